What follows belongs to an exercise in optimizing a design on an open flow for small area and a short achievable clock period; a production flow would make more cautious choices. Where RTL was checked, it was by simulation tests only, not by an equivalence proof against the original. Order is by start time. A run may have started before the one above it ended, and the first run may already hold edits. The series may have gaps, and a smaller design here may also do less where the tests do not look. Only the layout flow was run in runs 2, 7, 11 to 18 and 22; the RTL was not checked for function there.

==> design.v <==
package adpll_cfg_pkg;
   localparam int FCWW = 26;
   localparam int INTW = 12;
   localparam int FRAW = 14;
   localparam int ACCW = 27;
   localparam int OTWW = 13;
   localparam int LW  = 5;
   localparam int MSW = 8;
   localparam int L_MAX  = 12;
   localparam int L_MIN  = -13;
   localparam int MS_MAX = 127;
   localparam int MS_MIN = -128;
   localparam int OTW_SHIFT = 7;
   localparam int TCW       = 9;
   localparam int T_TDC_PU  = 16;
   localparam int T_INJ_PU  = 48;
   localparam int T_PU_DONE = 112;
   localparam int T_CH_LOCK = 480;
   localparam int LCW           = 5;
   localparam int LOCK_N_FINE   = 15;
   localparam int LOCK_N_COARSE = 8;
endpackage
package adpll_types_pkg;
   typedef enum logic [1:0] {
      MODE_PD   = 2'd0,
      MODE_TEST = 2'd1,
      MODE_RX   = 2'd2,
      MODE_TX   = 2'd3
   } adpll_mode_e;
   typedef enum logic [2:0] {
      ST_IDLE = 3'd0,
      ST_PU   = 3'd1,
      ST_CL   = 3'd2,
      ST_CM   = 3'd3,
      ST_CS   = 3'd4
   } acq_state_e;
   typedef struct packed {
      logic [3:0] alpha;
      logic [3:0] beta;
      logic [2:0] lambda;
      logic [1:0] iir_n;
      logic       en_integral;
   } filt_cfg_s;
   typedef struct packed {
      logic [3:0] alpha_s;
      logic [2:0] lambda;
      logic [1:0] iir_n;
   } coef_set_s;
   typedef struct packed {
      logic [3:0] alpha_l;
      logic [3:0] alpha_m;
      logic [3:0] beta;
      coef_set_s  rx;
      coef_set_s  tx;
   } coef_regs_s;
   typedef struct packed {
      logic signed [4:0]  l;
      logic signed [7:0] m;
      logic signed [7:0] s;
   } bank_words_s;
   typedef struct packed {
      logic dco_pd;
      logic tdc_pd;
      logic tdc_pd_inj;
   } pwr_ctrl_s;
   typedef struct packed {
      bank_words_s words;
      pwr_ctrl_s   pd;
   } test_ctrl_s;
endpackage
module loop_filter (
   input  logic                                     clk,
   input  logic                                     rst_accum_all,
   input  logic                                     accum_clr,
   input  logic [adpll_cfg_pkg::FCWW-1:0]           fcw,
   input  logic [adpll_cfg_pkg::INTW-1:0]           tdc_word,
   input  adpll_types_pkg::filt_cfg_s               filt,
   output logic signed [adpll_cfg_pkg::OTWW-1:0]    otw_round
);
   logic                                   clr;
   logic signed [adpll_cfg_pkg::ACCW-1:0]  ph_diff;
   logic signed [adpll_cfg_pkg::ACCW-1:0]  acc_d, acc_q;
   logic signed [adpll_cfg_pkg::ACCW-1:0]  iir1_d, iir2_d, iir3_d;
   logic signed [adpll_cfg_pkg::ACCW-1:0]  iir1_q, iir2_q, iir3_q;
   logic signed [adpll_cfg_pkg::ACCW-1:0]  tap;
   logic signed [adpll_cfg_pkg::ACCW-1:0]  integ_d, integ_q;
   logic signed [adpll_cfg_pkg::ACCW-1:0]  ntw, otw;
   logic signed [adpll_cfg_pkg::OTWW-1:0]  otw_int;
   function automatic logic signed [adpll_cfg_pkg::ACCW-1:0] iir_step(
      input logic signed [adpll_cfg_pkg::ACCW-1:0] x,
      input logic signed [adpll_cfg_pkg::ACCW-1:0] y,
      input logic [2:0]                            lam
   );
      iir_step = (x >>> lam) - (y >>> lam) + y;
   endfunction
   assign clr = rst_accum_all | accum_clr;
   assign ph_diff = $signed({1'b0, fcw}) -
                    $signed({1'b0, tdc_word, {adpll_cfg_pkg::FRAW{1'b0}}});
   assign acc_d   = acc_q + ph_diff;
   assign iir1_d = iir_step(acc_d,  iir1_q, filt.lambda);
   assign iir2_d = iir_step(iir1_d, iir2_q, filt.lambda);
   assign iir3_d = iir_step(iir2_d, iir3_q, filt.lambda);
   always_comb begin
      case (filt.iir_n)
         2'd0:    tap = acc_d;
         2'd1:    tap = iir1_d;
         2'd2:    tap = iir2_d;
         default: tap = iir3_d;
      endcase
   end
   assign integ_d = tap + integ_q;
   always_ff @(posedge clk) begin
      if (clr) begin
         acc_q   <= '0;
         iir1_q  <= '0;
         iir2_q  <= '0;
         iir3_q  <= '0;
         integ_q <= '0;
      end else begin
         acc_q  <= acc_d;
         iir1_q <= iir1_d;
         iir2_q <= iir2_d;
         iir3_q <= iir3_d;
         if (filt.en_integral) begin
            integ_q <= integ_d;
         end
      end
   end
   assign ntw = filt.en_integral ? (integ_d >>> filt.beta) + (tap >>> filt.alpha)
                                 : (tap >>> filt.alpha);
   assign otw     = ntw <<< adpll_cfg_pkg::OTW_SHIFT;
   assign otw_int = otw[adpll_cfg_pkg::ACCW-1:adpll_cfg_pkg::FRAW];
   assign otw_round = otw_int + $signed({{(adpll_cfg_pkg::OTWW-1){1'b0}},
                                         otw[adpll_cfg_pkg::FRAW-1]});
endmodule
module acq_sequencer (
   input  logic                                     clk,
   input  logic                                     rst_accum_all,
   input  logic [adpll_cfg_pkg::FCWW-1:0]           fcw,
   input  adpll_types_pkg::adpll_mode_e             mode,
   input  adpll_types_pkg::coef_regs_s              coefs,
   input  logic                                     lock_seen,
   input  logic signed [adpll_cfg_pkg::OTWW-1:0]    lock_word,
   output adpll_types_pkg::acq_state_e              state,
   output adpll_types_pkg::filt_cfg_s               filt,
   output logic                                     accum_clr,
   output logic                                     ld_en,
   output logic                                     ld_clr,
   output adpll_types_pkg::bank_words_s             fixed_words,
   output adpll_types_pkg::pwr_ctrl_s               pwr,
   output logic                                     channel_lock
);
   logic [adpll_cfg_pkg::FCWW-1:0]  fcw_last;
   adpll_types_pkg::adpll_mode_e    mode_last;
   logic [adpll_cfg_pkg::TCW-1:0]   time_cnt;
   logic                            en_integral;
   adpll_types_pkg::coef_set_s      cs;
   assign cs = (mode == adpll_types_pkg::MODE_TX) ? coefs.tx : coefs.rx;
   always_comb begin
      filt.alpha       = coefs.rx.alpha_s;
      filt.beta        = coefs.beta;
      filt.lambda      = coefs.rx.lambda;
      filt.iir_n       = 2'd0;
      filt.en_integral = en_integral;
      case (state)
         adpll_types_pkg::ST_CL: filt.alpha = coefs.alpha_l;
         adpll_types_pkg::ST_CM: filt.alpha = coefs.alpha_m;
         adpll_types_pkg::ST_CS: begin
            filt.alpha  = cs.alpha_s;
            filt.lambda = cs.lambda;
            filt.iir_n  = cs.iir_n;
         end
         default: ;
      endcase
   end
   always_ff @(posedge clk) begin
      if (rst_accum_all) begin
         state        <= adpll_types_pkg::ST_IDLE;
         time_cnt     <= '0;
         pwr          <= '1;
         accum_clr    <= 1'b0;
         ld_en        <= 1'b0;
         ld_clr       <= 1'b0;
         fixed_words  <= '0;
         channel_lock <= 1'b0;
         en_integral  <= 1'b0;
         fcw_last     <= '0;
         mode_last    <= adpll_types_pkg::MODE_PD;
      end else begin
         fcw_last  <= fcw;
         mode_last <= mode;
         if (fcw != fcw_last || mode != mode_last) begin
            state <= adpll_types_pkg::ST_IDLE;
         end else begin
            case (state)
               adpll_types_pkg::ST_IDLE: begin
                  time_cnt     <= '0;
                  fixed_words  <= '0;
                  ld_en        <= 1'b0;
                  ld_clr       <= 1'b1;
                  channel_lock <= 1'b0;
                  en_integral  <= 1'b0;
                  if (mode == adpll_types_pkg::MODE_PD) begin
                     pwr <= '1;
                  end
                  if (mode == adpll_types_pkg::MODE_RX || mode == adpll_types_pkg::MODE_TX) begin
                     state <= adpll_types_pkg::ST_PU;
                  end
               end
               adpll_types_pkg::ST_PU: begin
                  time_cnt   <= time_cnt + 1'b1;
                  pwr.dco_pd <= 1'b0;
                  if (time_cnt == adpll_cfg_pkg::T_TDC_PU) begin
                     pwr.tdc_pd <= 1'b0;
                  end
                  if (time_cnt == adpll_cfg_pkg::T_INJ_PU) begin
                     pwr.tdc_pd_inj <= 1'b0;
                  end
                  if (time_cnt == adpll_cfg_pkg::T_PU_DONE) begin
                     state     <= adpll_types_pkg::ST_CL;
                     accum_clr <= 1'b1;
                     time_cnt  <= '0;
                  end
               end
               adpll_types_pkg::ST_CL: begin
                  accum_clr <= 1'b0;
                  ld_clr    <= 1'b0;
                  ld_en     <= 1'b1;
                  if (lock_seen && !ld_clr) begin
                     fixed_words.l <= lock_word[adpll_cfg_pkg::LW-1:0];
                     state         <= adpll_types_pkg::ST_CM;
                     accum_clr     <= 1'b1;
                     ld_clr        <= 1'b1;
                  end
               end
               adpll_types_pkg::ST_CM: begin
                  accum_clr <= 1'b0;
                  ld_clr    <= 1'b0;
                  if (lock_seen && !ld_clr) begin
                     fixed_words.m <= lock_word[adpll_cfg_pkg::MSW-1:0];
                     state         <= adpll_types_pkg::ST_CS;
                     accum_clr     <= 1'b1;
                     ld_en         <= 1'b0;
                  end
               end
               adpll_types_pkg::ST_CS: begin
                  accum_clr <= 1'b0;
                  time_cnt  <= time_cnt + 1'b1;
                  if (coefs.beta != 4'd0) begin
                     en_integral <= 1'b1;
                  end
                  if (time_cnt == adpll_cfg_pkg::T_CH_LOCK) begin
                     channel_lock <= 1'b1;
                  end
               end
               default: state <= adpll_types_pkg::ST_IDLE;
            endcase
         end
      end
   end
endmodule
module freq_lock_detector (
   input  logic                                     clk,
   input  logic                                     rst_accum_all,
   input  logic                                     ld_en,
   input  logic                                     ld_clr,
   input  adpll_types_pkg::acq_state_e              state,
   input  logic signed [adpll_cfg_pkg::OTWW-1:0]    otw_sat,
   output logic                                     lock_seen,
   output logic signed [adpll_cfg_pkg::OTWW-1:0]    lock_word
);
   logic signed [adpll_cfg_pkg::OTWW-1:0]  cand1, cand2;
   logic [adpll_cfg_pkg::LCW-1:0]          cnt1, cnt2;
   logic [adpll_cfg_pkg::LCW-1:0]          inc1, inc2;
   int                                     lock_n;
   assign inc1 = cnt1 + 1'b1;
   assign inc2 = cnt2 + 1'b1;
   assign lock_n = (state == adpll_types_pkg::ST_CL) ? adpll_cfg_pkg::LOCK_N_COARSE
                                                     : adpll_cfg_pkg::LOCK_N_FINE;
   always_ff @(posedge clk) begin
      if (rst_accum_all || ld_clr) begin
         cand1     <= '1;
         cand2     <= '1;
         cnt1      <= '0;
         cnt2      <= '0;
         lock_seen <= 1'b0;
         lock_word <= '1;
      end else if (ld_en) begin
         if (otw_sat == cand1) begin
            cnt1 <= inc1;
            if (inc1 == lock_n) begin
               lock_seen <= 1'b1;
               lock_word <= cand1;
            end
         end else if (otw_sat == cand2) begin
            cnt2 <= inc2;
            if (inc2 == lock_n) begin
               lock_seen <= 1'b1;
               lock_word <= cand2;
            end
         end else begin
            cand1 <= otw_sat;
            cnt1  <= 1;
            cand2 <= cand1;
            cnt2  <= cnt1;
         end
      end
   end
endmodule
module bank_word_combiner (
   input  adpll_types_pkg::acq_state_e              state,
   input  adpll_types_pkg::adpll_mode_e             mode,
   input  logic                                     accum_clr,
   input  logic signed [adpll_cfg_pkg::OTWW-1:0]    otw_round,
   input  adpll_types_pkg::bank_words_s             fixed_words,
   input  adpll_types_pkg::test_ctrl_s              test,
   output logic signed [adpll_cfg_pkg::OTWW-1:0]    otw_sat,
   output adpll_types_pkg::bank_words_s             dco_words,
   output logic                                     channel_sat
);
   function automatic logic signed [adpll_cfg_pkg::OTWW-1:0] clamp(
      input logic signed [adpll_cfg_pkg::OTWW-1:0] v,
      input int                                    hi,
      input int                                    lo
   );
      if (v > hi) begin
         clamp = hi[adpll_cfg_pkg::OTWW-1:0];
      end else if (v < lo) begin
         clamp = lo[adpll_cfg_pkg::OTWW-1:0];
      end else begin
         clamp = v;
      end
   endfunction
   assign otw_sat = (state == adpll_types_pkg::ST_CL) ?
                    clamp(otw_round, adpll_cfg_pkg::L_MAX, adpll_cfg_pkg::L_MIN) :
                    clamp(otw_round, adpll_cfg_pkg::MS_MAX, adpll_cfg_pkg::MS_MIN);
   always_comb begin
      if (mode == adpll_types_pkg::MODE_TEST) begin
         dco_words = test.words;
      end else begin
         dco_words.l = (state == adpll_types_pkg::ST_CL && !accum_clr) ?
                       otw_sat[adpll_cfg_pkg::LW-1:0] : fixed_words.l;
         dco_words.m = (state == adpll_types_pkg::ST_CM && !accum_clr) ?
                       otw_sat[adpll_cfg_pkg::MSW-1:0] : fixed_words.m;
         dco_words.s = (state == adpll_types_pkg::ST_CS && !accum_clr) ?
                       otw_sat[adpll_cfg_pkg::MSW-1:0] : fixed_words.s;
      end
   end
   assign channel_sat = (dco_words.s == adpll_cfg_pkg::MS_MIN) ||
                        (dco_words.s == adpll_cfg_pkg::MS_MAX);
endmodule
module adpll_ctrl (
   input  logic         clk,
   input  logic         rst_accum_all,
   input  logic [25:0]  fcw,
   input  logic [1:0]   adpll_mode,
   input  logic [11:0]  tdc_word,
   input  logic [29:0]  coefs,
   input  logic [23:0]  test,
   output logic [20:0]  dco_words,
   output logic [2:0]   pwr,
   output logic         channel_lock,
   output logic         channel_sat
);
   adpll_types_pkg::adpll_mode_e           adpll_mode_t;
   adpll_types_pkg::coef_regs_s            coefs_t;
   adpll_types_pkg::test_ctrl_s            test_t;
   adpll_types_pkg::bank_words_s           dco_words_t;
   adpll_types_pkg::pwr_ctrl_s             pwr_t;
   assign adpll_mode_t = adpll_types_pkg::adpll_mode_e'(adpll_mode);
   assign coefs_t      = coefs;
   assign test_t       = test;
   assign dco_words    = dco_words_t;
   assign pwr          = pwr_t;
   adpll_types_pkg::acq_state_e            state;
   adpll_types_pkg::filt_cfg_s             filt;
   adpll_types_pkg::bank_words_s           fixed_words;
   adpll_types_pkg::pwr_ctrl_s             pwr_seq;
   logic                                   accum_clr;
   logic                                   ld_en, ld_clr;
   logic                                   lock_seen;
   logic signed [adpll_cfg_pkg::OTWW-1:0]  lock_word;
   logic signed [adpll_cfg_pkg::OTWW-1:0]  otw_round, otw_sat;
   loop_filter loop_filter0 (
      .clk(clk), .rst_accum_all(rst_accum_all), .accum_clr(accum_clr),
      .fcw(fcw), .tdc_word(tdc_word), .filt(filt), .otw_round(otw_round)
   );
   acq_sequencer acq_sequencer0 (
      .clk(clk), .rst_accum_all(rst_accum_all), .fcw(fcw), .mode(adpll_mode_t),
      .coefs(coefs_t), .lock_seen(lock_seen), .lock_word(lock_word), .state(state),
      .filt(filt), .accum_clr(accum_clr), .ld_en(ld_en), .ld_clr(ld_clr),
      .fixed_words(fixed_words), .pwr(pwr_seq), .channel_lock(channel_lock)
   );
   freq_lock_detector freq_lock_detector0 (
      .clk(clk), .rst_accum_all(rst_accum_all), .ld_en(ld_en), .ld_clr(ld_clr),
      .state(state), .otw_sat(otw_sat), .lock_seen(lock_seen), .lock_word(lock_word)
   );
   bank_word_combiner bank_word_combiner0 (
      .state(state), .mode(adpll_mode_t), .accum_clr(accum_clr), .otw_round(otw_round),
      .fixed_words(fixed_words), .test(test_t), .otw_sat(otw_sat),
      .dco_words(dco_words_t), .channel_sat(channel_sat)
   );
   assign pwr_t = (adpll_mode_t == adpll_types_pkg::MODE_TEST) ? test_t.pd : pwr_seq;
endmodule
==> run.sh <==
#!/bin/bash
# synth_recipe.tcl (not shown) runs the flow's synth.tcl, then flattens the netlist and writes it again
# the make line also repeats each setting of config.mk as NAME=value (left out here)
make -C /OpenROAD-flow-scripts/flow DESIGN_CONFIG=/design/flow/config.mk WORK_HOME=/design/flow/orfs CLKGATE_MAP_FILE= SYNTH_SCRIPT=/design/flow/synth_recipe.tcl finish
==> config.mk <==
export PLATFORM = sky130hd
export DESIGN_NAME = adpll_ctrl
export DESIGN_NICKNAME = adpll_ctrl
export VERILOG_FILES = /design/flow/design.v
export SDC_FILE = /design/flow/constraint.sdc
export NUM_CORES = 4
export LEC_CHECK = 0
export CAP_MARGIN = 20
export CORE_MARGIN = 2
export CORE_UTILIZATION = 40
export SLEW_MARGIN = 20
==> constraint.sdc <==
create_clock -name core_clock -period 33.0 [get_ports {clk}]
set_input_delay 6.6000 -clock core_clock [delete_from_list [all_inputs] [get_ports {clk}]]
set_output_delay 6.6000 -clock core_clock [all_outputs]
set_load 0.01 [all_outputs]
==> summary.txt, run 1 <==
GRT
  – Overall routing resource usage: 0.283
  – First-pass GRT wire length: 183000 µm
  – Largest net degree at the start of global routing: 79
  – Initial antenna violation count: 2
  – Congestion Overflow GR: 0
  – Vias in the first global route: 31700

Yosys
  – Number of synthesized flops with an enable pin: 0
  – Post-synthesis sequential area ratio: 0.153
  – Ys async rst share: 0
  – Count of cell types in the netlist: 126
  – Syn avg cell area: 6.98 µm²
  – Syn Inst Count: 4508
  – Main flop type after synthesis: dfxtp_1
  – Synthesis Warnings: 4
  – Post-Syn Nets: 4865
  – Post-synth top area share: 0.153
  – Top post-synthesis cells by area: dfxtp_1 (15%), a21oi_1 (6.9%), nor2_1 (6.8%)
  – Flops & latches, synth: 241
  – Synth area leader: dfxtp_1
  – Synth Cell Area: 31500 µm²

Floorplanning
  – IO Count: 122
  – Die Y: 285 µm
  – Die X: 285 µm
  – Num rows: 102
  – Die area: 81000 µm²
  – CORE AREA: 77700 µm²
  – Initial Utilization: 0.405

STA
  – Skew final: 30.2 ps
  – Final Cycle Share: 0.973
  – Post-layout min period: 32120 ps
  – Hold Fails Final Rpt: 0
  – Slew headroom: 0.261
  – Min Hold Slack: 447 ps
  – Worst slew pin tran: 1110 ps
  – Fin worst setup slack: 884 ps
  – Setup violators final: 0
  – Peak Freq: 0.0311 GHz
  – Max Slew Vio Count: 0

Drt
  – Vias: 34100
  – Vias per cell: 5.82
  – Final WL: 120000 µm
  – Initial DRT Pass Iterations: 8
  – 1st-iter DRT viols: 3027
  – DRC: 0
  – DRT antenna net count: 0
  – WL/cell: 20.4 µm

Worst setup path
  – Worst setup EP type: output port
  – Worst Path Required: 26400 ps
  – Crit path DAT: 25520 ps
  – Critical Path Start Type: input pin
  – CP max-delay cell: fa_1
  – Most used cell, CP: inv_1
  – Crit-path max cell delay: 560 ps
  – Crit-path max FO: 9
  – WS Path Type: input pin to output port
  – Critical path buffers and inverters: 15
  – Top delay family on crit path: compound AO/OA/AOI/OAI gates

Placed design
  – IO buf count: 121
  – Routability Congestion: 0.964
  – Half-perimeter wire length after placement: 94000 µm
  – Post-DP Area: 35800 µm²
  – Dpl ws: -191 ps

Clock network
  – Clock root buffer master: clkbuf_16
  – CTS max path bufs: 3
  – CTS tree: done
  – Clock-pin slew on the worst setup and hold paths: 60 ps
  – Clk Latency, worst-skew pair: 570 ps
  – # clock sinks: 241
  – H-tree Lvls: 2
  – Num CTS Buffers: 34

Cells and area
  – Share of layout cells above drive strength 1: 0.155
  – Commonest non-fill, non-tap cell in the layout: nor2_1
  – Area Growth Syn to Fin: 20.9%
  – Commonest non-fill, non-tap cells in the layout: nor2_1 (560), nand2_1 (536), a21oi_1 (397)
  – Layout Nets: 5145
  – Final cell area excluding filler cells: 38100 µm²

Run
  – Max-cap viol count: 0

Outcome
  – Status: timing/DRC/antenna clean

Worst hold path
  – Worst Hold Class: register to register
[worst reg2reg max path, delay by kind of cell (launching register included)]
family	cells	cell delay, ps
and+or+nand+nor	22	5850
AOI/OAI and AO/OA	28	5570
adders and majority gates	9	3550
buffers and inverters	15	2190
muxes	5	2100
xor gates and xnor gates	4	730
DFF	1	300
[final cells by class]
cell class	instances	area [µm²]
Timing Repair Buffer	505	4120
Clock inverter	16	171
Antenna cell	1	2.50
Clock buffer	45	963
Sequential cell	241	4830
Multi-Input combinational cell	3622	25300
Fill cell	7840	39600
Tap cell	1040	1300
Inverter	384	1440
[sequential cells by signal, summed over array words and instances, names as in the netlist]
signal	count
loop_filter0.iir3_q	27
acq_sequencer0.mode_last	2
freq_lock_detector0.cnt2	5
loop_filter0.iir2_q	27
acq_sequencer0.pwr	3
freq_lock_detector0.lock_word	8
freq_lock_detector0.cand2	13
acq_sequencer0.ld_clr	1
loop_filter0.iir1_q	27
acq_sequencer0.accum_clr	1
loop_filter0.acc_q	27
freq_lock_detector0.cand1	13
acq_sequencer0.ld_en	1
acq_sequencer0.fixed_words	13
acq_sequencer0.fcw_last	26
freq_lock_detector0.lock_seen	1
loop_filter0.integ_q	27
acq_sequencer0.channel_lock	1
freq_lock_detector0.cnt1	5
acq_sequencer0.time_cnt	9
acq_sequencer0.en_integral	1
acq_sequencer0.state	3
[final timing paths]
check | startpoint | endpoint | slack [ps] | cells after the start
max | fcw[9] | dco_words[8] | 880 | 86
min | acq_sequencer0.fixed_words[11] | acq_sequencer0.fixed_words[11] | 450 | 2
max reg2reg | acq_sequencer0.state[0] | freq_lock_detector0.lock_seen | 12720 | 83
min reg2reg | acq_sequencer0.fixed_words[11] | acq_sequencer0.fixed_words[11] | 450 | 2
[through the flow]
step / util / TNS, ps / cells
2_1_floorplan: - / 0 / 4508
3_3_place_gp: 0.461 / -336 / 5771
3_5_place_dp: 0.461 / -425 / 5771
4_1_cts: 0.476 / 0 / 5832
5_1_grt: 0.490 / -783 / 5853
6_report: 0.490 / 0 / 5854
[cell families after synthesis]
family | Yosys count | synth area share
and+or+nand+nor | 1656 | 0.242
AOI/OAI and AO/OA | 1304 | 0.273
buffers and inverters | 646 | 0.0783
adders and majority gates | 261 | 0.125
DFF | 241 | 0.153
muxes | 237 | 0.0817
xor gates and xnor gates | 163 | 0.0463
[synth_stat cells, drive strengths merged, types with 69 or more instances]
cell and n:
nor2 572, nand2 540, a21oi 436, inv 382
o21ai 265, dfxtp 241, mux2i 195, clkbuf 193
ha 170, nand3 104, xnor2 100, a211oi 92
fa 91, and2 76, nor3 76, buf 69
[repair_timing]
| action | in CTS | in global routing |
|---|---|---|
| resized for setup | 9 | 220 |
| pin swaps | 0 | 32 |
| cloned | 0 | 1 |
| hold buffers | 0 | 0 |
| setup endpoints to repair | 7 | 22 |
| setup buffers | 0 | 20 |
| endpoints found under the hold margin | 0 | 0 |
[routing by layer]
layer | share of wire | global-route usage
met1 | 0.45 | 0.393
met2 | 0.46 | 0.464
met4 | 0.027 | 0.0729
met3 | 0.066 | 0.0315
met5 | 0.000092 | 0
Power of run 1 is left out: the tool's default activity adds up to more than one toggle a clock period on the data nets, which glitch-free logic cannot reach.
==> run 2: changes to the inputs <==
--- a/design.v
+++ b/design.v
@@ -68,7 +68,88 @@
       pwr_ctrl_s   pd;
    } test_ctrl_s;
 endpackage
-module loop_filter (
+module lf_add #(
+   parameter int W    = 27,
+   parameter int ARCH = 0
+) (
+   input  logic [W-1:0] a,
+   input  logic [W-1:0] b,
+   input  logic         ci,
+   output logic [W-1:0] s,
+   output logic [W:0]   c       
+);
+   localparam int LG = $clog2(W);
+   logic [W-1:0] g, p;
+   assign g = a & b;
+   assign p = a ^ b;
+   if (ARCH == 0) begin : g_tool
+      logic [W:0] sum;
+      assign sum = {1'b0, a} + {1'b0, b} + {{W{1'b0}}, ci};
+      assign s   = sum[W-1:0];
+      assign c   = {sum[W], sum[W-1:0] ^ a ^ b};
+   end else if (ARCH == 1) begin : g_rca
+      assign c[0] = ci;
+      for (genvar i = 0; i < W; i++) begin : g_bit
+         assign c[i+1] = g[i] | (p[i] & c[i]);
+      end
+      assign s = p ^ c[W-1:0];
+   end else begin : g_pre
+      logic [W-1:0] gg [0:2*LG];
+      logic [W-1:0] pp [0:2*LG];
+      assign gg[0] = {g[W-1:1], g[0] | (p[0] & ci)};
+      assign pp[0] = p;
+      if (ARCH == 2) begin : g_bk
+         for (genvar l = 0; l < LG; l++) begin : g_up
+            for (genvar i = 0; i < W; i++) begin : g_bit
+               if ((i % (2 << l)) == (2 << l) - 1) begin : g_n
+                  assign gg[l+1][i] = gg[l][i] | (pp[l][i] & gg[l][i-(1<<l)]);
+                  assign pp[l+1][i] = pp[l][i] & pp[l][i-(1<<l)];
+               end else begin : g_w
+                  assign gg[l+1][i] = gg[l][i];
+                  assign pp[l+1][i] = pp[l][i];
+               end
+            end
+         end
+         for (genvar k = 0; k < LG; k++) begin : g_dn
+            localparam int L = LG - 1 - k;    
+            for (genvar i = 0; i < W; i++) begin : g_bit
+               if (i >= (3 << L) - 1 && ((i - ((3 << L) - 1)) % (2 << L)) == 0 && L < LG - 1) begin : g_n
+                  assign gg[LG+k+1][i] = gg[LG+k][i] | (pp[LG+k][i] & gg[LG+k][i-(1<<L)]);
+                  assign pp[LG+k+1][i] = pp[LG+k][i] & pp[LG+k][i-(1<<L)];
+               end else begin : g_w
+                  assign gg[LG+k+1][i] = gg[LG+k][i];
+                  assign pp[LG+k+1][i] = pp[LG+k][i];
+               end
+            end
+         end
+      end else begin : g_sk
+         for (genvar l = 0; l < LG; l++) begin : g_lv
+            for (genvar i = 0; i < W; i++) begin : g_bit
+               if ((i >> l) & 1) begin : g_n
+                  assign gg[l+1][i] = gg[l][i] | (pp[l][i] & gg[l][((i >> l) << l) - 1]);
+                  assign pp[l+1][i] = pp[l][i] & pp[l][((i >> l) << l) - 1];
+               end else begin : g_w
+                  assign gg[l+1][i] = gg[l][i];
+                  assign pp[l+1][i] = pp[l][i];
+               end
+            end
+         end
+         for (genvar k = LG; k < 2*LG; k++) begin : g_pad
+            assign gg[k+1] = gg[k];
+            assign pp[k+1] = pp[k];
+         end
+      end
+      assign c = {gg[2*LG], ci};
+      assign s = p ^ c[W-1:0];
+   end
+endmodule
+module loop_filter #(
+   parameter int A_ACC = 0,
+   parameter int A_R   = 0,
+   parameter int A_IIR = 0,
+   parameter int A_INT = 0,
+   parameter int A_NTW = 0
+) (
    input  logic                                     clk,
    input  logic                                     rst_accum_all,
    input  logic                                     accum_clr,
@@ -77,61 +158,82 @@
    input  adpll_types_pkg::filt_cfg_s               filt,
    output logic signed [adpll_cfg_pkg::OTWW-1:0]    otw_round
 );
-   logic                                   clr;
-   logic signed [adpll_cfg_pkg::ACCW-1:0]  ph_diff;
-   logic signed [adpll_cfg_pkg::ACCW-1:0]  acc_d, acc_q;
-   logic signed [adpll_cfg_pkg::ACCW-1:0]  iir1_d, iir2_d, iir3_d;
-   logic signed [adpll_cfg_pkg::ACCW-1:0]  iir1_q, iir2_q, iir3_q;
-   logic signed [adpll_cfg_pkg::ACCW-1:0]  tap;
-   logic signed [adpll_cfg_pkg::ACCW-1:0]  integ_d, integ_q;
-   logic signed [adpll_cfg_pkg::ACCW-1:0]  ntw, otw;
-   logic signed [adpll_cfg_pkg::OTWW-1:0]  otw_int;
-   function automatic logic signed [adpll_cfg_pkg::ACCW-1:0] iir_step(
-      input logic signed [adpll_cfg_pkg::ACCW-1:0] x,
-      input logic signed [adpll_cfg_pkg::ACCW-1:0] y,
-      input logic [2:0]                            lam
-   );
-      iir_step = (x >>> lam) - (y >>> lam) + y;
-   endfunction
+   localparam int N = adpll_cfg_pkg::ACCW;
+   logic                  clr;
+   logic signed [N-1:0]   acc_d, acc_q;
+   logic signed [N-1:0]   iir_q [1:3];
+   logic signed [N-1:0]   iir_d [0:3];
+   logic signed [N-1:0]   tap;
+   logic signed [N-1:0]   integ_d, integ_q;
    assign clr = rst_accum_all | accum_clr;
-   assign ph_diff = $signed({1'b0, fcw}) -
-                    $signed({1'b0, tdc_word, {adpll_cfg_pkg::FRAW{1'b0}}});
-   assign acc_d   = acc_q + ph_diff;
-   assign iir1_d = iir_step(acc_d,  iir1_q, filt.lambda);
-   assign iir2_d = iir_step(iir1_d, iir2_q, filt.lambda);
-   assign iir3_d = iir_step(iir2_d, iir3_q, filt.lambda);
+   logic [12:0] hs, hc;
+   logic [12:0] hx, hy;
+   assign hx = {1'b0, fcw[25:14]};
+   assign hy = ~{1'b0, tdc_word};
+   assign hs = acc_q[26:14] ^ hx ^ hy;
+   assign hc = (acc_q[26:14] & hx) | (acc_q[26:14] & hy) | (hx & hy);
+   logic [N:0] acc_c;
+   lf_add #(.W(N), .ARCH(A_ACC)) u_acc (
+      .a({hs, acc_q[13:0]}), .b({hc[11:0], 1'b1, fcw[13:0]}), .ci(1'b0),
+      .s(acc_d), .c(acc_c)
+   );
+   assign iir_d[0] = acc_d;
+   for (genvar k = 1; k <= 3; k++) begin : g_iir
+      logic signed [N-1:0] ysh, xsh, r;
+      logic [N:0] rc, ic;
+      assign ysh = iir_q[k] >>> filt.lambda;
+      assign xsh = iir_d[k-1] >>> filt.lambda;
+      logic [N-1:0] cs_s, cs_c;
+      assign cs_s = xsh ^ iir_q[k] ^ ~ysh;
+      assign cs_c = (xsh & iir_q[k]) | (xsh & ~ysh) | (iir_q[k] & ~ysh);
+      assign r  = '0;
+      assign rc = '0;
+      lf_add #(.W(N), .ARCH(A_IIR)) u_i (
+         .a(cs_s), .b({cs_c[N-2:0], 1'b1}), .ci(1'b0), .s(iir_d[k]), .c(ic)
+      );
+   end
    always_comb begin
       case (filt.iir_n)
-         2'd0:    tap = acc_d;
-         2'd1:    tap = iir1_d;
-         2'd2:    tap = iir2_d;
-         default: tap = iir3_d;
+         2'd0:    tap = iir_d[0];
+         2'd1:    tap = iir_d[1];
+         2'd2:    tap = iir_d[2];
+         default: tap = iir_d[3];
       endcase
    end
-   assign integ_d = tap + integ_q;
+   logic [N:0] int_c;
+   lf_add #(.W(N), .ARCH(A_INT)) u_int (
+      .a(tap), .b(integ_q), .ci(1'b0), .s(integ_d), .c(int_c)
+   );
    always_ff @(posedge clk) begin
       if (clr) begin
-         acc_q   <= '0;
-         iir1_q  <= '0;
-         iir2_q  <= '0;
-         iir3_q  <= '0;
-         integ_q <= '0;
+         acc_q    <= '0;
+         iir_q[1] <= '0;
+         iir_q[2] <= '0;
+         iir_q[3] <= '0;
+         integ_q  <= '0;
       end else begin
-         acc_q  <= acc_d;
-         iir1_q <= iir1_d;
-         iir2_q <= iir2_d;
-         iir3_q <= iir3_d;
+         acc_q    <= acc_d;
+         iir_q[1] <= iir_d[1];
+         iir_q[2] <= iir_d[2];
+         iir_q[3] <= iir_d[3];
          if (filt.en_integral) begin
             integ_q <= integ_d;
          end
       end
    end
-   assign ntw = filt.en_integral ? (integ_d >>> filt.beta) + (tap >>> filt.alpha)
-                                 : (tap >>> filt.alpha);
-   assign otw     = ntw <<< adpll_cfg_pkg::OTW_SHIFT;
-   assign otw_int = otw[adpll_cfg_pkg::ACCW-1:adpll_cfg_pkg::FRAW];
-   assign otw_round = otw_int + $signed({{(adpll_cfg_pkg::OTWW-1){1'b0}},
-                                         otw[adpll_cfg_pkg::FRAW-1]});
+   logic signed [N-1:0] psh, ish;
+   logic [19:0] pa, pb, ps, pc, ntw;
+   logic [20:0] ntw_c;
+   assign psh = tap >>> filt.alpha;
+   assign ish = integ_d >>> filt.beta;
+   assign pa  = psh[19:0];
+   assign pb  = filt.en_integral ? ish[19:0] : 20'd0;
+   assign ps  = pa ^ pb ^ 20'd64;
+   assign pc  = (pa & pb) | ((pa | pb) & 20'd64);
+   lf_add #(.W(20), .ARCH(A_NTW)) u_ntw (
+      .a(ps), .b({pc[18:0], 1'b0}), .ci(1'b0), .s(ntw), .c(ntw_c)
+   );
+   assign otw_round = ntw[19:7];
 endmodule
 module acq_sequencer (
    input  logic                                     clk,
@@ -140,21 +242,28 @@
    input  adpll_types_pkg::adpll_mode_e             mode,
    input  adpll_types_pkg::coef_regs_s              coefs,
    input  logic                                     lock_seen,
-   input  logic signed [adpll_cfg_pkg::OTWW-1:0]    lock_word,
-   output adpll_types_pkg::acq_state_e              state,
+   input  logic signed [7:0]                        lock_word,
+   output logic                                     st_cl,
+   output logic                                     st_cm,
+   output logic                                     st_cs,
    output adpll_types_pkg::filt_cfg_s               filt,
    output logic                                     accum_clr,
    output logic                                     ld_en,
    output logic                                     ld_clr,
-   output adpll_types_pkg::bank_words_s             fixed_words,
+   output logic signed [4:0]                        fixed_l,
+   output logic signed [7:0]                        fixed_m,
    output adpll_types_pkg::pwr_ctrl_s               pwr,
    output logic                                     channel_lock
 );
+   adpll_types_pkg::acq_state_e     state;
    logic [adpll_cfg_pkg::FCWW-1:0]  fcw_last;
    adpll_types_pkg::adpll_mode_e    mode_last;
    logic [adpll_cfg_pkg::TCW-1:0]   time_cnt;
    logic                            en_integral;
    adpll_types_pkg::coef_set_s      cs;
+   assign st_cl = (state == adpll_types_pkg::ST_CL);
+   assign st_cm = (state == adpll_types_pkg::ST_CM);
+   assign st_cs = (state == adpll_types_pkg::ST_CS);
    assign cs = (mode == adpll_types_pkg::MODE_TX) ? coefs.tx : coefs.rx;
    always_comb begin
       filt.alpha       = coefs.rx.alpha_s;
@@ -181,7 +290,8 @@
          accum_clr    <= 1'b0;
          ld_en        <= 1'b0;
          ld_clr       <= 1'b0;
-         fixed_words  <= '0;
+         fixed_l      <= '0;
+         fixed_m      <= '0;
          channel_lock <= 1'b0;
          en_integral  <= 1'b0;
          fcw_last     <= '0;
@@ -195,7 +305,8 @@
             case (state)
                adpll_types_pkg::ST_IDLE: begin
                   time_cnt     <= '0;
-                  fixed_words  <= '0;
+                  fixed_l      <= '0;
+                  fixed_m      <= '0;
                   ld_en        <= 1'b0;
                   ld_clr       <= 1'b1;
                   channel_lock <= 1'b0;
@@ -227,20 +338,20 @@
                   ld_clr    <= 1'b0;
                   ld_en     <= 1'b1;
                   if (lock_seen && !ld_clr) begin
-                     fixed_words.l <= lock_word[adpll_cfg_pkg::LW-1:0];
-                     state         <= adpll_types_pkg::ST_CM;
-                     accum_clr     <= 1'b1;
-                     ld_clr        <= 1'b1;
+                     fixed_l   <= lock_word[4:0];
+                     state     <= adpll_types_pkg::ST_CM;
+                     accum_clr <= 1'b1;
+                     ld_clr    <= 1'b1;
                   end
                end
                adpll_types_pkg::ST_CM: begin
                   accum_clr <= 1'b0;
                   ld_clr    <= 1'b0;
                   if (lock_seen && !ld_clr) begin
-                     fixed_words.m <= lock_word[adpll_cfg_pkg::MSW-1:0];
-                     state         <= adpll_types_pkg::ST_CS;
-                     accum_clr     <= 1'b1;
-                     ld_en         <= 1'b0;
+                     fixed_m   <= lock_word;
+                     state     <= adpll_types_pkg::ST_CS;
+                     accum_clr <= 1'b1;
+                     ld_en     <= 1'b0;
                   end
                end
                adpll_types_pkg::ST_CS: begin
@@ -264,19 +375,18 @@
    input  logic                                     rst_accum_all,
    input  logic                                     ld_en,
    input  logic                                     ld_clr,
-   input  adpll_types_pkg::acq_state_e              state,
-   input  logic signed [adpll_cfg_pkg::OTWW-1:0]    otw_sat,
+   input  logic                                     st_cl,
+   input  logic signed [7:0]                        otw_sat,
    output logic                                     lock_seen,
-   output logic signed [adpll_cfg_pkg::OTWW-1:0]    lock_word
+   output logic signed [7:0]                        lock_word
 );
-   logic signed [adpll_cfg_pkg::OTWW-1:0]  cand1, cand2;
-   logic [adpll_cfg_pkg::LCW-1:0]          cnt1, cnt2;
-   logic [adpll_cfg_pkg::LCW-1:0]          inc1, inc2;
-   int                                     lock_n;
+   logic signed [7:0]              cand1, cand2;
+   logic [adpll_cfg_pkg::LCW-1:0]  cnt1, cnt2;
+   logic [adpll_cfg_pkg::LCW-1:0]  inc1, inc2;
+   logic [adpll_cfg_pkg::LCW-1:0]  lock_n;
    assign inc1 = cnt1 + 1'b1;
    assign inc2 = cnt2 + 1'b1;
-   assign lock_n = (state == adpll_types_pkg::ST_CL) ? adpll_cfg_pkg::LOCK_N_COARSE
-                                                     : adpll_cfg_pkg::LOCK_N_FINE;
+   assign lock_n = st_cl ? 5'(adpll_cfg_pkg::LOCK_N_COARSE) : 5'(adpll_cfg_pkg::LOCK_N_FINE);
    always_ff @(posedge clk) begin
       if (rst_accum_all || ld_clr) begin
          cand1     <= '1;
@@ -308,42 +418,36 @@
    end
 endmodule
 module bank_word_combiner (
-   input  adpll_types_pkg::acq_state_e              state,
-   input  adpll_types_pkg::adpll_mode_e             mode,
+   input  logic                                     st_cl,
+   input  logic                                     st_cm,
+   input  logic                                     st_cs,
+   input  logic                                     mode_test,
    input  logic                                     accum_clr,
    input  logic signed [adpll_cfg_pkg::OTWW-1:0]    otw_round,
-   input  adpll_types_pkg::bank_words_s             fixed_words,
+   input  logic signed [4:0]                        fixed_l,
+   input  logic signed [7:0]                        fixed_m,
    input  adpll_types_pkg::test_ctrl_s              test,
-   output logic signed [adpll_cfg_pkg::OTWW-1:0]    otw_sat,
+   output logic signed [7:0]                        otw_sat,
    output adpll_types_pkg::bank_words_s             dco_words,
    output logic                                     channel_sat
 );
-   function automatic logic signed [adpll_cfg_pkg::OTWW-1:0] clamp(
-      input logic signed [adpll_cfg_pkg::OTWW-1:0] v,
-      input int                                    hi,
-      input int                                    lo
-   );
-      if (v > hi) begin
-         clamp = hi[adpll_cfg_pkg::OTWW-1:0];
-      end else if (v < lo) begin
-         clamp = lo[adpll_cfg_pkg::OTWW-1:0];
-      end else begin
-         clamp = v;
-      end
-   endfunction
-   assign otw_sat = (state == adpll_types_pkg::ST_CL) ?
-                    clamp(otw_round, adpll_cfg_pkg::L_MAX, adpll_cfg_pkg::L_MIN) :
-                    clamp(otw_round, adpll_cfg_pkg::MS_MAX, adpll_cfg_pkg::MS_MIN);
+   logic signed [7:0] sat_l, sat_ms;
+   always_comb begin
+      if (otw_round > adpll_cfg_pkg::L_MAX)      sat_l = 8'(adpll_cfg_pkg::L_MAX);
+      else if (otw_round < adpll_cfg_pkg::L_MIN) sat_l = 8'(adpll_cfg_pkg::L_MIN);
+      else                                       sat_l = otw_round[7:0];
+      if (otw_round > adpll_cfg_pkg::MS_MAX)      sat_ms = 8'(adpll_cfg_pkg::MS_MAX);
+      else if (otw_round < adpll_cfg_pkg::MS_MIN) sat_ms = 8'(adpll_cfg_pkg::MS_MIN);
+      else                                        sat_ms = otw_round[7:0];
+   end
+   assign otw_sat = st_cl ? sat_l : sat_ms;
    always_comb begin
-      if (mode == adpll_types_pkg::MODE_TEST) begin
+      if (mode_test) begin
          dco_words = test.words;
       end else begin
-         dco_words.l = (state == adpll_types_pkg::ST_CL && !accum_clr) ?
-                       otw_sat[adpll_cfg_pkg::LW-1:0] : fixed_words.l;
-         dco_words.m = (state == adpll_types_pkg::ST_CM && !accum_clr) ?
-                       otw_sat[adpll_cfg_pkg::MSW-1:0] : fixed_words.m;
-         dco_words.s = (state == adpll_types_pkg::ST_CS && !accum_clr) ?
-                       otw_sat[adpll_cfg_pkg::MSW-1:0] : fixed_words.s;
+         dco_words.l = (st_cl && !accum_clr) ? sat_l[4:0] : fixed_l;
+         dco_words.m = (st_cm && !accum_clr) ? sat_ms : fixed_m;
+         dco_words.s = (st_cs && !accum_clr) ? sat_ms : 8'sd0;
       end
    end
    assign channel_sat = (dco_words.s == adpll_cfg_pkg::MS_MIN) ||
@@ -372,33 +476,40 @@
    assign test_t       = test;
    assign dco_words    = dco_words_t;
    assign pwr          = pwr_t;
-   adpll_types_pkg::acq_state_e            state;
+   logic                                   st_cl, st_cm, st_cs, mode_test;
    adpll_types_pkg::filt_cfg_s             filt;
-   adpll_types_pkg::bank_words_s           fixed_words;
+   logic signed [4:0]                      fixed_l;
+   logic signed [7:0]                      fixed_m;
    adpll_types_pkg::pwr_ctrl_s             pwr_seq;
    logic                                   accum_clr;
    logic                                   ld_en, ld_clr;
    logic                                   lock_seen;
-   logic signed [adpll_cfg_pkg::OTWW-1:0]  lock_word;
-   logic signed [adpll_cfg_pkg::OTWW-1:0]  otw_round, otw_sat;
-   loop_filter loop_filter0 (
+   logic signed [7:0]                      lock_word;
+   logic signed [adpll_cfg_pkg::OTWW-1:0]  otw_round;
+   logic signed [7:0]                      otw_sat;
+   assign mode_test = (adpll_mode_t == adpll_types_pkg::MODE_TEST);
+   loop_filter #(
+      .A_ACC(2), .A_R(2), .A_IIR(2), .A_INT(2), .A_NTW(2)
+   ) loop_filter0 (
       .clk(clk), .rst_accum_all(rst_accum_all), .accum_clr(accum_clr),
       .fcw(fcw), .tdc_word(tdc_word), .filt(filt), .otw_round(otw_round)
    );
    acq_sequencer acq_sequencer0 (
       .clk(clk), .rst_accum_all(rst_accum_all), .fcw(fcw), .mode(adpll_mode_t),
-      .coefs(coefs_t), .lock_seen(lock_seen), .lock_word(lock_word), .state(state),
+      .coefs(coefs_t), .lock_seen(lock_seen), .lock_word(lock_word),
+      .st_cl(st_cl), .st_cm(st_cm), .st_cs(st_cs),
       .filt(filt), .accum_clr(accum_clr), .ld_en(ld_en), .ld_clr(ld_clr),
-      .fixed_words(fixed_words), .pwr(pwr_seq), .channel_lock(channel_lock)
+      .fixed_l(fixed_l), .fixed_m(fixed_m), .pwr(pwr_seq), .channel_lock(channel_lock)
    );
    freq_lock_detector freq_lock_detector0 (
       .clk(clk), .rst_accum_all(rst_accum_all), .ld_en(ld_en), .ld_clr(ld_clr),
-      .state(state), .otw_sat(otw_sat), .lock_seen(lock_seen), .lock_word(lock_word)
+      .st_cl(st_cl), .otw_sat(otw_sat), .lock_seen(lock_seen), .lock_word(lock_word)
    );
    bank_word_combiner bank_word_combiner0 (
-      .state(state), .mode(adpll_mode_t), .accum_clr(accum_clr), .otw_round(otw_round),
-      .fixed_words(fixed_words), .test(test_t), .otw_sat(otw_sat),
+      .st_cl(st_cl), .st_cm(st_cm), .st_cs(st_cs), .mode_test(mode_test),
+      .accum_clr(accum_clr), .otw_round(otw_round),
+      .fixed_l(fixed_l), .fixed_m(fixed_m), .test(test_t), .otw_sat(otw_sat),
       .dco_words(dco_words_t), .channel_sat(channel_sat)
    );
-   assign pwr_t = (adpll_mode_t == adpll_types_pkg::MODE_TEST) ? test_t.pd : pwr_seq;
+   assign pwr_t = mode_test ? test_t.pd : pwr_seq;
 endmodule
--- a/config.mk
+++ b/config.mk
@@ -5,6 +5,7 @@
 export SDC_FILE = /design/flow/constraint.sdc
 export NUM_CORES = 4
 export LEC_CHECK = 0
+export ABC_AREA = 1
 export CAP_MARGIN = 20
 export CORE_MARGIN = 2
 export CORE_UTILIZATION = 40
==> run 2 against run 1 <==
Compared with the run above:
- register-to-register slack hardly changed
- hold slack better by 3.2 ps
- via count is 26% lower
- sequential share of layout area is 2.3 points higher
- highest routed layer is now met4
- first-iteration DRC count is 42% lower
- still clean on timing, DRC and antenna
- synthesized cell count is 15% lower
- worst setup slack better by 350 ps
- flip-flop and latch count is 10 lower
- largest cell class unchanged
==> summary.txt, run 2 <==
Drt
  – Vias: 25400 (-26%)
  – 1st-iter DRT viols: 1762 (-42%)
  – WL/cell: 16.1 µm (-21%)
  – Vias per cell: 5.14 (-12%)
  – DRC: 0 (unchanged)
  – Final WL: 79500 µm (-34%)
  – DRT antenna net count: 0 (unchanged)
  – Initial DRT Pass Iterations: 6 (-2)

Placed design
  – Routability Congestion: 0.914 (-5.2%)
  – IO buf count: 121 (unchanged)
  – Post-DP Area: 28800 µm² (-20%)
  – Dpl ws: -368 ps (-178 ps)
  – Half-perimeter wire length after placement: 61900 µm (-34%)

Yosys
  – Syn Inst Count: 3847 (-15%)
  – Count leader, synth: nand2_1
  – Number of synthesized flops with an enable pin: 0 (unchanged)
  – Synthesis Warnings: 14 (+10)
  – Post-synth top area share: 0.181 (+0.0278)
  – Post-Syn Nets: 4263 (-12%)
  – Ys async rst share: 0 (unchanged)
  – Synth area leader: dfxtp_1
  – Synth Cell Area: 25500 µm² (-19%)
  – Flops & latches, synth: 231 (-4.1%)
  – Top post-synthesis cells by area: dfxtp_1 (18%), fa_1 (13%), nand2_1 (13%)
  – Main flop type after synthesis: dfxtp_1
  – Commonest cells post-synth: nand2_1 (852), inv_1 (613), o21ai_0 (546), nor2_1 (269), dfxtp_1 (231)
  – Count of cell types in the netlist: 63 (-50%)
  – Syn avg cell area: 6.64 µm² (-4.9%)
  – Post-synthesis sequential area ratio: 0.181 (+0.0278)

Worst setup path
  – Crit-path max FO: 5 (-4)
  – Worst Path Required: 26400 ps (about the same)
  – Stages on worst setup path: 121 (+41%)
  – WS Path Type: input pin to output port
  – Top delay family on crit path: adder cells
  – Worst setup EP type: output port
  – Critical Path Start Type: input pin
  – Critical path buffers and inverters: 24 (+9)
  – Most used cell, CP: nand2_1
  – R2R depth: 130 (+57%)
  – CP max-delay cell: fa_1
  – Crit-path max cell delay: 610 ps (+50 ps)
  – RR Endpoint: freq_lock_detector0.cand1[6]
  – Flop-to-flop setup slack: 12710 ps (about the same)
  – Reg2reg start: loop_filter0.acc_q[0]
  – Crit path DAT: 25170 ps (-350 ps)

Clock network
  – Num CTS Buffers: 30 (-12%)
  – H-tree Lvls: 1 (-1)
  – CTS tree: done
  – CTS max path bufs: 3 (unchanged)
  – Clock-pin slew on the worst setup and hold paths: 60 ps (about the same)
  – Clk Latency, worst-skew pair: 600 ps (+30 ps)
  – # clock sinks: 231 (-4.1%)
  – Clock root buffer master: clkbuf_16

STA
  – Fin worst setup slack: 1230 ps (+347 ps)
  – Peak Freq: 0.0315 GHz (+1.1%)
  – Hold Fails Final Rpt: 0 (unchanged)
  – TNS Setup: 0 ps (unchanged)
  – Final Cycle Share: 0.963 (-0.0105)
  – Worst slew pin tran: 987 ps (-121 ps)
  – Min Hold Slack: 450 ps (+3.22 ps)
  – Max Slew Vio Count: 0 (unchanged)
  – Post-layout min period: 31770 ps (-347 ps)
  – Skew final: 16.3 ps (-13.9 ps)
  – Setup violators final: 0 (unchanged)
  – Slew headroom: 0.340 (+0.0784)

Cells and area
  – Area Growth Syn to Fin: 20.9% (about the same)
  – Commonest non-fill, non-tap cells in the layout: nand2_1 (842), inv_1 (597), o21ai_0 (443)
  – Share of layout cells above drive strength 1: 0.138 (-0.0171)
  – Max reg flops: 81
  – Layout Nets: 4483 (-13%)
  – Final cell area excluding filler cells: 30900 µm² (-19%)
  – Commonest non-fill, non-tap cell in the layout: nand2_1
  – Largest Register: loop_filter0.iir_q
  – Biggest regs: loop_filter0.iir_q: 81 flops, loop_filter0.acc_q: 27 flops, loop_filter0.integ_q: 27 flops
  – Fillers: 6484 (-17%)

GRT
  – First-pass GRT wire length: 127000 µm (-31%)
  – Largest net degree at the start of global routing: 101 (+28%)
  – Overall routing resource usage: 0.236 (-0.0467)
  – Initial antenna violation count: 0 (-2)
  – Vias in the first global route: 23800 (-25%)
  – Congestion Overflow GR: 0 (unchanged)

Worst hold path
  – Worst Hold Class: register to register
  – Critical hold path startpoint: acq_sequencer0.channel_lock
  – Hold Path End: acq_sequencer0.channel_lock
  – Hold Crit Depth: 2 (unchanged)

Floorplanning
  – Die X: 257 µm (-9.8%)
  – Die area: 65900 µm² (-19%)
  – Die Y: 257 µm (-9.8%)
  – IO Count: 122 (unchanged)
  – CORE AREA: 63100 µm² (-19%)
  – Initial Utilization: 0.405 (about the same)
  – Num rows: 92 (-9.8%)

Outcome
  – Status: timing/DRC/antenna clean

Run
  – Max-cap viol count: 0 (unchanged)
-- run 2: cell count changes after synthesis, moves of 52 or more --
cell	delta
o21ai_0	+298
inv_1	+232
and2_1	-73
nand3_1	+52
a211oi_1	-72
clkbuf_1	-61
a21oi_1	-294
mux2i_1	-127
xnor2_1	-61
nor2_1	-300
nand2_1	+314
fa_1	+69
-- run 2: final cells by class --
type                            count  area (µm²)  area share
Antenna cell                        1        2.50   0.0000810
Sequential cell                   231        4620       0.150
Inverter                          636        2390      0.0773
Clock buffer                       38         821      0.0266
Timing Repair Buffer              369        3100       0.100
Clock inverter                     18         240     0.00778
Multi-Input combinational cell   2799       18700       0.604
Tap cell                          846        1060      0.0343
-- run 2: worst max-delay path by stage --
stage	from	endpoint	slack (ps)
2_1_floorplan	fcw[15]	channel_sat	2410
3_3_place_gp	fcw[0]	channel_sat	-80
3_5_place_dp	fcw[0]	channel_sat	-370
4_1_cts	fcw[0]	dco_words[18]	60
5_1_grt	tdc_word[1]	dco_words[18]	-250
6_report	tdc_word[1]	dco_words[19]	1230
-- run 2: layer usage --
| metal | vias to the layer above | track usage | part of all wire |
|---|---|---|---|
| li1 | 12800 | - | - |
| met1 | 11800 | 0.328 | 0.46 |
| met2 | 627 | 0.380 | 0.45 |
| met3 | 98 | 0.0323 | 0.060 |
| met4 | 0 | 0.0678 | 0.030 |
| met5 | - | 0 | 0 |
-- run 2: logic make-up (layout without fill, tap and decap cells) --
kind of cell,Yosys count,count (layout),share of synthesized area
mux,68,68,0.0266
xor+xnor,105,105,0.0360
simple gates,1423,1423,0.239
compound gates,883,883,0.192
other cells,0,1,0
buf+inv,817,1061,0.122
flops,231,231,0.181
fa+ha+maj,320,320,0.204
-- run 2: metrics by stage --
| stage | util | instances |
|---|---|---|
| 6_report | 0.490 | 4938 |
| 3_5_place_dp | 0.457 | 4854 |
| 2_1_floorplan | - | 3847 |
| 3_3_place_gp | 0.457 | 4854 |
| 5_1_grt | 0.490 | 4937 |
| 4_1_cts | 0.474 | 4911 |
-- run 2: what timing repair did --
action | CTS | global route
hold buffers | 0 | 0
setup endpoints to repair | 20 | 22
pin swaps | 0 | 71
setup buffers | 1 | 26
gates resized for setup | 15 | 277
-- run 2: worst min-delay path, delay by kind of cell (launching register included) --
kind / cells / cell delay, ps
DFF: 1 / 310
AOI/OAI and AO/OA: 1 / 50
buffers and inverters: 1 / 50
Power of run 2 is left out for the same reason.
==> run 3: changes to the inputs <==
--- a/design.v
+++ b/design.v
@@ -78,7 +78,7 @@
    output logic [W-1:0] s,
    output logic [W:0]   c       
 );
-   localparam int LG = $clog2(W);
+   localparam int LG = (W > 16) ? 5 : (W > 8) ? 4 : (W > 4) ? 3 : (W > 2) ? 2 : 1;
    logic [W-1:0] g, p;
    assign g = a & b;
    assign p = a ^ b;
@@ -489,7 +489,7 @@
    logic signed [7:0]                      otw_sat;
    assign mode_test = (adpll_mode_t == adpll_types_pkg::MODE_TEST);
    loop_filter #(
-      .A_ACC(2), .A_R(2), .A_IIR(2), .A_INT(2), .A_NTW(2)
+      .A_ACC(0), .A_R(0), .A_IIR(0), .A_INT(0), .A_NTW(0)
    ) loop_filter0 (
       .clk(clk), .rst_accum_all(rst_accum_all), .accum_clr(accum_clr),
       .fcw(fcw), .tdc_word(tdc_word), .filt(filt), .otw_round(otw_round)
==> run 3 against run 2 <==
Compared with the run above:
- still clean
- utilization down 4.5 points
- clock-buffer cell count down 1
- flip-flop and latch count unchanged
- area after synthesis up 7.4%
- critical path depth down 28
- sequential share of layout area up 0.26 points
- cell count up 8.8%
- non-clock buffer count down 225
- critical endpoint is now channel_sat
==> summary.txt, run 3 <==
Drt
  – 1st-iter DRT viols: 2240 (+27%)
  – Met1 WL: 40800 µm (+12%)
  – Metal3 WL: 5110 µm (+6.5%)
  – Vias per cell: 5.29 (+2.9%)
  – Final WL: 91000 µm (+14%)
  – Initial DRT Pass Iterations: 6 (unchanged)
  – DRC: 0 (unchanged)
  – Metal2 WL: 42500 µm (+18%)
  – WL/cell: 16.9 µm (+5.2%)
  – Highest Signal Layer: met5
  – Vias: 28400 (+12%)
  – DRT antenna net count: 0 (unchanged)

STA
  – RSZ-0062 raised after global routing: no
  – Max Slew Vio Count: 0 (unchanged)
  – Setup violators final: 0 (unchanged)
  – Min Hold Slack: 450 ps (-0.290 ps)
  – Peak Freq: 0.0317 GHz (+0.74%)
  – Hold Fails Final Rpt: 0 (unchanged)
  – Post-layout min period: 31540 ps (-233 ps)
  – Slew headroom: 0.272 (-0.0673)
  – Worst slew pin tran: 1090 ps (+105 ps)
  – Skew final: 20.5 ps (+4.12 ps)
  – Final Cycle Share: 0.956 (-0.00707)
  – TNS Setup: 0 ps (unchanged)

Cells and area
  – Share of layout cells above drive strength 1: 0.0479 (-0.0902)
  – Layout Cells excl Fill: 5373 (+8.8%)
  – Area of the multi-input gates: 19600 µm² (+4.8%)
  – Antenna diodes: 0 (-1)
  – Fillers: 7407 (+14%)
  – Commonest non-fill, non-tap cells in the layout: nand2_1 (1137), inv_1 (671), o21ai_0 (540)
  – Biggest regs: loop_filter0.iir_q: 81 flops, loop_filter0.acc_q: 27 flops, loop_filter0.integ_q: 27 flops
  – Max reg flops: 81 (unchanged)
  – Largest Register: loop_filter0.iir_q
  – Area Growth Syn to Fin: 10.7%
  – Commonest non-fill, non-tap cell in the layout: nand2_1
  – Layout Nets: 4824 (+7.6%)
  – Core Util, Final: 0.445 (-0.0447)
  – FF+latch area: 4630 µm² (about the same)

Floorplanning
  – Die Y: 266 µm (+3.6%)
  – Die area: 70700 µm² (+7.3%)
  – CORE AREA: 68200 µm² (+8.2%)
  – IO Count: 122 (unchanged)
  – Die X: 266 µm (+3.6%)
  – Num rows: 96 (+4.3%)
  – Initial Utilization: 0.402 (-0.00287)

Yosys
  – Synth Cell Area: 27400 µm² (+7.4%)
  – Top post-synthesis cells by area: dfxtp_1 (17%), nand2_1 (16%), o21ai_0 (9.9%)
  – Commonest cells post-synth: nand2_1 (1137), inv_1 (674), o21ai_0 (543), nor2_1 (323), nand3_1 (255)
  – Ys async rst share: 0 (unchanged)
  – Post-Syn Nets: 4823 (+13%)
  – Count leader, synth: nand2_1
  – Syn avg cell area: 6.14 µm² (-7.5%)
  – Post-synthesis sequential area ratio: 0.169 (-0.0125)
  – Main flop type after synthesis: dfxtp_1
  – Flops & latches, synth: 231 (unchanged)
  – Number of synthesized flops with an enable pin: 0 (unchanged)
  – Synthesis Warnings: 8 (-6)
  – Count of cell types in the netlist: 70 (+11%)
  – Post-synth top area share: 0.169 (-0.0125)
  – Synth area leader: dfxtp_1
  – Syn Inst Count: 4467 (+16%)

Placed design
  – IO buf count: 121 (unchanged)
  – Half-perimeter wire length after placement: 72900 µm (+18%)
  – Routability Congestion: 0.966 (+5.7%)
  – DP Cell Count: 5317 (+9.5%)

Worst setup path
  – Most used cell, CP: nand2_1
  – RR Endpoint: freq_lock_detector0.cand1[5]
  – WS Path Type: input pin to output port
  – Flop-to-flop setup slack: 14290 ps (+1580 ps)
  – Critical Path Start Type: input pin
  – Reg2reg start: loop_filter0.acc_q[16]
  – Critical path buffers and inverters: 13 (-46%)
  – Worst setup EP type: output port
  – R2R depth: 100 (-23%)
  – Crit-path max FO: 13 (+8)
  – Top delay family on crit path: simple AND/OR/NAND/NOR gates
  – Crit path DAT: 24940 ps (-230 ps)
  – CP max-delay cell: clkdlybuf4s50_1
  – Worst Path Required: 26400 ps (about the same)
  – Crit-path max cell delay: 570 ps (-40 ps)

Clock network
  – # clock sinks: 231 (unchanged)
  – Num CTS Buffers: 30 (unchanged)
  – # hold bufs at CTS: 0 (unchanged)
  – Clock-pin slew on the worst setup and hold paths: 70 ps (about the same)
  – H-tree Lvls: 1 (unchanged)
  – Clk Latency, worst-skew pair: 610 ps (about the same)
  – CTS max path bufs: 3 (unchanged)
  – CTS tree: done
  – Clock root buffer master: clkbuf_16

Worst hold path
  – Hold Path End: acq_sequencer0.channel_lock
  – Critical hold path startpoint: acq_sequencer0.channel_lock
  – Hold Crit Depth: 2 (unchanged)
  – Worst Hold Class: register to register

GRT
  – Congestion Overflow GR: 0 (unchanged)
  – Vias in the first global route: 26700 (+12%)
  – First-pass GRT wire length: 143000 µm (+13%)
  – Overall routing resource usage: 0.251 (+0.0154)
  – Initial antenna violation count: 2 (+2)
  – Largest net degree at the start of global routing: 157 (+55%)

Outcome
  – Status: timing/DRC/antenna clean

Run
  – Max-cap viol count: 0 (unchanged)
==> run 3: cell count changes in the layout (fill, tap and decap cells not counted), moves of 19 or more <==
cell	previous run	this run
nand2_1	842	1137
nor2_1	260	321
nand3_1	154	255
ha_1	141	165
a21oi_1	126	251
buf_4	247	22
o211ai_1	10	31
clkdlybuf4s50_1	98	120
ha_4	19	0
o21ai_0	443	540
o21ai_1	83	24
o21ai_2	54	9
fa_1	154	95
inv_1	597	671
==> run 3: worst max-delay path by stage <==
stage                        from     endpoint  slack, ps  depth (start not counted)
floorplan                 fcw[16]  channel_sat       6200                         95
global placement           fcw[6]  channel_sat       1150                         96
detailed placement  adpll_mode[1]  channel_sat       1270                         88
CTS                 adpll_mode[1]  channel_sat       1210                         88
global route              fcw[16]  channel_sat         10                         97
finish                    fcw[16]  channel_sat       1460                         93
==> run 3: logic make-up (layout without fill, tap and decap cells) <==
group,Yosys count,count (layout),synth area share
adders and majority gates,260,260,0.145
buffers and inverters,874,898,0.122
DFF,231,231,0.169
AOI/OAI and AO/OA,1001,1001,0.202
xor gates and xnor gates,124,124,0.0396
muxes,83,83,0.0303
and+or+nand+nor,1894,1894,0.293
==> run 3: stage by stage <==
stage / cell area [µm²] / setup slack [ps]
floorplan: 27400 / 6200
global placement: 29300 / 1150
detailed placement: 29300 / 1270
CTS: 30300 / 1210
global route: 30400 / 11.9
finish: 30400 / 1460
==> run 3: per-layer routing <==
metal / track usage / vias to the layer above
li1: - / 14500
met1: 0.333 / 13000
met2: 0.432 / 747
met3: 0.0257 / 145
met4: 0.0718 / 4
met5: 0 / -
==> run 3: cell type report <==
cell class	instances	area share
Timing Repair Buffer	144	0.0458
Inverter	699	0.0867
Clock buffer	37	0.0262
Multi-Input combinational cell	3362	0.644
Sequential cell	231	0.152
Clock inverter	18	0.00849
Tap cell	882	0.0363
==> run 3: what timing repair did <==
| action | in CTS | in global routing |
|---|---|---|
| setup buffers | 0 | 1 |
| endpoints found under the setup margin | 0 | 11 |
| gates resized for setup | 0 | 12 |
| endpoints found under the hold margin | 0 | 0 |
==> run 3: worst register-to-register path, delay by kind of cell, from the launching register on <==
kind            cells  cell delay, ps
simple gates       48            6620
compound gates     25            5220
fa+ha+maj          11            4540
buf+inv            12            1200
xor+xnor            2             470
mux                 2             320
flops               1             310
Power of run 3 is left out for the same reason.
==> run 4: changes to the inputs <==
--- a/config.mk
+++ b/config.mk
@@ -6,7 +6,7 @@
 export NUM_CORES = 4
 export LEC_CHECK = 0
 export ABC_AREA = 1
-export CAP_MARGIN = 20
+export CAP_MARGIN = 0
 export CORE_MARGIN = 2
-export CORE_UTILIZATION = 40
-export SLEW_MARGIN = 20
+export CORE_UTILIZATION = 65
+export SLEW_MARGIN = 0
==> run 4 against run 3 <==
Compared with the run above:
- critical path depth rose by 4
- cell area fell by 2.0%
- flip-flop and latch count did not move
- sequential share of layout area rose by 0.31 points
- first-iteration DRC count rose by 48%
- register-to-register slack improved by 110 ps
- hold slack got worse by 4.9 ps
- synthesized cell count did not move
- maximum frequency rose by 0.19%
- cell count fell by 6.5%
- utilization rose by 27 points
- critical endpoint unchanged
- highest routed layer is now met4
==> summary.txt, run 4 <==
Outcome
  – Status: timing/DRC/antenna clean

Drt
  – Vias: 28900 (+1.7%)
  – Vias per cell: 5.75 (+8.7%)
  – DRT antenna net count: 0 (unchanged)
  – WL/cell: 16.8 µm (-0.49%)
  – 1st-iter DRT viols: 3317 (+48%)
  – DRC: 0 (unchanged)
  – Initial DRT Pass Iterations: 6 (unchanged)
  – Final WL: 84600 µm (-7.0%)

Yosys
  – Mux cell area share after synthesis: 0.0303 (unchanged)
  – Post-synthesis sequential area ratio: 0.169 (unchanged)
  – Number of synthesized flops with an enable pin: 0 (unchanged)
  – Syn avg cell area: 6.14 µm² (unchanged)
  – Synth area leader: dfxtp_1
  – Syn Inst Count: 4467 (unchanged)
  – Synthesis Warnings: 8 (unchanged)
  – Post-synth top area share: 0.169 (unchanged)
  – Synth Cell Area: 27400 µm² (unchanged)
  – Count leader, synth: nand2_1
  – Adder-Cell Fraction of Synth Area: 0.145 (unchanged)
  – Count of cell types in the netlist: 70 (unchanged)
  – Simple-gate area share of the yosys netlist: 0.293 (unchanged)
  – Main flop type after synthesis: dfxtp_1
  – Post-synthesis compound-gate area fraction: 0.202 (unchanged)
  – Xor/xnor share of the synthesized area: 0.0396 (unchanged)
  – Post-Syn Nets: 4823 (unchanged)
  – Top post-synthesis cells by area: dfxtp_1 (17%), nand2_1 (16%), o21ai_0 (9.9%)
  – Ys async rst share: 0 (unchanged)
  – Flops & latches, synth: 231 (unchanged)
  – Main combinational cell family by area after synthesis: simple AND/OR/NAND/NOR gates
  – Commonest cells post-synth: nand2_1 (1137), inv_1 (674), o21ai_0 (543), nor2_1 (323), nand3_1 (255)

Worst setup path
  – Reg2reg start: acq_sequencer0.state[0]
  – Critical path origin: fcw[16]
  – Crit-path max cell delay: 580 ps (about the same)
  – RR Endpoint: freq_lock_detector0.cand1[5]
  – Most used cell, CP: nand2_1
  – Worst setup EP type: output port
  – Crit path DAT: 24880 ps (-60 ps)
  – Critical Path Start Type: input pin
  – Flop-to-flop setup slack: 14400 ps (+110 ps)
  – Critical path buffers and inverters: 11 (-2)
  – Top delay family on crit path: simple AND/OR/NAND/NOR gates
  – R2R depth: 96 (-4.0%)
  – Worst Path Required: 26400 ps (about the same)
  – WS Path Type: input pin to output port
  – CP max-delay cell: clkdlybuf4s50_1
  – Crit-path max FO: 13 (unchanged)

GRT
  – Overall routing resource usage: 0.380 (+0.129)
  – First-pass GRT wire length: 136000 µm (-5.3%)
  – Met1 Usage GRT: 0.508 (+0.175)
  – Routing usage on met2: 0.627 (+0.196)
  – GRT Max-Usage Layer: met2
  – Largest net degree at the start of global routing: 243 (+55%)
  – Vias in the first global route: 26700 (-0.064%)
  – Met3 usage: 0.0587 (+0.0330)
  – Initial antenna violation count: 1 (-1)
  – Congestion Overflow GR: 0 (unchanged)

Worst hold path
  – Critical hold path startpoint: acq_sequencer0.channel_lock
  – Hold Path End: acq_sequencer0.channel_lock
  – Hold Crit Depth: 2 (unchanged)
  – Worst Hold Class: register to register

Cells and area
  – Max reg flops: 81 (unchanged)
  – Biggest regs: loop_filter0.iir_q: 81 flops, loop_filter0.acc_q: 27 flops, loop_filter0.integ_q: 27 flops
  – Commonest non-fill, non-tap cell in the layout: nand2_1
  – Area of the multi-input gates: 19500 µm² (-0.20%)
  – Share of layout cells above drive strength 1: 0.0435 (-0.00438)
  – FF+latch area: 4630 µm² (unchanged)
  – Commonest non-fill, non-tap cells in the layout: nand2_1 (1137), inv_1 (671), o21ai_0 (542)
  – Area Growth Syn to Fin: 8.46%
  – Fillers: 3860 (-48%)
  – Largest Register: loop_filter0.iir_q
  – Layout Nets: 4818 (-0.12%)

Placed design
  – Dpl ws: 1530 ps (+252 ps)
  – IO buf count: 121 (unchanged)
  – Routability Congestion: 1.05 (+8.9%)
  – Half-perimeter wire length after placement: 66800 µm (-8.4%)

Floorplanning
  – Die area: 43900 µm² (-38%)
  – Num rows: 75 (-22%)
  – Die Y: 209 µm (-21%)
  – Die X: 209 µm (-21%)
  – IO Count: 122 (unchanged)
  – CORE AREA: 41800 µm² (-39%)
  – Initial Utilization: 0.657 (+0.255)

Clock network
  – H-tree Lvls: 1 (unchanged)
  – CTS max path bufs: 3 (unchanged)
  – # clock sinks: 231 (unchanged)
  – CTS tree: done
  – Clock root buffer master: clkbuf_16
  – # hold bufs at CTS: 0 (unchanged)
  – Num CTS Buffers: 28 (-6.7%)
  – Clk Latency, worst-skew pair: 590 ps (-20 ps)
  – Clock-pin slew on the worst setup and hold paths: 60 ps (about the same)

STA
  – Slew headroom: 0.199 (-0.0737)
  – Skew final: 26.4 ps (+5.89 ps)
  – TNS Setup: 0 ps (unchanged)
  – Setup violators final: 0 (unchanged)
  – Worst slew pin tran: 1190 ps (+98.0 ps)
  – RSZ-0062 raised after global routing: no
  – Final Cycle Share: 0.954 (-0.00179)
  – Peak Freq: 0.0318 GHz (+0.19%)
  – Hold Fails Final Rpt: 0 (unchanged)
  – Fin worst setup slack: 1520 ps (+59.0 ps)
  – Max Slew Vio Count: 0 (unchanged)
  – Post-layout min period: 31480 ps (-59.0 ps)

Run
  – Max-cap viol count: 0 (unchanged)
==> run 4: cell counts after synthesis <==
Identical to the previous run, type by type.
==> run 4: kinds of logic (layout without fill, tap and decap cells) <==
group | after synthesis | after routing
other cells | 0 | 1
simple gates | 1894 | 1894
compound gates | 1001 | 1001
flops | 231 | 231
fa+ha+maj | 260 | 260
xor+xnor | 124 | 124
buf+inv | 874 | 890
mux | 83 | 83
==> run 4: worst min-delay path, stage by stage, from the launching register on <==
cell and delay [ps]:
dfxtp_1 300, inv_1 50, a21oi_1 50
==> run 4: what timing repair did <==
action                     in CTS  in global routing
setup buffers                   0                  0
setup endpoints to repair       0                  3
resized for setup               0                  3
==> run 4: how the worst max path moves through the flow <==
stage	end	slack, ps	cells past startpoint
after CTS	channel_sat	1510	92
after global placement	channel_sat	1500	92
after floorplan	channel_sat	6200	95
after global routing	channel_sat	10	100
after detailed placement	channel_sat	1530	92
final	channel_sat	1520	97
==> run 4: layout make-up <==
cell class	count	area share
Antenna cell	1	0.0000841
Clock buffer	46	0.0282
Clock inverter	5	0.00336
Inverter	699	0.0884
Multi-Input combinational cell	3362	0.656
Sequential cell	231	0.155
Tap cell	539	0.0227
Timing Repair Buffer	140	0.0459
==> run 4: through the flow <==
step	area [µm²]	cells	util	hold WS (ps)
after CTS	29700	5022	0.712	447
after global routing	29800	5022	0.712	477
final	29800	5023	0.713	445
after global placement	28800	4971	0.690	436
after detailed placement	28800	4971	0.690	437
after floorplan	27400	4467	-	429
==> run 4: layer usage <==
layer	up-vias	share of wire
li1	14500	-
met4	0	0.038
met3	193	0.092
met2	1179	0.45
met5	-	0
met1	13000	0.42
Power of run 4 is left out for the same reason.
==> run 5: changes to the inputs <==
--- a/config.mk
+++ b/config.mk
@@ -6,7 +6,8 @@
 export NUM_CORES = 4
 export LEC_CHECK = 0
 export ABC_AREA = 1
-export CAP_MARGIN = 0
+export CAP_MARGIN = 20
 export CORE_MARGIN = 2
-export CORE_UTILIZATION = 65
-export SLEW_MARGIN = 0
+export CORE_UTILIZATION = 40
+export CTS_BUF_LIST = sky130_fd_sc_hd__clkbuf_4
+export SLEW_MARGIN = 20
==> run 5 against run 4 <==
Compared with the run above:
- still clean
- cell count increased by 8.6%
- clock skew grew 55 ps
- clock-buffer cell count increased by 70
==> summary.txt, run 5 <==
Outcome
  – Status: timing/DRC/antenna clean

Worst setup path
  – Critical Path Start Type: input pin
  – Crit-path max FO: 13 (unchanged)
  – RR Endpoint: freq_lock_detector0.cand1[2]
  – Crit path DAT: 24940 ps (+60 ps)
  – Flop-to-flop setup slack: 14370 ps (-30 ps)
  – Crit-path max cell delay: 570 ps (about the same)
  – CP max-delay cell: clkdlybuf4s50_1
  – Worst setup EP type: output port
  – Worst Path Required: 26400 ps (about the same)
  – Reg2reg start: loop_filter0.acc_q[18]
  – Most used cell, CP: nand2_1
  – WS Path Type: input pin to output port
  – R2R depth: 98 (+2.1%)

Clock network
  – CTS tree: done
  – # clock sinks: 231 (unchanged)
  – # hold bufs at CTS: 0 (unchanged)
  – Clock-pin slew on the worst setup and hold paths: 50 ps (about the same)
  – Clock root buffer master: clkbuf_4
  – H-tree Lvls: 3 (+2)
  – CTS max path bufs: 3 (unchanged)
  – Clk Latency, worst-skew pair: 830 ps (+240 ps)
  – Num CTS Buffers: 77 (+180%)

Placed design
  – Half-perimeter wire length after placement: 72900 µm (+9.2%)
  – Dpl ws: 1270 ps (-252 ps)
  – Routability Congestion: 0.966 (-8.2%)
  – IO buf count: 121 (unchanged)

GRT
  – Vias in the first global route: 27100 (+1.4%)
  – Overall routing resource usage: 0.254 (-0.126)
  – Largest net degree at the start of global routing: 157 (-35%)
  – First-pass GRT wire length: 144000 µm (+6.0%)
  – Initial antenna violation count: 2 (+1)
  – Congestion Overflow GR: 0 (unchanged)

Cells and area
  – Biggest regs: loop_filter0.iir_q: 81 flops, loop_filter0.acc_q: 27 flops, loop_filter0.integ_q: 27 flops
  – Max reg flops: 81 (unchanged)
  – Area Growth Syn to Fin: 10.4%
  – Layout Nets: 4871 (+1.1%)
  – Commonest non-fill, non-tap cell in the layout: nand2_1
  – Largest Register: loop_filter0.iir_q
  – Share of layout cells above drive strength 1: 0.0630 (+0.0195)
  – Commonest non-fill, non-tap cells in the layout: nand2_1 (1137), inv_1 (671), o21ai_0 (540)

Worst hold path
  – Hold Crit Depth: 2 (unchanged)
  – Critical hold path startpoint: acq_sequencer0.channel_lock
  – Hold Path End: acq_sequencer0.channel_lock
  – Worst Hold Class: register to register

Drt
  – Vias: 28700 (-0.66%)
  – Vias per cell: 5.26 (-8.5%)
  – DRC: 0 (unchanged)
  – Highest Signal Layer: met5
  – WL/cell: 16.8 µm (-0.53%)
  – Metal3 WL: 5460 µm (-30%)
  – Final WL: 91400 µm (+8.0%)
  – 1st-iter DRT viols: 2347 (-29%)
  – Metal2 WL: 42300 µm (+12%)
  – Initial DRT Pass Iterations: 8 (+2)
  – Met1 WL: 40700 µm (+14%)
  – DRT antenna net count: 0 (unchanged)

STA
  – Hold Fails Final Rpt: 0 (unchanged)
  – Slew headroom: 0.274 (+0.0753)
  – Peak Freq: 0.0317 GHz (-0.21%)
  – Post-layout min period: 31540 ps (+65.3 ps)
  – Max Slew Vio Count: 0 (unchanged)
  – Worst slew pin tran: 1090 ps (-100 ps)
  – TNS Setup: 0 ps (unchanged)
  – Setup violators final: 0 (unchanged)
  – Final Cycle Share: 0.956 (+0.00198)
  – RSZ-0062 raised after global routing: no
  – Fin worst setup slack: 1460 ps (-65.3 ps)
  – Skew final: 81.4 ps (+55.1 ps)

Yosys
  – Post-synth top area share: 0.169 (unchanged)
  – Synthesis Warnings: 8 (unchanged)
  – Flops & latches, synth: 231 (unchanged)
  – Top post-synthesis cells by area: dfxtp_1 (17%), nand2_1 (16%), o21ai_0 (9.9%)
  – Synth area leader: dfxtp_1
  – Count of cell types in the netlist: 70 (unchanged)
  – Post-Syn Nets: 4823 (unchanged)
  – Ys async rst share: 0 (unchanged)
  – Commonest cells post-synth: nand2_1 (1137), inv_1 (674), o21ai_0 (543), nor2_1 (323), nand3_1 (255)
  – Count leader, synth: nand2_1
  – Synth Cell Area: 27400 µm² (unchanged)
  – Post-synthesis sequential area ratio: 0.169 (unchanged)
  – Syn avg cell area: 6.14 µm² (unchanged)
  – Syn Inst Count: 4467 (unchanged)
  – Number of synthesized flops with an enable pin: 0 (unchanged)
  – Main flop type after synthesis: dfxtp_1

Run
  – Max-cap viol count: 0 (unchanged)

Floorplanning
  – IO Count: 122 (unchanged)
  – Initial Utilization: 0.402 (-0.255)
  – Die X: 266 µm (+27%)
  – Die Y: 266 µm (+27%)
  – Die area: 70700 µm² (+61%)
  – Num rows: 96 (+28%)
  – CORE AREA: 68200 µm² (+63%)
[run 5: changes by cell type in the layout (fill, tap and decap cells not counted), sizes merged, moves of 2 or more]
cell    before  now
clkbuf      46  116
inv        693  697
buf         20   24
clkinv       9   21
bufinv       2    0
[run 5: layer usage]
layer / up-vias / track usage
met5: - / 0
met4: 2 / 0.0920
met3: 173 / 0.0352
met2: 798 / 0.427
met1: 13100 / 0.331
li1: 14600 / -
[run 5: worst max-delay path by stage]
| stage | endpoint | cells after the start | from | slack (ps) |
|---|---|---|---|---|
| 2_1_floorplan | channel_sat | 95 | fcw[16] | 6200 |
| 3_3_place_gp | channel_sat | 96 | fcw[6] | 1150 |
| 3_5_place_dp | channel_sat | 88 | adpll_mode[1] | 1270 |
| 4_1_cts | channel_sat | 88 | adpll_mode[1] | 1210 |
| 5_1_grt | channel_sat | 97 | fcw[16] | 10 |
| 6_report | channel_sat | 91 | fcw[18] | 1460 |
[run 5: through the flow]
step,util,instances,instance area (µm²),hold slack (ps)
finish,0.444,5456,30300,449
detailed placement,0.429,5317,29300,441
global route,0.444,5455,30300,493
floorplan,-,4467,27400,429
global placement,0.429,5317,29300,437
CTS,0.443,5453,30200,448
[run 5: area by class of cell]
cell class	instances	area [µm²]
Tap cell	882	1100
Inverter	699	2630
Clock buffer	116	871
Timing Repair Buffer	144	1390
Multi-Input combinational cell	3362	19600
Fill cell	7494	37900
Sequential cell	231	4630
Antenna cell	2	5.00
Clock inverter	20	104
[run 5: worst max-delay path, delay by kind of cell]
kind                     cells  cell delay, ps
AND/OR/NAND/NOR             37            5550
AO/OA/AOI/OAI               27            5470
adder cells (fa/ha/maj)     11            4610
buffers and inverters       12            1900
XOR/XNOR                     2             470
multiplexers                 2             300
[run 5: kinds of logic after synthesis]
logic type,after synthesis,synth area share
fa+ha+maj,260,0.145
flops,231,0.169
compound gates,1001,0.202
mux,83,0.0303
buf+inv,874,0.122
xor+xnor,124,0.0396
simple gates,1894,0.293
[run 5: what timing repair did]
item	in CTS	in global routing
gates resized for setup	0	12
setup buffers	0	1
setup endpoints to repair	0	11
Power of run 5 is left out for the same reason.
==> run 6: changes to the inputs <==
==> flow/run.sh (new file) <==
#!/bin/bash
# Standard layout, with plain buffers on the ports and no CTS dummy loads
set -euo pipefail
export BUFFER_PORTS_ARGS="-buffer_cell sky130_fd_sc_hd__buf_2"
export CTS_ARGS="-sink_clustering_enable -repair_clock_nets -buf_list sky130_fd_sc_hd__clkbuf_8 -dont_use_dummy_load -sink_clustering_size 30"
bash standard.sh finish > standard_flow.log 2>&1
==> standard.sh (new file) <==
#!/bin/bash
# synth_recipe.tcl (not shown) runs the flow's synth.tcl, then flattens the netlist and writes it again
# the make line also repeats each setting of config.mk as NAME=value (left out here)
make -C /OpenROAD-flow-scripts/flow DESIGN_CONFIG=/design/flow/config.mk WORK_HOME=/design/flow/orfs CLKGATE_MAP_FILE= SYNTH_SCRIPT=/design/flow/synth_recipe.tcl "${@:-finish}"
--- a/config.mk
+++ b/config.mk
@@ -9,5 +9,4 @@
 export CAP_MARGIN = 20
 export CORE_MARGIN = 2
 export CORE_UTILIZATION = 40
-export CTS_BUF_LIST = sky130_fd_sc_hd__clkbuf_4
 export SLEW_MARGIN = 20
removed: run.sh
==> run 6 against run 5 <==
Compared with the run above:
- still clean
- via count decreased by 1.3%
- sequential share of layout area rose by 0.51 points
- routed wire length decreased by 0.37%
- synthesized cell count unchanged
- register-to-register slack got worse by 520 ps
- maximum frequency is 2.3% higher
- die area is the same
- worst setup slack better by 700 ps
- flip-flop and latch count unchanged
- utilization decreased by 1.4 points
- first-iteration DRC count fell by 8.8%
==> summary.txt, run 6 <==
Outcome
  – Status: timing/DRC/antenna clean

Yosys
  – Count of cell types in the netlist: 70 (unchanged)
  – Ys async rst share: 0 (unchanged)
  – Post-synthesis sequential area ratio: 0.169 (unchanged)
  – Mux cell area share after synthesis: 0.0303 (unchanged)
  – Top post-synthesis cells by area: dfxtp_1 (17%), nand2_1 (16%), o21ai_0 (9.9%)
  – Main combinational cell family by area after synthesis: simple AND/OR/NAND/NOR gates
  – Syn Inst Count: 4467 (unchanged)
  – Commonest cells post-synth: nand2_1 (1137), inv_1 (674), o21ai_0 (543), nor2_1 (323), nand3_1 (255)
  – Post-synthesis compound-gate area fraction: 0.202 (unchanged)
  – Post-synth top area share: 0.169 (unchanged)
  – Synth area leader: dfxtp_1
  – Adder-Cell Fraction of Synth Area: 0.145 (unchanged)
  – Xor/xnor share of the synthesized area: 0.0396 (unchanged)
  – Synthesis Warnings: 8 (unchanged)
  – Syn avg cell area: 6.14 µm² (unchanged)
  – Number of synthesized flops with an enable pin: 0 (unchanged)
  – Main flop type after synthesis: dfxtp_1
  – Simple-gate area share of the yosys netlist: 0.293 (unchanged)
  – Post-Syn Nets: 4823 (unchanged)
  – Count leader, synth: nand2_1
  – Synth Cell Area: 27400 µm² (unchanged)
  – Flops & latches, synth: 231 (unchanged)

Placed design
  – Half-perimeter wire length after placement: 72600 µm (-0.38%)
  – IO buf count: 121 (unchanged)
  – DP Cell Count: 5316 (-0.019%)
  – Routability Congestion: 0.938 (-2.8%)

Cells and area
  – Largest Register: loop_filter0.iir_q
  – Max reg flops: 81 (unchanged)
  – Commonest non-fill, non-tap cells in the layout: nand2_1 (1137), inv_1 (671), o21ai_0 (541)
  – Fillers: 7505 (+0.15%)
  – Area Growth Syn to Fin: 6.83%
  – Biggest regs: loop_filter0.iir_q: 81 flops, loop_filter0.acc_q: 27 flops, loop_filter0.integ_q: 27 flops
  – Layout Nets: 4840 (-0.64%)
  – Commonest non-fill, non-tap cell in the layout: nand2_1
  – Share of layout cells above drive strength 1: 0.0721 (+0.00907)
  – Layout Cells excl Fill: 5365 (-1.7%)

Worst setup path
  – Worst Path Required: 26400 ps (about the same)
  – Worst setup EP type: output port
  – Crit-path max cell delay: 940 ps (+370 ps)
  – Top delay family on crit path: compound AO/OA/AOI/OAI gates
  – Most used cell, CP: nand2_1
  – Crit path DAT: 24240 ps (-700 ps)
  – WS Path Type: input pin to output port
  – Critical Path Start Type: input pin
  – Critical path buffers and inverters: 12 (unchanged)
  – Crit-path max FO: 94 (+81)
  – CP max-delay cell: buf_4

STA
  – Min Hold Slack: 462 ps (+13.6 ps)
  – RSZ-0062 raised after global routing: no
  – Hold Fails Final Rpt: 0 (unchanged)
  – Peak Freq: 0.0324 GHz (+2.3%)
  – Worst slew pin tran: 1090 ps (+3.41 ps)
  – TNS Setup: 0 ps (unchanged)
  – Max Slew Vio Count: 0 (unchanged)
  – Skew final: 87.2 ps (+5.73 ps)
  – Post-layout min period: 30840 ps (-705 ps)
  – Setup violators final: 0 (unchanged)
  – Final Cycle Share: 0.934 (-0.0214)
  – Slew headroom: 0.272 (-0.00228)

Floorplanning
  – Initial Utilization: 0.402 (unchanged)
  – CORE AREA: 68200 µm² (unchanged)
  – Die X: 266 µm (unchanged)
  – Die area: 70700 µm² (unchanged)
  – Die Y: 266 µm (unchanged)
  – IO Count: 122 (unchanged)
  – Num rows: 96 (unchanged)

GRT
  – Vias in the first global route: 26800 (-0.86%)
  – Initial antenna violation count: 3 (+1)
  – First-pass GRT wire length: 144000 µm (about the same)
  – Overall routing resource usage: 0.253 (-0.000946)
  – Congestion Overflow GR: 0 (unchanged)
  – Largest net degree at the start of global routing: 244 (+55%)

Clock network
  – # clock sinks: 231 (unchanged)
  – CTS max path bufs: 3 (unchanged)
  – Post-CTS setup buffers: 0 (unchanged)
  – H-tree Lvls: 2 (-1)
  – Post-CTS sizing: 0 (unchanged)
  – # hold bufs at CTS: 0 (unchanged)
  – Clock-pin slew on the worst setup and hold paths: 60 ps (about the same)
  – Clock root buffer master: clkbuf_8
  – CTS tree: done
  – Clk Latency, worst-skew pair: 670 ps (-160 ps)
  – Num CTS Buffers: 48 (-38%)

Drt
  – Vias: 28300 (-1.3%)
  – Final WL: 91100 µm (-0.37%)
  – DRC: 0 (unchanged)
  – Vias per cell: 5.28 (+0.40%)
  – 1st-iter DRT viols: 2140 (-8.8%)
  – WL/cell: 17.0 µm (+1.3%)
  – DRT antenna net count: 0 (unchanged)
  – Initial DRT Pass Iterations: 7 (-1)

Run
  – Max-cap viol count: 0 (unchanged)

Worst hold path
  – Worst Hold Class: register to register
==> run 6: metrics by stage <==
step | util | area, µm² | worst slack, ps
floorplan | - | 27400 | 6200
global placement | 0.420 | 28600 | 2420
detailed placement | 0.420 | 28600 | 2370
CTS | 0.430 | 29300 | 2310
global route | 0.430 | 29300 | 554
finish | 0.430 | 29300 | 2160
==> run 6: area by class of cell <==
| class | instances | area [µm²] | share of cell area |
|---|---|---|---|
| diodes | 1 | 2.50 | 0.0000854 |
| clock buffers | 48 | 661 | 0.0225 |
| inverters | 699 | 2630 | 0.0898 |
| multi-input cells | 3362 | 19500 | 0.666 |
| flip-flops and latches | 231 | 4630 | 0.158 |
| well taps | 882 | 1100 | 0.0377 |
| repair buffers | 142 | 776 | 0.0265 |
==> run 6: logic make-up (layout without fill, tap and decap cells) <==
kind of cell,after synthesis,count (layout)
flip-flops,231,231
multiplexers,83,83
buffers and inverters,874,889
adder cells (fa/ha/maj),260,260
other,0,1
XOR/XNOR,124,124
AND/OR/NAND/NOR,1894,1894
AO/OA/AOI/OAI,1001,1001
==> run 6: final timing paths <==
check	slack (ps)	depth (start not counted)	to	start
hold / removal	460	2	freq_lock_detector0.lock_word[7]	freq_lock_detector0.lock_word[7]
setup reg to reg	13850	94	freq_lock_detector0.cand1[3]	acq_sequencer0.state[0]
hold reg to reg	460	2	freq_lock_detector0.lock_word[7]	freq_lock_detector0.lock_word[7]
setup / recovery	2160	86	channel_sat	adpll_mode[1]
==> run 6: metal layers <==
metal | share of wire | global-route usage | up-vias
li1 | - | - | 14500
met1 | 0.46 | 0.339 | 13000
met2 | 0.46 | 0.426 | 765
met3 | 0.055 | 0.0318 | 150
met4 | 0.027 | 0.0732 | 4
met5 | 0.00030 | 0 | -
==> run 6: worst min-delay path, cell delays in order (launching register included) <==
cell and delay (ps):
dfxtp_1 330, nand2_1 50, nand3_1 50
Power of run 6 is left out for the same reason.
==> run 7: changes to the inputs <==
--- a/design.v
+++ b/design.v
@@ -489,7 +489,7 @@
    logic signed [7:0]                      otw_sat;
    assign mode_test = (adpll_mode_t == adpll_types_pkg::MODE_TEST);
    loop_filter #(
-      .A_ACC(0), .A_R(0), .A_IIR(0), .A_INT(0), .A_NTW(0)
+      .A_ACC(3), .A_R(3), .A_IIR(3), .A_INT(3), .A_NTW(3)
    ) loop_filter0 (
       .clk(clk), .rst_accum_all(rst_accum_all), .accum_clr(accum_clr),
       .fcw(fcw), .tdc_word(tdc_word), .filt(filt), .otw_round(otw_round)
==> run.sh (new file) <==
#!/bin/bash
# synth_recipe.tcl (not shown) runs the flow's synth.tcl, then flattens the netlist and writes it again
# the make line also repeats each setting of config.mk as NAME=value (left out here)
make -C /OpenROAD-flow-scripts/flow DESIGN_CONFIG=/design/flow/config.mk WORK_HOME=/design/flow/orfs CLKGATE_MAP_FILE= SYNTH_SCRIPT=/design/flow/synth_recipe.tcl finish
removed: flow/run.sh
removed: standard.sh
==> run 7 against run 6 <==
Compared with the run above:
- first-iteration DRC count down 7.4%
- clock-buffer cell count is 8 lower
- global-route usage decreased by 1.9 points
- hold slack improved by 0.88 ps
- synthesized cell count decreased by 7.3%
- die area shrank 4.3%
- worst setup slack got worse by 500 ps
- maximum frequency is 1.6% lower
- critical path type unchanged
- cell area shrank 1.2%
==> summary.txt, run 7 <==
Outcome
  – Status: timing/DRC/antenna clean

Worst setup path
  – Worst Path Required: 26400 ps (about the same)
  – Most used cell, CP: nand2_1
  – CP max-delay cell: fa_1
  – WS Path Type: input pin to output port
  – Crit-path max cell delay: 600 ps (-340 ps)
  – Critical Path Start Type: input pin
  – Crit-path max FO: 8 (-91%)
  – Worst setup EP type: output port
  – Crit path DAT: 24740 ps (+500 ps)

Floorplanning
  – Initial Utilization: 0.406 (+0.00394)
  – Die Y: 260 µm (-2.2%)
  – Die X: 260 µm (-2.2%)
  – CORE AREA: 64600 µm² (-5.3%)
  – Die area: 67600 µm² (-4.3%)
  – IO Count: 122 (unchanged)
  – Num rows: 93 (-3.1%)

Placed design
  – Routability Congestion: 0.900 (-4.1%)
  – Post-DP Area: 27900 µm² (-2.5%)
  – IO buf count: 121 (unchanged)
  – Half-perimeter wire length after placement: 62500 µm (-14%)
  – DP Cell Count: 4965 (-6.6%)

Worst hold path
  – Worst Hold Class: register to register

Cells and area
  – Core Util, Final: 0.448 (+0.0188)
  – Largest Register: loop_filter0.iir_q
  – Commonest non-fill, non-tap cells in the layout: nand2_1 (1063), inv_1 (612), o21ai_0 (530)
  – Biggest regs: loop_filter0.iir_q: 81 flops, loop_filter0.acc_q: 27 flops, loop_filter0.integ_q: 27 flops
  – Area Growth Syn to Fin: 10.4%
  – Layout Cells excl Fill: 5020 (-6.4%)
  – Layout Nets: 4516 (-6.7%)
  – Commonest non-fill, non-tap cell in the layout: nand2_1
  – Share of layout cells above drive strength 1: 0.0598 (-0.0123)
  – Final cell area excluding filler cells: 29000 µm² (-1.2%)
  – Max reg flops: 81 (unchanged)

Clock network
  – CTS tree: done
  – Num CTS Buffers: 29 (-40%)
  – H-tree Lvls: 1 (-1)
  – Clock root buffer master: clkbuf_16
  – Clk Latency, worst-skew pair: 590 ps (-80 ps)
  – # hold bufs at CTS: 0 (unchanged)
  – CTS max path bufs: 3 (unchanged)
  – # clock sinks: 231 (unchanged)
  – Clock-pin slew on the worst setup and hold paths: 60 ps (about the same)

Run
  – Max-cap viol count: 0 (unchanged)

Drt
  – DRC: 0 (unchanged)
  – WL/cell: 15.9 µm (-6.4%)
  – Vias per cell: 5.16 (-2.2%)
  – Vias: 25900 (-8.5%)
  – DRT antenna net count: 0 (unchanged)
  – Initial DRT Pass Iterations: 5 (-2)
  – Final WL: 79800 µm (-12%)
  – 1st-iter DRT viols: 1982 (-7.4%)

Yosys
  – Post-synthesis sequential area ratio: 0.176 (+0.00779)
  – Count leader, synth: nand2_1
  – Synth area leader: dfxtp_1
  – Synth Cell Area: 26200 µm² (-4.4%)
  – Syn Inst Count: 4139 (-7.3%)
  – Post-Syn Nets: 4512 (-6.4%)
  – Number of synthesized flops with an enable pin: 0 (unchanged)
  – Synthesis Warnings: 14 (+6)
  – Top post-synthesis cells by area: dfxtp_1 (18%), nand2_1 (15%), o21ai_0 (10%)
  – Post-synth top area share: 0.176 (+0.00779)
  – Flops & latches, synth: 231 (unchanged)
  – Syn avg cell area: 6.34 µm² (+3.2%)
  – Commonest cells post-synth: nand2_1 (1064), inv_1 (614), o21ai_0 (537), nand3_1 (265), nor2_1 (260)
  – Main flop type after synthesis: dfxtp_1
  – Ys async rst share: 0 (unchanged)
  – Count of cell types in the netlist: 65 (-7.1%)

STA
  – Max Slew Vio Count: 0 (unchanged)
  – Worst slew pin tran: 1130 ps (+35.2 ps)
  – Final Cycle Share: 0.950 (+0.0151)
  – RSZ-0062 raised after global routing: no
  – TNS Setup: 0 ps (unchanged)
  – Setup violators final: 0 (unchanged)
  – Post-layout min period: 31340 ps (+499 ps)
  – Skew final: 29.2 ps (-58.0 ps)
  – Slew headroom: 0.248 (-0.0234)
  – Hold Fails Final Rpt: 0 (unchanged)
  – Peak Freq: 0.0319 GHz (-1.6%)

GRT
  – Vias in the first global route: 24300 (-9.6%)
  – Overall routing resource usage: 0.234 (-0.0193)
  – First-pass GRT wire length: 128000 µm (-11%)
  – Congestion Overflow GR: 0 (unchanged)
  – Initial antenna violation count: 0 (-3)
  – Largest net degree at the start of global routing: 106 (-57%)
==> run 7: metrics by stage <==
step | worst slack, ps | hold WS, ps
2_1_floorplan | 4320 | 426
3_3_place_gp | 1490 | 444
3_5_place_dp | 1100 | 455
4_1_cts | 1030 | 467
5_1_grt | 86.2 | 490
6_report | 1660 | 463
==> run 7: timing repair <==
action / CTS / global route
resized for setup: 0 / 18
setup endpoints to repair: 0 / 19
setup buffers: 0 / 2
==> run 7: logic make-up (layout without fill, tap and decap cells) <==
| family | count (synthesis) | after routing | share of synthesized area |
|---|---|---|---|
| AND/OR/NAND/NOR | 1779 | 1779 | 0.293 |
| AO/OA/AOI/OAI | 854 | 854 | 0.178 |
| buffers and inverters | 820 | 845 | 0.123 |
| adder cells (fa/ha/maj) | 277 | 277 | 0.166 |
| flip-flops | 231 | 231 | 0.176 |
| XOR/XNOR | 89 | 89 | 0.0303 |
| multiplexers | 89 | 89 | 0.0340 |
| other | 0 | 1 | 0 |
==> run 7: routing by layer <==
| metal | GRT usage | share of wire |
|---|---|---|
| met1 | 0.317 | 0.46 |
| met2 | 0.383 | 0.45 |
| met3 | 0.0303 | 0.054 |
| met4 | 0.0749 | 0.033 |
| met5 | 0 | 0 |
==> run 7: final timing paths <==
| check | start | slack, ps | cells past startpoint | to |
|---|---|---|---|---|
| setup / recovery | fcw[15] | 1660 | 101 | dco_words[18] |
| hold / removal | acq_sequencer0.pwr[1] | 460 | 2 | acq_sequencer0.pwr[1] |
| setup reg to reg | acq_sequencer0.state[0] | 13650 | 96 | freq_lock_detector0.cand1[3] |
| hold reg to reg | acq_sequencer0.pwr[1] | 460 | 2 | acq_sequencer0.pwr[1] |
==> run 7: critical path: cells and delay by family <==
kind | cells | cell delay [ps]
adder cells (fa/ha/maj) | 16 | 6340
AO/OA/AOI/OAI | 24 | 4320
AND/OR/NAND/NOR | 41 | 4210
buffers and inverters | 15 | 2030
XOR/XNOR | 4 | 1070
multiplexers | 1 | 170
==> run 7: cell type report <==
class / count / area, µm²
Fill cell: 6918 / 35600
Multi-Input combinational cell: 3088 / 18500
Sequential cell: 231 / 4630
Inverter: 645 / 2430
Timing Repair Buffer: 148 / 1410
Tap cell: 855 / 1070
Clock buffer: 40 / 817
Clock inverter: 12 / 135
Antenna cell: 1 / 2.50
Power of run 7 is left out for the same reason.
==> run 8: changes to the inputs <==
--- a/design.v
+++ b/design.v
@@ -159,6 +159,17 @@
    output logic signed [adpll_cfg_pkg::OTWW-1:0]    otw_round
 );
    localparam int N = adpll_cfg_pkg::ACCW;
+   function automatic logic [19:0] sh20(input logic [26:0] x, input logic [3:0] s);
+      logic [26:0] a8;
+      logic [22:0] a4;
+      logic [20:0] a2;
+      logic [19:0] a1;
+      for (int i = 0; i < 27; i++) a8[i] = s[3] ? x[(i+8 > 26) ? 26 : i+8] : x[i];
+      for (int i = 0; i < 23; i++) a4[i] = s[2] ? a8[i+4] : a8[i];
+      for (int i = 0; i < 21; i++) a2[i] = s[1] ? a4[i+2] : a4[i];
+      for (int i = 0; i < 20; i++) a1[i] = s[0] ? a2[i+1] : a2[i];
+      sh20 = a1;
+   endfunction
    logic                  clr;
    logic signed [N-1:0]   acc_d, acc_q;
    logic signed [N-1:0]   iir_q [1:3];
@@ -201,8 +212,10 @@
       endcase
    end
    logic [N:0] int_c;
+   logic [N-1:0] tap_g;
+   assign tap_g = filt.en_integral ? tap : '0;
    lf_add #(.W(N), .ARCH(A_INT)) u_int (
-      .a(tap), .b(integ_q), .ci(1'b0), .s(integ_d), .c(int_c)
+      .a(tap_g), .b(integ_q), .ci(1'b0), .s(integ_d), .c(int_c)
    );
    always_ff @(posedge clk) begin
       if (clr) begin
@@ -216,18 +229,13 @@
          iir_q[1] <= iir_d[1];
          iir_q[2] <= iir_d[2];
          iir_q[3] <= iir_d[3];
-         if (filt.en_integral) begin
-            integ_q <= integ_d;
-         end
+         integ_q  <= integ_d;
       end
    end
-   logic signed [N-1:0] psh, ish;
    logic [19:0] pa, pb, ps, pc, ntw;
    logic [20:0] ntw_c;
-   assign psh = tap >>> filt.alpha;
-   assign ish = integ_d >>> filt.beta;
-   assign pa  = psh[19:0];
-   assign pb  = filt.en_integral ? ish[19:0] : 20'd0;
+   assign pa  = sh20(tap, filt.alpha);
+   assign pb  = filt.en_integral ? sh20(integ_d, filt.beta) : 20'd0;
    assign ps  = pa ^ pb ^ 20'd64;
    assign pc  = (pa & pb) | ((pa | pb) & 20'd64);
    lf_add #(.W(20), .ARCH(A_NTW)) u_ntw (
==> flow/run.sh (new file) <==
#!/bin/bash
# The standard layout (standard.sh: unchanged synthesis, floorplan, placement,
# CTS, routing), with two settings changed:
#  - the port buffers are plain buf_1 cells instead of the delay buffers the
#    resizer picks by default (every port still gets its own buffer);
#  - CTS uses clkbuf_16 with larger sink clusters and no dummy loads.
# The whole ORFS run's output goes to standard_flow.log here; ORFS also keeps
# each step's own log under orfs/logs/.
set -euo pipefail
export BUFFER_PORTS_ARGS="-buffer_cell sky130_fd_sc_hd__buf_1"
export CTS_ARGS="-sink_clustering_enable -repair_clock_nets -buf_list sky130_fd_sc_hd__clkbuf_16 -dont_use_dummy_load"
bash standard.sh finish > standard_flow.log 2>&1
==> standard.sh (new file) <==
#!/bin/bash
# synth_recipe.tcl (not shown) runs the flow's synth.tcl, then flattens the netlist and writes it again
# the make line also repeats each setting of config.mk as NAME=value (left out here)
make -C /OpenROAD-flow-scripts/flow DESIGN_CONFIG=/design/flow/config.mk WORK_HOME=/design/flow/orfs CLKGATE_MAP_FILE= SYNTH_SCRIPT=/design/flow/synth_recipe.tcl "${@:-finish}"
removed: run.sh
==> run 8 against run 7 <==
Compared with the run above:
- first-iteration DRC count down 1.1%
- clock-buffer cell count down 9
- hold slack worse by 12 ps
- utilization down 1.2 points
- cell area down 4.5%
- critical endpoint is now channel_sat
- still clean
==> summary.txt, run 8 <==
Floorplanning
  – Die X: 258 µm (-0.95%)
  – Num rows: 92 (-1.1%)
  – Die Y: 258 µm (-0.95%)
  – Die area: 66300 µm² (-1.9%)
  – Initial Utilization: 0.406 (about the same)
  – CORE AREA: 63300 µm² (-2.0%)
  – IO Count: 122 (unchanged)

Worst setup path
  – Crit path DAT: 24630 ps (-110 ps)
  – Most used cell, CP: nand2_1
  – Worst Path Required: 26400 ps (about the same)
  – Reg2reg start: acq_sequencer0.state[0]
  – Crit-path max FO: 12 (+4)
  – Critical Path Start Type: input pin
  – CP max-delay cell: fa_1
  – RR Endpoint: freq_lock_detector0.cand1[6]
  – Flop-to-flop setup slack: 13690 ps (+40 ps)
  – R2R depth: 98 (+2.1%)
  – Crit-path max cell delay: 590 ps (about the same)
  – Worst setup EP type: output port
  – WS Path Type: input pin to output port

Placed design
  – IO buf count: 121 (unchanged)
  – Routability Congestion: 0.911 (+1.3%)
  – Dpl ws: 928 ps (-174 ps)
  – Half-perimeter wire length after placement: 63900 µm (+2.2%)
  – Post-DP Area: 26700 µm² (-4.3%)

Cells and area
  – Final cell area excluding filler cells: 27600 µm² (-4.5%)
  – Layout Nets: 4440 (-1.7%)
  – Biggest regs: loop_filter0.iir_q: 81 flops, loop_filter0.acc_q: 27 flops, loop_filter0.integ_q: 27 flops
  – Share of layout cells above drive strength 1: 0.0517 (-0.00814)
  – Max reg flops: 81 (unchanged)
  – Antenna diodes: 0 (-1)
  – Commonest non-fill, non-tap cell in the layout: nand2_1
  – Commonest non-fill, non-tap cells in the layout: nand2_1 (1019), inv_1 (586), o21ai_0 (488)
  – Area Growth Syn to Fin: 7.48%
  – Largest Register: loop_filter0.iir_q

Yosys
  – Adder-Cell Fraction of Synth Area: 0.169 (+0.00324)
  – Number of synthesized flops with an enable pin: 0 (unchanged)
  – Post-synth top area share: 0.180 (+0.00345)
  – Flops & latches, synth: 231 (unchanged)
  – Syn Inst Count: 4058 (-2.0%)
  – Syn avg cell area: 6.34 µm² (about the same)
  – Count of cell types in the netlist: 68 (+4.6%)
  – Simple-gate area share of the yosys netlist: 0.299 (+0.00511)
  – Xor/xnor share of the synthesized area: 0.0292 (-0.00106)
  – Main combinational cell family by area after synthesis: simple AND/OR/NAND/NOR gates
  – Top post-synthesis cells by area: dfxtp_1 (18%), nand2_1 (15%), o21ai_0 (9.7%)
  – Synth Cell Area: 25700 µm² (-1.9%)
  – Synthesis Warnings: 14 (unchanged)
  – Post-synthesis sequential area ratio: 0.180 (+0.00345)
  – Commonest cells post-synth: nand2_1 (1023), inv_1 (587), o21ai_0 (499), nor2_1 (329), nand3_1 (278)
  – Ys async rst share: 0 (unchanged)
  – Count leader, synth: nand2_1
  – Main flop type after synthesis: dfxtp_1
  – Post-Syn Nets: 4431 (-1.8%)
  – Mux cell area share after synthesis: 0.0335 (-0.000455)
  – Synth area leader: dfxtp_1
  – Post-synthesis compound-gate area fraction: 0.173 (-0.00441)

STA
  – Fin worst setup slack: 1770 ps (+110 ps)
  – Peak Freq: 0.0320 GHz (+0.35%)
  – Max Slew Vio Count: 0 (unchanged)
  – Hold Fails Final Rpt: 0 (unchanged)
  – Worst slew pin tran: 1130 ps (-1.98 ps)
  – Final Cycle Share: 0.946 (-0.00335)
  – Skew final: 31.5 ps (+2.36 ps)
  – Post-layout min period: 31230 ps (-110 ps)
  – Slew headroom: 0.244 (-0.00446)
  – Setup violators final: 0 (unchanged)

Clock network
  – CTS tree: done
  – Clk Latency, worst-skew pair: 590 ps (about the same)
  – Num CTS Buffers: 31 (+6.9%)
  – Clock root buffer master: clkbuf_16
  – # hold bufs at CTS: 0 (unchanged)
  – H-tree Lvls: 1 (unchanged)
  – Clock-pin slew on the worst setup and hold paths: 60 ps (about the same)
  – CTS max path bufs: 3 (unchanged)
  – # clock sinks: 231 (unchanged)

GRT
  – GRT Max-Usage Layer: met2
  – Met1 Usage GRT: 0.331 (+0.0138)
  – Overall routing resource usage: 0.238 (+0.00409)
  – Congestion Overflow GR: 0 (unchanged)
  – Initial antenna violation count: 0 (unchanged)
  – Vias in the first global route: 24100 (-0.54%)
  – First-pass GRT wire length: 129000 µm (+0.33%)
  – Routing usage on met2: 0.385 (+0.00151)
  – Largest net degree at the start of global routing: 122 (+15%)
  – Met3 usage: 0.0291 (-0.00126)

Worst hold path
  – Critical hold path startpoint: acq_sequencer0.pwr[1]
  – Hold Crit Depth: 2 (unchanged)
  – Hold Path End: acq_sequencer0.pwr[1]
  – Worst Hold Class: register to register

Drt
  – Vias: 25700 (-0.81%)
  – 1st-iter DRT viols: 1960 (-1.1%)
  – Vias per cell: 5.24 (+1.4%)
  – WL/cell: 16.5 µm (+3.8%)
  – DRC: 0 (unchanged)
  – DRT antenna net count: 0 (unchanged)
  – Final WL: 81000 µm (+1.6%)
  – Initial DRT Pass Iterations: 6 (+1)

Outcome
  – Status: timing/DRC/antenna clean

Run
  – Max-cap viol count: 0 (unchanged)
==> run 8: changes by cell type after synthesis, moves of 13 or more <==
cell     delta
nand2_1    -41
a21oi_1    -32
nor2_1     +69
o21ai_0    -38
nand2_2    -14
inv_1      -27
xnor2_1    -13
nand3_1    +13
==> run 8: cells by family (layout without fill, tap and decap cells) <==
kind of cell / count (synthesis) / after routing
and+or+nand+nor: 1796 / 1797
AOI/OAI and AO/OA: 801 / 801
buffers and inverters: 782 / 788
adders and majority gates: 277 / 277
DFF: 231 / 231
muxes: 86 / 86
xor gates and xnor gates: 85 / 85
==> run 8: repair_timing <==
action	CTS	global route
setup buffers	0	3
setup endpoints to repair	0	19
gates resized for setup	0	28
==> run 8: layer usage <==
layer | wire (µm) | vias up | share of wire
met5 | 0 | - | 0
li1 | - | 13100 | -
met4 | 2590 | 0 | 0.032
met3 | 4540 | 125 | 0.056
met1 | 37700 | 11800 | 0.46
met2 | 36200 | 716 | 0.45
==> run 8: worst max-delay path: cells and delay by family <==
family | cells | cell delay, ps
compound gates | 19 | 2920
xor+xnor | 4 | 780
fa+ha+maj | 15 | 6210
buf+inv | 20 | 1660
simple gates | 51 | 6370
==> run 8: final cells by class <==
type	count	area (µm²)
repair buffers	146	643
flip-flops and latches	231	4620
inverters	611	2300
clock buffers	31	776
fillers	6817	35700
multi-input cells	3046	18200
well taps	846	1060
==> run 8: how the worst max path moves through the flow <==
stage,from,end,slack [ps]
6_report,fcw[15],channel_sat,1770
5_1_grt,fcw[15],channel_sat,-60
4_1_cts,fcw[15],channel_sat,840
3_5_place_dp,fcw[15],channel_sat,930
3_3_place_gp,fcw[15],channel_sat,1020
2_1_floorplan,fcw[15],channel_sat,4200
==> run 8: through the flow <==
| step | util | TNS (ps) | hold WS, ps | instances |
|---|---|---|---|---|
| after global placement | 0.422 | 0 | 443 | 4875 |
| after CTS | 0.434 | 0 | 457 | 4906 |
| final | 0.437 | 0 | 451 | 4911 |
| after floorplan | - | 0 | 425 | 4058 |
| after detailed placement | 0.422 | 0 | 446 | 4875 |
| after global routing | 0.437 | -64.3 | 473 | 4911 |
Power of run 8 is left out for the same reason.
==> run 9: changes to the inputs <==
--- a/flow/run.sh
+++ b/flow/run.sh
@@ -8,5 +8,5 @@
 # each step's own log under orfs/logs/.
 set -euo pipefail
 export BUFFER_PORTS_ARGS="-buffer_cell sky130_fd_sc_hd__buf_1"
-export CTS_ARGS="-sink_clustering_enable -repair_clock_nets -buf_list sky130_fd_sc_hd__clkbuf_16 -dont_use_dummy_load"
+export CTS_ARGS="-sink_clustering_enable -repair_clock_nets -buf_list sky130_fd_sc_hd__clkbuf_16 -dont_use_dummy_load -sink_clustering_size 20 -sink_clustering_max_diameter 120"
 bash standard.sh finish > standard_flow.log 2>&1
==> run 9 against run 8 <==
Compared with the run above:
- via count is 0.14% lower
- largest cell class unchanged
- still clean on timing, DRC and antenna
- cell count is 0.29% lower
- highest routed layer unchanged
- hold slack better by 3.7 ps
- first-iteration DRC count is 7.5% higher
- critical path type unchanged
- die area stayed put
- area after synthesis stayed put
- utilization is 0.58 points lower
- flip-flop and latch count stayed put
- global-route usage is 0.11 points lower
- clock-buffer cell count is 15 lower
- routed wire length is 0.69% lower
==> summary.txt, run 9 <==
Outcome
  – Status: timing/DRC/antenna clean

Floorplanning
  – Die area: 66300 µm² (unchanged)
  – Die X: 258 µm (unchanged)
  – CORE AREA: 63300 µm² (unchanged)
  – IO Count: 122 (unchanged)
  – Num rows: 92 (unchanged)
  – Die Y: 258 µm (unchanged)
  – Initial Utilization: 0.406 (unchanged)

Drt
  – Initial DRT Pass Iterations: 6 (unchanged)
  – DRC: 0 (unchanged)
  – WL/cell: 16.4 µm (-0.41%)
  – Final WL: 80500 µm (-0.69%)
  – 1st-iter DRT viols: 2107 (+7.5%)
  – DRT antenna net count: 0 (unchanged)
  – Vias per cell: 5.24 (+0.14%)
  – Vias: 25700 (-0.14%)

GRT
  – Largest net degree at the start of global routing: 122 (unchanged)
  – Congestion Overflow GR: 0 (unchanged)
  – First-pass GRT wire length: 128000 µm (-0.43%)
  – Vias in the first global route: 24000 (-0.66%)
  – Overall routing resource usage: 0.237 (-0.00112)
  – Initial antenna violation count: 0 (unchanged)

Clock network
  – CTS tree: done
  – Clock root buffer master: clkbuf_16
  – Clk Latency, worst-skew pair: 540 ps (-50 ps)
  – Num CTS Buffers: 16 (-48%)
  – H-tree Lvls: 1 (unchanged)
  – CTS max path bufs: 3 (unchanged)
  – Clock-pin slew on the worst setup and hold paths: 80 ps (+20 ps)
  – # clock sinks: 231 (unchanged)

Worst setup path
  – Most used cell, CP: nand2_1
  – Crit-path max FO: 12 (unchanged)
  – Critical Path Start Type: input pin
  – R2R depth: 98 (unchanged)
  – WS Path Type: input pin to output port
  – CP max-delay cell: fa_1
  – RR Endpoint: freq_lock_detector0.cand1[6]
  – Crit-path max cell delay: 590 ps (about the same)
  – Reg2reg start: acq_sequencer0.state[0]
  – Flop-to-flop setup slack: 13650 ps (-40 ps)
  – Worst Path Required: 26400 ps (about the same)
  – Worst setup EP type: output port
  – Crit path DAT: 24650 ps (+20 ps)

STA
  – Final Cycle Share: 0.947 (about the same)
  – Worst slew pin tran: 1070 ps (-51.4 ps)
  – Skew final: 32.6 ps (+1.08 ps)
  – Max Slew Vio Count: 0 (unchanged)
  – Hold Fails Final Rpt: 0 (unchanged)
  – Setup violators final: 0 (unchanged)
  – Post-layout min period: 31250 ps (+26.6 ps)
  – Slew headroom: 0.284 (+0.0400)
  – Peak Freq: 0.0320 GHz (about the same)

Cells and area
  – Layout Nets: 4426 (-0.32%)
  – Antenna diodes: 0 (unchanged)
  – FF+latch area: 4620 µm² (unchanged)
  – Area Growth Syn to Fin: 6.05%
  – Fillers: 6859 (+0.62%)
  – Largest Register: loop_filter0.iir_q
  – Share of layout cells above drive strength 1: 0.0484 (-0.00328)
  – Commonest non-fill, non-tap cells in the layout: nand2_1 (1019), inv_1 (586), o21ai_0 (488)
  – Commonest non-fill, non-tap cell in the layout: nand2_1
  – Layout Cells excl Fill: 4897 (-0.29%)
  – Area of the multi-input gates: 18200 µm² (unchanged)
  – Max reg flops: 81 (unchanged)
  – Biggest regs: loop_filter0.iir_q: 81 flops, loop_filter0.acc_q: 27 flops, loop_filter0.integ_q: 27 flops

Placed design
  – DP Cell Count: 4875 (unchanged)
  – Half-perimeter wire length after placement: 63900 µm (unchanged)
  – IO buf count: 121 (unchanged)
  – Routability Congestion: 0.911 (unchanged)

Yosys
  – Commonest cells post-synth: nand2_1 (1023), inv_1 (587), o21ai_0 (499), nor2_1 (329), nand3_1 (278)
  – Post-synth top area share: 0.180 (unchanged)
  – Ys async rst share: 0 (unchanged)
  – Syn avg cell area: 6.34 µm² (unchanged)
  – Synthesis Warnings: 14 (unchanged)
  – Post-Syn Nets: 4431 (unchanged)
  – Post-synthesis sequential area ratio: 0.180 (unchanged)
  – Count leader, synth: nand2_1
  – Syn Inst Count: 4058 (unchanged)
  – Number of synthesized flops with an enable pin: 0 (unchanged)
  – Top post-synthesis cells by area: dfxtp_1 (18%), nand2_1 (15%), o21ai_0 (9.7%)
  – Flops & latches, synth: 231 (unchanged)
  – Count of cell types in the netlist: 68 (unchanged)
  – Main flop type after synthesis: dfxtp_1
  – Synth area leader: dfxtp_1
  – Synth Cell Area: 25700 µm² (unchanged)

Worst hold path
  – Hold Path End: acq_sequencer0.pwr[2]
  – Critical hold path startpoint: acq_sequencer0.pwr[2]
  – Hold Crit Depth: 2 (unchanged)
  – Worst Hold Class: register to register

Run
  – Max-cap viol count: 0 (unchanged)
[run 9: cell counts after synthesis]
No cell type changed its count.
[run 9: kinds of logic (layout without fill, tap and decap cells)]
group                    Yosys count  after routing  synth area share
AO/OA/AOI/OAI                    801            801             0.173
XOR/XNOR                          85             85            0.0292
adder cells (fa/ha/maj)          277            277             0.169
buffers and inverters            782            774             0.117
flip-flops                       231            231             0.180
multiplexers                      86             86            0.0335
AND/OR/NAND/NOR                 1796           1797             0.299
[run 9: final cells by class]
| type | count | area share |
|---|---|---|
| Inverter | 611 | 0.0842 |
| Tap cell | 846 | 0.0388 |
| Timing Repair Buffer | 147 | 0.0239 |
| Clock buffer | 16 | 0.0147 |
| Sequential cell | 231 | 0.170 |
| Multi-Input combinational cell | 3046 | 0.669 |
[run 9: per-stage QoR]
step           setup slack, ps  instance area [µm²]  utilization  hold slack, ps  setup TNS (ps)
6_report                  1750                27300        0.431             455               0
3_5_place_dp               928                26700        0.422             446               0
4_1_cts                    850                27100        0.429             460               0
3_3_place_gp              1020                26700        0.422             443               0
5_1_grt                  -65.2                27300        0.431             478           -65.2
2_1_floorplan             4200                25700            -             425               0
[run 9: worst max path at each step]
stage                     slack [ps]    start     endpoint  cells after the start
after CTS                        850  fcw[15]  channel_sat                    107
after floorplan                 4200  fcw[15]  channel_sat                    105
after global routing             -70  fcw[15]  channel_sat                    106
final                           1750  fcw[15]  channel_sat                    109
after global placement          1020  fcw[15]  channel_sat                    107
after detailed placement         930  fcw[15]  channel_sat                    107
[run 9: routing by layer]
metal,up-vias,GRT usage,share of wire
met3,90,0.0262,0.058
li1,13100,-,-
met1,11800,0.332,0.47
met2,725,0.387,0.45
met5,-,0,0
met4,0,0.0612,0.026
[run 9: repair_timing]
| action | 4_1_cts | 5_1_grt |
|---|---|---|
| gates resized for setup | 0 | 28 |
| endpoints found under the setup margin | 0 | 19 |
| hold buffers | 0 | 0 |
| setup buffers | 0 | 4 |
[run 9: critical path: cells and delay by family]
family                     cells  cell delay, ps
xor gates and xnor gates       4             790
AOI/OAI and AO/OA             19            2960
and+or+nand+nor               51            6400
adders and majority gates     15            6230
buffers and inverters         20            1650
Power of run 9 is left out for the same reason.
==> run 10: changes to the inputs <==
--- a/config.mk
+++ b/config.mk
@@ -9,4 +9,5 @@
 export CAP_MARGIN = 20
 export CORE_MARGIN = 2
 export CORE_UTILIZATION = 40
+export SETUP_SLACK_MARGIN = 3
 export SLEW_MARGIN = 20
==> run 10 against run 9 <==
Compared with the run above:
- hold slack improved by 1.1 ps
- sequential share of layout area is 1.0 points lower
- global-route usage grew 0.25 points
- cell count rose by 1.4%
- clock skew shrank 2.4 ps
- cell area is 6.2% higher
==> summary.txt, run 10 <==
Placed design
  – DP Cell Count: 4875 (unchanged)
  – IO buf count: 121 (unchanged)
  – Routability Congestion: 0.911 (unchanged)
  – Half-perimeter wire length after placement: 63900 µm (unchanged)

Clock network
  – CTS tree: done
  – Clock-pin slew on the worst setup and hold paths: 80 ps (about the same)
  – Clock root buffer master: clkbuf_16
  – Num CTS Buffers: 16 (unchanged)
  – CTS max path bufs: 3 (unchanged)
  – # hold bufs at CTS: 0 (unchanged)
  – Clk Latency, worst-skew pair: 540 ps (about the same)
  – H-tree Lvls: 1 (unchanged)
  – # clock sinks: 231 (unchanged)

STA
  – Min Hold Slack: 456 ps (+1.13 ps)
  – Skew final: 30.2 ps (-2.42 ps)
  – Slew headroom: 0.249 (-0.0344)
  – Final Cycle Share: 0.888 (-0.0589)
  – RSZ-0062 raised after global routing: yes
  – Max Slew Vio Count: 0 (unchanged)
  – Post-layout min period: 29310 ps (-1940 ps)
  – Peak Freq: 0.0341 GHz (+6.6%)
  – Worst slew pin tran: 1130 ps (+51.6 ps)
  – TNS Setup: 0 ps (unchanged)
  – Hold Fails Final Rpt: 0 (unchanged)
  – Setup violators final: 0 (unchanged)

Floorplanning
  – IO Count: 122 (unchanged)
  – Initial Utilization: 0.406 (unchanged)
  – Num rows: 92 (unchanged)
  – CORE AREA: 63300 µm² (unchanged)
  – Die X: 258 µm (unchanged)
  – Die Y: 258 µm (unchanged)
  – Die area: 66300 µm² (unchanged)

Yosys
  – Synth area leader: dfxtp_1
  – Count of cell types in the netlist: 68 (unchanged)
  – Adder-Cell Fraction of Synth Area: 0.169 (unchanged)
  – Main flop type after synthesis: dfxtp_1
  – Post-synth top area share: 0.180 (unchanged)
  – Simple-gate area share of the yosys netlist: 0.299 (unchanged)
  – Flops & latches, synth: 231 (unchanged)
  – Main combinational cell family by area after synthesis: simple AND/OR/NAND/NOR gates
  – Count leader, synth: nand2_1
  – Mux cell area share after synthesis: 0.0335 (unchanged)
  – Syn Inst Count: 4058 (unchanged)
  – Syn avg cell area: 6.34 µm² (unchanged)
  – Synth Cell Area: 25700 µm² (unchanged)
  – Commonest cells post-synth: nand2_1 (1023), inv_1 (587), o21ai_0 (499), nor2_1 (329), nand3_1 (278)
  – Xor/xnor share of the synthesized area: 0.0292 (unchanged)
  – Ys async rst share: 0 (unchanged)
  – Synthesis Warnings: 14 (unchanged)
  – Top post-synthesis cells by area: dfxtp_1 (18%), nand2_1 (15%), o21ai_0 (9.7%)
  – Post-synthesis compound-gate area fraction: 0.173 (unchanged)
  – Number of synthesized flops with an enable pin: 0 (unchanged)
  – Post-Syn Nets: 4431 (unchanged)
  – Post-synthesis sequential area ratio: 0.180 (unchanged)

Run
  – Max-cap viol count: 0 (unchanged)

Cells and area
  – Commonest non-fill, non-tap cell in the layout: nand2_1
  – Share of layout cells above drive strength 1: 0.119 (+0.0705)
  – Area Growth Syn to Fin: 12.7%
  – Biggest regs: loop_filter0.iir_q: 81 flops, loop_filter0.acc_q: 27 flops, loop_filter0.integ_q: 27 flops
  – Layout Cells excl Fill: 4967 (+1.4%)
  – Core Util, Final: 0.458 (+0.0269)
  – Commonest non-fill, non-tap cells in the layout: nand2_1 (980), inv_1 (567), o21ai_0 (382)
  – Max reg flops: 81 (unchanged)
  – Fillers: 6717 (-2.1%)
  – Largest Register: loop_filter0.iir_q
  – Layout Nets: 4496 (+1.6%)
  – Antenna diodes: 0 (unchanged)

Drt
  – Vias per cell: 5.28 (+0.74%)
  – Metal3 WL: 4930 µm (+6.6%)
  – 1st-iter DRT viols: 1960 (-7.0%)
  – Final WL: 82600 µm (+2.7%)
  – Met1 WL: 37600 µm (+0.44%)
  – DRC: 0 (unchanged)
  – Highest Signal Layer: met5
  – DRT antenna net count: 0 (unchanged)
  – Initial DRT Pass Iterations: 5 (-1)
  – Metal2 WL: 37600 µm (+3.6%)
  – WL/cell: 16.6 µm (+1.3%)
  – Vias: 26200 (+2.2%)

Outcome
  – Status: timing/DRC/antenna clean

Worst hold path
  – Worst Hold Class: register to register

Worst setup path
  – Crit-path max cell delay: 600 ps (about the same)
  – WS Path Type: input pin to output port
  – Worst Path Required: 26400 ps (about the same)
  – Crit path DAT: 22710 ps (-1940 ps)
  – Crit-path max FO: 11 (-1)
  – CP max-delay cell: fa_1
  – Critical Path Start Type: input pin
  – Most used cell, CP: nand2_1
  – Worst setup EP type: output port

GRT
  – Initial antenna violation count: 1 (+1)
  – Largest net degree at the start of global routing: 122 (unchanged)
  – Overall routing resource usage: 0.239 (+0.00247)
  – Congestion Overflow GR: 0 (unchanged)
  – Vias in the first global route: 24300 (+1.4%)
  – First-pass GRT wire length: 129000 µm (+1.1%)
==> run 10: changes by cell type in the layout (fill, tap and decap cells not counted), sizes merged <==
| cell | change |
|---|---|
| buf | +66 |
| clkbuf | +3 |
| clkinv | -2 |
| inv | +2 |
| nand3 | +1 |
==> run 10: metal layers <==
layer / track usage / vias to the layer above
met5: 0 / -
met4: 0.0623 / 2
met3: 0.0280 / 119
met2: 0.393 / 773
met1: 0.333 / 12100
li1: - / 13200
==> run 10: path summary, 6_finish.rpt <==
path | startpoint | to | slack, ps | depth (start not counted)
worst max-delay path | fcw[15] | channel_sat | 3690 | 103
worst min-delay path | acq_sequencer0.pwr[1] | acq_sequencer0.pwr[1] | 460 | 2
worst max register to register | acq_sequencer0.state[0] | freq_lock_detector0.lock_word[1] | 15070 | 106
worst min register to register | acq_sequencer0.pwr[1] | acq_sequencer0.pwr[1] | 460 | 2
==> run 10: stage by stage <==
step / area (µm²) / worst slack [ps]
after floorplan: 25700 / 4200
after global placement: 26700 / 1020
after detailed placement: 26700 / 928
after CTS: 27600 / 2980
after global routing: 29000 / 2500
final: 29000 / 3690
==> run 10: cells by family after synthesis <==
kind of cell    Yosys count
fa+ha+maj               277
simple gates           1796
flops                   231
xor+xnor                 85
buf+inv                 782
mux                      86
compound gates          801
==> run 10: cell type report <==
| type | instances | area (µm²) | share of cell area |
|---|---|---|---|
| flip-flops and latches | 231 | 4620 | 0.160 |
| inverters | 611 | 2310 | 0.0796 |
| repair buffers | 216 | 1190 | 0.0411 |
| well taps | 846 | 1060 | 0.0365 |
| clock buffers | 16 | 400 | 0.0138 |
| multi-input cells | 3047 | 19400 | 0.669 |
==> run 10: critical path, delay by kind of cell <==
family / cells / cell delay (ps)
xor+xnor: 2 / 370
fa+ha+maj: 16 / 6500
buf+inv: 20 / 1540
simple gates: 45 / 5020
compound gates: 19 / 2510
mux: 1 / 130
==> run 10: repair_timing <==
item,in CTS,in global routing
resized for setup,89,303
endpoints found under the setup margin,22,22
setup buffers,27,46
cloned,2,0
pin swaps,32,109
Power of run 10 is left out for the same reason.
==> run 11: changes to the inputs <==
--- a/design.v
+++ b/design.v
@@ -122,7 +122,7 @@
                end
             end
          end
-      end else begin : g_sk
+      end else if (ARCH == 3) begin : g_sk
          for (genvar l = 0; l < LG; l++) begin : g_lv
             for (genvar i = 0; i < W; i++) begin : g_bit
                if ((i >> l) & 1) begin : g_n
@@ -138,6 +138,26 @@
             assign gg[k+1] = gg[k];
             assign pp[k+1] = pp[k];
          end
+      end else begin : g_sk2
+         for (genvar l = 0; l < LG; l++) begin : g_lv
+            for (genvar i = 0; i < W; i++) begin : g_bit
+               localparam int J = (l > 0 && i == (1 << l)) ? i - 2 : ((i >> l) << l) - 1;
+               if ((i >> l) & 1) begin : g_n
+                  assign gg[l+1][i] = gg[l][i] | (pp[l][i] & gg[l][J]);
+                  assign pp[l+1][i] = pp[l][i] & pp[l][J];
+               end else if (l == 0 && i >= 2 && (i & (i - 1)) == 0) begin : g_pair
+                  assign gg[l+1][i] = gg[l][i] | (pp[l][i] & gg[l][i-1]);
+                  assign pp[l+1][i] = pp[l][i] & pp[l][i-1];
+               end else begin : g_w
+                  assign gg[l+1][i] = gg[l][i];
+                  assign pp[l+1][i] = pp[l][i];
+               end
+            end
+         end
+         for (genvar k = LG; k < 2*LG; k++) begin : g_pad
+            assign gg[k+1] = gg[k];
+            assign pp[k+1] = pp[k];
+         end
       end
       assign c = {gg[2*LG], ci};
       assign s = p ^ c[W-1:0];
@@ -389,6 +409,7 @@
    output logic signed [7:0]                        lock_word
 );
    logic signed [7:0]              cand1, cand2;
+   logic                           lock_sel;
    logic [adpll_cfg_pkg::LCW-1:0]  cnt1, cnt2;
    logic [adpll_cfg_pkg::LCW-1:0]  inc1, inc2;
    logic [adpll_cfg_pkg::LCW-1:0]  lock_n;
@@ -402,19 +423,19 @@
          cnt1      <= '0;
          cnt2      <= '0;
          lock_seen <= 1'b0;
-         lock_word <= '1;
+         lock_sel  <= 1'b0;
       end else if (ld_en) begin
          if (otw_sat == cand1) begin
             cnt1 <= inc1;
             if (inc1 == lock_n) begin
                lock_seen <= 1'b1;
-               lock_word <= cand1;
+               lock_sel  <= 1'b0;
             end
          end else if (otw_sat == cand2) begin
             cnt2 <= inc2;
             if (inc2 == lock_n) begin
                lock_seen <= 1'b1;
-               lock_word <= cand2;
+               lock_sel  <= 1'b1;
             end
          end else begin
             cand1 <= otw_sat;
@@ -424,6 +445,7 @@
          end
       end
    end
+   assign lock_word = lock_sel ? cand2 : cand1;
 endmodule
 module bank_word_combiner (
    input  logic                                     st_cl,
--- a/config.mk
+++ b/config.mk
@@ -9,5 +9,4 @@
 export CAP_MARGIN = 20
 export CORE_MARGIN = 2
 export CORE_UTILIZATION = 40
-export SETUP_SLACK_MARGIN = 3
 export SLEW_MARGIN = 20
==> run 11 against run 10 <==
Compared with the run above:
- clock skew grew 20 ps
- register-to-register slack lost 1100 ps
- sequential share of layout area grew 0.69 points
- die area shrank 1.0%
- global-route usage shrank 0.74 points
- hold slack gained 4.1 ps
- worst setup slack lost 2000 ps
- first-iteration DRC count shrank 19%
- flip-flop and latch count shrank 7
- clock-buffer cell count is the same
- area after synthesis shrank 1.0%
- cell area shrank 7.1%
==> summary.txt, run 11 <==
Clock network
  – Clock-pin slew on the worst setup and hold paths: 90 ps (about the same)
  – Clock root buffer master: clkbuf_16
  – CTS max path bufs: 3 (unchanged)
  – H-tree Lvls: 1 (unchanged)
  – Clk Latency, worst-skew pair: 530 ps (about the same)
  – Num CTS Buffers: 16 (unchanged)
  – CTS tree: done
  – # clock sinks: 224 (-3.0%)

Yosys
  – Main flop type after synthesis: dfxtp_1
  – Synth Cell Area: 25500 µm² (-1.0%)
  – Simple-gate area share of the yosys netlist: 0.297 (-0.00111)
  – Commonest cells post-synth: nand2_1 (998), inv_1 (574), o21ai_0 (492), nor2_1 (357), nand3_1 (263)
  – Post-synthesis sequential area ratio: 0.176 (-0.00366)
  – Count leader, synth: nand2_1
  – Syn Inst Count: 4033 (-0.62%)
  – Ys async rst share: 0 (unchanged)
  – Mux cell area share after synthesis: 0.0319 (-0.00162)
  – Synth area leader: dfxtp_1
  – Synthesis Warnings: 14 (unchanged)
  – Syn avg cell area: 6.31 µm² (-0.40%)
  – Post-synthesis compound-gate area fraction: 0.179 (+0.00625)
  – Adder-Cell Fraction of Synth Area: 0.171 (+0.00173)
  – Count of cell types in the netlist: 64 (-5.9%)
  – Number of synthesized flops with an enable pin: 0 (unchanged)
  – Main combinational cell family by area after synthesis: simple AND/OR/NAND/NOR gates
  – Post-synth top area share: 0.176 (-0.00366)
  – Xor/xnor share of the synthesized area: 0.0286 (-0.000683)
  – Flops & latches, synth: 224 (-3.0%)
  – Top post-synthesis cells by area: dfxtp_1 (18%), nand2_1 (15%), o21ai_0 (9.7%)
  – Post-Syn Nets: 4406 (-0.56%)

Cells and area
  – Commonest non-fill, non-tap cells in the layout: nand2_1 (996), inv_1 (573), o21ai_0 (491)
  – Area Growth Syn to Fin: 5.79%
  – Largest Register: loop_filter0.iir_q
  – Biggest regs: loop_filter0.iir_q: 81 flops, loop_filter0.acc_q: 27 flops, loop_filter0.integ_q: 27 flops
  – Final cell area excluding filler cells: 26900 µm² (-7.1%)
  – Fillers: 6905 (+2.8%)
  – Share of layout cells above drive strength 1: 0.0475 (-0.0714)
  – Core Util, Final: 0.428 (-0.0300)
  – Max reg flops: 81 (unchanged)
  – Commonest non-fill, non-tap cell in the layout: nand2_1
  – Antenna diodes: 0 (unchanged)
  – Layout Nets: 4399 (-2.2%)

Worst setup path
  – Most used cell, CP: nand2_1
  – Reg2reg start: loop_filter0.acc_q[15]
  – Crit-path max FO: 12 (+1)
  – Flop-to-flop setup slack: 14010 ps (-1060 ps)
  – Crit-path max cell delay: 580 ps (-20 ps)
  – Worst setup EP type: output port
  – WS Path Type: input pin to output port
  – Critical Path Start Type: input pin
  – CP max-delay cell: fa_1
  – Worst Path Required: 26400 ps (about the same)
  – Critical path origin: fcw[15]
  – R2R depth: 106 (unchanged)
  – RR Endpoint: freq_lock_detector0.cand2[1]
  – Crit path DAT: 24720 ps (+2010 ps)

GRT
  – Met3 usage: 0.0198 (-0.00820)
  – Overall routing resource usage: 0.232 (-0.00743)
  – Congestion Overflow GR: 0 (unchanged)
  – Initial antenna violation count: 1 (unchanged)
  – Vias in the first global route: 23700 (-2.6%)
  – Met1 Usage GRT: 0.316 (-0.0164)
  – Routing usage on met2: 0.395 (+0.00147)
  – First-pass GRT wire length: 125000 µm (-3.7%)
  – GRT Max-Usage Layer: met2
  – Largest net degree at the start of global routing: 219 (+80%)

STA
  – Max Slew Vio Count: 0 (unchanged)
  – Slew headroom: 0.299 (+0.0493)
  – Hold Fails Final Rpt: 0 (unchanged)
  – RSZ-0062 raised after global routing: no
  – Post-layout min period: 31320 ps (+2010 ps)
  – Skew final: 49.9 ps (+19.7 ps)
  – Peak Freq: 0.0319 GHz (-6.4%)
  – Setup violators final: 0 (unchanged)
  – TNS Setup: 0 ps (unchanged)
  – Worst slew pin tran: 1050 ps (-73.9 ps)
  – Final Cycle Share: 0.949 (+0.0609)

Placed design
  – Half-perimeter wire length after placement: 61300 µm (-4.0%)
  – Routability Congestion: 0.912 (about the same)
  – Post-DP Area: 26500 µm² (-0.93%)
  – IO buf count: 121 (unchanged)

Floorplanning
  – Initial Utilization: 0.404 (-0.00193)
  – Die Y: 256 µm (-0.50%)
  – Die X: 256 µm (-0.50%)
  – IO Count: 122 (unchanged)
  – Num rows: 92 (unchanged)
  – Die area: 65700 µm² (-1.0%)
  – CORE AREA: 63000 µm² (-0.55%)

Drt
  – Final WL: 77100 µm (-6.7%)
  – Initial DRT Pass Iterations: 6 (+1)
  – DRT antenna net count: 0 (unchanged)
  – 1st-iter DRT viols: 1588 (-19%)
  – Vias per cell: 5.15 (-2.6%)
  – WL/cell: 15.8 µm (-4.9%)
  – DRC: 0 (unchanged)
  – Vias: 25100 (-4.5%)

Worst hold path
  – Hold Path End: acq_sequencer0.pwr[0]
  – Critical hold path startpoint: acq_sequencer0.pwr[0]
  – Worst Hold Class: register to register
  – Hold Crit Depth: 2 (unchanged)

Outcome
  – Status: timing/DRC/antenna clean

Run
  – Max-cap viol count: 0 (unchanged)
-- run 11: repair_timing --
item                                    4_1_cts  5_1_grt
setup buffers                                 0        1
endpoints found under the setup margin        0        7
gates resized for setup                       0        7
hold endpoints to repair                      0        0
hold buffers                                  0        0
-- run 11: layer usage --
layer | routed length [µm] | vias up
met4 | 1700 | 0
met3 | 3410 | 93
met5 | 0 | -
met2 | 36000 | 558
met1 | 36000 | 11400
li1 | - | 13000
-- run 11: per-stage QoR --
stage / hold WS, ps / setup slack (ps) / cells
after floorplan: 419 / 4200 / 4033
after global placement: 445 / 1540 / 4852
after detailed placement: 447 / 1250 / 4852
after CTS: 466 / 1180 / 4868
after global routing: 494 / 16.0 / 4870
final: 460 / 1680 / 4870
-- run 11: worst max-delay path, delay by kind of cell --
kind | cells | cell delay [ps]
AND/OR/NAND/NOR | 38 | 4280
XOR/XNOR | 5 | 950
adder cells (fa/ha/maj) | 16 | 6480
buffers and inverters | 16 | 1390
AO/OA/AOI/OAI | 26 | 5010
-- run 11: logic make-up after synthesis --
family / count (synthesis)
and+or+nand+nor: 1783
DFF: 224
adders and majority gates: 277
AOI/OAI and AO/OA: 819
buffers and inverters: 766
muxes: 81
xor gates and xnor gates: 83
-- run 11: how the worst max path moves through the flow --
stage	end	slack, ps	cells after the start
5_1_grt	channel_sat	20	109
3_5_place_dp	channel_sat	1250	102
3_3_place_gp	channel_sat	1540	103
6_report	channel_sat	1680	101
2_1_floorplan	channel_sat	4200	103
4_1_cts	channel_sat	1180	102
-- run 11: layout make-up --
type                    count  area, µm²  area share
multi-input cells        3044      18100       0.672
clock buffers              16        400      0.0149
repair buffers            143        633      0.0235
well taps                 846       1060      0.0393
flip-flops and latches    224       4480       0.166
inverters                 597       2250      0.0834
Power of run 11 is left out for the same reason.
==> run 12: changes to the inputs <==
--- a/design.v
+++ b/design.v
@@ -519,7 +519,7 @@
    logic signed [7:0]                      otw_sat;
    assign mode_test = (adpll_mode_t == adpll_types_pkg::MODE_TEST);
    loop_filter #(
-      .A_ACC(3), .A_R(3), .A_IIR(3), .A_INT(3), .A_NTW(3)
+      .A_ACC(4), .A_R(4), .A_IIR(4), .A_INT(4), .A_NTW(4)
    ) loop_filter0 (
       .clk(clk), .rst_accum_all(rst_accum_all), .accum_clr(accum_clr),
       .fcw(fcw), .tdc_word(tdc_word), .filt(filt), .otw_round(otw_round)
==> run 12 against run 11 <==
Compared with the run above:
- sequential share of layout area decreased by 0.31 points
- first-iteration DRC count grew 12%
- global-route usage fell by 0.32 points
- register-to-register slack improved by 450 ps
- cell count increased by 2.9%
- non-clock buffer count down 6
- utilization decreased by 0.20 points
- area after synthesis increased by 2.5%
- cell area is 1.9% higher
==> summary.txt, run 12 <==
Yosys
  – Number of synthesized flops with an enable pin: 0 (unchanged)
  – Count leader, synth: nand2_1
  – Top post-synthesis cells by area: dfxtp_1 (17%), nand2_1 (16%), o21ai_0 (9.8%)
  – Post-Syn Nets: 4528 (+2.8%)
  – Post-synthesis sequential area ratio: 0.172 (-0.00426)
  – Synthesis Warnings: 14 (unchanged)
  – Main flop type after synthesis: dfxtp_1
  – Synth Cell Area: 26100 µm² (+2.5%)
  – Count of cell types in the netlist: 70 (+9.4%)
  – Flops & latches, synth: 224 (unchanged)
  – Ys async rst share: 0 (unchanged)
  – Post-synth top area share: 0.172 (-0.00426)
  – Syn avg cell area: 6.25 µm² (-0.94%)
  – Synth area leader: dfxtp_1
  – Syn Inst Count: 4172 (+3.4%)
  – Commonest cells post-synth: nand2_1 (1088), inv_1 (595), o21ai_0 (511), nor2_1 (331), dfxtp_1 (224)

Placed design
  – Routability Congestion: 0.911 (-0.16%)
  – Half-perimeter wire length after placement: 61500 µm (+0.34%)
  – IO buf count: 121 (unchanged)

Worst setup path
  – Crit path DAT: 24230 ps (-490 ps)
  – Worst Path Required: 26400 ps (about the same)
  – Crit-path max FO: 97 (+85)
  – Critical path origin: adpll_mode[1]
  – R2R depth: 100 (-5.7%)
  – Most used cell, CP: nand2_1
  – CP max-delay cell: buf_4
  – Critical path buffers and inverters: 18 (+2)
  – Top delay family on crit path: compound AO/OA/AOI/OAI gates
  – WS Path Type: input pin to output port
  – Worst setup EP type: output port
  – Crit-path max cell delay: 860 ps (+280 ps)
  – Critical Path Start Type: input pin
  – Stages on worst setup path: 97 (-4.0%)
  – Reg2reg start: acq_sequencer0.state[0]

Cells and area
  – Layout Nets: 4514 (+2.6%)
  – Antenna diodes: 0 (unchanged)
  – Commonest non-fill, non-tap cell in the layout: nand2_1
  – Area of the multi-input gates: 18500 µm² (+2.2%)
  – Commonest non-fill, non-tap cells in the layout: nand2_1 (1087), inv_1 (592), o21ai_0 (508)
  – Biggest regs: loop_filter0.iir_q: 81 flops, loop_filter0.acc_q: 27 flops, loop_filter0.integ_q: 27 flops
  – Share of layout cells above drive strength 1: 0.0626 (+0.0151)
  – Area Growth Syn to Fin: 5.20%
  – Max reg flops: 81 (unchanged)
  – Largest Register: loop_filter0.iir_q
  – FF+latch area: 4480 µm² (unchanged)
  – Fillers: 7042 (+2.0%)

Drt
  – Final WL: 78000 µm (+1.1%)
  – WL/cell: 15.6 µm (-1.7%)
  – DRT antenna net count: 0 (unchanged)
  – 1st-iter DRT viols: 1783 (+12%)
  – Vias: 25800 (+2.9%)
  – Initial DRT Pass Iterations: 6 (unchanged)
  – Vias per cell: 5.15 (about the same)
  – DRC: 0 (unchanged)

STA
  – Peak Freq: 0.0324 GHz (+1.6%)
  – Setup violators final: 0 (unchanged)
  – Post-layout min period: 30830 ps (-493 ps)
  – Skew final: 46.2 ps (-3.68 ps)
  – Final Cycle Share: 0.934 (-0.0149)
  – Max Slew Vio Count: 0 (unchanged)
  – Slew headroom: 0.300 (+0.00104)
  – TNS Setup: 0 ps (unchanged)
  – Worst slew pin tran: 1050 ps (-1.56 ps)
  – RSZ-0062 raised after global routing: no
  – Hold Fails Final Rpt: 0 (unchanged)

Clock network
  – Clk Latency, worst-skew pair: 540 ps (about the same)
  – CTS max path bufs: 3 (unchanged)
  – H-tree Lvls: 1 (unchanged)
  – # clock sinks: 224 (unchanged)
  – CTS tree: done
  – Clock root buffer master: clkbuf_16
  – Num CTS Buffers: 16 (unchanged)
  – Clock-pin slew on the worst setup and hold paths: 90 ps (about the same)

Floorplanning
  – Initial Utilization: 0.405 (about the same)
  – Num rows: 93 (+1.1%)
  – Die Y: 259 µm (+1.2%)
  – Die X: 259 µm (+1.2%)
  – CORE AREA: 64500 µm² (+2.4%)
  – IO Count: 122 (unchanged)
  – Die area: 67300 µm² (+2.4%)

Worst hold path
  – Hold Crit Depth: 2 (unchanged)
  – Worst Hold Class: register to register
  – Critical hold path startpoint: acq_sequencer0.fixed_m[5]

GRT
  – Largest net degree at the start of global routing: 220 (+0.46%)
  – Vias in the first global route: 24000 (+1.4%)
  – Congestion Overflow GR: 0 (unchanged)
  – Initial antenna violation count: 0 (-1)
  – First-pass GRT wire length: 125000 µm (+0.14%)
  – Overall routing resource usage: 0.229 (-0.00322)

Outcome
  – Status: timing/DRC/antenna clean

Run
  – Max-cap viol count: 0 (unchanged)
-- run 12: cell count changes after synthesis, moves of 19 or more --
cell / delta
nand2_1: +90
nand3_1: -42
nor2_1: -26
nand2_2: +25
fa_1: -22
inv_1: +21
o21ai_0: +19
-- run 12: cell type report --
| type | instances | area share |
|---|---|---|
| flip-flops and latches | 224 | 0.163 |
| well taps | 855 | 0.0390 |
| inverters | 632 | 0.0871 |
| clock buffers | 16 | 0.0146 |
| repair buffers | 137 | 0.0218 |
| multi-input cells | 3147 | 0.674 |
-- run 12: what timing repair did --
item / CTS / global route
hold buffers: 0 / 0
setup buffers: 0 / 0
resized for setup: 0 / 1
endpoints found under the setup margin: 0 / 1
-- run 12: logic make-up (layout without fill, tap and decap cells) --
kind of cell	Yosys count	in the layout	synth area share
adders and majority gates	260	260	0.152
xor gates and xnor gates	92	92	0.0316
muxes	71	71	0.0272
AOI/OAI and AO/OA	841	841	0.179
buffers and inverters	801	785	0.121
DFF	224	224	0.172
and+or+nand+nor	1883	1883	0.318
-- run 12: through the flow --
step	setup slack [ps]	hold slack (ps)	instance area, µm²	utilization	instances
final	2170	458	27400	0.426	5011
after global routing	56.9	470	27400	0.426	5011
after CTS	2200	456	27400	0.426	5011
after detailed placement	2250	443	27000	0.419	4995
after global placement	2500	442	27000	0.419	4994
after floorplan	4840	427	26100	-	4172
-- run 12: worst paths after layout --
kind                                                      to  slack [ps]
worst max-delay path                             channel_sat        2170
worst min-delay path               acq_sequencer0.fixed_m[5]         460
worst max register to register  freq_lock_detector0.cand1[6]       14460
worst min register to register     acq_sequencer0.fixed_m[5]         460
-- run 12: per-layer routing --
metal / up-vias / wire (µm) / global-route usage
met5: - / 0 / 0
li1: 13300 / - / -
met3: 115 / 4220 / 0.0295
met2: 599 / 36000 / 0.383
met4: 0 / 2230 / 0.0648
met1: 11700 / 35600 / 0.307
-- run 12: tightest hold or removal path: stages (launching register included) --
cell and delay, ps:
dfxtp_1 310, inv_1 60, a21oi_1 60
Power of run 12 is left out for the same reason.
==> run 13: changes to the inputs <==
--- a/design.v
+++ b/design.v
@@ -519,7 +519,7 @@
    logic signed [7:0]                      otw_sat;
    assign mode_test = (adpll_mode_t == adpll_types_pkg::MODE_TEST);
    loop_filter #(
-      .A_ACC(4), .A_R(4), .A_IIR(4), .A_INT(4), .A_NTW(4)
+      .A_ACC(3), .A_R(3), .A_IIR(3), .A_INT(3), .A_NTW(3)
    ) loop_filter0 (
       .clk(clk), .rst_accum_all(rst_accum_all), .accum_clr(accum_clr),
       .fcw(fcw), .tdc_word(tdc_word), .filt(filt), .otw_round(otw_round)
--- a/config.mk
+++ b/config.mk
@@ -8,5 +8,5 @@
 export ABC_AREA = 1
 export CAP_MARGIN = 20
 export CORE_MARGIN = 2
-export CORE_UTILIZATION = 40
+export CORE_UTILIZATION = 55
 export SLEW_MARGIN = 20
==> run 13 against run 12 <==
Compared with the run above:
- area after synthesis shrank 2.4%
- die area decreased by 29%
- still clean on timing, DRC and antenna
- cell area decreased by 3.1%
- hold slack lost 12 ps
- via count shrank 1.9%
- largest cell class unchanged
- clock-buffer cell count unchanged
- flip-flop and latch count unchanged
- global-route usage grew 8.6 points
- critical endpoint unchanged
- first-iteration DRC count up 20%
- critical path depth increased by 9
- routed wire length fell by 3.6%
- cell count is 7.8% lower
==> summary.txt, run 13 <==
Outcome
  – Status: timing/DRC/antenna clean

STA
  – Fin worst setup slack: 1820 ps (-354 ps)
  – Peak Freq: 0.0321 GHz (-1.1%)
  – Max Slew Vio Count: 0 (unchanged)
  – Post-layout min period: 31180 ps (+354 ps)
  – Final Cycle Share: 0.945 (+0.0107)
  – Setup violators final: 0 (unchanged)
  – Slew headroom: 0.205 (-0.0949)
  – Skew final: 36.1 ps (-10.1 ps)
  – Worst slew pin tran: 1180 ps (+130 ps)
  – Hold Fails Final Rpt: 0 (unchanged)

Drt
  – DRC: 0 (unchanged)
  – WL/cell: 16.3 µm (+4.5%)
  – Initial DRT Pass Iterations: 6 (unchanged)
  – Vias: 25300 (-1.9%)
  – Vias per cell: 5.47 (+6.3%)
  – DRT antenna net count: 0 (unchanged)
  – 1st-iter DRT viols: 2143 (+20%)
  – Final WL: 75200 µm (-3.6%)

Worst setup path
  – Most used cell, CP: nand2_1
  – Crit-path max FO: 22 (-77%)
  – Crit path DAT: 24580 ps (+350 ps)
  – Critical Path Start Type: input pin
  – RR Endpoint: freq_lock_detector0.cand2[0]
  – Worst Path Required: 26400 ps (about the same)
  – R2R depth: 100 (unchanged)
  – WS Path Type: input pin to output port
  – Reg2reg start: acq_sequencer0.state[0]
  – Worst setup EP type: output port
  – CP max-delay cell: o21ai_0
  – Flop-to-flop setup slack: 14060 ps (-400 ps)
  – Crit-path max cell delay: 600 ps (-260 ps)

Clock network
  – Num CTS Buffers: 16 (unchanged)
  – Post-CTS sizing: 0 (unchanged)
  – CTS max path bufs: 3 (unchanged)
  – Clk Latency, worst-skew pair: 530 ps (about the same)
  – # hold bufs at CTS: 0 (unchanged)
  – CTS tree: done
  – H-tree Lvls: 1 (unchanged)
  – Clock-pin slew on the worst setup and hold paths: 90 ps (about the same)
  – Post-CTS setup buffers: 0 (unchanged)
  – # clock sinks: 224 (unchanged)
  – Clock root buffer master: clkbuf_16

Yosys
  – Flops & latches, synth: 224 (unchanged)
  – Commonest cells post-synth: nand2_1 (998), inv_1 (574), o21ai_0 (492), nor2_1 (357), nand3_1 (263)
  – Syn avg cell area: 6.31 µm² (+0.95%)
  – Post-Syn Nets: 4406 (-2.7%)
  – Synth area leader: dfxtp_1
  – Ys async rst share: 0 (unchanged)
  – Number of synthesized flops with an enable pin: 0 (unchanged)
  – Post-synthesis sequential area ratio: 0.176 (+0.00426)
  – Count of cell types in the netlist: 64 (-8.6%)
  – Synthesis Warnings: 14 (unchanged)
  – Synth Cell Area: 25500 µm² (-2.4%)
  – Top post-synthesis cells by area: dfxtp_1 (18%), nand2_1 (15%), o21ai_0 (9.7%)
  – Post-synth top area share: 0.176 (+0.00426)
  – Count leader, synth: nand2_1
  – Syn Inst Count: 4033 (-3.3%)
  – Main flop type after synthesis: dfxtp_1

Floorplanning
  – Die Y: 219 µm (-16%)
  – Die X: 219 µm (-16%)
  – CORE AREA: 45600 µm² (-29%)
  – IO Count: 122 (unchanged)
  – Num rows: 78 (-16%)
  – Initial Utilization: 0.559 (+0.154)
  – Die area: 48000 µm² (-29%)

GRT
  – First-pass GRT wire length: 121000 µm (-3.2%)
  – Initial antenna violation count: 1 (+1)
  – Overall routing resource usage: 0.315 (+0.0860)
  – Congestion Overflow GR: 0 (unchanged)
  – Largest net degree at the start of global routing: 98 (-55%)
  – Vias in the first global route: 23200 (-3.4%)

Cells and area
  – FF+latch area: 4480 µm² (unchanged)
  – Area of the multi-input gates: 18100 µm² (-2.2%)
  – Largest Register: loop_filter0.iir_q
  – Layout Nets: 4397 (-2.6%)
  – Commonest non-fill, non-tap cells in the layout: nand2_1 (996), inv_1 (572), o21ai_0 (490)
  – Commonest non-fill, non-tap cell in the layout: nand2_1
  – Share of layout cells above drive strength 1: 0.0467 (-0.0158)
  – Biggest regs: loop_filter0.iir_q: 81 flops, loop_filter0.acc_q: 27 flops, loop_filter0.integ_q: 27 flops
  – Antenna diodes: 0 (unchanged)
  – Max reg flops: 81 (unchanged)
  – Area Growth Syn to Fin: 4.45%
  – Layout Cells excl Fill: 4622 (-7.8%)
  – Fillers: 4736 (-33%)

Placed design
  – DP Cell Count: 4606 (-7.8%)
  – Dpl ws: 1480 ps (-764 ps)
  – Routability Congestion: 0.946 (+3.9%)
  – Half-perimeter wire length after placement: 59700 µm (-3.1%)
  – IO buf count: 121 (unchanged)

Worst hold path
  – Worst Hold Class: register to register
  – Hold Path End: acq_sequencer0.pwr[0]
  – Hold Crit Depth: 2 (unchanged)
  – Critical hold path startpoint: acq_sequencer0.pwr[0]

Run
  – Max-cap viol count: 0 (unchanged)
run 13: layer usage:
metal,vias up,track usage,share of wire
met1,11400,0.449,0.46
met5,-,0,0
met4,0,0.0935,0.032
met3,113,0.0389,0.066
li1,13000,-,-
met2,775,0.497,0.44
run 13: cell type report:
| type | count | area share |
|---|---|---|
| sequential | 224 | 0.169 |
| clock buffer | 16 | 0.0151 |
| timing repair buffer | 142 | 0.0231 |
| inverter | 597 | 0.0845 |
| tap | 600 | 0.0282 |
| multi-input combinational | 3043 | 0.681 |
run 13: kinds of logic (layout without fill, tap and decap cells):
logic type / after synthesis / in the layout / synth area share
mux: 81 / 81 / 0.0319
buf+inv: 766 / 755 / 0.116
fa+ha+maj: 277 / 277 / 0.171
flops: 224 / 224 / 0.176
simple gates: 1783 / 1783 / 0.297
compound gates: 819 / 819 / 0.179
xor+xnor: 83 / 83 / 0.0286
run 13: how the worst max path moves through the flow:
| stage | from | end | slack [ps] |
|---|---|---|---|
| floorplan | fcw[15] | channel_sat | 4200 |
| global placement | fcw[15] | channel_sat | 2040 |
| detailed placement | fcw[15] | channel_sat | 1480 |
| CTS | fcw[15] | channel_sat | 1450 |
| global route | fcw[15] | channel_sat | -20 |
| finish | fcw[15] | channel_sat | 1820 |
run 13: per-stage QoR:
step                cell area (µm²)  setup TNS (ps)  hold slack [ps]  utilization
floorplan                     25500               0              419            -
global placement              26200               0              442        0.574
detailed placement            26200               0              432        0.574
finish                        26600               0              446        0.583
global route                  26600           -17.8              470        0.583
CTS                           26600               0              449        0.583
run 13: worst max-delay path, delay by kind of cell:
family / cells / cell delay [ps]
adder cells (fa/ha/maj): 16 / 6460
XOR/XNOR: 5 / 990
buffers and inverters: 18 / 1490
AO/OA/AOI/OAI: 26 / 4750
AND/OR/NAND/NOR: 41 / 4240
Power of run 13 is left out for the same reason.
==> run 14: changes to the inputs <==
--- a/config.mk
+++ b/config.mk
@@ -8,5 +8,6 @@
 export ABC_AREA = 1
 export CAP_MARGIN = 20
 export CORE_MARGIN = 2
-export CORE_UTILIZATION = 55
+export CORE_UTILIZATION = 60
+export PLACE_DENSITY = 0.75
 export SLEW_MARGIN = 20
==> run 14 against run 13 <==
Compared with the run above:
- synthesized cell count is the same
- still clean
- sequential share of layout area increased by 0.070 points
- utilization rose by 4.8 points
- via count is 0.88% higher
==> summary.txt, run 14 <==
Outcome
  – Status: timing/DRC/antenna clean

Yosys
  – Count of cell types in the netlist: 64 (unchanged)
  – Post-synthesis sequential area ratio: 0.176 (unchanged)
  – Flops & latches, synth: 224 (unchanged)
  – Synth area leader: dfxtp_1
  – Ys async rst share: 0 (unchanged)
  – Synth Cell Area: 25500 µm² (unchanged)
  – Syn avg cell area: 6.31 µm² (unchanged)
  – Synthesis Warnings: 14 (unchanged)
  – Count leader, synth: nand2_1
  – Post-Syn Nets: 4406 (unchanged)
  – Commonest cells post-synth: nand2_1 (998), inv_1 (574), o21ai_0 (492), nor2_1 (357), nand3_1 (263)
  – Post-synth top area share: 0.176 (unchanged)
  – Top post-synthesis cells by area: dfxtp_1 (18%), nand2_1 (15%), o21ai_0 (9.7%)
  – Number of synthesized flops with an enable pin: 0 (unchanged)
  – Main flop type after synthesis: dfxtp_1
  – Syn Inst Count: 4033 (unchanged)

STA
  – Post-layout min period: 31030 ps (-155 ps)
  – Max Slew Vio Count: 0 (unchanged)
  – Hold Fails Final Rpt: 0 (unchanged)
  – Min Hold Slack: 455 ps (+8.42 ps)
  – Slew headroom: 0.253 (+0.0483)
  – RSZ-0062 raised after global routing: no
  – TNS Setup: 0 ps (unchanged)
  – Skew final: 31.5 ps (-4.57 ps)
  – Final Cycle Share: 0.940 (-0.00468)
  – Setup violators final: 0 (unchanged)
  – Peak Freq: 0.0322 GHz (+0.50%)
  – Worst slew pin tran: 1110 ps (-71.7 ps)

Drt
  – Vias per cell: 5.60 (+2.3%)
  – Initial DRT Pass Iterations: 6 (unchanged)
  – DRC: 0 (unchanged)
  – Vias: 25500 (+0.88%)
  – Final WL: 72700 µm (-3.3%)
  – DRT antenna net count: 0 (unchanged)
  – WL/cell: 15.9 µm (-2.0%)
  – 1st-iter DRT viols: 2472 (+15%)

Floorplanning
  – Num rows: 75 (-3.8%)
  – Initial Utilization: 0.607 (+0.0483)
  – CORE AREA: 41900 µm² (-8.0%)
  – Die X: 210 µm (-4.2%)
  – Die Y: 210 µm (-4.2%)
  – Die area: 44100 µm² (-8.2%)
  – IO Count: 122 (unchanged)

Cells and area
  – Final cell area excluding filler cells: 26500 µm² (-0.41%)
  – Share of layout cells above drive strength 1: 0.0465 (-0.000226)
  – Layout Nets: 4395 (-0.045%)
  – Largest Register: loop_filter0.iir_q
  – Commonest non-fill, non-tap cell in the layout: nand2_1
  – Layout Cells excl Fill: 4559 (-1.4%)
  – Commonest non-fill, non-tap cells in the layout: nand2_1 (996), inv_1 (573), o21ai_0 (491)
  – Antenna diodes: 0 (unchanged)
  – Biggest regs: loop_filter0.iir_q: 81 flops, loop_filter0.acc_q: 27 flops, loop_filter0.integ_q: 27 flops
  – Max reg flops: 81 (unchanged)
  – Area Growth Syn to Fin: 4.02%

Placed design
  – DP Cell Count: 4544 (-1.3%)
  – Post-DP Area: 26100 µm² (-0.32%)
  – Half-perimeter wire length after placement: 57200 µm (-4.1%)
  – Routability Congestion: 0.976 (+3.2%)
  – IO buf count: 121 (unchanged)

GRT
  – Largest net degree at the start of global routing: 103 (+5.1%)
  – Overall routing resource usage: 0.330 (+0.0152)
  – Congestion Overflow GR: 0 (unchanged)
  – Vias in the first global route: 23400 (+0.90%)
  – First-pass GRT wire length: 119000 µm (-1.7%)
  – Initial antenna violation count: 0 (-1)

Worst setup path
  – Crit-path max cell delay: 730 ps (+130 ps)
  – Worst setup EP type: output port
  – CP max-delay cell: inv_2
  – Crit-path max FO: 56 (+150%)
  – R2R depth: 101 (+1.0%)
  – Most used cell, CP: nand2_1
  – WS Path Type: input pin to output port
  – Worst Path Required: 26400 ps (about the same)
  – Critical Path Start Type: input pin
  – Crit path DAT: 24430 ps (-150 ps)

Run
  – Max-cap viol count: 0 (unchanged)

Worst hold path
  – Worst Hold Class: register to register
  – Hold Crit Depth: 2 (unchanged)

Clock network
  – H-tree Lvls: 1 (unchanged)
  – CTS tree: done
  – Clk Latency, worst-skew pair: 530 ps (about the same)
  – Clock root buffer master: clkbuf_16
  – CTS max path bufs: 3 (unchanged)
  – # clock sinks: 224 (unchanged)
  – Num CTS Buffers: 15 (-1)
  – Clock-pin slew on the worst setup and hold paths: 80 ps (about the same)
[run 14: final cells by class]
type | count | area (µm²)
fill | 4166 | 15500
sequential | 224 | 4480
tap | 539 | 674
timing repair buffer | 141 | 606
clock buffer | 15 | 375
multi-input combinational | 3043 | 18100
inverter | 597 | 2250
[run 14: final timing paths]
kind / end / slack [ps] / startpoint
hold reg to reg: acq_sequencer0.pwr[0] / 450 / acq_sequencer0.pwr[0]
setup / recovery: channel_sat / 1970 / adpll_mode[1]
hold / removal: acq_sequencer0.pwr[0] / 450 / acq_sequencer0.pwr[0]
setup reg to reg: freq_lock_detector0.cand2[3] / 14240 / acq_sequencer0.state[0]
[run 14: timing repair]
item,CTS,global route
setup endpoints to repair,0,4
resized for setup,0,6
hold buffers,0,0
setup buffers,0,0
[run 14: kinds of logic after synthesis]
group / Yosys count / share of synthesized area
mux: 81 / 0.0319
buf+inv: 766 / 0.116
flops: 224 / 0.176
xor+xnor: 83 / 0.0286
simple gates: 1783 / 0.297
fa+ha+maj: 277 / 0.171
compound gates: 819 / 0.179
[run 14: through the flow]
stage | worst slack (ps) | utilization
6_report | 1970 | 0.631
5_1_grt | 38.0 | 0.631
4_1_cts | 1680 | 0.631
3_5_place_dp | 1750 | 0.622
3_3_place_gp | 2130 | 0.622
2_1_floorplan | 4200 | -
[run 14: routing by layer]
layer / part of all wire / routed length (µm) / vias to the layer above / track usage
li1: - / - / 13000 / -
met1: 0.45 / 33000 / 11600 / 0.458
met2: 0.44 / 32100 / 841 / 0.538
met3: 0.069 / 5030 / 123 / 0.0383
met4: 0.034 / 2480 / 0 / 0.103
met5: 0 / 0 / - / 0
[run 14: worst max-delay path: cells and delay by family]
| family | cells | cell delay (ps) |
|---|---|---|
| adders and majority gates | 13 | 5260 |
| and+or+nand+nor | 42 | 4730 |
| AOI/OAI and AO/OA | 24 | 4430 |
| buffers and inverters | 13 | 2050 |
| xor gates and xnor gates | 5 | 1020 |
| muxes | 1 | 330 |
Power of run 14 is left out for the same reason.
==> run 15: changes to the inputs <==
--- a/design.v
+++ b/design.v
@@ -313,7 +313,6 @@
    always_ff @(posedge clk) begin
       if (rst_accum_all) begin
          state        <= adpll_types_pkg::ST_IDLE;
-         time_cnt     <= '0;
          pwr          <= '1;
          accum_clr    <= 1'b0;
          ld_en        <= 1'b0;
==> run 15 against run 14 <==
Compared with the run above:
- clock skew rose by 1.1 ps
- utilization rose by 0.15 points
- cell area about the same
==> summary.txt, run 15 <==
Clock network
  – Clock-pin slew on the worst setup and hold paths: 90 ps (about the same)
  – CTS max path bufs: 3 (unchanged)
  – CTS tree: done
  – H-tree Lvls: 1 (unchanged)
  – Clock root buffer master: clkbuf_16
  – # clock sinks: 224 (unchanged)
  – Post-CTS setup buffers: 0 (unchanged)
  – Num CTS Buffers: 15 (unchanged)
  – Clk Latency, worst-skew pair: 520 ps (about the same)
  – # hold bufs at CTS: 0 (unchanged)

STA
  – Max Slew Vio Count: 0 (unchanged)
  – TNS Setup: 0 ps (unchanged)
  – Setup violators final: 0 (unchanged)
  – Worst slew pin tran: 973 ps (-135 ps)
  – Final Cycle Share: 0.948 (+0.00754)
  – RSZ-0062 raised after global routing: no
  – Slew headroom: 0.344 (+0.0911)
  – Peak Freq: 0.0320 GHz (-0.80%)
  – Post-layout min period: 31270 ps (+249 ps)
  – Skew final: 32.6 ps (+1.06 ps)
  – Hold Fails Final Rpt: 0 (unchanged)

Cells and area
  – Share of layout cells above drive strength 1: 0.0412 (-0.00529)
  – Area of the multi-input gates: 18000 µm² (-0.67%)
  – Commonest non-fill, non-tap cells in the layout: nand2_1 (1007), inv_1 (583), o21ai_0 (521)
  – Commonest non-fill, non-tap cell in the layout: nand2_1
  – Biggest regs: loop_filter0.iir_q: 81 flops, loop_filter0.acc_q: 27 flops, loop_filter0.integ_q: 27 flops
  – Max reg flops: 81 (unchanged)
  – Fillers: 4077 (-2.1%)
  – Area Growth Syn to Fin: 4.31%
  – Final cell area excluding filler cells: 26500 µm² (about the same)
  – Antenna diodes: 0 (unchanged)
  – Largest Register: loop_filter0.iir_q
  – Layout Cells excl Fill: 4541 (-0.39%)
  – Layout Nets: 4377 (-0.41%)
  – FF+latch area: 4570 µm² (+2.0%)

Placed design
  – DP Cell Count: 4526 (-0.40%)
  – Post-DP Area: 26100 µm² (about the same)
  – IO buf count: 121 (unchanged)
  – Half-perimeter wire length after placement: 55800 µm (-2.4%)
  – Routability Congestion: 0.950 (-2.7%)

Yosys
  – Main combinational cell family by area after synthesis: simple AND/OR/NAND/NOR gates
  – Syn Inst Count: 4012 (-0.52%)
  – Flops & latches, synth: 224 (unchanged)
  – Count leader, synth: nand2_1
  – Synth area leader: dfxtp_1
  – Number of synthesized flops with an enable pin: 9 (+9)
  – Post-synthesis compound-gate area fraction: 0.181 (+0.00149)
  – Simple-gate area share of the yosys netlist: 0.291 (-0.00594)
  – Ys async rst share: 0 (unchanged)
  – Synthesis Warnings: 14 (unchanged)
  – Xor/xnor share of the synthesized area: 0.0297 (+0.00111)
  – Adder-Cell Fraction of Synth Area: 0.171 (+0.000437)
  – Main flop type after synthesis: dfxtp_1
  – Synth Cell Area: 25400 µm² (-0.26%)
  – Count of cell types in the netlist: 66 (+3.1%)
  – Post-synth top area share: 0.169 (-0.00664)
  – Commonest cells post-synth: nand2_1 (1009), inv_1 (584), o21ai_0 (521), nor2_1 (346), nand3_1 (231)
  – Post-synthesis sequential area ratio: 0.180 (+0.00400)
  – Post-Syn Nets: 4385 (-0.48%)
  – Syn avg cell area: 6.33 µm² (+0.27%)
  – Top post-synthesis cells by area: dfxtp_1 (17%), nand2_1 (15%), o21ai_0 (10%)
  – Mux cell area share after synthesis: 0.0316 (-0.000312)

Worst setup path
  – Worst setup EP type: output port
  – Crit-path max FO: 89 (+59%)
  – Crit path DAT: 24670 ps (+240 ps)
  – WS Path Type: input pin to output port
  – Critical Path Start Type: input pin
  – Crit-path max cell delay: 580 ps (-150 ps)
  – Worst Path Required: 26400 ps (about the same)
  – Most used cell, CP: nand2_1
  – CP max-delay cell: fa_1

GRT
  – Congestion Overflow GR: 0 (unchanged)
  – Largest net degree at the start of global routing: 143 (+39%)
  – First-pass GRT wire length: 116000 µm (-2.5%)
  – Initial antenna violation count: 0 (unchanged)
  – Vias in the first global route: 23100 (-1.1%)
  – Overall routing resource usage: 0.322 (-0.00812)

Drt
  – 1st-iter DRT viols: 2471 (-0.040%)
  – Vias: 25300 (-0.81%)
  – DRT antenna net count: 0 (unchanged)
  – Initial DRT Pass Iterations: 6 (unchanged)
  – DRC: 0 (unchanged)
  – Vias per cell: 5.57 (-0.41%)
  – WL/cell: 15.6 µm (-2.0%)
  – Final WL: 71000 µm (-2.3%)

Worst hold path
  – Worst Hold Class: register to register

Floorplanning
  – Die Y: 210 µm (-0.13%)
  – Num rows: 75 (unchanged)
  – Initial Utilization: 0.607 (about the same)
  – CORE AREA: 41900 µm² (-0.22%)
  – IO Count: 122 (unchanged)
  – Die area: 44000 µm² (-0.25%)
  – Die X: 210 µm (-0.13%)

Outcome
  – Status: timing/DRC/antenna clean

Run
  – Max-cap viol count: 0 (unchanged)
-- run 15: cell types whose count changed in the layout (fill, tap and decap cells not counted), moves of 11 or more --
cell | before | now
a31oi_1 | 29 | 17
xor2_1 | 57 | 43
o21ai_0 | 491 | 521
nand2_1 | 996 | 1007
nand3_1 | 263 | 231
xnor2_1 | 25 | 42
-- run 15: worst max-delay path: cells and delay by family --
| kind | cells | cell delay (ps) |
|---|---|---|
| mux | 1 | 330 |
| fa+ha+maj | 13 | 5300 |
| compound gates | 21 | 3630 |
| simple gates | 40 | 5500 |
| xor+xnor | 4 | 870 |
| buf+inv | 15 | 2320 |
-- run 15: per-stage QoR --
step / util / hold WS [ps] / setup WS, ps
2_1_floorplan: - / 426 / 4180
3_3_place_gp: 0.623 / 437 / 1590
3_5_place_dp: 0.623 / 445 / 1240
4_1_cts: 0.632 / 458 / 1180
5_1_grt: 0.633 / 487 / 16.7
6_report: 0.633 / 453 / 1730
-- run 15: layer usage --
metal,GRT usage,vias to the layer above,wire length [µm]
li1,-,12900,-
met1,0.449,11400,31700
met2,0.533,890,32400
met3,0.0373,90,5330
met4,0.0765,0,1560
met5,0,-,0
-- run 15: what timing repair did --
item                       CTS  global route
hold endpoints to repair     0             0
setup endpoints to repair    0            16
resized for setup            0             9
-- run 15: final timing paths --
check             slack, ps  cells after the start                            to                     from
setup reg to reg      13850                     99  freq_lock_detector0.cand2[6]  acq_sequencer0.state[0]
hold reg to reg         450                      2         acq_sequencer0.pwr[1]    acq_sequencer0.pwr[1]
setup / recovery       1730                     94                   channel_sat            adpll_mode[1]
hold / removal          450                      2         acq_sequencer0.pwr[1]    acq_sequencer0.pwr[1]
-- run 15: kinds of logic (layout without fill, tap and decap cells) --
group	Yosys count	in the layout
and+or+nand+nor	1742	1742
buffers and inverters	767	757
AOI/OAI and AO/OA	836	836
DFF	224	224
adders and majority gates	277	277
muxes	80	80
xor gates and xnor gates	86	86
-- run 15: cell type report --
cell class                      count  share of cell area
Clock buffer                       15              0.0142
Timing Repair Buffer              139              0.0234
Tap cell                          539              0.0255
Sequential cell                   224               0.173
Inverter                          603              0.0856
Multi-Input combinational cell   3021               0.679
Power of run 15 is left out for the same reason.
==> run 16: changes to the inputs <==
--- a/config.mk
+++ b/config.mk
@@ -5,7 +5,7 @@
 export SDC_FILE = /design/flow/constraint.sdc
 export NUM_CORES = 4
 export LEC_CHECK = 0
-export ABC_AREA = 1
+export ABC_AREA = 0
 export CAP_MARGIN = 20
 export CORE_MARGIN = 2
 export CORE_UTILIZATION = 60
==> run 16 against run 15 <==
Compared with the run above:
- maximum frequency fell by 3.6%
- routed wire length increased by 35%
- cell area increased by 21%
- worst setup slack worse by 1200 ps
- die area rose by 9.2%
- critical path depth fell by 4
- area after synthesis grew 9.4%
- hold slack improved by 31 ps
- clock skew grew 4.1 ps
- register-to-register slack got worse by 1900 ps
- critical endpoint is now dco_words[16]
- highest routed layer is now met5
==> summary.txt, run 16 <==
Outcome
  – Status: timing/DRC/antenna clean

STA
  – Skew final: 36.7 ps (+4.12 ps)
  – Slew headroom: 0.217 (-0.127)
  – Hold Fails Final Rpt: 0 (unchanged)
  – Final Cycle Share: 0.983 (+0.0351)
  – Post-layout min period: 32430 ps (+1160 ps)
  – Max Slew Vio Count: 0 (unchanged)
  – Peak Freq: 0.0308 GHz (-3.6%)
  – Worst slew pin tran: 1160 ps (+191 ps)
  – Setup violators final: 0 (unchanged)

Cells and area
  – Largest Register: loop_filter0.iir_q
  – Area Growth Syn to Fin: 15.3%
  – Layout Nets: 4406 (+0.66%)
  – Share of layout cells above drive strength 1: 0.160 (+0.118)
  – Biggest regs: loop_filter0.iir_q: 81 flops, loop_filter0.acc_q: 27 flops, loop_filter0.integ_q: 27 flops
  – Commonest non-fill, non-tap cell in the layout: nor2_1
  – Layout Cells excl Fill: 4632 (+2.0%)
  – Commonest non-fill, non-tap cells in the layout: nor2_1 (512), nand2_1 (452), buf_4 (307)
  – Max reg flops: 81 (unchanged)

Worst setup path
  – CP max-delay cell: fa_1
  – Worst Path Required: 26400 ps (about the same)
  – WS Path Type: input pin to output port
  – R2R depth: 85 (-14%)
  – Crit-path max FO: 6 (-93%)
  – Crit path DAT: 25830 ps (+1160 ps)
  – Worst setup EP type: output port
  – Critical Path Start Type: input pin
  – Crit-path max cell delay: 570 ps (about the same)

Clock network
  – Num CTS Buffers: 15 (unchanged)
  – Clock-pin slew on the worst setup and hold paths: 90 ps (about the same)
  – CTS tree: done
  – H-tree Lvls: 1 (unchanged)
  – # hold bufs at CTS: 0 (unchanged)
  – # clock sinks: 224 (unchanged)
  – CTS max path bufs: 3 (unchanged)
  – Clk Latency, worst-skew pair: 540 ps (+20 ps)
  – Clock root buffer master: clkbuf_16

Placed design
  – DP Cell Count: 4566 (+0.88%)
  – IO buf count: 121 (unchanged)
  – Routability Congestion: 1.05 (+10%)
  – Half-perimeter wire length after placement: 72700 µm (+30%)

Drt
  – Vias per cell: 6.33 (+14%)
  – Initial DRT Pass Iterations: 11 (+5)
  – WL/cell: 20.6 µm (+32%)
  – Final WL: 95600 µm (+35%)
  – 1st-iter DRT viols: 3353 (+36%)
  – DRT antenna net count: 0 (unchanged)
  – DRC: 0 (unchanged)
  – Vias: 29300 (+16%)

Run
  – Max-cap viol count: 0 (unchanged)

Yosys
  – Syn Inst Count: 3792 (-5.5%)
  – Post-synth top area share: 0.155 (-0.0145)
  – Flops & latches, synth: 224 (unchanged)
  – Synth Cell Area: 27800 µm² (+9.4%)
  – Synth area leader: dfxtp_1
  – Count leader, synth: nor2_1
  – Synthesis Warnings: 14 (unchanged)
  – Syn avg cell area: 7.32 µm² (+16%)
  – Main flop type after synthesis: dfxtp_1
  – Top post-synthesis cells by area: dfxtp_1 (15%), fa_1 (8.4%), ha_1 (7.2%)
  – Post-Syn Nets: 4165 (-5.0%)
  – Commonest cells post-synth: nor2_1 (526), nand2_1 (453), inv_1 (298), a21oi_1 (264), dfxtp_1 (215)
  – Number of synthesized flops with an enable pin: 9 (unchanged)
  – Post-synthesis sequential area ratio: 0.165 (-0.0154)
  – Count of cell types in the netlist: 116 (+76%)
  – Ys async rst share: 0 (unchanged)

GRT
  – Initial antenna violation count: 2 (+2)
  – Congestion Overflow GR: 0 (unchanged)
  – Vias in the first global route: 27100 (+17%)
  – First-pass GRT wire length: 146000 µm (+26%)
  – Overall routing resource usage: 0.386 (+0.0639)
  – Largest net degree at the start of global routing: 107 (-25%)

Worst hold path
  – Hold Crit Depth: 2 (unchanged)
  – Worst Hold Class: register to register

Floorplanning
  – Initial Utilization: 0.609 (+0.00259)
  – CORE AREA: 45600 µm² (+8.9%)
  – Num rows: 78 (+4.0%)
  – IO Count: 122 (unchanged)
  – Die Y: 219 µm (+4.5%)
  – Die area: 48000 µm² (+9.2%)
  – Die X: 219 µm (+4.5%)
[run 16: cell count changes after synthesis, sizes merged, moves of 53 or more]
cell	delta
nor2	+174
mux2i	+96
o21ai	-320
inv	-301
nand2	-573
a21oi	+94
nor3	+53
a211oi	+60
and2	+80
nand3	-190
[run 16: worst max-delay path: cells and delay by family]
kind,cells,cell delay (ps)
AOI/OAI and AO/OA,32,6720
xor gates and xnor gates,1,160
adders and majority gates,13,5170
buffers and inverters,12,1440
muxes,5,800
and+or+nand+nor,27,4950
[run 16: through the flow]
stage	setup slack [ps]	hold slack, ps	instance area, µm²	TNS (ps)	utilization
floorplan	1480	418	27800	0	-
global placement	195	460	30200	0	0.663
detailed placement	-238	468	30200	-631	0.663
CTS	13.9	489	30600	0	0.672
global route	-298	524	32000	-956	0.702
finish	566	484	32000	0	0.702
[run 16: repair_timing]
action / CTS / global route
setup buffers: 2 / 47
setup endpoints to repair: 4 / 21
resized for setup: 8 / 252
pin swaps: 1 / 63
[run 16: logic make-up (layout without fill, tap and decap cells)]
group,Yosys count,in the layout,share of synthesized area
simple gates,1453,1453,0.240
compound gates,965,965,0.231
buf+inv,508,747,0.0710
fa+ha+maj,277,277,0.156
flops,224,224,0.165
mux,218,218,0.0894
xor+xnor,147,147,0.0474
other cells,0,1,0
[run 16: layout make-up]
cell class,instances,area (µm²)
well taps,600,751
flip-flops and latches,224,4570
clock buffers,15,375
repair buffers,434,2860
fillers,3909,13600
inverters,298,1120
multi-input cells,3060,22300
diodes,1,2.50
[run 16: metal layers]
| metal | global-route usage | up-vias | wire [µm] |
|---|---|---|---|
| li1 | - | 13800 | - |
| met1 | 0.491 | 13600 | 37400 |
| met2 | 0.621 | 1587 | 42600 |
| met3 | 0.0692 | 326 | 9260 |
| met4 | 0.207 | 4 | 6280 |
| met5 | 0 | - | 25 |
[run 16: path summary, 6_finish.rpt]
| check | start | end | slack [ps] |
|---|---|---|---|
| hold / removal | acq_sequencer0.channel_lock | acq_sequencer0.channel_lock | 480 |
| setup / recovery | fcw[19] | dco_words[16] | 570 |
| hold reg to reg | acq_sequencer0.channel_lock | acq_sequencer0.channel_lock | 480 |
| setup reg to reg | acq_sequencer0.state[1] | freq_lock_detector0.cand1[6] | 11920 |
Power of run 16 is left out for the same reason.
==> run 17: changes to the inputs <==
--- a/config.mk
+++ b/config.mk
@@ -5,9 +5,10 @@
 export SDC_FILE = /design/flow/constraint.sdc
 export NUM_CORES = 4
 export LEC_CHECK = 0
-export ABC_AREA = 0
+export ABC_AREA = 1
 export CAP_MARGIN = 20
 export CORE_MARGIN = 2
 export CORE_UTILIZATION = 60
 export PLACE_DENSITY = 0.75
+export SETUP_SLACK_MARGIN = 2
 export SLEW_MARGIN = 20
==> run 17 against run 16 <==
Compared with the run above:
- maximum frequency increased by 8.0%
- first-iteration DRC count decreased by 18%
- still clean
- register-to-register slack improved by 3200 ps
- via count decreased by 12%
- cell area decreased by 15%
- critical path depth increased by 10
- global-route usage decreased by 6.4 points
- non-clock buffer count decreased by 270
- flip-flop and latch count unchanged
- routed wire length decreased by 24%
- highest routed layer unchanged
- area after synthesis decreased by 8.6%
- synthesized cell count increased by 5.8%
==> summary.txt, run 17 <==
Clock network
  – CTS tree: done
  – Clock-pin slew on the worst setup and hold paths: 90 ps (about the same)
  – CTS max path bufs: 3 (unchanged)
  – Clk Latency, worst-skew pair: 520 ps (-20 ps)
  – Num CTS Buffers: 15 (unchanged)
  – # clock sinks: 224 (unchanged)
  – H-tree Lvls: 1 (unchanged)
  – Clock root buffer master: clkbuf_16

Drt
  – DRC: 0 (unchanged)
  – Vias per cell: 5.63 (-11%)
  – 1st-iter DRT viols: 2748 (-18%)
  – Vias: 25700 (-12%)
  – DRT antenna net count: 0 (unchanged)
  – WL/cell: 15.9 µm (-23%)
  – Final WL: 72800 µm (-24%)
  – Initial DRT Pass Iterations: 6 (-5)

Cells and area
  – Area Growth Syn to Fin: 7.33%
  – Commonest non-fill, non-tap cells in the layout: nand2_1 (999), inv_1 (581), o21ai_0 (455)
  – Share of layout cells above drive strength 1: 0.0700 (-0.0895)
  – Antenna diodes: 0 (-1)
  – Max reg flops: 81 (unchanged)
  – Biggest regs: loop_filter0.iir_q: 81 flops, loop_filter0.acc_q: 27 flops, loop_filter0.integ_q: 27 flops
  – Commonest non-fill, non-tap cell in the layout: nand2_1
  – Largest Register: loop_filter0.iir_q
  – Layout Nets: 4405 (-0.023%)

Floorplanning
  – IO Count: 122 (unchanged)
  – CORE AREA: 41900 µm² (-8.2%)
  – Die Y: 210 µm (-4.3%)
  – Num rows: 75 (-3.8%)
  – Die X: 210 µm (-4.3%)
  – Die area: 44000 µm² (-8.4%)
  – Initial Utilization: 0.607 (-0.00259)

Yosys
  – Main flop type after synthesis: dfxtp_1
  – Number of synthesized flops with an enable pin: 9 (unchanged)
  – Synth Cell Area: 25400 µm² (-8.6%)
  – Count leader, synth: nand2_1
  – Count of cell types in the netlist: 66 (-43%)
  – Syn Inst Count: 4012 (+5.8%)
  – Syn avg cell area: 6.33 µm² (-14%)
  – Post-Syn Nets: 4385 (+5.3%)
  – Synthesis Warnings: 14 (unchanged)
  – Ys async rst share: 0 (unchanged)
  – Post-synthesis sequential area ratio: 0.180 (+0.0154)
  – Commonest cells post-synth: nand2_1 (1009), inv_1 (584), o21ai_0 (521), nor2_1 (346), nand3_1 (231)
  – Post-synth top area share: 0.169 (+0.0145)
  – Top post-synthesis cells by area: dfxtp_1 (17%), nand2_1 (15%), o21ai_0 (10%)
  – Synth area leader: dfxtp_1
  – Flops & latches, synth: 224 (unchanged)

GRT
  – Initial antenna violation count: 1 (-1)
  – Largest net degree at the start of global routing: 143 (+34%)
  – First-pass GRT wire length: 116000 µm (-21%)
  – Congestion Overflow GR: 0 (unchanged)
  – Vias in the first global route: 23200 (-14%)
  – Overall routing resource usage: 0.322 (-0.0640)

Worst setup path
  – Flop-to-flop setup slack: 15090 ps (+3170 ps)
  – Worst Path Required: 26400 ps (about the same)
  – Most used cell, CP: nand2_1
  – Critical Path Start Type: input pin
  – Worst setup EP type: output port
  – Crit-path max FO: 6 (unchanged)
  – Crit path DAT: 23440 ps (-2390 ps)
  – Crit-path max cell delay: 570 ps (about the same)
  – WS Path Type: input pin to output port
  – CP max-delay cell: fa_1

STA
  – Hold Fails Final Rpt: 0 (unchanged)
  – Post-layout min period: 30040 ps (-2390 ps)
  – Slew headroom: 0.316 (+0.0985)
  – Setup violators final: 0 (unchanged)
  – Skew final: 24.5 ps (-12.2 ps)
  – Worst slew pin tran: 1020 ps (-149 ps)
  – TNS Setup: 0 ps (unchanged)
  – Final Cycle Share: 0.910 (-0.0724)
  – Peak Freq: 0.0333 GHz (+8.0%)
  – Max Slew Vio Count: 0 (unchanged)
  – RSZ-0062 raised after global routing: no

Placed design
  – IO buf count: 121 (unchanged)
  – Routability Congestion: 0.950 (-9.2%)
  – Half-perimeter wire length after placement: 55800 µm (-23%)

Outcome
  – Status: timing/DRC/antenna clean

Worst hold path
  – Worst Hold Class: register to register

Run
  – Max-cap viol count: 0 (unchanged)
==> run 17: metal layers <==
layer | track usage | share of wire | wire [µm] | up-vias
met5 | 0 | 0.00021 | 15 | -
met4 | 0.0778 | 0.024 | 1780 | 2
met3 | 0.0377 | 0.078 | 5650 | 118
met2 | 0.533 | 0.46 | 33500 | 927
met1 | 0.448 | 0.44 | 31900 | 11700
li1 | - | - | - | 13000
==> run 17: layout make-up <==
| class | count | area, µm² |
|---|---|---|
| inverter | 603 | 2280 |
| sequential | 224 | 4570 |
| clock buffer | 15 | 375 |
| fill | 3999 | 14600 |
| multi-input combinational | 3024 | 18500 |
| tap | 539 | 674 |
| timing repair buffer | 164 | 816 |
==> run 17: cell families after synthesis <==
logic type	synth area share
buffers and inverters	0.115
multiplexers	0.0316
AND/OR/NAND/NOR	0.291
adder cells (fa/ha/maj)	0.171
XOR/XNOR	0.0297
flip-flops	0.180
AO/OA/AOI/OAI	0.181
==> run 17: final timing paths <==
| kind | from | end | cells past startpoint |
|---|---|---|---|
| max | fcw[15] | channel_sat | 100 |
| min | acq_sequencer0.pwr[1] | acq_sequencer0.pwr[1] | 2 |
| max reg2reg | loop_filter0.acc_q[15] | freq_lock_detector0.cand2[6] | 103 |
| min reg2reg | acq_sequencer0.pwr[1] | acq_sequencer0.pwr[1] | 2 |
==> run 17: through the flow <==
| step | instances | util | area [µm²] | worst slack, ps | hold WS, ps |
|---|---|---|---|---|---|
| finish | 4569 | 0.651 | 27300 | 2960 | 452 |
| global route | 4569 | 0.651 | 27300 | 1740 | 487 |
| CTS | 4541 | 0.633 | 26500 | 2020 | 458 |
| detailed placement | 4526 | 0.623 | 26100 | 1240 | 445 |
| global placement | 4526 | 0.623 | 26100 | 1590 | 437 |
| floorplan | 4012 | - | 25400 | 4180 | 426 |
==> run 17: critical path, delay by kind of cell <==
kind	cells	cell delay, ps
AO/OA/AOI/OAI	29	3950
AND/OR/NAND/NOR	33	3830
buffers and inverters	18	1570
adder cells (fa/ha/maj)	16	6560
XOR/XNOR	3	580
multiplexers	1	300
==> run 17: what timing repair did <==
| item | CTS | global route |
|---|---|---|
| pin swaps | 0 | 44 |
| setup buffers | 0 | 25 |
| hold buffers | 0 | 0 |
| gates cloned | 0 | 3 |
| resized for setup | 9 | 180 |
| setup endpoints to repair | 19 | 22 |
Power of run 17 is left out for the same reason.
==> run 18: changes to the inputs <==
--- a/config.mk
+++ b/config.mk
@@ -10,5 +10,5 @@
 export CORE_MARGIN = 2
 export CORE_UTILIZATION = 60
 export PLACE_DENSITY = 0.75
-export SETUP_SLACK_MARGIN = 2
+export SETUP_SLACK_MARGIN = 2.5
 export SLEW_MARGIN = 20
==> run 18 against run 17 <==
Compared with the run above:
- still clean
- cell area is 2.0% higher
- area after synthesis stayed put
- cell count is 0.26% higher
- highest routed layer is now met4
==> summary.txt, run 18 <==
Floorplanning
  – IO Count: 122 (unchanged)
  – Die X: 210 µm (unchanged)
  – Initial Utilization: 0.607 (unchanged)
  – CORE AREA: 41900 µm² (unchanged)
  – Num rows: 75 (unchanged)
  – Die area: 44000 µm² (unchanged)
  – Die Y: 210 µm (unchanged)

GRT
  – First-pass GRT wire length: 117000 µm (+0.70%)
  – Vias in the first global route: 23300 (+0.50%)
  – Largest net degree at the start of global routing: 143 (unchanged)
  – Initial antenna violation count: 0 (-1)
  – Congestion Overflow GR: 0 (unchanged)
  – Overall routing resource usage: 0.324 (+0.00229)

Drt
  – DRC: 0 (unchanged)
  – Vias per cell: 5.67 (+0.70%)
  – WL/cell: 16.2 µm (+1.6%)
  – DRT antenna net count: 0 (unchanged)
  – Vias: 26000 (+0.96%)
  – 1st-iter DRT viols: 2668 (-2.9%)
  – Initial DRT Pass Iterations: 8 (+2)
  – Final WL: 74200 µm (+1.8%)

Yosys
  – Post-synth top area share: 0.169 (unchanged)
  – Main combinational cell family by area after synthesis: simple AND/OR/NAND/NOR gates
  – Xor/xnor share of the synthesized area: 0.0297 (unchanged)
  – Syn Inst Count: 4012 (unchanged)
  – Adder-Cell Fraction of Synth Area: 0.171 (unchanged)
  – Ys async rst share: 0 (unchanged)
  – Syn avg cell area: 6.33 µm² (unchanged)
  – Post-synthesis compound-gate area fraction: 0.181 (unchanged)
  – Count of cell types in the netlist: 66 (unchanged)
  – Top post-synthesis cells by area: dfxtp_1 (17%), nand2_1 (15%), o21ai_0 (10%)
  – Post-Syn Nets: 4385 (unchanged)
  – Flops & latches, synth: 224 (unchanged)
  – Simple-gate area share of the yosys netlist: 0.291 (unchanged)
  – Post-synthesis sequential area ratio: 0.180 (unchanged)
  – Mux cell area share after synthesis: 0.0316 (unchanged)
  – Commonest cells post-synth: nand2_1 (1009), inv_1 (584), o21ai_0 (521), nor2_1 (346), nand3_1 (231)
  – Main flop type after synthesis: dfxtp_1
  – Synth Cell Area: 25400 µm² (unchanged)
  – Count leader, synth: nand2_1
  – Synthesis Warnings: 14 (unchanged)
  – Number of synthesized flops with an enable pin: 9 (unchanged)
  – Synth area leader: dfxtp_1

Cells and area
  – Max reg flops: 81 (unchanged)
  – Largest Register: loop_filter0.iir_q
  – Commonest non-fill, non-tap cells in the layout: nand2_1 (991), inv_1 (578), o21ai_0 (414)
  – Antenna diodes: 0 (unchanged)
  – Area Growth Syn to Fin: 9.46%
  – Commonest non-fill, non-tap cell in the layout: nand2_1
  – Layout Nets: 4417 (+0.27%)
  – Biggest regs: loop_filter0.iir_q: 81 flops, loop_filter0.acc_q: 27 flops, loop_filter0.integ_q: 27 flops
  – Share of layout cells above drive strength 1: 0.0925 (+0.0226)

Clock network
  – Clk Latency, worst-skew pair: 520 ps (about the same)
  – Clock-pin slew on the worst setup and hold paths: 90 ps (about the same)
  – Clock root buffer master: clkbuf_16
  – Num CTS Buffers: 15 (unchanged)
  – H-tree Lvls: 1 (unchanged)
  – CTS max path bufs: 3 (unchanged)
  – CTS tree: done
  – # clock sinks: 224 (unchanged)
  – # hold bufs at CTS: 0 (unchanged)

Placed design
  – Routability Congestion: 0.950 (unchanged)
  – Dpl ws: 1240 ps (unchanged)
  – IO buf count: 121 (unchanged)
  – Half-perimeter wire length after placement: 55800 µm (unchanged)

Worst setup path
  – Crit-path max FO: 10 (+4)
  – Most used cell, CP: nand2_1
  – Worst setup EP type: output port
  – Worst Path Required: 26400 ps (about the same)
  – Critical Path Start Type: input pin
  – Crit path DAT: 23050 ps (-390 ps)
  – Crit-path max cell delay: 590 ps (+20 ps)
  – WS Path Type: input pin to output port
  – CP max-delay cell: fa_1

STA
  – Hold Fails Final Rpt: 0 (unchanged)
  – Slew headroom: 0.316 (about the same)
  – TNS Setup: 0 ps (unchanged)
  – Worst slew pin tran: 1020 ps (-0.114 ps)
  – Peak Freq: 0.0337 GHz (+1.3%)
  – RSZ-0062 raised after global routing: no
  – Fin worst setup slack: 3350 ps (+394 ps)
  – Final Cycle Share: 0.898 (-0.0119)
  – Max Slew Vio Count: 0 (unchanged)
  – Skew final: 29.1 ps (+4.60 ps)
  – Post-layout min period: 29650 ps (-394 ps)
  – Setup violators final: 0 (unchanged)

Run
  – Max-cap viol count: 0 (unchanged)

Outcome
  – Status: timing/DRC/antenna clean

Worst hold path
  – Worst Hold Class: register to register
==> run 18: cell counts after synthesis <==
Identical to the previous run, type by type.
==> run 18: repair_timing <==
item	in CTS	in global routing
gates cloned	1	2
hold endpoints to repair	0	0
endpoints found under the setup margin	22	22
pin swaps	4	65
gates resized for setup	38	278
setup buffers	4	33
==> run 18: per-stage QoR <==
step                      instances  hold WS [ps]  utilization  cell area (µm²)
final                          4581           459        0.664            27800
after global routing           4581           487        0.664            27800
after CTS                      4546           458        0.636            26600
after detailed placement       4526           445        0.623            26100
after global placement         4526           437        0.623            26100
after floorplan                4012           426            -            25400
==> run 18: final timing paths <==
kind	slack, ps	depth (start not counted)	endpoint	startpoint
hold / removal	460	2	acq_sequencer0.pwr[0]	acq_sequencer0.pwr[0]
setup reg to reg	15340	103	freq_lock_detector0.cand2[6]	acq_sequencer0.state[0]
hold reg to reg	460	2	acq_sequencer0.pwr[0]	acq_sequencer0.pwr[0]
setup / recovery	3350	99	channel_sat	fcw[15]
==> run 18: layer usage <==
layer	vias up	wire [µm]	track usage
li1	13000	-	-
met1	11900	32600	0.450
met2	937	34500	0.538
met3	109	5360	0.0389
met4	0	1790	0.0770
met5	-	0	0
==> run 18: critical path, delay by kind of cell <==
kind | cells | cell delay [ps]
AND/OR/NAND/NOR | 41 | 4910
buffers and inverters | 19 | 1340
AO/OA/AOI/OAI | 20 | 2970
adder cells (fa/ha/maj) | 16 | 6620
XOR/XNOR | 3 | 590
==> run 18: logic make-up after synthesis <==
kind of cell             after synthesis
AND/OR/NAND/NOR                     1742
multiplexers                          80
adder cells (fa/ha/maj)              277
flip-flops                           224
buffers and inverters                767
AO/OA/AOI/OAI                        836
XOR/XNOR                              86
==> run 18: cell type report <==
| class | count | area, µm² |
|---|---|---|
| multi-input combinational | 3024 | 19000 |
| fill | 3900 | 14100 |
| sequential | 224 | 4570 |
| inverter | 603 | 2280 |
| timing repair buffer | 176 | 912 |
| tap | 539 | 674 |
| clock buffer | 15 | 375 |
Power of run 18 is left out for the same reason.
==> run 19: changes to the inputs <==
--- a/design.v
+++ b/design.v
@@ -69,107 +69,37 @@
    } test_ctrl_s;
 endpackage
 module lf_add #(
-   parameter int W    = 27,
-   parameter int ARCH = 0
+   parameter int W = 27
 ) (
    input  logic [W-1:0] a,
    input  logic [W-1:0] b,
    input  logic         ci,
    output logic [W-1:0] s,
-   output logic [W:0]   c       
+   output logic [W:0]   c
 );
    localparam int LG = (W > 16) ? 5 : (W > 8) ? 4 : (W > 4) ? 3 : (W > 2) ? 2 : 1;
    logic [W-1:0] g, p;
    assign g = a & b;
    assign p = a ^ b;
-   if (ARCH == 0) begin : g_tool
-      logic [W:0] sum;
-      assign sum = {1'b0, a} + {1'b0, b} + {{W{1'b0}}, ci};
-      assign s   = sum[W-1:0];
-      assign c   = {sum[W], sum[W-1:0] ^ a ^ b};
-   end else if (ARCH == 1) begin : g_rca
-      assign c[0] = ci;
+   logic [W-1:0] gg [0:LG];
+   logic [W-1:0] pp [0:LG];
+   assign gg[0] = {g[W-1:1], g[0] | (p[0] & ci)};
+   assign pp[0] = p;
+   for (genvar l = 0; l < LG; l++) begin : g_lv
       for (genvar i = 0; i < W; i++) begin : g_bit
-         assign c[i+1] = g[i] | (p[i] & c[i]);
-      end
-      assign s = p ^ c[W-1:0];
-   end else begin : g_pre
-      logic [W-1:0] gg [0:2*LG];
-      logic [W-1:0] pp [0:2*LG];
-      assign gg[0] = {g[W-1:1], g[0] | (p[0] & ci)};
-      assign pp[0] = p;
-      if (ARCH == 2) begin : g_bk
-         for (genvar l = 0; l < LG; l++) begin : g_up
-            for (genvar i = 0; i < W; i++) begin : g_bit
-               if ((i % (2 << l)) == (2 << l) - 1) begin : g_n
-                  assign gg[l+1][i] = gg[l][i] | (pp[l][i] & gg[l][i-(1<<l)]);
-                  assign pp[l+1][i] = pp[l][i] & pp[l][i-(1<<l)];
-               end else begin : g_w
-                  assign gg[l+1][i] = gg[l][i];
-                  assign pp[l+1][i] = pp[l][i];
-               end
-            end
-         end
-         for (genvar k = 0; k < LG; k++) begin : g_dn
-            localparam int L = LG - 1 - k;    
-            for (genvar i = 0; i < W; i++) begin : g_bit
-               if (i >= (3 << L) - 1 && ((i - ((3 << L) - 1)) % (2 << L)) == 0 && L < LG - 1) begin : g_n
-                  assign gg[LG+k+1][i] = gg[LG+k][i] | (pp[LG+k][i] & gg[LG+k][i-(1<<L)]);
-                  assign pp[LG+k+1][i] = pp[LG+k][i] & pp[LG+k][i-(1<<L)];
-               end else begin : g_w
-                  assign gg[LG+k+1][i] = gg[LG+k][i];
-                  assign pp[LG+k+1][i] = pp[LG+k][i];
-               end
-            end
-         end
-      end else if (ARCH == 3) begin : g_sk
-         for (genvar l = 0; l < LG; l++) begin : g_lv
-            for (genvar i = 0; i < W; i++) begin : g_bit
-               if ((i >> l) & 1) begin : g_n
-                  assign gg[l+1][i] = gg[l][i] | (pp[l][i] & gg[l][((i >> l) << l) - 1]);
-                  assign pp[l+1][i] = pp[l][i] & pp[l][((i >> l) << l) - 1];
-               end else begin : g_w
-                  assign gg[l+1][i] = gg[l][i];
-                  assign pp[l+1][i] = pp[l][i];
-               end
-            end
-         end
-         for (genvar k = LG; k < 2*LG; k++) begin : g_pad
-            assign gg[k+1] = gg[k];
-            assign pp[k+1] = pp[k];
-         end
-      end else begin : g_sk2
-         for (genvar l = 0; l < LG; l++) begin : g_lv
-            for (genvar i = 0; i < W; i++) begin : g_bit
-               localparam int J = (l > 0 && i == (1 << l)) ? i - 2 : ((i >> l) << l) - 1;
-               if ((i >> l) & 1) begin : g_n
-                  assign gg[l+1][i] = gg[l][i] | (pp[l][i] & gg[l][J]);
-                  assign pp[l+1][i] = pp[l][i] & pp[l][J];
-               end else if (l == 0 && i >= 2 && (i & (i - 1)) == 0) begin : g_pair
-                  assign gg[l+1][i] = gg[l][i] | (pp[l][i] & gg[l][i-1]);
-                  assign pp[l+1][i] = pp[l][i] & pp[l][i-1];
-               end else begin : g_w
-                  assign gg[l+1][i] = gg[l][i];
-                  assign pp[l+1][i] = pp[l][i];
-               end
-            end
-         end
-         for (genvar k = LG; k < 2*LG; k++) begin : g_pad
-            assign gg[k+1] = gg[k];
-            assign pp[k+1] = pp[k];
+         if ((i >> l) & 1) begin : g_n
+            assign gg[l+1][i] = gg[l][i] | (pp[l][i] & gg[l][((i >> l) << l) - 1]);
+            assign pp[l+1][i] = pp[l][i] & pp[l][((i >> l) << l) - 1];
+         end else begin : g_w
+            assign gg[l+1][i] = gg[l][i];
+            assign pp[l+1][i] = pp[l][i];
          end
       end
-      assign c = {gg[2*LG], ci};
-      assign s = p ^ c[W-1:0];
    end
+   assign c = {gg[LG], ci};
+   assign s = p ^ c[W-1:0];
 endmodule
-module loop_filter #(
-   parameter int A_ACC = 0,
-   parameter int A_R   = 0,
-   parameter int A_IIR = 0,
-   parameter int A_INT = 0,
-   parameter int A_NTW = 0
-) (
+module loop_filter (
    input  logic                                     clk,
    input  logic                                     rst_accum_all,
    input  logic                                     accum_clr,
@@ -204,22 +134,20 @@
    assign hs = acc_q[26:14] ^ hx ^ hy;
    assign hc = (acc_q[26:14] & hx) | (acc_q[26:14] & hy) | (hx & hy);
    logic [N:0] acc_c;
-   lf_add #(.W(N), .ARCH(A_ACC)) u_acc (
+   lf_add #(.W(N)) u_acc (
       .a({hs, acc_q[13:0]}), .b({hc[11:0], 1'b1, fcw[13:0]}), .ci(1'b0),
       .s(acc_d), .c(acc_c)
    );
    assign iir_d[0] = acc_d;
    for (genvar k = 1; k <= 3; k++) begin : g_iir
-      logic signed [N-1:0] ysh, xsh, r;
-      logic [N:0] rc, ic;
+      logic signed [N-1:0] ysh, xsh;
+      logic [N:0] ic;
       assign ysh = iir_q[k] >>> filt.lambda;
       assign xsh = iir_d[k-1] >>> filt.lambda;
       logic [N-1:0] cs_s, cs_c;
       assign cs_s = xsh ^ iir_q[k] ^ ~ysh;
       assign cs_c = (xsh & iir_q[k]) | (xsh & ~ysh) | (iir_q[k] & ~ysh);
-      assign r  = '0;
-      assign rc = '0;
-      lf_add #(.W(N), .ARCH(A_IIR)) u_i (
+      lf_add #(.W(N)) u_i (
          .a(cs_s), .b({cs_c[N-2:0], 1'b1}), .ci(1'b0), .s(iir_d[k]), .c(ic)
       );
    end
@@ -234,7 +162,7 @@
    logic [N:0] int_c;
    logic [N-1:0] tap_g;
    assign tap_g = filt.en_integral ? tap : '0;
-   lf_add #(.W(N), .ARCH(A_INT)) u_int (
+   lf_add #(.W(N)) u_int (
       .a(tap_g), .b(integ_q), .ci(1'b0), .s(integ_d), .c(int_c)
    );
    always_ff @(posedge clk) begin
@@ -258,7 +186,7 @@
    assign pb  = filt.en_integral ? sh20(integ_d, filt.beta) : 20'd0;
    assign ps  = pa ^ pb ^ 20'd64;
    assign pc  = (pa & pb) | ((pa | pb) & 20'd64);
-   lf_add #(.W(20), .ARCH(A_NTW)) u_ntw (
+   lf_add #(.W(20)) u_ntw (
       .a(ps), .b({pc[18:0], 1'b0}), .ci(1'b0), .s(ntw), .c(ntw_c)
    );
    assign otw_round = ntw[19:7];
@@ -517,9 +445,7 @@
    logic signed [adpll_cfg_pkg::OTWW-1:0]  otw_round;
    logic signed [7:0]                      otw_sat;
    assign mode_test = (adpll_mode_t == adpll_types_pkg::MODE_TEST);
-   loop_filter #(
-      .A_ACC(3), .A_R(3), .A_IIR(3), .A_INT(3), .A_NTW(3)
-   ) loop_filter0 (
+   loop_filter loop_filter0 (
       .clk(clk), .rst_accum_all(rst_accum_all), .accum_clr(accum_clr),
       .fcw(fcw), .tdc_word(tdc_word), .filt(filt), .otw_round(otw_round)
    );
--- a/config.mk
+++ b/config.mk
@@ -10,5 +10,5 @@
 export CORE_MARGIN = 2
 export CORE_UTILIZATION = 60
 export PLACE_DENSITY = 0.75
-export SETUP_SLACK_MARGIN = 2.5
+export SETUP_SLACK_MARGIN = 2
 export SLEW_MARGIN = 20
==> run 19 against run 18 <==
Compared with the run above:
- synthesized cell count grew 0.50%
- via count is 0.93% lower
- first-iteration DRC count is 11% lower
- hold slack lost 5.6 ps
- critical endpoint unchanged
==> summary.txt, run 19 <==
Yosys
  – Synth Cell Area: 25700 µm² (+1.0%)
  – Post-synth top area share: 0.168 (-0.00174)
  – Count leader, synth: nand2_1
  – Main flop type after synthesis: dfxtp_1
  – Count of cell types in the netlist: 69 (+4.5%)
  – Ys async rst share: 0 (unchanged)
  – Post-Syn Nets: 4405 (+0.46%)
  – Flops & latches, synth: 224 (unchanged)
  – Syn avg cell area: 6.36 µm² (+0.53%)
  – Syn Inst Count: 4032 (+0.50%)
  – Top post-synthesis cells by area: dfxtp_1 (17%), nand2_1 (15%), o21ai_0 (9.8%)
  – Synth area leader: dfxtp_1
  – Number of synthesized flops with an enable pin: 9 (unchanged)
  – Commonest cells post-synth: nand2_1 (1006), inv_1 (576), o21ai_0 (500), nor2_1 (353), nand3_1 (244)
  – Post-synthesis sequential area ratio: 0.178 (-0.00184)
  – Synthesis Warnings: 14 (unchanged)

STA
  – Peak Freq: 0.0335 GHz (-0.62%)
  – Setup violators final: 0 (unchanged)
  – Skew final: 25.8 ps (-3.32 ps)
  – Min Hold Slack: 454 ps (-5.56 ps)
  – TNS Setup: 0 ps (unchanged)
  – Worst slew pin tran: 1060 ps (+44.3 ps)
  – Slew headroom: 0.294 (-0.0224)
  – Max Slew Vio Count: 0 (unchanged)
  – Final Cycle Share: 0.904 (+0.00562)
  – Hold Fails Final Rpt: 0 (unchanged)
  – RSZ-0062 raised after global routing: no
  – Fin worst setup slack: 3160 ps (-186 ps)
  – Post-layout min period: 29840 ps (+186 ps)

Drt
  – Vias: 25700 (-0.93%)
  – Initial DRT Pass Iterations: 6 (-2)
  – Vias per cell: 5.61 (-0.99%)
  – DRC: 0 (unchanged)
  – Final WL: 73400 µm (-1.1%)
  – 1st-iter DRT viols: 2371 (-11%)
  – WL/cell: 16.0 µm (-1.1%)
  – DRT antenna net count: 0 (unchanged)

Placed design
  – Half-perimeter wire length after placement: 57000 µm (+2.1%)
  – DP Cell Count: 4542 (+0.35%)
  – IO buf count: 121 (unchanged)
  – Routability Congestion: 0.952 (+0.22%)
  – Dpl ws: 1560 ps (+327 ps)

Floorplanning
  – Num rows: 75 (unchanged)
  – Die area: 44400 µm² (+1.0%)
  – CORE AREA: 42000 µm² (+0.45%)
  – IO Count: 122 (unchanged)
  – Die X: 211 µm (+0.51%)
  – Initial Utilization: 0.610 (+0.00354)
  – Die Y: 211 µm (+0.51%)

GRT
  – First-pass GRT wire length: 118000 µm (+1.0%)
  – Initial antenna violation count: 0 (unchanged)
  – Overall routing resource usage: 0.326 (+0.00232)
  – Congestion Overflow GR: 0 (unchanged)
  – Largest net degree at the start of global routing: 94 (-34%)
  – Vias in the first global route: 23200 (-0.12%)

Clock network
  – Clock root buffer master: clkbuf_16
  – Clk Latency, worst-skew pair: 520 ps (about the same)
  – Clock-pin slew on the worst setup and hold paths: 90 ps (about the same)
  – Num CTS Buffers: 16 (+1)
  – CTS max path bufs: 3 (unchanged)
  – H-tree Lvls: 1 (unchanged)
  – CTS tree: done
  – # clock sinks: 224 (unchanged)

Cells and area
  – Max reg flops: 81 (unchanged)
  – Area of the multi-input gates: 18500 µm² (-2.4%)
  – Commonest non-fill, non-tap cell in the layout: nand2_1
  – Biggest regs: loop_filter0.iir_q: 81 flops, loop_filter0.acc_q: 27 flops, loop_filter0.integ_q: 27 flops
  – Largest Register: loop_filter0.iir_q
  – Layout Nets: 4420 (+0.068%)
  – FF+latch area: 4570 µm² (unchanged)
  – Area Growth Syn to Fin: 6.16%
  – Share of layout cells above drive strength 1: 0.0759 (-0.0166)
  – Antenna diodes: 0 (unchanged)
  – Layout Cells excl Fill: 4584 (+0.065%)
  – Commonest non-fill, non-tap cells in the layout: nand2_1 (998), inv_1 (569), o21ai_0 (435)
  – Fillers: 4014 (+2.9%)

Worst setup path
  – Critical Path Start Type: input pin
  – Most used cell, CP: nand2_1
  – Crit path DAT: 23240 ps (+190 ps)
  – Worst setup EP type: output port
  – Crit-path max cell delay: 610 ps (+20 ps)
  – WS Path Type: input pin to output port
  – Crit-path max FO: 50 (+40)
  – CP max-delay cell: fa_1
  – Worst Path Required: 26400 ps (about the same)

Worst hold path
  – Worst Hold Class: register to register

Run
  – Max-cap viol count: 0 (unchanged)

Outcome
  – Status: timing/DRC/antenna clean
==> run 19: cell count changes after synthesis, moves of 12 or more <==
| cell | before | now |
|---|---|---|
| o21ai_0 | 521 | 500 |
| nand2_2 | 15 | 29 |
| nand3_1 | 231 | 244 |
| clkbuf_1 | 137 | 120 |
| xnor2_1 | 42 | 30 |
==> run 19: final cells by class <==
class | count | area share
clock buffers | 16 | 0.0147
inverters | 603 | 0.0834
multi-input cells | 3038 | 0.680
flip-flops and latches | 224 | 0.168
well taps | 539 | 0.0248
repair buffers | 164 | 0.0292
==> run 19: critical path: cells and delay by family <==
family	cells	cell delay (ps)
compound gates	20	4140
simple gates	39	4260
fa+ha+maj	13	5280
mux	2	490
buf+inv	11	1670
xor+xnor	4	750
==> run 19: final timing paths <==
path         slack, ps                   startpoint  depth (start not counted)                            to
max               3160                adpll_mode[1]                         89                   channel_sat
min                450  acq_sequencer0.channel_lock                          2   acq_sequencer0.channel_lock
max reg2reg      15600        loop_filter0.acc_q[0]                        104  freq_lock_detector0.cand2[7]
min reg2reg        450  acq_sequencer0.channel_lock                          2   acq_sequencer0.channel_lock
==> run 19: repair_timing <==
action	4_1_cts	5_1_grt
cloned	0	2
pin swaps	0	31
hold buffers	0	0
gates resized for setup	6	148
setup buffers	1	23
endpoints found under the setup margin	4	22
==> run 19: metrics by stage <==
stage / util / instance area (µm²)
final: 0.648 / 27200
after global routing: 0.648 / 27200
after CTS: 0.634 / 26600
after detailed placement: 0.623 / 26200
after global placement: 0.623 / 26200
after floorplan: - / 25700
==> run 19: metal layers <==
| metal | vias to the layer above | global-route usage | wire [µm] |
|---|---|---|---|
| met3 | 119 | 0.0474 | 6250 |
| li1 | 13000 | - | - |
| met2 | 993 | 0.518 | 32200 |
| met4 | 0 | 0.0903 | 2000 |
| met1 | 11600 | 0.462 | 32900 |
| met5 | - | 0 | 0 |
==> run 19: cells by family after synthesis <==
| family | Yosys count | share of synthesized area |
|---|---|---|
| and+or+nand+nor | 1772 | 0.296 |
| AOI/OAI and AO/OA | 816 | 0.176 |
| buffers and inverters | 772 | 0.118 |
| adders and majority gates | 277 | 0.169 |
| DFF | 224 | 0.178 |
| muxes | 87 | 0.0340 |
| xor gates and xnor gates | 84 | 0.0287 |
Power of run 19 is left out for the same reason.
==> run 20: changes to the inputs <==
--- a/config.mk
+++ b/config.mk
@@ -8,7 +8,7 @@
 export ABC_AREA = 1
 export CAP_MARGIN = 20
 export CORE_MARGIN = 2
-export CORE_UTILIZATION = 60
-export PLACE_DENSITY = 0.75
+export CORE_UTILIZATION = 70
+export PLACE_DENSITY = 0.85
 export SETUP_SLACK_MARGIN = 2
 export SLEW_MARGIN = 20
==> run 20 against run 19 <==
Compared with the run above:
- global-route usage increased by 5.0 points
- worst setup slack got worse by 89 ps
- register-to-register slack got worse by 260 ps
- clock skew increased by 29 ps
- still clean on timing, DRC and antenna
- via count increased by 2.4%
- maximum frequency decreased by 0.30%
==> summary.txt, run 20 <==
Drt
  – DRC: 0 (unchanged)
  – Initial DRT Pass Iterations: 6 (unchanged)
  – DRT antenna net count: 0 (unchanged)
  – Vias per cell: 5.84 (+4.2%)
  – WL/cell: 16.3 µm (+1.7%)
  – Vias: 26300 (+2.4%)
  – 1st-iter DRT viols: 2672 (+13%)
  – Final WL: 73400 µm (about the same)

Yosys
  – Ys async rst share: 0 (unchanged)
  – Post-synthesis compound-gate area fraction: 0.176 (unchanged)
  – Number of synthesized flops with an enable pin: 9 (unchanged)
  – Synth area leader: dfxtp_1
  – Synthesis Warnings: 14 (unchanged)
  – Main combinational cell family by area after synthesis: simple AND/OR/NAND/NOR gates
  – Post-synthesis sequential area ratio: 0.178 (unchanged)
  – Count leader, synth: nand2_1
  – Syn avg cell area: 6.36 µm² (unchanged)
  – Xor/xnor share of the synthesized area: 0.0287 (unchanged)
  – Syn Inst Count: 4032 (unchanged)
  – Simple-gate area share of the yosys netlist: 0.296 (unchanged)
  – Adder-Cell Fraction of Synth Area: 0.169 (unchanged)
  – Commonest cells post-synth: nand2_1 (1006), inv_1 (576), o21ai_0 (500), nor2_1 (353), nand3_1 (244)
  – Synth Cell Area: 25700 µm² (unchanged)
  – Mux cell area share after synthesis: 0.0340 (unchanged)
  – Post-synth top area share: 0.168 (unchanged)
  – Main flop type after synthesis: dfxtp_1
  – Top post-synthesis cells by area: dfxtp_1 (17%), nand2_1 (15%), o21ai_0 (9.8%)
  – Post-Syn Nets: 4405 (unchanged)
  – Flops & latches, synth: 224 (unchanged)
  – Count of cell types in the netlist: 69 (unchanged)

Worst setup path
  – Crit path DAT: 23320 ps (+80 ps)
  – Flop-to-flop setup slack: 15340 ps (-260 ps)
  – Most used cell, CP: nand2_1
  – Worst Path Required: 26400 ps (about the same)
  – R2R depth: 97 (-6.7%)
  – Crit-path max cell delay: 900 ps (+290 ps)
  – Reg2reg start: acq_sequencer0.state[0]
  – CP max-delay cell: buf_4
  – Critical path origin: adpll_mode[1]
  – WS Path Type: input pin to output port
  – Critical Path Start Type: input pin
  – Crit-path max FO: 98 (+96%)
  – RR Endpoint: freq_lock_detector0.cand2[4]
  – Worst setup EP type: output port
  – Worst setup path end: channel_sat

STA
  – Slew headroom: 0.290 (-0.00347)
  – Worst slew pin tran: 1060 ps (+5.21 ps)
  – Final Cycle Share: 0.907 (+0.00270)
  – TNS Setup: 0 ps (unchanged)
  – Hold Fails Final Rpt: 0 (unchanged)
  – Max Slew Vio Count: 0 (unchanged)
  – Setup violators final: 0 (unchanged)
  – Skew final: 54.9 ps (+29.1 ps)
  – Post-layout min period: 29920 ps (+89.0 ps)
  – RSZ-0062 raised after global routing: no
  – Peak Freq: 0.0334 GHz (-0.30%)

Clock network
  – Clock-pin slew on the worst setup and hold paths: 90 ps (about the same)
  – CTS tree: done
  – Num CTS Buffers: 15 (-1)
  – CTS max path bufs: 3 (unchanged)
  – H-tree Lvls: 1 (unchanged)
  – # clock sinks: 224 (unchanged)
  – Clk Latency, worst-skew pair: 530 ps (about the same)
  – Clock root buffer master: clkbuf_16

Cells and area
  – Area of the multi-input gates: 18600 µm² (+0.26%)
  – Biggest regs: loop_filter0.iir_q: 81 flops, loop_filter0.acc_q: 27 flops, loop_filter0.integ_q: 27 flops
  – Largest Register: loop_filter0.iir_q
  – Share of layout cells above drive strength 1: 0.0768 (+0.000894)
  – Max reg flops: 81 (unchanged)
  – Layout Nets: 4412 (-0.18%)
  – Commonest non-fill, non-tap cell in the layout: nand2_1
  – Fillers: 3069 (-24%)
  – Area Growth Syn to Fin: 5.68%
  – FF+latch area: 4570 µm² (unchanged)
  – Antenna diodes: 0 (unchanged)
  – Commonest non-fill, non-tap cells in the layout: nand2_1 (997), inv_1 (569), o21ai_0 (431)

Floorplanning
  – CORE AREA: 36300 µm² (-14%)
  – IO Count: 122 (unchanged)
  – Die X: 195 µm (-7.3%)
  – Die Y: 195 µm (-7.3%)
  – Die area: 38200 µm² (-14%)
  – Num rows: 70 (-6.7%)
  – Initial Utilization: 0.706 (+0.0956)

Outcome
  – Status: timing/DRC/antenna clean

GRT
  – Congestion Overflow GR: 0 (unchanged)
  – Initial antenna violation count: 0 (unchanged)
  – Overall routing resource usage: 0.376 (+0.0502)
  – Vias in the first global route: 24400 (+5.0%)
  – First-pass GRT wire length: 118000 µm (+0.57%)
  – Largest net degree at the start of global routing: 99 (+5.3%)

Run
  – Max-cap viol count: 0 (unchanged)

Worst hold path
  – Worst Hold Class: register to register

Placed design
  – IO buf count: 121 (unchanged)
  – Routability Congestion: 1.03 (+8.1%)
  – Half-perimeter wire length after placement: 56500 µm (-0.95%)
-- run 20: cell counts after synthesis --
No cell type changed its count.
-- run 20: worst min path at each step --
stage	depth (start not counted)	startpoint	end
3_5_place_dp	2	acq_sequencer0.channel_lock	acq_sequencer0.channel_lock
6_report	2	acq_sequencer0.channel_lock	acq_sequencer0.channel_lock
4_1_cts	2	acq_sequencer0.channel_lock	acq_sequencer0.channel_lock
5_1_grt	2	acq_sequencer0.channel_lock	acq_sequencer0.channel_lock
2_1_floorplan	2	acq_sequencer0.pwr[0]	acq_sequencer0.pwr[0]
3_3_place_gp	2	freq_lock_detector0.cand1[7]	freq_lock_detector0.cand1[7]
-- run 20: per-stage QoR --
step                      setup WS [ps]  utilization  area, µm²  instances  hold slack (ps)
after floorplan                    4400            -      25700       4032              426
after CTS                          2050        0.730      26500       4486              460
after global placement             1790        0.718      26100       4470              439
after detailed placement           1450        0.718      26100       4470              448
after global routing               1930        0.746      27100       4505              488
final                              3080        0.746      27100       4505              458
-- run 20: critical path: cells and delay by family --
family          cells  cell delay, ps
buf+inv            11            2300
compound gates     25            4470
simple gates       38            3910
xor+xnor            4             770
fa+ha+maj          13            5170
-- run 20: area by class of cell --
| class | instances | area share |
|---|---|---|
| flip-flops and latches | 224 | 0.169 |
| inverters | 603 | 0.0839 |
| clock buffers | 15 | 0.0138 |
| repair buffers | 157 | 0.0271 |
| multi-input cells | 3038 | 0.685 |
| well taps | 468 | 0.0216 |
-- run 20: logic make-up (layout without fill, tap and decap cells) --
| family | Yosys count | in the layout |
|---|---|---|
| DFF | 224 | 224 |
| AOI/OAI and AO/OA | 816 | 816 |
| adders and majority gates | 277 | 277 |
| and+or+nand+nor | 1772 | 1774 |
| xor gates and xnor gates | 84 | 84 |
| buffers and inverters | 772 | 775 |
| muxes | 87 | 87 |
-- run 20: what timing repair did --
item,4_1_cts,5_1_grt
resized for setup,12,155
setup buffers,0,18
cloned,1,1
endpoints found under the setup margin,11,22
hold buffers,0,0
pin swaps,1,36
-- run 20: routing by layer --
metal | global-route usage | share of wire | up-vias
met3 | 0.0534 | 0.096 | 208
met5 | 0 | 0 | -
li1 | - | - | 13000
met2 | 0.620 | 0.45 | 1210
met1 | 0.502 | 0.41 | 12000
met4 | 0.142 | 0.040 | 0
Power of run 20 is left out for the same reason.
==> run 21: changes to the inputs <==
--- a/flow/run.sh
+++ b/flow/run.sh
@@ -7,6 +7,7 @@
 # The whole ORFS run's output goes to standard_flow.log here; ORFS also keeps
 # each step's own log under orfs/logs/.
 set -euo pipefail
+export RECOVER_POWER=50
 export BUFFER_PORTS_ARGS="-buffer_cell sky130_fd_sc_hd__buf_1"
 export CTS_ARGS="-sink_clustering_enable -repair_clock_nets -buf_list sky130_fd_sc_hd__clkbuf_16 -dont_use_dummy_load -sink_clustering_size 20 -sink_clustering_max_diameter 120"
 bash standard.sh finish > standard_flow.log 2>&1
--- a/config.mk
+++ b/config.mk
@@ -8,7 +8,7 @@
 export ABC_AREA = 1
 export CAP_MARGIN = 20
 export CORE_MARGIN = 2
-export CORE_UTILIZATION = 70
-export PLACE_DENSITY = 0.85
+export CORE_UTILIZATION = 60
+export PLACE_DENSITY = 0.75
 export SETUP_SLACK_MARGIN = 2
 export SLEW_MARGIN = 20
==> run 21 against run 20 <==
Compared with the run above:
- now fails the layout checks on max-capacitance violations, max-slew violations
- hold slack got worse by 6.9 ps
- register-to-register slack got worse by 30 ps
- synthesized cell count unchanged
- critical path depth shrank 7
- die area increased by 16%
- cell area rose by 0.37%
- worst setup slack got worse by 180 ps
- flip-flop and latch count is the same
- routed wire length up 0.16%
- via count fell by 2.3%
- largest cell class unchanged
- first-iteration DRC count is 13% lower
==> summary.txt, run 21 <==
Outcome
  – Status: failed layout checks
  – Fail Reasons: max-capacitance violations, max-slew violations

Drt
  – Vias per cell: 5.61 (-4.0%)
  – Vias: 25700 (-2.3%)
  – DRC: 0 (unchanged)
  – WL/cell: 16.0 µm (-1.6%)
  – Initial DRT Pass Iterations: 6 (unchanged)
  – 1st-iter DRT viols: 2332 (-13%)
  – Final WL: 73500 µm (+0.16%)
  – DRT antenna net count: 0 (unchanged)

Worst setup path
  – Crit-path max cell delay: 580 ps (-320 ps)
  – Top delay family on crit path: adder cells
  – CP max-delay cell: buf_6
  – Crit path DAT: 23500 ps (+180 ps)
  – Worst Path Required: 26400 ps (about the same)
  – Most used cell, CP: nand2_1
  – Critical Path Start Type: input pin
  – WS Path Type: input pin to output port
  – Worst setup EP type: output port
  – Critical path buffers and inverters: 12 (+1)
  – Crit-path max FO: 89 (-9.2%)

GRT
  – Congestion Overflow GR: 0 (unchanged)
  – Largest net degree at the start of global routing: 94 (-5.1%)
  – Vias in the first global route: 23200 (-4.8%)
  – Initial antenna violation count: 0 (unchanged)
  – Overall routing resource usage: 0.326 (-0.0502)
  – First-pass GRT wire length: 118000 µm (-0.56%)

Cells and area
  – Commonest non-fill, non-tap cell in the layout: nand2_1
  – Biggest regs: loop_filter0.iir_q: 81 flops, loop_filter0.acc_q: 27 flops, loop_filter0.integ_q: 27 flops
  – Fillers: 4019 (+31%)
  – Largest Register: loop_filter0.iir_q
  – Layout Nets: 4420 (+0.18%)
  – Antenna diodes: 0 (unchanged)
  – Area of the multi-input gates: 18500 µm² (-0.34%)
  – Area Growth Syn to Fin: 6.07%
  – Share of layout cells above drive strength 1: 0.0744 (-0.00238)
  – Commonest non-fill, non-tap cells in the layout: nand2_1 (999), inv_1 (569), o21ai_0 (438)
  – Max reg flops: 81 (unchanged)
  – FF+latch area: 4570 µm² (unchanged)

STA
  – Peak Freq: 0.0332 GHz (-0.60%)
  – Slew headroom: -1.07 (-1.36)
  – Hold Fails Final Rpt: 0 (unchanged)
  – Max Slew Vio Count: 181 (+181)
  – TNS Setup: 0 ps (unchanged)
  – Final Cycle Share: 0.912 (+0.00543)
  – Skew final: 25.8 ps (-29.1 ps)
  – Worst slew pin tran: 3100 ps (+2030 ps)
  – Post-layout min period: 30100 ps (+179 ps)
  – RSZ-0062 raised after global routing: no
  – Setup violators final: 0 (unchanged)

Clock network
  – # hold bufs at CTS: 0 (unchanged)
  – Num CTS Buffers: 16 (+1)
  – H-tree Lvls: 1 (unchanged)
  – Clock root buffer master: clkbuf_16
  – # clock sinks: 224 (unchanged)
  – CTS max path bufs: 3 (unchanged)
  – Clock-pin slew on the worst setup and hold paths: 90 ps (about the same)
  – CTS tree: done
  – Clk Latency, worst-skew pair: 520 ps (about the same)

Placed design
  – Half-perimeter wire length after placement: 57000 µm (+0.96%)
  – IO buf count: 121 (unchanged)
  – Routability Congestion: 0.952 (-7.5%)

Floorplanning
  – Die X: 211 µm (+7.8%)
  – Die Y: 211 µm (+7.8%)
  – Die area: 44400 µm² (+16%)
  – CORE AREA: 42000 µm² (+16%)
  – Initial Utilization: 0.610 (-0.0956)
  – Num rows: 75 (+7.1%)
  – IO Count: 122 (unchanged)

Yosys
  – Post-Syn Nets: 4405 (unchanged)
  – Number of synthesized flops with an enable pin: 9 (unchanged)
  – Main flop type after synthesis: dfxtp_1
  – Synthesis Warnings: 14 (unchanged)
  – Post-synth top area share: 0.168 (unchanged)
  – Synth Cell Area: 25700 µm² (unchanged)
  – Count leader, synth: nand2_1
  – Syn avg cell area: 6.36 µm² (unchanged)
  – Flops & latches, synth: 224 (unchanged)
  – Commonest cells post-synth: nand2_1 (1006), inv_1 (576), o21ai_0 (500), nor2_1 (353), nand3_1 (244)
  – Count of cell types in the netlist: 69 (unchanged)
  – Top post-synthesis cells by area: dfxtp_1 (17%), nand2_1 (15%), o21ai_0 (9.8%)
  – Syn Inst Count: 4032 (unchanged)
  – Synth area leader: dfxtp_1
  – Ys async rst share: 0 (unchanged)
  – Post-synthesis sequential area ratio: 0.178 (unchanged)

Worst hold path
  – Worst Hold Class: register to register

Run
  – Max-cap viol count: 3 (+3)
==> run 21: changes by cell type in the layout (fill, tap and decap cells not counted), sizes merged <==
cell	change
clkinv	+1
buf	+6
inv	-1
clkbuf	+2
==> run 21: layer usage <==
metal / track usage / wire length, µm / up-vias
met5: 0 / 0 / -
met1: 0.462 / 33200 / 11700
li1: - / - / 13000
met3: 0.0474 / 6040 / 118
met2: 0.518 / 32300 / 952
met4: 0.0903 / 1990 / 0
==> run 21: cell families (layout without fill, tap and decap cells) <==
| group | count (synthesis) | in the layout | synth area share |
|---|---|---|---|
| muxes | 87 | 87 | 0.0340 |
| AOI/OAI and AO/OA | 816 | 816 | 0.176 |
| xor gates and xnor gates | 84 | 84 | 0.0287 |
| and+or+nand+nor | 1772 | 1774 | 0.296 |
| buffers and inverters | 772 | 783 | 0.118 |
| DFF | 224 | 224 | 0.178 |
| adders and majority gates | 277 | 277 | 0.169 |
==> run 21: stage by stage <==
stage	hold slack [ps]	util	area, µm²	worst slack, ps	cells
CTS	457	0.634	26600	2010	4559
global placement	437	0.623	26200	1730	4542
floorplan	426	-	25700	4400	4032
global route	483	0.647	27200	1560	4584
finish	451	0.647	27200	2900	4584
detailed placement	442	0.623	26200	1560	4542
==> run 21: final timing paths <==
kind,slack [ps],depth (start not counted),start,endpoint
max reg2reg,15310,99,loop_filter0.acc_q[0],freq_lock_detector0.cand2[7]
min reg2reg,450,2,acq_sequencer0.channel_lock,acq_sequencer0.channel_lock
max,2900,84,adpll_mode[1],channel_sat
min,450,2,acq_sequencer0.channel_lock,acq_sequencer0.channel_lock
==> run 21: what timing repair did <==
action | CTS | global route
setup buffers | 1 | 23
pin swaps | 0 | 31
endpoints found under the setup margin | 4 | 22
resized for setup | 6 | 148
gates cloned | 0 | 2
==> run 21: cell type report <==
cell class	count	area share
Clock buffer	16	0.0147
Multi-Input combinational cell	3038	0.680
Tap cell	539	0.0248
Sequential cell	224	0.168
Inverter	603	0.0835
Timing Repair Buffer	164	0.0289
==> run 21: worst min-delay path, stage by stage, from the launching register on <==
cell,delay [ps]
dfxtp_1,320
inv_1,40
a21oi_1,50
Power of run 21 is left out for the same reason.
==> run 22: changes to the inputs <==
--- a/design.v
+++ b/design.v
@@ -141,15 +141,12 @@
    assign iir_d[0] = acc_d;
    for (genvar k = 1; k <= 3; k++) begin : g_iir
       logic signed [N-1:0] ysh, xsh;
-      logic [N:0] ic;
       assign ysh = iir_q[k] >>> filt.lambda;
       assign xsh = iir_d[k-1] >>> filt.lambda;
       logic [N-1:0] cs_s, cs_c;
       assign cs_s = xsh ^ iir_q[k] ^ ~ysh;
       assign cs_c = (xsh & iir_q[k]) | (xsh & ~ysh) | (iir_q[k] & ~ysh);
-      lf_add #(.W(N)) u_i (
-         .a(cs_s), .b({cs_c[N-2:0], 1'b1}), .ci(1'b0), .s(iir_d[k]), .c(ic)
-      );
+      assign iir_d[k] = cs_s + {cs_c[N-2:0], 1'b1};
    end
    always_comb begin
       case (filt.iir_n)
--- a/flow/run.sh
+++ b/flow/run.sh
@@ -7,7 +7,6 @@
 # The whole ORFS run's output goes to standard_flow.log here; ORFS also keeps
 # each step's own log under orfs/logs/.
 set -euo pipefail
-export RECOVER_POWER=50
 export BUFFER_PORTS_ARGS="-buffer_cell sky130_fd_sc_hd__buf_1"
 export CTS_ARGS="-sink_clustering_enable -repair_clock_nets -buf_list sky130_fd_sc_hd__clkbuf_16 -dont_use_dummy_load -sink_clustering_size 20 -sink_clustering_max_diameter 120"
 bash standard.sh finish > standard_flow.log 2>&1
==> run 22 against run 21 <==
Compared with the run above:
- the run now finishes clean
- register-to-register slack got worse by 290 ps
- global-route usage rose by 2.7 points
- non-clock buffer count decreased by 11
- cell area increased by 3.9%
- worst setup slack better by 280 ps
- via count is 6.7% higher
- maximum frequency grew 0.93%
- area after synthesis grew 3.5%
- cell count up 5.8%
==> summary.txt, run 22 <==
Outcome
  – Status: timing/DRC/antenna clean

Drt
  – 1st-iter DRT viols: 2333 (+0.043%)
  – Initial DRT Pass Iterations: 6 (unchanged)
  – Vias per cell: 5.66 (+0.86%)
  – Vias: 27500 (+6.7%)
  – WL/cell: 17.2 µm (+7.4%)
  – DRC: 0 (unchanged)
  – Final WL: 83500 µm (+14%)
  – DRT antenna net count: 0 (unchanged)

STA
  – Slew headroom: 0.368 (+1.43)
  – Post-layout min period: 29830 ps (-276 ps)
  – Peak Freq: 0.0335 GHz (+0.93%)
  – Final Cycle Share: 0.904 (-0.00837)
  – Hold Fails Final Rpt: 0 (unchanged)
  – Skew final: 75.5 ps (+49.7 ps)
  – RSZ-0062 raised after global routing: no
  – Worst slew pin tran: 948 ps (-2150 ps)
  – Max Slew Vio Count: 0 (-100%)
  – Min Hold Slack: 464 ps (+12.4 ps)
  – Fin worst setup slack: 3170 ps (+276 ps)
  – Setup violators final: 0 (unchanged)
  – TNS Setup: 0 ps (unchanged)

Cells and area
  – Max reg flops: 81 (unchanged)
  – Area Growth Syn to Fin: 6.53%
  – Largest Register: loop_filter0.iir_q
  – Share of layout cells above drive strength 1: 0.0643 (-0.0101)
  – Final cell area excluding filler cells: 28300 µm² (+3.9%)
  – Biggest regs: loop_filter0.iir_q: 81 flops, loop_filter0.acc_q: 27 flops, loop_filter0.integ_q: 27 flops
  – Commonest non-fill, non-tap cell in the layout: nand2_1
  – Commonest non-fill, non-tap cells in the layout: nand2_1 (999), inv_1 (649), o21ai_0 (499)
  – Layout Nets: 4624 (+4.6%)

Worst setup path
  – Critical Path Start Type: input pin
  – Crit-path max FO: 93 (+4.5%)
  – CP max-delay cell: buf_6
  – Crit-path max cell delay: 600 ps (+20 ps)
  – Crit path DAT: 23230 ps (-270 ps)
  – Worst setup EP type: output port
  – Most used cell, CP: nand2_1
  – Worst Path Required: 26400 ps (about the same)
  – WS Path Type: input pin to output port

GRT
  – Routing usage on met2: 0.587 (+0.0686)
  – Initial antenna violation count: 3 (+3)
  – GRT Max-Usage Layer: met2
  – Congestion Overflow GR: 0 (unchanged)
  – Met3 usage: 0.0365 (-0.0110)
  – Vias in the first global route: 25800 (+11%)
  – Largest net degree at the start of global routing: 137 (+46%)
  – First-pass GRT wire length: 133000 µm (+13%)
  – Met1 Usage GRT: 0.473 (+0.0106)
  – Overall routing resource usage: 0.354 (+0.0275)

Yosys
  – Main flop type after synthesis: dfxtp_1
  – Post-Syn Nets: 4616 (+4.8%)
  – Synthesis Warnings: 12 (-2)
  – Count leader, synth: nand2_1
  – Syn avg cell area: 6.24 µm² (-1.9%)
  – Post-synth top area share: 0.162 (-0.00562)
  – Flops & latches, synth: 224 (unchanged)
  – Post-synthesis sequential area ratio: 0.172 (-0.00598)
  – Count of cell types in the netlist: 65 (-5.8%)
  – Ys async rst share: 0 (unchanged)
  – Commonest cells post-synth: nand2_1 (1003), inv_1 (650), o21ai_0 (546), nor2_1 (355), nand3_1 (255)
  – Syn Inst Count: 4252 (+5.5%)
  – Number of synthesized flops with an enable pin: 9 (unchanged)
  – Top post-synthesis cells by area: dfxtp_1 (16%), nand2_1 (14%), o21ai_0 (10%)
  – Synth Cell Area: 26500 µm² (+3.5%)
  – Synth area leader: dfxtp_1

Clock network
  – Clk Latency, worst-skew pair: 550 ps (+30 ps)
  – Clock-pin slew on the worst setup and hold paths: 80 ps (about the same)
  – Num CTS Buffers: 17 (+1)
  – CTS tree: done
  – Clock root buffer master: clkbuf_16
  – H-tree Lvls: 1 (unchanged)
  – CTS max path bufs: 3 (unchanged)
  – # clock sinks: 224 (unchanged)
  – # hold bufs at CTS: 0 (unchanged)

Run
  – Max-cap viol count: 0 (-3)

Floorplanning
  – Die Y: 214 µm (+1.7%)
  – Die area: 45900 µm² (+3.4%)
  – IO Count: 122 (unchanged)
  – Initial Utilization: 0.604 (-0.00603)
  – CORE AREA: 43900 µm² (+4.5%)
  – Num rows: 77 (+2.7%)
  – Die X: 214 µm (+1.7%)

Placed design
  – IO buf count: 121 (unchanged)
  – Post-DP Area: 27300 µm² (+4.0%)
  – Dpl ws: 2030 ps (+471 ps)
  – Half-perimeter wire length after placement: 66100 µm (+16%)
  – Routability Congestion: 0.967 (+1.6%)

Worst hold path
  – Worst Hold Class: register to register
-- run 22: cell count changes after synthesis, moves of 8 or more --
cell | previous run | this run
fa_1 | 117 | 105
clkbuf_1 | 120 | 138
xnor2_1 | 30 | 47
nand3_1 | 244 | 255
nor3_1 | 17 | 25
buf_1 | 21 | 12
or2_2 | 41 | 22
nand4_1 | 19 | 36
inv_2 | 22 | 13
inv_1 | 576 | 650
a21oi_1 | 177 | 222
o21ai_0 | 500 | 546
-- run 22: final cells by class --
type | instances | area [µm²]
multi-input combinational | 3197 | 19300
fill | 4347 | 15700
inverter | 667 | 2520
tap | 592 | 741
timing repair buffer | 153 | 729
antenna | 1 | 2.50
clock buffer | 17 | 425
sequential | 224 | 4570
-- run 22: through the flow --
stage          instances   util
6_report            4851  0.644
5_1_grt             4851  0.644
4_1_cts             4836  0.630
3_5_place_dp        4819  0.620
3_3_place_gp        4819  0.620
2_1_floorplan       4252      -
-- run 22: metal layers --
layer | part of all wire | routed length [µm] | up-vias
li1 | - | - | 13800
met1 | 0.43 | 35700 | 12500
met2 | 0.46 | 38200 | 1013
met3 | 0.070 | 5850 | 186
met4 | 0.045 | 3720 | 2
met5 | 0.00011 | 9 | -
-- run 22: kinds of logic after synthesis --
logic type                 Yosys count  synth area share
buffers and inverters              832             0.120
xor gates and xnor gates           100            0.0330
and+or+nand+nor                   1805             0.292
DFF                                224             0.172
AOI/OAI and AO/OA                  933             0.193
adders and majority gates          268             0.156
muxes                               90            0.0339
-- run 22: repair_timing --
action | in CTS | in global routing
gates cloned | 0 | 1
endpoints found under the setup margin | 1 | 22
pin swaps | 0 | 17
resized for setup | 1 | 147
setup buffers | 0 | 13
-- run 22: worst max-delay path: cells and delay by family --
family	cells	cell delay, ps
AOI/OAI and AO/OA	30	5440
adders and majority gates	11	4350
and+or+nand+nor	32	3140
buffers and inverters	16	2460
xor gates and xnor gates	4	1040
-- run 22: final timing paths --
path | end | cells after the start | start | slack (ps)
worst max-delay path | channel_sat | 93 | adpll_mode[1] | 3170
worst min-delay path | acq_sequencer0.pwr[2] | 2 | acq_sequencer0.pwr[2] | 460
worst max register to register | freq_lock_detector0.cand1[0] | 98 | acq_sequencer0.state[0] | 15020
worst min register to register | acq_sequencer0.pwr[2] | 2 | acq_sequencer0.pwr[2] | 460
Power of run 22 is left out for the same reason.
==> run 23: changes to the inputs <==
--- a/design.v
+++ b/design.v
@@ -87,9 +87,13 @@
    assign pp[0] = p;
    for (genvar l = 0; l < LG; l++) begin : g_lv
       for (genvar i = 0; i < W; i++) begin : g_bit
+         localparam int J = (l > 0 && i == (1 << l)) ? i - 2 : ((i >> l) << l) - 1;
          if ((i >> l) & 1) begin : g_n
-            assign gg[l+1][i] = gg[l][i] | (pp[l][i] & gg[l][((i >> l) << l) - 1]);
-            assign pp[l+1][i] = pp[l][i] & pp[l][((i >> l) << l) - 1];
+            assign gg[l+1][i] = gg[l][i] | (pp[l][i] & gg[l][J]);
+            assign pp[l+1][i] = pp[l][i] & pp[l][J];
+         end else if (l == 0 && i >= 2 && (i & (i - 1)) == 0) begin : g_pair
+            assign gg[l+1][i] = gg[l][i] | (pp[l][i] & gg[l][i-1]);
+            assign pp[l+1][i] = pp[l][i] & pp[l][i-1];
          end else begin : g_w
             assign gg[l+1][i] = gg[l][i];
             assign pp[l+1][i] = pp[l][i];
@@ -141,12 +145,15 @@
    assign iir_d[0] = acc_d;
    for (genvar k = 1; k <= 3; k++) begin : g_iir
       logic signed [N-1:0] ysh, xsh;
+      logic [N:0] ic;
       assign ysh = iir_q[k] >>> filt.lambda;
       assign xsh = iir_d[k-1] >>> filt.lambda;
       logic [N-1:0] cs_s, cs_c;
       assign cs_s = xsh ^ iir_q[k] ^ ~ysh;
       assign cs_c = (xsh & iir_q[k]) | (xsh & ~ysh) | (iir_q[k] & ~ysh);
-      assign iir_d[k] = cs_s + {cs_c[N-2:0], 1'b1};
+      lf_add #(.W(N)) u_i (
+         .a(cs_s), .b({cs_c[N-2:0], 1'b1}), .ci(1'b0), .s(iir_d[k]), .c(ic)
+      );
    end
    always_comb begin
       case (filt.iir_n)
==> run 23 against run 22 <==
Compared with the run above:
- still clean on timing, DRC and antenna
- critical path depth fell by 2
- cell count fell by 2.3%
- register-to-register slack improved by 420 ps
- flip-flop and latch count did not move
- utilization rose by 0.37 points
- global-route usage fell by 1.6 points
- first-iteration DRC count rose by 1.4%
- worst setup slack improved by 280 ps
- sequential share of layout area rose by 0.59 points
- critical path type unchanged
- highest routed layer is now met4
==> summary.txt, run 23 <==
Outcome
  – Status: timing/DRC/antenna clean

Cells and area
  – Commonest non-fill, non-tap cells in the layout: nand2_1 (1098), inv_1 (604), o21ai_0 (506)
  – Commonest non-fill, non-tap cell in the layout: nand2_1
  – Layout Nets: 4560 (-1.4%)
  – Fillers: 4173 (-4.0%)
  – Share of layout cells above drive strength 1: 0.0612 (-0.00319)
  – Largest Register: loop_filter0.iir_q
  – Antenna diodes: 0 (-1)
  – Max reg flops: 81 (unchanged)
  – Biggest regs: loop_filter0.iir_q: 81 flops, loop_filter0.acc_q: 27 flops, loop_filter0.integ_q: 27 flops
  – Area Growth Syn to Fin: 6.12%

Yosys
  – Mux cell area share after synthesis: 0.0238 (-0.0102)
  – Post-synthesis sequential area ratio: 0.178 (+0.00562)
  – Synthesis Warnings: 14 (+2)
  – Synth Cell Area: 25700 µm² (-3.2%)
  – Main flop type after synthesis: dfxtp_1
  – Syn Inst Count: 4190 (-1.5%)
  – Main combinational cell family by area after synthesis: simple AND/OR/NAND/NOR gates
  – Count of cell types in the netlist: 65 (unchanged)
  – Count leader, synth: nand2_1
  – Number of synthesized flops with an enable pin: 9 (unchanged)
  – Top post-synthesis cells by area: dfxtp_1 (17%), nand2_1 (16%), o21ai_0 (10%)
  – Synth area leader: dfxtp_1
  – Syn avg cell area: 6.14 µm² (-1.7%)
  – Adder-Cell Fraction of Synth Area: 0.154 (-0.00173)
  – Xor/xnor share of the synthesized area: 0.0313 (-0.00165)
  – Post-Syn Nets: 4546 (-1.5%)
  – Ys async rst share: 0 (unchanged)
  – Flops & latches, synth: 224 (unchanged)
  – Post-synth top area share: 0.167 (+0.00529)
  – Post-synthesis compound-gate area fraction: 0.173 (-0.0196)
  – Commonest cells post-synth: nand2_1 (1108), inv_1 (608), o21ai_0 (536), nor2_1 (368), nand3_1 (271)
  – Simple-gate area share of the yosys netlist: 0.321 (+0.0293)

Worst setup path
  – Worst Path Required: 26400 ps (about the same)
  – WS Path Type: input pin to output port
  – Crit-path max cell delay: 590 ps (about the same)
  – Crit path DAT: 22950 ps (-280 ps)
  – Crit-path max FO: 65 (-30%)
  – CP max-delay cell: fa_1
  – Worst setup EP type: output port
  – Top delay family on crit path: simple AND/OR/NAND/NOR gates
  – Critical Path Start Type: input pin
  – Critical path buffers and inverters: 12 (-4)
  – Most used cell, CP: nand2_1

Drt
  – Vias: 26700 (-2.7%)
  – WL/cell: 16.2 µm (-5.9%)
  – DRC: 0 (unchanged)
  – Final WL: 76800 µm (-8.0%)
  – Initial DRT Pass Iterations: 5 (-1)
  – DRT antenna net count: 0 (unchanged)
  – 1st-iter DRT viols: 2366 (+1.4%)
  – Vias per cell: 5.63 (-0.44%)

Clock network
  – CTS tree: done
  – Clk Latency, worst-skew pair: 540 ps (about the same)
  – Clock root buffer master: clkbuf_16
  – CTS max path bufs: 3 (unchanged)
  – Clock-pin slew on the worst setup and hold paths: 90 ps (about the same)
  – H-tree Lvls: 1 (unchanged)
  – # hold bufs at CTS: 0 (unchanged)
  – # clock sinks: 224 (unchanged)
  – Num CTS Buffers: 15 (-2)

STA
  – TNS Setup: 0 ps (unchanged)
  – Min Hold Slack: 465 ps (+1.03 ps)
  – Skew final: 60.4 ps (-15.0 ps)
  – Peak Freq: 0.0338 GHz (+0.95%)
  – Fin worst setup slack: 3450 ps (+282 ps)
  – Setup violators final: 0 (unchanged)
  – Slew headroom: 0.169 (-0.199)
  – Max Slew Vio Count: 0 (unchanged)
  – Final Cycle Share: 0.895 (-0.00853)
  – Hold Fails Final Rpt: 0 (unchanged)
  – Post-layout min period: 29550 ps (-282 ps)
  – RSZ-0062 raised after global routing: no
  – Worst slew pin tran: 1240 ps (+289 ps)

Floorplanning
  – Die area: 44500 µm² (-3.1%)
  – Die Y: 211 µm (-1.6%)
  – Initial Utilization: 0.610 (+0.00589)
  – IO Count: 122 (unchanged)
  – Die X: 211 µm (-1.6%)
  – Num rows: 75 (-2.6%)
  – CORE AREA: 42100 µm² (-4.1%)

GRT
  – Largest net degree at the start of global routing: 106 (-23%)
  – Congestion Overflow GR: 0 (unchanged)
  – First-pass GRT wire length: 122000 µm (-8.2%)
  – Vias in the first global route: 24100 (-6.8%)
  – Initial antenna violation count: 0 (-3)
  – Overall routing resource usage: 0.337 (-0.0161)

Placed design
  – IO buf count: 121 (unchanged)
  – Dpl ws: 1600 ps (-437 ps)
  – Routability Congestion: 0.950 (-1.8%)
  – Half-perimeter wire length after placement: 59900 µm (-9.4%)

Worst hold path
  – Worst Hold Class: register to register

Run
  – Max-cap viol count: 0 (unchanged)
run 23: cell families (layout without fill, tap and decap cells):
family | count (synthesis) | in the layout
buffers and inverters | 790 | 801
AO/OA/AOI/OAI | 829 | 829
XOR/XNOR | 92 | 92
flip-flops | 224 | 224
adder cells (fa/ha/maj) | 260 | 260
multiplexers | 61 | 61
AND/OR/NAND/NOR | 1934 | 1935
run 23: routing by layer:
metal	global-route usage	part of all wire
met2	0.550	0.45
met4	0.107	0.034
met5	0	0
met1	0.464	0.44
met3	0.0449	0.075
run 23: worst register-to-register path: cells and delay by family, from the launching register on:
family          cells  cell delay, ps
mux                 2             240
compound gates     23            4790
fa+ha+maj           9            4020
xor+xnor            2             450
simple gates       49            5960
buf+inv            10            1580
flops               1             370
run 23: stage by stage:
step	instances	area, µm²	util
after detailed placement	4707	26400	0.626
final	4741	27300	0.647
after floorplan	4190	25700	-
after global placement	4707	26400	0.626
after CTS	4722	26700	0.635
after global routing	4741	27300	0.647
run 23: path summary, 6_finish.rpt:
check / depth (start not counted) / slack, ps / to / from
max: 91 / 3450 / channel_sat / adpll_mode[0]
min: 2 / 460 / acq_sequencer0.pwr[1] / acq_sequencer0.pwr[1]
max reg2reg: 95 / 15440 / freq_lock_detector0.cand1[6] / acq_sequencer0.state[0]
min reg2reg: 2 / 460 / acq_sequencer0.pwr[1] / acq_sequencer0.pwr[1]
run 23: repair_timing:
action	in CTS	in global routing
pin swaps	0	25
setup buffers	0	18
resized for setup	2	124
endpoints found under the setup margin	10	22
gates cloned	0	1
run 23: final cells by class:
| cell class | instances | area [µm²] | share of cell area |
|---|---|---|---|
| clock buffers | 15 | 375 | 0.0138 |
| inverters | 624 | 2350 | 0.0861 |
| multi-input cells | 3177 | 18500 | 0.679 |
| flip-flops and latches | 224 | 4570 | 0.168 |
| well taps | 539 | 674 | 0.0247 |
| repair buffers | 162 | 779 | 0.0286 |
Power of run 23 is left out for the same reason.
==> run 24: changes to the inputs <==
--- a/design.v
+++ b/design.v
@@ -144,13 +144,13 @@
    );
    assign iir_d[0] = acc_d;
    for (genvar k = 1; k <= 3; k++) begin : g_iir
-      logic signed [N-1:0] ysh, xsh;
+      logic signed [N-1:0] ynsh, xsh;
       logic [N:0] ic;
-      assign ysh = iir_q[k] >>> filt.lambda;
-      assign xsh = iir_d[k-1] >>> filt.lambda;
+      assign ynsh = $signed(~iir_q[k]) >>> filt.lambda;
+      assign xsh  = iir_d[k-1] >>> filt.lambda;
       logic [N-1:0] cs_s, cs_c;
-      assign cs_s = xsh ^ iir_q[k] ^ ~ysh;
-      assign cs_c = (xsh & iir_q[k]) | (xsh & ~ysh) | (iir_q[k] & ~ysh);
+      assign cs_s = xsh ^ iir_q[k] ^ ynsh;
+      assign cs_c = (xsh & iir_q[k]) | (xsh & ynsh) | (iir_q[k] & ynsh);
       lf_add #(.W(N)) u_i (
          .a(cs_s), .b({cs_c[N-2:0], 1'b1}), .ci(1'b0), .s(iir_d[k]), .c(ic)
       );
==> run 24 against run 23 <==
Compared with the run above:
- via count is 1.6% lower
- clock-buffer cell count stayed put
- die area is 1.0% lower
- cell count is 2.8% lower
- routed wire length is 1.1% lower
- flip-flop and latch count stayed put
- utilization is 0.35 points lower
- worst setup slack worse by 140 ps
- largest cell class unchanged
- clock skew is 33 ps lower
- critical path type unchanged
- area after synthesis is 1.0% lower
- still clean on timing, DRC and antenna
- first-iteration DRC count is 2.9% higher
- maximum frequency is 0.48% lower
==> summary.txt, run 24 <==
Drt
  – DRT antenna net count: 0 (unchanged)
  – DRC: 0 (unchanged)
  – WL/cell: 16.5 µm (+1.8%)
  – Final WL: 76000 µm (-1.1%)
  – Initial DRT Pass Iterations: 6 (+1)
  – Vias: 26300 (-1.6%)
  – Vias per cell: 5.70 (+1.2%)
  – 1st-iter DRT viols: 2435 (+2.9%)

Clock network
  – Num CTS Buffers: 15 (unchanged)
  – Clock root buffer master: clkbuf_16
  – # clock sinks: 224 (unchanged)
  – Clock-pin slew on the worst setup and hold paths: 90 ps (about the same)
  – CTS max path bufs: 3 (unchanged)
  – # hold bufs at CTS: 0 (unchanged)
  – CTS tree: done
  – Clk Latency, worst-skew pair: 520 ps (-20 ps)
  – H-tree Lvls: 1 (unchanged)

Placed design
  – IO buf count: 121 (unchanged)
  – Dpl ws: 1800 ps (+202 ps)
  – Post-DP Area: 26100 µm² (-1.0%)
  – Half-perimeter wire length after placement: 58700 µm (-1.9%)
  – Routability Congestion: 0.957 (+0.81%)
  – DP Cell Count: 4584 (-2.6%)

Cells and area
  – Share of layout cells above drive strength 1: 0.0597 (-0.00146)
  – Antenna diodes: 0 (unchanged)
  – Fillers: 4199 (+0.62%)
  – Largest Register: loop_filter0.iir_q
  – Layout Cells excl Fill: 4609 (-2.8%)
  – Final cell area excluding filler cells: 26900 µm² (-1.2%)
  – Layout Nets: 4428 (-2.9%)
  – Biggest regs: loop_filter0.iir_q: 81 flops, loop_filter0.acc_q: 27 flops, loop_filter0.integ_q: 27 flops
  – Max reg flops: 81 (unchanged)
  – Commonest non-fill, non-tap cell in the layout: nand2_1
  – Commonest non-fill, non-tap cells in the layout: nand2_1 (1097), inv_1 (469), o21ai_0 (453)
  – Area Growth Syn to Fin: 5.94%

Yosys
  – Post-synth top area share: 0.169 (+0.00177)
  – Commonest cells post-synth: nand2_1 (1108), o21ai_0 (493), inv_1 (470), nor2_1 (377), nand3_1 (274)
  – Top post-synthesis cells by area: dfxtp_1 (17%), nand2_1 (16%), o21ai_0 (9.7%)
  – Post-Syn Nets: 4428 (-2.6%)
  – Syn avg cell area: 6.25 µm² (+1.8%)
  – Post-synthesis sequential area ratio: 0.180 (+0.00188)
  – Synth area leader: dfxtp_1
  – Flops & latches, synth: 224 (unchanged)
  – Main flop type after synthesis: dfxtp_1
  – Count leader, synth: nand2_1
  – Number of synthesized flops with an enable pin: 9 (unchanged)
  – Synthesis Warnings: 14 (unchanged)
  – Ys async rst share: 0 (unchanged)
  – Synth Cell Area: 25400 µm² (-1.0%)
  – Syn Inst Count: 4072 (-2.8%)
  – Count of cell types in the netlist: 63 (-3.1%)

Worst setup path
  – Most used cell, CP: nand2_1
  – Critical Path Start Type: input pin
  – Crit-path max cell delay: 580 ps (about the same)
  – WS Path Type: input pin to output port
  – Worst Path Required: 26400 ps (about the same)
  – Crit-path max FO: 7 (-89%)
  – Crit path DAT: 23090 ps (+140 ps)
  – Worst setup EP type: output port
  – CP max-delay cell: fa_1

GRT
  – Largest net degree at the start of global routing: 171 (+61%)
  – GRT Max-Usage Layer: met2
  – Met1 Usage GRT: 0.460 (-0.00328)
  – Initial antenna violation count: 1 (+1)
  – First-pass GRT wire length: 122000 µm (-0.36%)
  – Congestion Overflow GR: 0 (unchanged)
  – Overall routing resource usage: 0.339 (+0.00135)
  – Routing usage on met2: 0.564 (+0.0146)
  – Met3 usage: 0.0441 (-0.000759)
  – Vias in the first global route: 23800 (-1.3%)

STA
  – Hold Fails Final Rpt: 0 (unchanged)
  – Post-layout min period: 29690 ps (+144 ps)
  – Slew headroom: 0.242 (+0.0728)
  – Worst slew pin tran: 1140 ps (-99.7 ps)
  – Skew final: 27.2 ps (-33.2 ps)
  – RSZ-0062 raised after global routing: no
  – Peak Freq: 0.0337 GHz (-0.48%)
  – Max Slew Vio Count: 0 (unchanged)
  – TNS Setup: 0 ps (unchanged)
  – Setup violators final: 0 (unchanged)
  – Final Cycle Share: 0.900 (+0.00436)
  – Fin worst setup slack: 3310 ps (-144 ps)

Run
  – Max-cap viol count: 0 (unchanged)

Floorplanning
  – Die X: 210 µm (-0.51%)
  – IO Count: 122 (unchanged)
  – CORE AREA: 41900 µm² (-0.67%)
  – Num rows: 75 (unchanged)
  – Die area: 44100 µm² (-1.0%)
  – Die Y: 210 µm (-0.51%)
  – Initial Utilization: 0.608 (-0.00232)

Worst hold path
  – Worst Hold Class: register to register

Outcome
  – Status: timing/DRC/antenna clean
[run 24: changes by cell type after synthesis, sizes merged, moves of 8 or more]
cell    delta
buf        +8
xor2      -10
clkbuf     -9
nor2       +9
mux2i     +41
o21ai     -34
inv      -123
[run 24: path summary, 6_finish.rpt]
check                           slack (ps)                        start  cells after the start                      endpoint
worst min register to register         450  acq_sequencer0.channel_lock                      2   acq_sequencer0.channel_lock
worst max register to register       15520      acq_sequencer0.state[0]                    109  freq_lock_detector0.cand1[6]
worst max-delay path                  3310                      fcw[15]                    106                   channel_sat
worst min-delay path                   450  acq_sequencer0.channel_lock                      2   acq_sequencer0.channel_lock
[run 24: critical path: cells and delay by family]
family,cells,cell delay (ps)
simple gates,54,6090
fa+ha+maj,11,4450
compound gates,27,4440
buf+inv,12,1110
xor+xnor,2,360
[run 24: cell families after synthesis]
group,Yosys count,synth area share
xor gates and xnor gates,86,0.0296
AOI/OAI and AO/OA,799,0.170
buffers and inverters,668,0.101
adders and majority gates,260,0.156
muxes,102,0.0401
DFF,224,0.180
and+or+nand+nor,1933,0.324
[run 24: area by class of cell]
class / count / area [µm²] / share of cell area
inverters: 503 / 1900 / 0.0706
multi-input cells: 3182 / 18700 / 0.695
flip-flops and latches: 224 / 4570 / 0.170
well taps: 539 / 674 / 0.0250
repair buffers: 146 / 684 / 0.0254
clock buffers: 15 / 375 / 0.0139
[run 24: layer usage]
| layer | up-vias | part of all wire |
|---|---|---|
| met5 | - | 0 |
| met4 | 0 | 0.031 |
| met3 | 156 | 0.074 |
| met2 | 943 | 0.45 |
| met1 | 11900 | 0.44 |
| li1 | 13300 | - |
[run 24: timing repair]
| item | 4_1_cts | 5_1_grt |
|---|---|---|
| setup endpoints to repair | 1 | 22 |
| cloned | 1 | 3 |
| resized for setup | 4 | 125 |
| pin swaps | 1 | 23 |
| setup buffers | 0 | 6 |
[run 24: per-stage QoR]
stage               hold slack, ps   util
CTS                            455  0.633
finish                         453  0.644
floorplan                      426      -
global route                   467  0.644
global placement               438  0.623
detailed placement             441  0.623
Power of run 24 is left out for the same reason.
==> run 25: changes to the inputs <==
--- a/config.mk
+++ b/config.mk
@@ -10,5 +10,5 @@
 export CORE_MARGIN = 2
 export CORE_UTILIZATION = 60
 export PLACE_DENSITY = 0.75
-export SETUP_SLACK_MARGIN = 2
+export SETUP_SLACK_MARGIN = 3
 export SLEW_MARGIN = 20
==> run 25 against run 24 <==
Compared with the run above:
- hold slack about the same
- first-iteration DRC count increased by 12%
- die area unchanged
- non-clock buffer count increased by 36
- global-route usage increased by 0.15 points
- critical path type unchanged
==> summary.txt, run 25 <==
Drt
  – DRT antenna net count: 0 (unchanged)
  – Initial DRT Pass Iterations: 6 (unchanged)
  – Met1 WL: 33700 µm (+1.0%)
  – Metal2 WL: 35400 µm (+2.5%)
  – Final WL: 77900 µm (+2.6%)
  – Highest Signal Layer: met4
  – DRC: 0 (unchanged)
  – Vias per cell: 5.74 (+0.72%)
  – Metal3 WL: 6070 µm (+7.7%)
  – Vias: 26700 (+1.5%)
  – WL/cell: 16.8 µm (+1.8%)
  – 1st-iter DRT viols: 2728 (+12%)

GRT
  – Vias in the first global route: 23800 (+0.29%)
  – First-pass GRT wire length: 122000 µm (+0.36%)
  – Congestion Overflow GR: 0 (unchanged)
  – Overall routing resource usage: 0.340 (+0.00146)
  – Largest net degree at the start of global routing: 105 (-39%)
  – Initial antenna violation count: 0 (-1)

Yosys
  – Count of cell types in the netlist: 63 (unchanged)
  – Main flop type after synthesis: dfxtp_1
  – Flops & latches, synth: 224 (unchanged)
  – Synthesis Warnings: 14 (unchanged)
  – Post-synth top area share: 0.169 (unchanged)
  – Ys async rst share: 0 (unchanged)
  – Syn Inst Count: 4072 (unchanged)
  – Count leader, synth: nand2_1
  – Top post-synthesis cells by area: dfxtp_1 (17%), nand2_1 (16%), o21ai_0 (9.7%)
  – Synth area leader: dfxtp_1
  – Synth Cell Area: 25400 µm² (unchanged)
  – Syn avg cell area: 6.25 µm² (unchanged)
  – Post-Syn Nets: 4428 (unchanged)
  – Post-synthesis sequential area ratio: 0.180 (unchanged)
  – Number of synthesized flops with an enable pin: 9 (unchanged)
  – Commonest cells post-synth: nand2_1 (1108), o21ai_0 (493), inv_1 (470), nor2_1 (377), nand3_1 (274)

STA
  – Peak Freq: 0.0344 GHz (+2.0%)
  – RSZ-0062 raised after global routing: no
  – Min Hold Slack: 453 ps (-0.329 ps)
  – Max Slew Vio Count: 0 (unchanged)
  – Post-layout min period: 29100 ps (-590 ps)
  – Hold Fails Final Rpt: 0 (unchanged)
  – Skew final: 28.2 ps (+0.957 ps)
  – Slew headroom: 0.222 (-0.0191)
  – Worst slew pin tran: 1170 ps (+28.7 ps)
  – Final Cycle Share: 0.882 (-0.0179)
  – TNS Setup: 0 ps (unchanged)
  – Setup violators final: 0 (unchanged)

Worst setup path
  – Most used cell, CP: nand2_1
  – Reg2reg start: acq_sequencer0.state[0]
  – Worst Path Required: 26400 ps (about the same)
  – Crit-path max FO: 9 (+2)
  – Crit-path max cell delay: 640 ps (+60 ps)
  – RR Endpoint: freq_lock_detector0.cand1[6]
  – Critical path buffers and inverters: 17 (+5)
  – CP max-delay cell: fa_1
  – WS Path Type: input pin to output port
  – Flop-to-flop setup slack: 16070 ps (+550 ps)
  – R2R depth: 109 (unchanged)
  – Critical Path Start Type: input pin
  – Worst setup EP type: output port
  – Crit path DAT: 22500 ps (-590 ps)
  – Top delay family on crit path: simple AND/OR/NAND/NOR gates

Floorplanning
  – CORE AREA: 41900 µm² (unchanged)
  – IO Count: 122 (unchanged)
  – Die Y: 210 µm (unchanged)
  – Die X: 210 µm (unchanged)
  – Die area: 44100 µm² (unchanged)
  – Initial Utilization: 0.608 (unchanged)
  – Num rows: 75 (unchanged)

Cells and area
  – Share of layout cells above drive strength 1: 0.0930 (+0.0333)
  – Commonest non-fill, non-tap cells in the layout: nand2_1 (1074), inv_1 (463), o21ai_0 (408)
  – Max reg flops: 81 (unchanged)
  – Biggest regs: loop_filter0.iir_q: 81 flops, loop_filter0.acc_q: 27 flops, loop_filter0.integ_q: 27 flops
  – Commonest non-fill, non-tap cell in the layout: nand2_1
  – Area Growth Syn to Fin: 9.65%
  – Antenna diodes: 0 (unchanged)
  – Layout Nets: 4464 (+0.81%)
  – Layout Cells excl Fill: 4645 (+0.78%)
  – Largest Register: loop_filter0.iir_q

Outcome
  – Status: timing/DRC/antenna clean

Clock network
  – Clk Latency, worst-skew pair: 530 ps (about the same)
  – CTS max path bufs: 3 (unchanged)
  – Clock-pin slew on the worst setup and hold paths: 80 ps (about the same)
  – CTS tree: done
  – # clock sinks: 224 (unchanged)
  – Clock root buffer master: clkbuf_16
  – H-tree Lvls: 1 (unchanged)
  – Num CTS Buffers: 15 (unchanged)

Placed design
  – Routability Congestion: 0.957 (unchanged)
  – DP Cell Count: 4584 (unchanged)
  – Half-perimeter wire length after placement: 58700 µm (unchanged)
  – IO buf count: 121 (unchanged)

Worst hold path
  – Critical hold path startpoint: acq_sequencer0.channel_lock
  – Worst Hold Class: register to register
  – Hold Crit Depth: 2 (unchanged)
  – Hold Path End: acq_sequencer0.channel_lock

Run
  – Max-cap viol count: 0 (unchanged)
run 25: cell counts after synthesis:
Identical to the previous run, type by type.
run 25: how the worst max path moves through the flow:
stage	slack, ps	cells after the start	from	to
CTS	3020	117	fcw[15]	channel_sat
detailed placement	1800	106	adpll_mode[1]	channel_sat
finish	3900	100	fcw[15]	channel_sat
floorplan	4830	108	fcw[15]	channel_sat
global placement	2020	110	adpll_mode[1]	channel_sat
global route	2590	104	fcw[15]	channel_sat
run 25: tightest hold or removal path: stages, from the launching register on:
cell and delay [ps]:
dfxtp_1 320, inv_1 50, a21oi_1 50
run 25: kinds of logic (layout without fill, tap and decap cells):
family                   Yosys count  in the layout  share of synthesized area
multiplexers                     102            102                     0.0401
AO/OA/AOI/OAI                    799            800                      0.170
AND/OR/NAND/NOR                 1933           1934                      0.324
buffers and inverters            668            700                      0.101
XOR/XNOR                          86             86                     0.0296
flip-flops                       224            224                      0.180
adder cells (fa/ha/maj)          260            260                      0.156
run 25: cell type report:
| type | count | area (µm²) |
|---|---|---|
| fill | 4045 | 14000 |
| sequential | 224 | 4570 |
| timing repair buffer | 182 | 997 |
| inverter | 503 | 1910 |
| clock buffer | 15 | 375 |
| multi-input combinational | 3182 | 19400 |
| tap | 539 | 674 |
run 25: layer usage:
metal / vias up / global-route usage
met3: 170 / 0.0444
met2: 1049 / 0.564
met5: - / 0
met1: 12100 / 0.462
met4: 0 / 0.105
li1: 13300 / -
run 25: per-stage QoR:
stage / utilization / cell area, µm² / worst slack, ps
floorplan: - / 25400 / 4830
global route: 0.666 / 27900 / 2590
CTS: 0.636 / 26600 / 3020
global placement: 0.623 / 26100 / 2020
detailed placement: 0.623 / 26100 / 1800
finish: 0.666 / 27900 / 3900
run 25: repair_timing:
action | CTS | global route
pin swaps | 4 | 86
setup endpoints to repair | 22 | 22
resized for setup | 27 | 271
hold buffers | 0 | 0
cloned | 2 | 2
setup buffers | 3 | 39
Power of run 25 is left out for the same reason.
==> run 26: changes to the inputs <==
--- a/config.mk
+++ b/config.mk
@@ -10,5 +10,5 @@
 export CORE_MARGIN = 2
 export CORE_UTILIZATION = 60
 export PLACE_DENSITY = 0.75
-export SETUP_SLACK_MARGIN = 3
+export SETUP_SLACK_MARGIN = 1.5
 export SLEW_MARGIN = 20
==> run 26 against run 25 <==
Compared with the run above:
- utilization shrank 2.8 points
- clock skew fell by 1.6 ps
- still clean
- maximum frequency shrank 2.7%
- die area did not move
- global-route usage shrank 0.32 points
- largest cell class unchanged
- flip-flop and latch count stayed put
- non-clock buffer count decreased by 39
- area after synthesis did not move
- worst setup slack worse by 810 ps
- hold slack hardly changed
==> summary.txt, run 26 <==
Clock network
  – CTS max path bufs: 3 (unchanged)
  – CTS tree: done
  – Clk Latency, worst-skew pair: 520 ps (about the same)
  – Num CTS Buffers: 15 (unchanged)
  – H-tree Lvls: 1 (unchanged)
  – # hold bufs at CTS: 0 (unchanged)
  – Clock root buffer master: clkbuf_16
  – # clock sinks: 224 (unchanged)
  – Clock-pin slew on the worst setup and hold paths: 90 ps (about the same)

STA
  – Peak Freq: 0.0334 GHz (-2.7%)
  – Setup violators final: 0 (unchanged)
  – RSZ-0062 raised after global routing: no
  – TNS Setup: 0 ps (unchanged)
  – Slew headroom: 0.246 (+0.0235)
  – Max Slew Vio Count: 0 (unchanged)
  – Fin worst setup slack: 3090 ps (-815 ps)
  – Final Cycle Share: 0.906 (+0.0247)
  – Post-layout min period: 29910 ps (+815 ps)
  – Worst slew pin tran: 1130 ps (-35.2 ps)
  – Skew final: 26.6 ps (-1.63 ps)
  – Hold Fails Final Rpt: 0 (unchanged)
  – Min Hold Slack: 453 ps (+0.357 ps)

Floorplanning
  – Die Y: 210 µm (unchanged)
  – Die area: 44100 µm² (unchanged)
  – Die X: 210 µm (unchanged)
  – IO Count: 122 (unchanged)
  – CORE AREA: 41900 µm² (unchanged)
  – Num rows: 75 (unchanged)
  – Initial Utilization: 0.608 (unchanged)

Drt
  – 1st-iter DRT viols: 2629 (-3.6%)
  – DRT antenna net count: 0 (unchanged)
  – Final WL: 75600 µm (-3.0%)
  – WL/cell: 16.4 µm (-2.2%)
  – Initial DRT Pass Iterations: 6 (unchanged)
  – Vias per cell: 5.69 (-0.85%)
  – DRC: 0 (unchanged)
  – Vias: 26200 (-1.7%)

Yosys
  – Commonest cells post-synth: nand2_1 (1108), o21ai_0 (493), inv_1 (470), nor2_1 (377), nand3_1 (274)
  – Count leader, synth: nand2_1
  – Post-synth top area share: 0.169 (unchanged)
  – Flops & latches, synth: 224 (unchanged)
  – Post-synthesis sequential area ratio: 0.180 (unchanged)
  – Synthesis Warnings: 14 (unchanged)
  – Synth area leader: dfxtp_1
  – Top post-synthesis cells by area: dfxtp_1 (17%), nand2_1 (16%), o21ai_0 (9.7%)
  – Post-Syn Nets: 4428 (unchanged)
  – Synth Cell Area: 25400 µm² (unchanged)
  – Ys async rst share: 0 (unchanged)
  – Number of synthesized flops with an enable pin: 9 (unchanged)
  – Main flop type after synthesis: dfxtp_1
  – Syn avg cell area: 6.25 µm² (unchanged)
  – Count of cell types in the netlist: 63 (unchanged)
  – Syn Inst Count: 4072 (unchanged)

Worst setup path
  – Critical Path Start Type: input pin
  – Crit path DAT: 23310 ps (+810 ps)
  – R2R depth: 107 (-1.8%)
  – Crit-path max cell delay: 560 ps (-80 ps)
  – Worst Path Required: 26400 ps (about the same)
  – Worst setup EP type: output port
  – WS Path Type: input pin to output port
  – Crit-path max FO: 7 (-2)
  – CP max-delay cell: fa_1
  – Most used cell, CP: nand2_1

GRT
  – Congestion Overflow GR: 0 (unchanged)
  – Initial antenna violation count: 1 (+1)
  – First-pass GRT wire length: 121000 µm (-0.78%)
  – Largest net degree at the start of global routing: 171 (+63%)
  – Vias in the first global route: 23700 (-0.38%)
  – Overall routing resource usage: 0.337 (-0.00317)

Cells and area
  – Commonest non-fill, non-tap cells in the layout: nand2_1 (1101), inv_1 (469), o21ai_0 (467)
  – Antenna diodes: 0 (unchanged)
  – Area Growth Syn to Fin: 5.11%
  – Commonest non-fill, non-tap cell in the layout: nand2_1
  – Share of layout cells above drive strength 1: 0.0519 (-0.0412)
  – Max reg flops: 81 (unchanged)
  – Biggest regs: loop_filter0.iir_q: 81 flops, loop_filter0.acc_q: 27 flops, loop_filter0.integ_q: 27 flops
  – Fillers: 4244 (+4.9%)
  – Layout Nets: 4425 (-0.87%)
  – Largest Register: loop_filter0.iir_q
  – Core Util, Final: 0.639 (-0.0276)

Run
  – Max-cap viol count: 0 (unchanged)

Placed design
  – Half-perimeter wire length after placement: 58700 µm (unchanged)
  – Routability Congestion: 0.957 (unchanged)
  – Dpl ws: 1800 ps (unchanged)
  – IO buf count: 121 (unchanged)

Worst hold path
  – Hold Crit Depth: 2 (unchanged)
  – Worst Hold Class: register to register

Outcome
  – Status: timing/DRC/antenna clean
[run 26: timing repair]
| action | 4_1_cts | 5_1_grt |
|---|---|---|
| gates resized for setup | 0 | 76 |
| endpoints found under the setup margin | 0 | 22 |
| setup buffers | 0 | 4 |
[run 26: worst paths after layout]
check / start / end / slack [ps]
max: fcw[15] / channel_sat / 3090
min: acq_sequencer0.channel_lock / acq_sequencer0.channel_lock / 450
max reg2reg: acq_sequencer0.state[0] / freq_lock_detector0.cand1[6] / 15290
min reg2reg: acq_sequencer0.channel_lock / acq_sequencer0.channel_lock / 450
[run 26: cells by family after synthesis]
logic type	share of synthesized area
compound gates	0.170
xor+xnor	0.0296
fa+ha+maj	0.156
buf+inv	0.101
flops	0.180
mux	0.0401
simple gates	0.324
[run 26: worst max-delay path: cells and delay by family]
kind / cells / cell delay (ps)
and+or+nand+nor: 58 / 6510
adders and majority gates: 11 / 4460
xor gates and xnor gates: 2 / 250
buffers and inverters: 16 / 1350
muxes: 1 / 210
AOI/OAI and AO/OA: 24 / 3950
[run 26: final cells by class]
cell class              instances  area, µm²  area share
repair buffers                143        657      0.0246
multi-input cells            3182      18600       0.694
flip-flops and latches        224       4570       0.171
clock buffers                  15        375      0.0140
inverters                     503       1900      0.0709
well taps                     539        674      0.0252
[run 26: per-stage QoR]
step                      instance area, µm²  instances
final                                  26700       4606
after global placement                 26100       4583
after CTS                              26500       4599
after global routing                   26700       4606
after detailed placement               26100       4584
after floorplan                        25400       4072
[run 26: routing by layer]
metal,up-vias,GRT usage,part of all wire
met5,-,0,0
met4,0,0.0959,0.032
met3,144,0.0425,0.076
met2,954,0.561,0.45
met1,11900,0.459,0.44
li1,13200,-,-
Power of run 26 is left out for the same reason.

-- re-timing with driven ports --
In the flow no input, the clock included, has a driving cell. The finished layouts below were timed again as built, in two steps.
Step 1 sets driving cells, clkbuf_16 on the clock port and buf_2 on the other inputs (assumed; they add their load-dependent delay and slew).
Step 2 also shifts input and output timing later by t, the mid clock arrival at the registers, as if the neighbouring blocks saw the same clock.
a / b / c = no drivers / after step 1 / after step 2; a / b = the first two.
| run | t (ns) | slack for setup (ns) | worst hold slack (ns) | cell pins on the clock port's net |
|---|---|---|---|---|
| run 1 | 0.624 | 0.884 / 0.861 / 0.861 | 0.447 / 0.447 / 0.447 | 1 |
| run 2 | 0.655 | 1.231 / 1.199 / 1.199 | 0.450 / 0.450 / 0.450 | 1 |
| run 3 | 0.665 | 1.464 / 1.438 / 1.438 | 0.450 / 0.450 / 0.450 | 1 |
| run 4 | 0.635 | 1.523 / 1.499 / 1.499 | 0.445 / 0.445 / 0.445 | 1 |
| run 5 | 0.855 | 1.458 / 1.431 / 1.431 | 0.449 / 0.449 / 0.449 | 1 |
| run 6 | 0.684 | 2.163 / 2.126 / 2.126 | 0.462 / 0.462 / 0.462 | 1 |
| run 7 | 0.637 | 1.664 / 1.639 / 1.639 | 0.463 / 0.463 / 0.463 | 1 |
| run 8 | 0.637 | 1.774 / 1.744 / 1.744 | 0.451 / 0.451 / 0.451 | 1 |
| run 9 | 0.585 | 1.747 / 1.717 / 1.717 | 0.455 / 0.455 / 0.455 | 1 |
| run 10 | 0.585 | 3.691 / 3.662 / 3.662 | 0.456 / 0.456 / 0.456 | 1 |
| run 11 | 0.573 | 1.680 / 1.656 / 1.656 | 0.460 / 0.460 / 0.460 | 1 |
| run 12 | 0.584 | 2.173 / 2.136 / 2.136 | 0.458 / 0.458 / 0.458 | 1 |
| run 13 | 0.566 | 1.820 / 1.798 / 1.798 | 0.446 / 0.446 / 0.446 | 1 |
| run 14 | 0.568 | 1.974 / 1.946 / 1.946 | 0.455 / 0.455 / 0.455 | 1 |
| run 15 | 0.563 | 1.725 / 1.666 / 1.666 | 0.453 / 0.453 / 0.453 | 1 |
| run 16 | 0.582 | 0.566 / 0.543 / 0.543 | 0.484 / 0.484 / 0.484 | 1 |
| run 17 | 0.567 | 2.956 / 2.933 / 2.933 | 0.452 / 0.452 / 0.452 | 1 |
| run 18 | 0.565 | 3.350 / 3.326 / 3.326 | 0.459 / 0.459 / 0.459 | 1 |
| run 19 | 0.565 | 3.164 / 3.137 / 3.137 | 0.454 / 0.454 / 0.454 | 1 |
| run 20 | 0.567 | 3.075 / 3.048 / 3.048 | 0.458 / 0.458 / 0.458 | 1 |
| run 21 | 0.566 | 2.896 / 2.870 / 2.870 | 0.451 / 0.451 / 0.451 | 1 |
| run 22 | 0.569 | 3.172 / 3.148 / 3.148 | 0.464 / 0.464 / 0.464 | 1 |
| run 23 | 0.569 | 3.454 / 3.429 / 3.429 | 0.465 / 0.465 / 0.465 | 1 |
| run 24 | 0.571 | 3.310 / 3.283 / 3.283 | 0.453 / 0.453 / 0.453 | 1 |
| run 25 | 0.571 | 3.900 / 3.873 / 3.873 | 0.453 / 0.453 / 0.453 | 1 |
| run 26 | 0.570 | 3.086 / 3.058 / 3.058 | 0.453 / 0.453 / 0.453 | 1 |
For run 15, which loses most, drivers alone change the setup slack by -0.059 ns; drivers and shift together by -0.059 ns.
